From an optimization exercise on the open Yosys and OpenROAD flow, aimed at small area; shortcuts taken in it are not production practice.
Function was checked by simulation only, so behaviour that the tests miss may differ from the original.
The runs stand in the order in which they began. Some may have run side by side, so a run need not build on the results above it, and the first need not be the original design.
Some runs may be left out. An edit can pass the tests and still lose a function that they never use.

<file path="flow/config.mk">
export PLATFORM = sky130hd
export DESIGN_NAME = imu_tilt_and_gyro_rate_core
export DESIGN_NICKNAME = imu_tilt_and_gyro_rate_core
export VERILOG_FILES = /design/flow/design.v
export SDC_FILE = /design/flow/constraint.sdc
export NUM_CORES = 4
export LEC_CHECK = 0
export CAP_MARGIN = 20
export CORE_MARGIN = 2
export CORE_UTILIZATION = 40
export SLEW_MARGIN = 20
</file>
<file path="flow/constraint.sdc">
create_clock -name core_clock -period 11.0 [get_ports {clk}]
set_input_delay 2.2000 -clock core_clock [delete_from_list [all_inputs] [get_ports {clk}]]
set_output_delay 2.2000 -clock core_clock [all_outputs]
set_load 0.01 [all_outputs]
</file>
<file path="flow/design.v">
`default_nettype none
package itgr_pkg;
    localparam int CORDIC_STEPS   = 16;
    localparam int BIAS_FRAC_BITS = 4;
    localparam int ANG_FRAC  = 20;
    localparam int IN_SCALE  = 8;
    localparam int TAB_IDX_W = 5;
    localparam int STEP_W    = $clog2(CORDIC_STEPS);
    localparam int CW        = 28;    
    localparam int ZW        = 32;    
    localparam int ANG_W     = 17;    
    localparam int SW        = 24;    
    localparam int BIAS_W    = 17 + BIAS_FRAC_BITS;
    localparam int DIFF_W    = BIAS_W + 1;
    localparam int PROD_W    = DIFF_W + 11;
    localparam int DIVN_W    = SW + BIAS_FRAC_BITS;
    localparam int DIVC_W    = $clog2(DIVN_W);
    localparam int RATE_HALF = (BIAS_FRAC_BITS == 0) ? 0 : (1 << (BIAS_FRAC_BITS - 1));
    localparam int RATE_W    = 24;
    localparam int SQ_W      = 48;
    localparam logic [1:0] CFG_CALIB_SAMPLES = 2'd0;
    localparam logic [1:0] CFG_GYRO_GAIN     = 2'd1;
    typedef enum logic [1:0] {
        REQ_CALIB = 2'd0,
        REQ_MEAS  = 2'd1,
        REQ_CLEAR = 2'd2
    } req_t;
    typedef enum logic [2:0] {
        ST_SUMMED   = 3'd0,
        ST_CAL_DONE = 3'd1,
        ST_MEAS     = 3'd2,
        ST_CLEARED  = 3'd3,
        ST_IGNORED  = 3'd4
    } status_t;
    typedef enum logic [3:0] {
        S_IDLE,
        S_CAL_LOAD,
        S_CAL_DIV,
        S_SQ,
        S_SQRT,
        S_ROLL_GO,
        S_ROLL_WAIT,
        S_PITCH_GO,
        S_PITCH_WAIT,
        S_RATE,
        S_FINISH
    } fsm_t;
    typedef enum logic [1:0] {
        C_IDLE,
        C_ITER,
        C_SCALE,
        C_DONE
    } cor_state_t;
endpackage
`default_nettype wire
`default_nettype none
import itgr_pkg::*;
module itgr_cordic (
    input  wire logic                               clk,
    input  wire logic                               rst_n,
    input  wire logic                               start,
    input  wire logic signed [itgr_pkg::CW-1:0]     y_in,
    input  wire logic signed [itgr_pkg::CW-1:0]     x_in,
    output logic                                    done,
    output logic signed [itgr_pkg::ANG_W-1:0]       angle
);
    itgr_pkg::cor_state_t               state_reg, state_next;
    logic [STEP_W-1:0]        step_reg;
    logic signed [CW-1:0]     x_reg, y_reg;
    logic signed [ZW-1:0]     z_reg;
    logic signed [ANG_W-1:0]  angle_reg;
    logic                     special;
    logic signed [CW-1:0]     dx, dy;
    logic signed [ZW-1:0]     tab_val;
    logic [25:0]              tab_raw;
    logic signed [39:0]       zl, prod;
    logic [39:0]              pmag, q;
    assign special = (y_in == '0) || (x_in == '0);
    assign dx      = x_reg >>> step_reg;
    assign dy      = y_reg >>> step_reg;
    always_comb
    begin
        unique case (step_reg)
            4'd0:   tab_raw = 26'd47185920;
            4'd1:   tab_raw = 26'd27855475;
            4'd2:   tab_raw = 26'd14718068;
            4'd3:   tab_raw = 26'd7471121;
            4'd4:   tab_raw = 26'd3750058;
            4'd5:   tab_raw = 26'd1876857;
            4'd6:   tab_raw = 26'd938658;
            4'd7:   tab_raw = 26'd469357;
            4'd8:   tab_raw = 26'd234682;
            4'd9:   tab_raw = 26'd117342;
            4'd10:  tab_raw = 26'd58671;
            4'd11:  tab_raw = 26'd29335;
            4'd12:  tab_raw = 26'd14668;
            4'd13:  tab_raw = 26'd7334;
            4'd14:  tab_raw = 26'd3667;
            4'd15:  tab_raw = 26'd1833;
            default: tab_raw = 26'd0;
        endcase
    end
    assign tab_val = $signed(ZW'(tab_raw));
    assign zl   = {{(40-ZW){z_reg[ZW-1]}}, z_reg};
    assign prod = (zl <<< 6) + (zl <<< 5) + (zl <<< 2);
    assign pmag = prod[39] ? 40'(-prod) : 40'(prod);
    assign q    = (pmag + (40'd1 << (ANG_FRAC - 1))) >> ANG_FRAC;
    always_comb
    begin
        state_next = state_reg;
        unique case (state_reg)
            C_IDLE:
            begin
                if (start)
                    state_next = special ? C_DONE : C_ITER;
            end
            C_ITER:
            begin
                if (step_reg == STEP_W'(CORDIC_STEPS - 1))
                    state_next = C_SCALE;
            end
            C_SCALE: state_next = C_DONE;
            C_DONE:  state_next = C_IDLE;
            default: state_next = C_IDLE;
        endcase
    end
    always_comb
    begin
        done = (state_reg == C_DONE);
    end
    assign angle = angle_reg;
    always_ff @(posedge clk or negedge rst_n)
    begin
        if (!rst_n)
            state_reg <= C_IDLE;
        else
            state_reg <= state_next;
    end
    always_ff @(posedge clk)
    begin
        unique case (state_reg)
            C_IDLE:
            begin
                if (start)
                begin
                    step_reg <= '0;
                    if (y_in == '0)
                        angle_reg <= (x_in < 0) ? ANG_W'(18000) : '0;
                    else if (x_in == '0)
                        angle_reg <= (y_in > 0) ? ANG_W'(9000) : ANG_W'(-9000);
                    else if (x_in < 0)
                    begin
                        z_reg <= (y_in > 0) ? (ZW'(180) <<< ANG_FRAC)
                                            : -(ZW'(180) <<< ANG_FRAC);
                        x_reg <= -x_in;
                        y_reg <= -y_in;
                    end
                    else
                    begin
                        z_reg <= '0;
                        x_reg <= x_in;
                        y_reg <= y_in;
                    end
                end
            end
            C_ITER:
            begin
                step_reg <= step_reg + 1'b1;
                if (y_reg > 0)
                begin
                    x_reg <= x_reg + dy;
                    y_reg <= y_reg - dx;
                    z_reg <= z_reg + tab_val;
                end
                else
                begin
                    x_reg <= x_reg - dy;
                    y_reg <= y_reg + dx;
                    z_reg <= z_reg - tab_val;
                end
            end
            C_SCALE:
            begin
                angle_reg <= prod[39] ? -$signed(ANG_W'(q)) : $signed(ANG_W'(q));
            end
            default:
            begin
            end
        endcase
    end
endmodule
`default_nettype wire
`default_nettype none
import itgr_pkg::*;
module imu_tilt_and_gyro_rate_core (
    input  wire logic         clk,
    input  wire logic         rst_n,
    input  wire logic         s_tvalid,
    output logic              s_tready,
    input  wire logic [95:0]  s_tdata,
    input  wire logic [1:0]   s_tuser,
    output logic              m_tvalid,
    input  wire logic         m_tready,
    output logic [103:0]      m_tdata,
    output logic [2:0]        m_tuser,
    input  wire logic         cfg_valid,
    output logic              cfg_ready,
    input  wire logic [1:0]   cfg_index,
    input  wire logic [9:0]   cfg_data
);
    itgr_pkg::fsm_t                     state_reg, state_next;
    logic [7:0]               calib_samples_reg;
    logic [9:0]               gain_reg;
    logic signed [SW-1:0]     sum_reg [3];
    logic signed [BIAS_W-1:0] bias_reg [3];
    logic [7:0]               count_reg;
    logic                     cal_flag_reg;
    logic [1:0]               axis_reg;
    logic                     phase_reg;
    logic [DIVC_W-1:0]        div_cnt_reg;
    logic                     m_tvalid_reg;
    logic signed [15:0]       ax_reg, ay_reg, az_reg;
    logic signed [15:0]       gyro_reg [3];
    logic [DIVN_W-1:0]        div_num_reg;
    logic [7:0]               div_rem_reg;
    logic                     div_neg_reg;
    logic [31:0]              sq_acc_reg;
    logic [SQ_W-1:0]          sqrt_v_reg, sqrt_res_reg, sqrt_bit_reg;
    logic signed [PROD_W-1:0] prod_reg;
    logic signed [15:0]       roll_reg;
    logic signed [14:0]       pitch_reg;
    logic signed [RATE_W-1:0] rate_reg [3];
    itgr_pkg::status_t                  status_reg;
    logic [103:0]             out_data_reg;
    logic [2:0]               out_user_reg;
    logic signed [15:0]       in_ax, in_ay, in_az;
    logic signed [15:0]       in_g [3];
    logic                     in_fire, load_out, cor_start, cor_done;
    logic [7:0]               target;
    logic signed [CW-1:0]     cor_y, cor_x;
    logic signed [ANG_W-1:0]  cor_angle;
    logic                     div_last;
    logic [8:0]               div_shift;
    logic                     div_qbit;
    logic [DIVN_W-1:0]        div_num_next;
    logic signed [DIVN_W-1:0] div_n;
    logic [SQ_W-1:0]          sqrt_try;
    logic signed [DIFF_W-1:0] rate_diff;
    logic [PROD_W-1:0]        rate_mag, rate_q;
    logic signed [RATE_W-1:0] rate_fix;
    logic signed [ANG_W-1:0]  roll_cl, pitch_cl;
    assign in_ax   = s_tdata[15:0];
    assign in_ay   = s_tdata[31:16];
    assign in_az   = s_tdata[47:32];
    assign in_g[0] = s_tdata[63:48];
    assign in_g[1] = s_tdata[79:64];
    assign in_g[2] = s_tdata[95:80];
    assign target    = (calib_samples_reg == 8'd0) ? 8'd1 : calib_samples_reg;
    assign in_fire   = s_tvalid && s_tready;
    assign cfg_ready = 1'b1;
    assign div_shift    = {div_rem_reg, div_num_reg[DIVN_W-1]};
    assign div_qbit     = (div_shift >= {1'b0, target});
    assign div_num_next = {div_num_reg[DIVN_W-2:0], div_qbit};
    assign div_last     = (div_cnt_reg == DIVC_W'(DIVN_W - 1));
    assign div_n        = $signed({{(DIVN_W-SW){sum_reg[axis_reg][SW-1]}}, sum_reg[axis_reg]})
                          <<< BIAS_FRAC_BITS;
    assign sqrt_try = sqrt_res_reg + sqrt_bit_reg;
    assign rate_diff = ($signed(DIFF_W'(gyro_reg[axis_reg])) <<< BIAS_FRAC_BITS)
                       - $signed(DIFF_W'(bias_reg[axis_reg]));
    assign rate_mag  = prod_reg[PROD_W-1] ? PROD_W'(-prod_reg) : PROD_W'(prod_reg);
    assign rate_q    = (rate_mag + PROD_W'(RATE_HALF)) >> BIAS_FRAC_BITS;
    always_comb
    begin
        if (!prod_reg[PROD_W-1] && rate_q > PROD_W'(8388607))
            rate_fix = RATE_W'(8388607);
        else if (prod_reg[PROD_W-1] && rate_q > PROD_W'(8388608))
            rate_fix = -RATE_W'(8388608);
        else if (prod_reg[PROD_W-1])
            rate_fix = -$signed(RATE_W'(rate_q));
        else
            rate_fix = $signed(RATE_W'(rate_q));
    end
    always_comb
    begin
        if (cor_angle > $signed(ANG_W'(18000)))
            roll_cl = $signed(ANG_W'(18000));
        else if (cor_angle < $signed(ANG_W'(-18000)))
            roll_cl = $signed(ANG_W'(-18000));
        else
            roll_cl = cor_angle;
        if (cor_angle > $signed(ANG_W'(9000)))
            pitch_cl = $signed(ANG_W'(9000));
        else if (cor_angle < $signed(ANG_W'(-9000)))
            pitch_cl = $signed(ANG_W'(-9000));
        else
            pitch_cl = cor_angle;
    end
    always_comb
    begin
        if (state_reg == S_ROLL_GO)
        begin
            cor_y = CW'(ay_reg) <<< IN_SCALE;
            cor_x = CW'(az_reg) <<< IN_SCALE;
        end
        else
        begin
            cor_y = -(CW'(ax_reg) <<< IN_SCALE);
            cor_x = $signed(CW'(sqrt_res_reg[23:0]));
        end
    end
    itgr_cordic u_cordic (
        .clk   (clk),
        .rst_n (rst_n),
        .start (cor_start),
        .y_in  (cor_y),
        .x_in  (cor_x),
        .done  (cor_done),
        .angle (cor_angle)
    );
    always_comb
    begin
        state_next = state_reg;
        unique case (state_reg)
            S_IDLE:
            begin
                if (s_tvalid)
                begin
                    priority case (s_tuser)
                        REQ_CALIB:
                        begin
                            if (count_reg < target && count_reg + 8'd1 == target)
                                state_next = S_CAL_LOAD;
                            else
                                state_next = S_FINISH;
                        end
                        REQ_MEAS: state_next = S_SQ;
                        default:  state_next = S_FINISH;
                    endcase
                end
            end
            S_CAL_LOAD: state_next = S_CAL_DIV;
            S_CAL_DIV:
            begin
                if (div_last)
                    state_next = (axis_reg == 2'd2) ? S_FINISH : S_CAL_LOAD;
            end
            S_SQ:
            begin
                if (phase_reg)
                    state_next = S_SQRT;
            end
            S_SQRT:
            begin
                if (sqrt_bit_reg == SQ_W'(1))
                    state_next = S_ROLL_GO;
            end
            S_ROLL_GO: state_next = S_ROLL_WAIT;
            S_ROLL_WAIT:
            begin
                if (cor_done)
                    state_next = S_PITCH_GO;
            end
            S_PITCH_GO: state_next = S_PITCH_WAIT;
            S_PITCH_WAIT:
            begin
                if (cor_done)
                    state_next = S_RATE;
            end
            S_RATE:
            begin
                if (phase_reg && axis_reg == 2'd2)
                    state_next = S_FINISH;
            end
            S_FINISH:
            begin
                if (!m_tvalid_reg || m_tready)
                    state_next = S_IDLE;
            end
            default: state_next = S_IDLE;
        endcase
    end
    always_comb
    begin
        s_tready  = (state_reg == S_IDLE);
        cor_start = (state_reg == S_ROLL_GO) || (state_reg == S_PITCH_GO);
        load_out  = (state_reg == S_FINISH) && (!m_tvalid_reg || m_tready);
    end
    assign m_tvalid = m_tvalid_reg;
    assign m_tdata  = out_data_reg;
    assign m_tuser  = out_user_reg;
    always_ff @(posedge clk or negedge rst_n)
    begin
        if (!rst_n)
        begin
            state_reg         <= S_IDLE;
            calib_samples_reg <= 8'd60;
            gain_reg          <= 10'd70;
            for (int a = 0; a < 3; a++)
            begin
                sum_reg[a]  <= '0;
                bias_reg[a] <= '0;
            end
            count_reg    <= '0;
            cal_flag_reg <= 1'b0;
            axis_reg     <= '0;
            phase_reg    <= 1'b0;
            div_cnt_reg  <= '0;
            m_tvalid_reg <= 1'b0;
        end
        else
        begin
            state_reg <= state_next;
            if (cfg_valid && cfg_ready)
            begin
                if (cfg_index == CFG_CALIB_SAMPLES)
                    calib_samples_reg <= cfg_data[7:0];
                else if (cfg_index == CFG_GYRO_GAIN)
                    gain_reg <= cfg_data;
            end
            if (load_out)
                m_tvalid_reg <= 1'b1;
            else if (m_tready)
                m_tvalid_reg <= 1'b0;
            unique case (state_reg)
                S_IDLE:
                begin
                    axis_reg  <= '0;
                    phase_reg <= 1'b0;
                    if (in_fire && s_tuser == REQ_CALIB && count_reg < target)
                    begin
                        for (int a = 0; a < 3; a++)
                            sum_reg[a] <= sum_reg[a] + SW'(in_g[a]);
                        count_reg <= count_reg + 8'd1;
                    end
                    else if (in_fire && s_tuser == REQ_CLEAR)
                    begin
                        for (int a = 0; a < 3; a++)
                        begin
                            sum_reg[a]  <= '0;
                            bias_reg[a] <= '0;
                        end
                        count_reg    <= '0;
                        cal_flag_reg <= 1'b0;
                    end
                end
                S_CAL_LOAD: div_cnt_reg <= '0;
                S_CAL_DIV:
                begin
                    div_cnt_reg <= div_cnt_reg + 1'b1;
                    if (div_last)
                    begin
                        bias_reg[axis_reg] <= div_neg_reg
                            ? -$signed(BIAS_W'(div_num_next))
                            : $signed(BIAS_W'(div_num_next));
                        axis_reg <= axis_reg + 2'd1;
                        if (axis_reg == 2'd2)
                            cal_flag_reg <= 1'b1;
                    end
                end
                S_SQ:     phase_reg <= ~phase_reg;
                S_RATE:
                begin
                    phase_reg <= ~phase_reg;
                    if (phase_reg)
                        axis_reg <= axis_reg + 2'd1;
                end
                default:
                begin
                end
            endcase
        end
    end
    always_ff @(posedge clk)
    begin
        if (load_out)
        begin
            out_user_reg <= status_reg;
            out_data_reg <= {cal_flag_reg, rate_reg[2], rate_reg[1], rate_reg[0],
                             pitch_reg, roll_reg};
        end
        unique case (state_reg)
            S_IDLE:
            begin
                if (in_fire)
                begin
                    ax_reg    <= in_ax;
                    ay_reg    <= in_ay;
                    az_reg    <= in_az;
                    for (int a = 0; a < 3; a++)
                    begin
                        gyro_reg[a] <= in_g[a];
                        rate_reg[a] <= '0;
                    end
                    roll_reg  <= '0;
                    pitch_reg <= '0;
                    priority case (s_tuser)
                        REQ_CALIB:
                        begin
                            if (count_reg >= target)
                                status_reg <= ST_IGNORED;
                            else if (count_reg + 8'd1 == target)
                                status_reg <= ST_CAL_DONE;
                            else
                                status_reg <= ST_SUMMED;
                        end
                        REQ_MEAS:  status_reg <= ST_MEAS;
                        REQ_CLEAR: status_reg <= ST_CLEARED;
                        default:   status_reg <= ST_IGNORED;
                    endcase
                end
            end
            S_CAL_LOAD:
            begin
                div_neg_reg <= div_n[DIVN_W-1];
                div_rem_reg <= '0;
                div_num_reg <= (div_n[DIVN_W-1] ? DIVN_W'(-div_n) : DIVN_W'(div_n))
                               + DIVN_W'(target >> 1);
            end
            S_CAL_DIV:
            begin
                div_num_reg <= div_num_next;
                div_rem_reg <= div_qbit ? 8'(div_shift - {1'b0, target}) : div_shift[7:0];
            end
            S_SQ:
            begin
                if (!phase_reg)
                    sq_acc_reg <= 32'(ay_reg * ay_reg);
                else
                begin
                    sqrt_v_reg   <= {SQ_W'(sq_acc_reg + 32'(az_reg * az_reg))} << 16;
                    sqrt_res_reg <= '0;
                    sqrt_bit_reg <= SQ_W'(1) << (SQ_W - 2);
                end
            end
            S_SQRT:
            begin
                if (sqrt_v_reg >= sqrt_try)
                begin
                    sqrt_v_reg   <= sqrt_v_reg - sqrt_try;
                    sqrt_res_reg <= (sqrt_res_reg >> 1) + sqrt_bit_reg;
                end
                else
                    sqrt_res_reg <= sqrt_res_reg >> 1;
                sqrt_bit_reg <= sqrt_bit_reg >> 2;
            end
            S_ROLL_WAIT:
            begin
                if (cor_done)
                    roll_reg <= 16'(roll_cl);
            end
            S_PITCH_WAIT:
            begin
                if (cor_done)
                    pitch_reg <= 15'(pitch_cl);
            end
            S_RATE:
            begin
                if (!phase_reg)
                    prod_reg <= PROD_W'(rate_diff * $signed({1'b0, gain_reg}));
                else
                    rate_reg[axis_reg] <= rate_fix;
            end
            default:
            begin
            end
        endcase
    end
endmodule
`default_nettype wire
</file>
<file path="flow/run.sh">
#!/bin/bash
# synth_recipe.tcl (not shown) runs the flow's synth.tcl, then flattens the netlist and writes it again
# the make line also repeats each setting of config.mk as NAME=value (left out here)
make -C /OpenROAD-flow-scripts/flow DESIGN_CONFIG=/design/flow/config.mk WORK_HOME=/design/flow/orfs CLKGATE_MAP_FILE= SYNTH_SCRIPT=/design/flow/synth_recipe.tcl finish
</file>
==> results of run 1 <==
logic make-up (layout without fill, tap and decap cells):
group / after synthesis / after routing
simple gates: 2603 / 2603
compound gates: 1787 / 1787
fa+ha+maj: 1359 / 1359
buf+inv: 1310 / 1500
flops: 842 / 842
xor+xnor: 695 / 695
mux: 195 / 195
other cells: 1 / 4
final timing paths:
| path | end | slack [ps] | cells after the start |
|---|---|---|---|
| max | prod_reg[31] | 940 | 36 |
| min | out_data_reg[12] | 420 | 0 |
| max reg2reg | prod_reg[31] | 940 | 36 |
| min reg2reg | out_data_reg[12] | 420 | 0 |
| max in group asynchronous | sum_reg[2][4] | 7500 | 3 |
| min in group asynchronous | gain_reg[8] | 1400 | 1 |
metal layers:
| metal | part of all wire | GRT usage | wire length (um) |
|---|---|---|---|
| met1 | 0.46 | 0.2890 | 102200 |
| met2 | 0.47 | 0.3487 | 105100 |
| met3 | 0.045 | 0.02409 | 10110 |
| met4 | 0.031 | 0.06742 | 6995 |
| met5 | 0 | 0 | 0 |
cells in the final DEF, fill, tap and decap left out, types with 30 or more instances in the layout:
cell and instances:
a211oi_1 63, a21o_1 114, a21oi_1 483, a22o_1 30, a22oi_1 61, a31o_2 31
a31oi_1 92, and2_1 287, and3_1 62, buf_4 90, clkbuf_16 105, clkdlybuf4s50_1 222
dfrtp_1 170, edfxtp_1 639, fa_1 730, ha_1 624, inv_1 987, mux2_2 87
mux2i_1 60, mux4_2 48, nand2_1 854, nand2b_1 66, nand3_1 120, nand4_1 41
nor2_1 676, nor2b_1 93, nor3_1 139, nor4_1 40, o211ai_1 30, o21a_1 56
o21ai_0 474, o21bai_1 65, o31ai_1 49, or2_2 42, or3_1 73, xnor2_1 415
xor2_1 278
stage by stage:
step	area (sq um)	utilization	worst slack, ps
2_1_floorplan	83990	-	152.8
3_3_place_gp	89310	0.4270	1055
3_5_place_dp	89310	0.4270	1029
4_1_cts	92810	0.4438	967.2
5_1_grt	92850	0.4439	246.7
6_report	92860	0.4440	935.9
worst max-delay path, delay by kind of cell (launching register included):
| kind | cells | cell delay [ps] |
|---|---|---|
| xor gates and xnor gates | 2 | 540 |
| and+or+nand+nor | 6 | 780 |
| adders and majority gates | 8 | 3660 |
| DFF | 1 | 360 |
| buffers and inverters | 7 | 1200 |
| AOI/OAI and AO/OA | 13 | 3220 |
cell type report:
class / count / area share
multi-input cells: 6640 / 0.5924
flip-flops and latches: 842 / 0.2600
inverters: 996 / 0.04029
well taps: 2805 / 0.03780
repair buffers: 314 / 0.03165
clock buffers: 121 / 0.02970
clock inverters: 69 / 0.008004
diodes: 3 / 0.00008085
==> flow_summary.toml, run 1 <==
[floorplanning]
die_h_um = 462.2
floorplan.rows = 168
start_util = 0.4016
dieWidth_um = 462.2
die_area_sq_um = 213600
pin_count = 225
core_sq_um = 209200

[worst_setup_path]
crit_path_start_kind = "flop"
startpoint = "axis_reg[1]"
r2r_start = "axis_reg[1]"
crit_slowest_cell = "buf_4"
critical_path_class = "reg2reg"
max_stage_delay_ps = 700
arrival_ps = 10570
required_ps = 11510
worst_setup_path_end_kind = "flop"
path_max_fanout = 93

[route]
dr.first_iter.drc_count = 4499
final_antenna_net_count = 0
dr_total_vias = 63610
drc = 0
wire_per_inst_um = 19.03
avgViaCountPerCell = 5.395
wl_um = 224400
firstDrtPassIters = 8

[clock_tree]
cts_num_sinks = 842
cts_setup_buffers = 0
htreeDepth = 3
path_clk_slew_ps = 60
clockBufferDepth = 3
post_cts_resize_count = 0
numCtsBuffers = 100
insertion_delay_ps = 780
clock_tree.root_cell = "clkbuf_16"
cts_tree = "built"
postCtsHoldBufs = 0

[synthesis]
avgSynthCellArea_sq_um = 9.553
yosys.area_share.simple = 0.1471
netlist_top_cells_count = "inv_1, nand2_1, fa_1, nor2_1, edfxtp_1"
synth_top_area_frac = 0.2285
syn_area_sq_um = 83990
yosys.area_share.adder = 0.2677
postSynthCellCount = 8792
ys_seq_elements = 842
synth_top_area_cell = "edfxtp_1"
synth_area_leaders = "edfxtp_1, fa_1, ha_1"
ys.flop_type = "edfxtp_1"
syn-num-nets = 10270
synth_cell_types = 114
async_reset_ff_frac = 0.2102
synth_compound_area_frac = 0.1343
synth_comb_area_leader = "adder cells"
synth_edf_count = 639
synthXorXnorAreaFrac = 0.07273
yosysWarningCount = 6
synthMuxAreaShare = 0.03169
yosysMostFrequentCell = "inv_1"
synth.yosys.seq_area_share = 0.2875

[run]
cap_violations = 0

[hold_path]
hp-class = "reg2reg"
min_from = "roll_reg[12]"

[cells_and_area]
instances_no_fill = 11790
seq_area_sq_um = 24150
layout-drive-gt1-share = 0.06001
fill_cells = 19780
areaGrowthSynthToFinish_pct = 10.56
fin_nets = 10370
multi_input_area_sq_um = 55010

[sta]
setup_viol = 0
fin_crit_sh = 0.9149
finClkSkew_ps = 73.20
hold_viol = 0
tightestPinTransition_ps = 1093
rsz0062_at_grt = "no"
tns_ps = 0
layout_min_cycle_time_ps = 10060
timing.hold.ws_ps = 417.2
report.final.slew_viol_count = 0
slew_headroom = 0.2715
fmax_ghz = 0.09936

[place]
hpwl_um = 174000
dp_cells = 11600
gp_routability_congestion = 0.9001
io_buffers = 223

[run_status]
outcome = "no timing/DRC/antenna violations"

[global_route]
grt_antenna_before_repair = 4
grt_pass1_vias = 64990
grt_use_total = 0.2110
grt_pass1_wl_um = 360400
grt_max_degree = 94
overflow = 0
Power of run 1 is not shown: the default activity estimate is doubtful for this run.
==> run 2: changes to the inputs <==
==> flow/design.v (replaced) <==
`default_nettype none
package itgr_pkg;
    localparam logic [4:0] P_IDLE  = 5'd0;
    localparam logic [4:0] P_ZERO  = 5'd1;
    localparam logic [4:0] P_CSUM  = 5'd2;
    localparam logic [4:0] P_DLOAD = 5'd3;
    localparam logic [4:0] P_DIV   = 5'd4;
    localparam logic [4:0] P_BWR   = 5'd5;
    localparam logic [4:0] P_SQ    = 5'd6;
    localparam logic [4:0] P_SQRT  = 5'd7;
    localparam logic [4:0] P_CLOAD = 5'd8;
    localparam logic [4:0] P_CORD  = 5'd9;
    localparam logic [4:0] P_SCALE = 5'd10;
    localparam logic [4:0] P_FINAL = 5'd11;
    localparam logic [4:0] P_RD    = 5'd12;
    localparam logic [4:0] P_RM    = 5'd13;
    localparam logic [4:0] P_RF    = 5'd14;
    localparam logic [4:0] P_ACC   = 5'd15;
endpackage
`default_nettype wire
`default_nettype none
module itgr_cordic (
    input  wire logic [3:0] step,
    input  wire logic [4:0] bit_idx,
    output logic            tab_bit
);
    logic [25:0] tab_raw;
    always_comb
    begin
        case (step)
            4'd0:   tab_raw = 26'd47185920;
            4'd1:   tab_raw = 26'd27855475;
            4'd2:   tab_raw = 26'd14718068;
            4'd3:   tab_raw = 26'd7471121;
            4'd4:   tab_raw = 26'd3750058;
            4'd5:   tab_raw = 26'd1876857;
            4'd6:   tab_raw = 26'd938658;
            4'd7:   tab_raw = 26'd469357;
            4'd8:   tab_raw = 26'd234682;
            4'd9:   tab_raw = 26'd117342;
            4'd10:  tab_raw = 26'd58671;
            4'd11:  tab_raw = 26'd29335;
            4'd12:  tab_raw = 26'd14668;
            4'd13:  tab_raw = 26'd7334;
            4'd14:  tab_raw = 26'd3667;
            default: tab_raw = 26'd1833;
        endcase
    end
    assign tab_bit = (bit_idx < 5'd26) ? tab_raw[bit_idx] : 1'b0;
endmodule
`default_nettype wire
`default_nettype none
import itgr_pkg::*;
module imu_tilt_and_gyro_rate_core (
    input  wire logic         clk,
    input  wire logic         rst_n,
    input  wire logic         s_tvalid,
    output logic              s_tready,
    input  wire logic [95:0]  s_tdata,
    input  wire logic [1:0]   s_tuser,
    output logic              m_tvalid,
    input  wire logic         m_tready,
    output logic [103:0]      m_tdata,
    output logic [2:0]        m_tuser,
    input  wire logic         cfg_valid,
    output logic              cfg_ready,
    input  wire logic [1:0]   cfg_index,
    input  wire logic [9:0]   cfg_data
);
    logic [4:0]  ph;
    logic [5:0]  j;
    logic [4:0]  k;
    logic [1:0]  m;
    logic        pr;           
    logic [7:0]  calib_reg;
    logic [9:0]  gain_reg;
    logic [7:0]  count_reg;
    logic        flag_reg;
    logic        szero, bzero;
    logic        m_tvalid_reg;
    logic [2:0]  user_reg;
    logic [23:0] sum0, sum1, sum2;
    logic [20:0] bia0, bia1, bia2;
    logic [31:0] ra, rb, rc;
    logic [23:0] rq;
    logic [15:0] f_roll;
    logic [14:0] f_pitch;
    logic [23:0] f_r0, f_r1, f_r2;
    logic        c0, c1, c2;           
    logic [1:0]  c3;                   
    logic        seen0, seen1;         
    logic        d1, d2;               
    logic        xneg, yneg, ynz, ynz_acc, zneg, rneg;
    logic        dneg, bsign;
    logic        gt;
    logic        lownz, b23, hi;
    logic [7:0]  rem;
    logic [9:0]  macc;
    logic signed [15:0] ax, ay, az;
    logic [15:0] gsel;
    logic [7:0]  target;
    assign ax = s_tdata[15:0];
    assign ay = s_tdata[31:16];
    assign az = s_tdata[47:32];
    assign target = (calib_reg == 8'd0) ? 8'd1 : calib_reg;
    always_comb
    begin
        case (m)
            2'd0:    gsel = s_tdata[63:48];
            2'd1:    gsel = s_tdata[79:64];
            default: gsel = s_tdata[95:80];
        endcase
    end
    function automatic logic shbit(input logic [15:0] w, input logic [5:0] jj, input logic [5:0] sh);
        logic [5:0] d;
        d = jj - sh;
        if (jj < sh)
            shbit = 1'b0;
        else if (d > 6'd15)
            shbit = w[15];
        else
            shbit = w[d[3:0]];
    endfunction
    logic [23:0] sum_sel;
    logic [20:0] bia_sel;
    always_comb
    begin
        case (m)
            2'd0:    begin sum_sel = sum0; bia_sel = bia0; end
            2'd1:    begin sum_sel = sum1; bia_sel = bia1; end
            default: begin sum_sel = sum2; bia_sel = bia2; end
        endcase
    end
    logic [23:0] f_rsel;
    always_comb
    begin
        case (m)
            2'd0:    f_rsel = f_r0;
            2'd1:    f_rsel = f_r1;
            default: f_rsel = f_r2;
        endcase
    end
    logic ysp, xsp, ypos, fsp, spneg;
    logic [15:0] kconst, cconst;
    localparam logic [31:0] Z180P = 32'd188743680;
    localparam logic [31:0] Z180N = 32'd0 - 32'd188743680;
    logic sn0, sn1;
    assign sn0 = (j == 6'd0) ? 1'b0 : seen0;
    assign sn1 = (j == 6'd0) ? 1'b0 : seen1;
    always_comb
    begin
        if (!pr)
        begin
            ysp  = (ax == 16'sd0);
            xsp  = (rq == 24'd0);
            ypos = ax[15];
        end
        else
        begin
            ysp  = (ay == 16'sd0);
            xsp  = (az == 16'sd0);
            ypos = !ay[15];
        end
        fsp    = ysp || xsp;
        spneg  = !ysp && !ypos;
        kconst = ysp ? ((pr && az[15]) ? 16'd18000 : 16'd0) : 16'd9000;
        cconst = pr ? 16'd18000 : 16'd9000;
    end
    logic tab_bit;
    itgr_cordic u_tab (
        .step    (k[3:0]),
        .bit_idx (j[4:0]),
        .tab_bit (tab_bit)
    );
    logic [5:0] jlast;
    always_comb
    begin
        case (ph)
            P_ZERO:  jlast = 6'd23;
            P_CSUM:  jlast = 6'd23;
            P_DIV:   jlast = 6'd30;
            P_BWR:   jlast = 6'd48;
            P_SCALE: jlast = 6'd36;
            P_FINAL: jlast = pr ? 6'd15 : 6'd14;
            P_RM:    jlast = 6'd35;
            P_RF:    jlast = 6'd23;
            default: jlast = 6'd31;
        endcase
    end
    logic jend;
    assign jend = (j == jlast);
    assign s_tready  = (ph == P_ACC);
    assign cfg_ready = 1'b1;
    assign m_tvalid  = m_tvalid_reg;
    assign m_tuser   = user_reg;
    assign m_tdata   = {flag_reg, f_r2, f_r1, f_r0, f_pitch, f_roll};
    function automatic logic [1:0] fadd(input logic a, input logic b, input logic c);
        fadd = {(a & b) | (a & c) | (b & c), a ^ b ^ c};
    endfunction
    logic [1:0] s_rm, s_csum, s_dload, s_sq, s_sqrt, s_x, s_y, s_z, s_rd, s_rr;
    logic [2:0] s3;
    logic       b_csum, b_sq_op, b_sq_a, sq_abit, sq_inv;
    logic       sqrt_s, sqrt_rsh, sqrt_t;
    logic       tapx, tapy, dir, opx, opy, opz, cin;
    logic       ld_xsrc, ld_ysrc, ld_xneg, ld_yneg, ld_x, ld_y, ld_z;
    logic       sc_c, sc_t2, sc_t5, sc_t6, sc_p, sc_m, sc_r;
    logic       fin_v, fin_o;
    logic       rd_b;
    logic       rm_d, rm_m, rm_r;
    logic [10:0] rm_t;
    logic       rf_v;
    logic       dl_s, dl_h;
    logic [8:0] dv_sh;
    logic       dv_ge;
    logic       bw_v;
    logic [15:0] sq_a;
    always_comb
    begin
        b_csum = szero ? 1'b0 : sum_sel[0];
        s_csum = fadd(b_csum, gsel[(j > 6'd15) ? 4'd15 : j[3:0]], (j == 6'd0) ? 1'b0 : c0);
        dl_s = (j >= 6'd4 && j <= 6'd27) ? (sum_sel[0] ^ (dneg & seen0)) : 1'b0;
        dl_h = (j < 6'd7) ? target[j[2:0] + 3'd1] : 1'b0;
        s_dload = fadd(dl_s, dl_h, (j == 6'd0) ? 1'b0 : c0);
        dv_sh = {rem, rb[0]};
        dv_ge = (dv_sh >= {1'b0, target});
        bw_v = rb[0] ^ (dneg & seen0);
        sq_a    = m[0] ? az : ay;
        sq_abit = sq_a[k[3:0]];
        sq_inv  = (k == 5'd15);
        b_sq_a  = (m == 2'd0 && k == 5'd0) ? 1'b0 : ra[0];
        b_sq_op = sq_abit & (sq_inv ^ shbit(sq_a, j, {1'b0, k}));
        s_sq    = fadd(b_sq_a, b_sq_op, (j == 6'd0) ? (sq_abit & sq_inv) : c0);
        sqrt_s   = (k < 5'd16) ? ra[30] : 1'b0;
        sqrt_rsh = (j < 6'd2) ? sqrt_s : ((k == 5'd0) ? 1'b0 : d2);
        if (j == 6'd0)
            sqrt_t = 1'b1;
        else if (j == 6'd1)
            sqrt_t = rneg;
        else if (j < 6'd26)
            sqrt_t = rq[j - 6'd2];
        else
            sqrt_t = 1'b0;
        s_sqrt = fadd(sqrt_rsh, rneg ? sqrt_t : ~sqrt_t, (j == 6'd0) ? ~rneg : c0);
        if (!pr)
        begin
            ld_xsrc = (j < 6'd24) ? rq[j[4:0]] : 1'b0;
            ld_xneg = 1'b0;
            ld_ysrc = shbit(ax, j, 6'd8);
            ld_yneg = 1'b1;
            ld_z    = 1'b0;
        end
        else
        begin
            ld_xsrc = shbit(az, j, 6'd8);
            ld_xneg = az[15];
            ld_ysrc = shbit(ay, j, 6'd8);
            ld_yneg = az[15];
            if (!az[15])
                ld_z = 1'b0;
            else if (!ay[15])
                ld_z = Z180P[j[4:0]];
            else
                ld_z = Z180N[j[4:0]];
        end
        ld_x = ld_xsrc ^ (ld_xneg & sn0);
        ld_y = ld_ysrc ^ (ld_yneg & sn1);
        dir  = !yneg && ynz;
        tapy = ({1'b0, j} + {1'b0, k} > 7'd31) ? yneg : rc[k[3:0]];
        tapx = ({1'b0, j} + {1'b0, k} > 7'd31) ? xneg : rb[k[3:0]];
        opx  = dir ? tapy : ~tapy;
        opy  = dir ? ~tapx : tapx;
        opz  = dir ? tab_bit : ~tab_bit;
        s_x  = fadd(rb[0], opx, (j == 6'd0) ? ~dir : c0);
        s_y  = fadd(rc[0], opy, (j == 6'd0) ? dir : c1);
        s_z  = fadd(ra[0], opz, (j == 6'd0) ? ~dir : c2);
        sc_t2 = (j < 6'd2) ? 1'b0 : (j > 6'd33) ? zneg : ra[30];
        sc_t5 = (j < 6'd5) ? 1'b0 : (j > 6'd36) ? zneg : ra[27];
        sc_t6 = (j < 6'd6) ? 1'b0 : ra[26];
        s3    = {2'b00, sc_t2} + {2'b00, sc_t5} + {2'b00, sc_t6} + {1'b0, (j == 6'd0) ? 2'b00 : c3};
        sc_p  = s3[0];
        sc_m  = sc_p ^ (zneg & sn0);
        s_rr  = fadd(sc_m, (j == 6'd19), (j == 6'd0) ? 1'b0 : c0);
        sc_r  = s_rr[0];
        sc_c  = (j >= 6'd20 && j < 6'd36) ? cconst[4'(j - 6'd20)] : 1'b0;
        if (fsp)
            fin_v = kconst[j[3:0]];
        else if (gt)
            fin_v = cconst[j[3:0]];
        else
            fin_v = pr ? f_roll[0] : f_pitch[0];
        if (j[3:0] == 4'd15)
            fin_v = 1'b0;
        fin_o = fin_v ^ ((fsp ? spneg : zneg) & sn0);
        rd_b = bzero ? 1'b0 : ((j <= 6'd20) ? bia_sel[0] : bsign);
        s_rd = fadd(shbit(gsel, j, 6'd4), ~rd_b, (j == 6'd0) ? 1'b1 : c0);
        rm_d = (j < 6'd32) ? rb[0] : 1'b0;
        rm_m = (j < 6'd32) ? (rm_d ^ (dneg & sn0)) : 1'b0;
        rm_t = {1'b0, (j == 6'd0) ? 10'd0 : macc} + (rm_m ? {1'b0, gain_reg} : 11'd0);
        s_rm = fadd(rm_t[0], (j == 6'd3), (j == 6'd0) ? 1'b0 : c1);
        rm_r = s_rm[0];
        if (dneg ? (hi || (b23 && lownz)) : (hi || b23))
            rf_v = dneg ? (j == 6'd23) : (j != 6'd23);
        else
            rf_v = f_rsel[0] ^ (dneg & sn0);
    end
    always_ff @(posedge clk or negedge rst_n)
    begin
        if (!rst_n)
        begin
            ph           <= P_IDLE;
            j            <= '0;
            k            <= '0;
            m            <= '0;
            pr           <= 1'b0;
            calib_reg    <= 8'd60;
            gain_reg     <= 10'd70;
            count_reg    <= '0;
            flag_reg     <= 1'b0;
            szero        <= 1'b1;
            bzero        <= 1'b1;
            m_tvalid_reg <= 1'b0;
        end
        else
        begin
            if (cfg_valid)
            begin
                if (cfg_index == 2'd0)
                    calib_reg <= cfg_data[7:0];
                else if (cfg_index == 2'd1)
                    gain_reg <= cfg_data;
            end
            if (ph == P_ACC)
                m_tvalid_reg <= 1'b1;
            else if (m_tready)
                m_tvalid_reg <= 1'b0;
            if (ph == P_IDLE)
                j <= '0;
            else
                j <= jend ? 6'd0 : j + 6'd1;
            unique case (ph)
                P_IDLE:
                begin
                    m  <= '0;
                    k  <= '0;
                    pr <= 1'b0;
                    if (s_tvalid && !m_tvalid_reg)
                    begin
                        case (s_tuser)
                            2'd1: ph <= P_SQ;
                            2'd0:
                            begin
                                ph <= P_ZERO;
                                if (count_reg < target)
                                    count_reg <= count_reg + 8'd1;
                            end
                            2'd2:
                            begin
                                ph        <= P_ZERO;
                                szero     <= 1'b1;
                                bzero     <= 1'b1;
                                count_reg <= '0;
                                flag_reg  <= 1'b0;
                            end
                            default: ph <= P_ZERO;
                        endcase
                    end
                end
                P_ZERO:
                    if (jend)
                        ph <= (s_tuser == 2'd0 && user_reg != 3'd4) ? P_CSUM : P_ACC;
                P_CSUM:
                    if (jend)
                    begin
                        m <= m + 2'd1;
                        if (m == 2'd2)
                        begin
                            szero <= 1'b0;
                            m     <= '0;
                            ph    <= (count_reg == target) ? P_DLOAD : P_ACC;
                        end
                    end
                P_DLOAD:
                    if (jend)
                    begin
                        ph <= P_DIV;
                        k  <= '0;
                    end
                P_DIV:
                    if (jend)
                    begin
                        k <= k + 5'd1;
                        if (k == 5'd27)
                            ph <= P_BWR;
                    end
                P_BWR:
                    if (jend)
                    begin
                        m <= m + 2'd1;
                        if (m == 2'd2)
                        begin
                            bzero    <= 1'b0;
                            flag_reg <= 1'b1;
                            ph       <= P_ACC;
                        end
                        else
                            ph <= P_DLOAD;
                    end
                P_SQ:
                    if (jend)
                    begin
                        k <= k + 5'd1;
                        if (k == 5'd15)
                        begin
                            k <= '0;
                            m <= m + 2'd1;
                            if (m == 2'd1)
                                ph <= P_SQRT;
                        end
                    end
                P_SQRT:
                    if (jend)
                    begin
                        k <= k + 5'd1;
                        if (k == 5'd23)
                            ph <= P_CLOAD;
                    end
                P_CLOAD:
                    if (jend)
                    begin
                        ph <= P_CORD;
                        k  <= '0;
                    end
                P_CORD:
                    if (jend)
                    begin
                        k <= k + 5'd1;
                        if (k == 5'd15)
                            ph <= P_SCALE;
                    end
                P_SCALE:
                    if (jend)
                        ph <= P_FINAL;
                P_FINAL:
                    if (jend)
                    begin
                        pr <= 1'b1;
                        m  <= '0;
                        ph <= pr ? P_RD : P_CLOAD;
                    end
                P_RD:
                    if (jend)
                        ph <= P_RM;
                P_RM:
                    if (jend)
                        ph <= P_RF;
                P_RF:
                    if (jend)
                    begin
                        m <= m + 2'd1;
                        ph <= (m == 2'd2) ? P_ACC : P_RD;
                    end
                P_ACC:
                    ph <= P_IDLE;
                default:
                    ph <= P_IDLE;
            endcase
        end
    end
    always_ff @(posedge clk)
    begin
        unique case (ph)
            P_IDLE:
            begin
                rneg <= 1'b0;
                rq   <= '0;
                if (s_tvalid && !m_tvalid_reg)
                begin
                    case (s_tuser)
                        2'd1: user_reg <= 3'd2;
                        2'd0:
                        begin
                            if (count_reg >= target)
                                user_reg <= 3'd4;
                            else if (count_reg + 8'd1 == target)
                                user_reg <= 3'd1;
                            else
                                user_reg <= 3'd0;
                        end
                        2'd2:    user_reg <= 3'd3;
                        default: user_reg <= 3'd4;
                    endcase
                end
            end
            P_ZERO:
            begin
                f_roll  <= {1'b0, f_roll[15:1]};
                f_pitch <= {1'b0, f_pitch[14:1]};
                f_r0    <= {1'b0, f_r0[23:1]};
                f_r1    <= {1'b0, f_r1[23:1]};
                f_r2    <= {1'b0, f_r2[23:1]};
            end
            P_CSUM:
            begin
                c0 <= s_csum[1];
                case (m)
                    2'd0:    sum0 <= {s_csum[0], sum0[23:1]};
                    2'd1:    sum1 <= {s_csum[0], sum1[23:1]};
                    default: sum2 <= {s_csum[0], sum2[23:1]};
                endcase
            end
            P_DLOAD:
            begin
                c0 <= s_dload[1];
                rb <= {s_dload[0], rb[31:1]};
                if (j == 6'd0)
                begin
                    dneg  <= sum_sel[23];
                    seen0 <= 1'b0;
                    rem   <= '0;
                end
                if (j >= 6'd4 && j <= 6'd27)
                begin
                    seen0 <= seen0 | sum_sel[0];
                    case (m)
                        2'd0:    sum0 <= {sum0[0], sum0[23:1]};
                        2'd1:    sum1 <= {sum1[0], sum1[23:1]};
                        default: sum2 <= {sum2[0], sum2[23:1]};
                    endcase
                end
            end
            P_DIV:
            begin
                if (j == 6'd27)
                begin
                    rb  <= {dv_ge, rb[31:1]};
                    rem <= dv_ge ? 8'(dv_sh - {1'b0, target}) : dv_sh[7:0];
                end
                else
                    rb <= {rb[0], rb[31:1]};
                seen0 <= 1'b0;
            end
            P_BWR:
            begin
                rb <= {rb[0], rb[31:1]};
                if (j >= 6'd28)
                begin
                    seen0 <= seen0 | rb[0];
                    case (m)
                        2'd0:    bia0 <= {bw_v, bia0[20:1]};
                        2'd1:    bia1 <= {bw_v, bia1[20:1]};
                        default: bia2 <= {bw_v, bia2[20:1]};
                    endcase
                end
            end
            P_SQ:
            begin
                c0 <= s_sq[1];
                ra <= {s_sq[0], ra[31:1]};
            end
            P_SQRT:
            begin
                c0 <= s_sqrt[1];
                rb <= {s_sqrt[0], rb[31:1]};
                d1 <= rb[0];
                d2 <= d1;
                if (j < 6'd30)
                    ra <= {ra[0], ra[31:1]};
                if (j == 6'd31)
                begin
                    rneg <= s_sqrt[0];
                    rq   <= {rq[22:0], ~s_sqrt[0]};
                end
            end
            P_CLOAD:
            begin
                if (j == 6'd0)
                begin
                    seen0   <= ld_xsrc;
                    seen1   <= ld_ysrc;
                    ynz_acc <= ld_y;
                end
                else
                begin
                    seen0   <= seen0 | ld_xsrc;
                    seen1   <= seen1 | ld_ysrc;
                    ynz_acc <= ynz_acc | ld_y;
                end
                rb <= {ld_x, rb[31:1]};
                rc <= {ld_y, rc[31:1]};
                ra <= {ld_z, ra[31:1]};
                if (j == 6'd31)
                begin
                    xneg <= ld_x;
                    yneg <= ld_y;
                    zneg <= ld_z;
                    ynz  <= ynz_acc | ld_y;
                end
            end
            P_CORD:
            begin
                c0 <= s_x[1];
                c1 <= s_y[1];
                c2 <= s_z[1];
                rb <= {s_x[0], rb[31:1]};
                rc <= {s_y[0], rc[31:1]};
                ra <= {s_z[0], ra[31:1]};
                ynz_acc <= (j == 6'd0) ? s_y[0] : (ynz_acc | s_y[0]);
                if (j == 6'd31)
                begin
                    xneg <= s_x[0];
                    yneg <= s_y[0];
                    zneg <= s_z[0];
                    ynz  <= ynz_acc | s_y[0];
                end
            end
            P_SCALE:
            begin
                ra <= {ra[0], ra[31:1]};
                c3 <= s3[2:1];
                c0 <= s_rr[1];
                seen0 <= (j == 6'd0) ? sc_p : (seen0 | sc_p);
                if (j >= 6'd20)
                    gt <= (sc_r & ~sc_c) | (~(sc_r ^ sc_c) & ((j == 6'd20) ? 1'b0 : gt));
                if (j >= 6'd20 && j < 6'd36 && pr)
                    f_roll <= {sc_r, f_roll[15:1]};
                if (j >= 6'd20 && j < 6'd35 && !pr)
                    f_pitch <= {sc_r, f_pitch[14:1]};
            end
            P_FINAL:
            begin
                seen0 <= (j == 6'd0) ? fin_v : (seen0 | fin_v);
                if (pr)
                    f_roll <= {fin_o, f_roll[15:1]};
                else
                    f_pitch <= {fin_o, f_pitch[14:1]};
            end
            P_RD:
            begin
                c0 <= s_rd[1];
                rb <= {s_rd[0], rb[31:1]};
                if (j == 6'd20)
                    bsign <= bia_sel[0];
                if (j <= 6'd20)
                begin
                    case (m)
                        2'd0:    bia0 <= {bia0[0], bia0[20:1]};
                        2'd1:    bia1 <= {bia1[0], bia1[20:1]};
                        default: bia2 <= {bia2[0], bia2[20:1]};
                    endcase
                end
                if (j == 6'd31)
                    dneg <= s_rd[0];
            end
            P_RM:
            begin
                rb   <= {rb[0], rb[31:1]};
                macc <= rm_t[10:1];
                c1   <= s_rm[1];
                seen0 <= (j == 6'd0) ? rm_d : (seen0 | rm_d);
                if (j >= 6'd4 && j <= 6'd27)
                begin
                    case (m)
                        2'd0:    f_r0 <= {rm_r, f_r0[23:1]};
                        2'd1:    f_r1 <= {rm_r, f_r1[23:1]};
                        default: f_r2 <= {rm_r, f_r2[23:1]};
                    endcase
                end
                if (j == 6'd4)
                    lownz <= rm_r;
                else if (j > 6'd4 && j <= 6'd26)
                    lownz <= lownz | rm_r;
                if (j == 6'd27)
                    b23 <= rm_r;
                if (j == 6'd28)
                    hi <= rm_r;
                else if (j > 6'd28)
                    hi <= hi | rm_r;
            end
            P_RF:
            begin
                seen0 <= (j == 6'd0) ? f_rsel[0] : (seen0 | f_rsel[0]);
                case (m)
                    2'd0:    f_r0 <= {rf_v, f_r0[23:1]};
                    2'd1:    f_r1 <= {rf_v, f_r1[23:1]};
                    default: f_r2 <= {rf_v, f_r2[23:1]};
                endcase
            end
            default:
            begin
            end
        endcase
    end
endmodule
`default_nettype wire
==> run 2 against run 1 <==
Against the previous run:
- first-iteration DRC count decreased by 70%
- count of clock-buffer cells in the layout decreased by 67
- worst setup slack improved by 5000 ps
- critical path type unchanged
==> flow_summary.toml, run 2 <==
[run_status]
outcome = "no timing/DRC/antenna violations"

[worst_setup_path]
r2r_start = "j[1]"
r2r_cells = 15
critical_path_class = "reg2reg"
r2r_setup_slack_ps = 5970
worst_setup_path_end_kind = "flop"
arrival_ps = 5460
crit_path_start_kind = "flop"
required_ps = 11430
path_max_fanout = 21
timing.rr.end = "macc[8]"

[hold_path]
hp-class = "reg2reg"
min_from = "ra[4]"
whs_path_depth = 0
holdPathEnd = "ra[3]"

[clock_tree]
cts_setup_buffers = 0
post_cts_resize_count = 0
postCtsHoldBufs = 0
htreeDepth = 2
cts_num_sinks = 448
insertion_delay_ps = 600
numCtsBuffers = 47
path_clk_slew_ps = 60
clock_tree.root_cell = "clkbuf_16"
clockBufferDepth = 3
cts_tree = "built"

[run]
cap_violations = 0

[place]
io_buffers = 223
hpwl_um = 40100
dpl-instance-area_sq_um = 25280
gp_routability_congestion = 0.9103
dp_slack_ps = 5544

[synthesis]
ys_seq_elements = 448
syn-num-nets = 1899
synth_edf_count = 400
synth_top_area_cell = "edfxtp_1"
netlist_top_cells_count = "edfxtp_1, nand2_1, nor2_1, a21oi_1, o21ai_0"
avgSynthCellArea_sq_um = 13.16
synth_area_leaders = "edfxtp_1, mux4_2, dfrtp_1"
yosysWarningCount = 2
synth_top_area_frac = 0.5389
async_reset_ff_frac = 0.1071
syn_area_sq_um = 22290
synth.yosys.seq_area_share = 0.5933
yosysMostFrequentCell = "edfxtp_1"
synth_cell_types = 91
postSynthCellCount = 1694
ys.flop_type = "edfxtp_1"

[floorplanning]
pin_count = 225
dieWidth_um = 240.1
core_sq_um = 55090
die_area_sq_um = 57630
die_h_um = 240.1
floorplan.rows = 86
start_util = 0.4046

[sta]
hold_viol = 0
tightestPinTransition_ps = 1084
fin_crit_sh = 0.4573
report.final.slew_viol_count = 0
tns_ps = 0
slew_headroom = 0.2773
finClkSkew_ps = 46.57
setup_ws_ps = 5970
setup_viol = 0
fmax_ghz = 0.1988
layout_min_cycle_time_ps = 5030
rsz0062_at_grt = "no"

[route]
avgViaCountPerCell = 5.618
wl_um = 58080
dr.first_iter.drc_count = 1333
dr_total_vias = 15130
drc = 0
firstDrtPassIters = 7
wire_per_inst_um = 21.57
final_antenna_net_count = 0

[cells_and_area]
fin_area_sq_um = 26950
areaGrowthSynthToFinish_pct = 20.91
layout-drive-gt1-share = 0.1204
fill_cells = 4890
final_common_cell = "edfxtp_1"
diodes = 0
layout_common_cells = "edfxtp_1, clkdlybuf4s50_1, nand2_1"
fin_nets = 2112

[global_route]
grt_pass1_vias = 14960
grt_use_met3 = 0.03662
globalRoute.busiestLayer = "met2"
grt_use_total = 0.2009
overflow = 0
grt_max_degree = 65
met1_usage = 0.2906
use_met2 = 0.3091
grt_antenna_before_repair = 0
grt_pass1_wl_um = 89390
==> run 2: cell count changes after synthesis, moves of 131 or more <==
cell / before / now
inv_1: 988 / 67
nand2_1: 856 / 116
fa_1: 730 / 16
nor2_1: 680 / 105
ha_1: 628 / 74
a21oi_1: 484 / 86
o21ai_0: 476 / 81
xnor2_1: 415 / 20
xor2_1: 278 / 14
edfxtp_1: 639 / 400
and2_1: 288 / 56
clkbuf_1: 271 / 43
dfrtp_1: 170 / 39
==> run 2: layout make-up <==
type	count	area [sq um]	area share
sequential	448	13230	0.4908
tap	748	935.9	0.03472
timing repair buffer	252	2445	0.09071
clock inverter	32	441.7	0.01639
clock buffer	54	1222	0.04536
inverter	75	281.5	0.01045
multi-input combinational	1083	8398	0.3116
==> run 2: logic make-up (layout without fill, tap and decap cells) <==
kind of cell	after synthesis	count (layout)	share of synthesized area
compound gates	375	375	0.1135
flops	448	448	0.5933
buf+inv	163	413	0.03110
other cells	1	1	0.0001682
fa+ha+maj	90	90	0.05591
mux	107	107	0.08352
xor+xnor	34	34	0.01336
simple gates	476	476	0.1092
==> run 2: routing by layer <==
layer,up-vias,part of all wire
met5,-,0
met3,84,0.074
met2,553,0.45
met4,0,0.024
met1,7581,0.45
li1,6907,-
==> run 2: per-stage QoR <==
step / util / instances / hold slack, ps
global placement: 0.4589 / 2606 / 401.5
global route: 0.4892 / 2692 / 398.9
floorplan: - / 1694 / 400.3
finish: 0.4892 / 2692 / 386.2
detailed placement: 0.4589 / 2606 / 404.5
CTS: 0.4891 / 2692 / 379.0
==> run 2: how the worst max path moves through the flow <==
stage | start | to | slack [ps] | depth (start not counted)
5_1_grt | j[1] | macc[7] | 5400 | 16
2_1_floorplan | s_tdata[46] | ra[31] | 6490 | 9
3_3_place_gp | s_tdata[31] | ra[31] | 5580 | 10
6_report | j[1] | macc[8] | 5970 | 15
4_1_cts | j[1] | macc[8] | 5880 | 15
3_5_place_dp | s_tdata[31] | ra[31] | 5540 | 10
==> run 2: worst max-delay path, cell delays in order (launching register included) <==
cell	delay, ps
dfrtp_2	620
inv_2	380
ha_1	390
and3_1	560
o21ai_0	170
a21oi_1	700
nand2_1	230
inv_1	100
ha_1	230
a21o_1	150
a21oi_1	220
o21ai_0	120
a21oi_1	230
o21ai_0	230
or4_1	450
nand3_1	90
Power of run 2 is not shown: the default activity estimate is doubtful for this run.
==> run 3: changes to the inputs <==
==> flow/design.v (replaced) <==
`default_nettype none
package itgr_pkg;
    localparam logic [4:0] P_IDLE  = 5'd0;
    localparam logic [4:0] P_ZERO  = 5'd1;
    localparam logic [4:0] P_CSUM  = 5'd2;
    localparam logic [4:0] P_DLOAD = 5'd3;
    localparam logic [4:0] P_DIV   = 5'd4;
    localparam logic [4:0] P_BWR   = 5'd5;
    localparam logic [4:0] P_SQ    = 5'd6;
    localparam logic [4:0] P_SQRT  = 5'd7;
    localparam logic [4:0] P_CLOAD = 5'd8;
    localparam logic [4:0] P_CORD  = 5'd9;
    localparam logic [4:0] P_SCALE = 5'd10;
    localparam logic [4:0] P_FINAL = 5'd11;
    localparam logic [4:0] P_RD    = 5'd12;
    localparam logic [4:0] P_RM    = 5'd13;
    localparam logic [4:0] P_RF    = 5'd14;
    localparam logic [4:0] P_ACC   = 5'd15;
endpackage
`default_nettype wire
`default_nettype none
module itgr_cordic (
    input  wire logic [3:0] step,
    input  wire logic [4:0] bit_idx,
    output logic            tab_bit
);
    logic [25:0] tab_raw;
    always_comb
    begin
        case (step)
            4'd0:   tab_raw = 26'd47185920;
            4'd1:   tab_raw = 26'd27855475;
            4'd2:   tab_raw = 26'd14718068;
            4'd3:   tab_raw = 26'd7471121;
            4'd4:   tab_raw = 26'd3750058;
            4'd5:   tab_raw = 26'd1876857;
            4'd6:   tab_raw = 26'd938658;
            4'd7:   tab_raw = 26'd469357;
            4'd8:   tab_raw = 26'd234682;
            4'd9:   tab_raw = 26'd117342;
            4'd10:  tab_raw = 26'd58671;
            4'd11:  tab_raw = 26'd29335;
            4'd12:  tab_raw = 26'd14668;
            4'd13:  tab_raw = 26'd7334;
            4'd14:  tab_raw = 26'd3667;
            default: tab_raw = 26'd1833;
        endcase
    end
    assign tab_bit = (bit_idx < 5'd26) ? tab_raw[bit_idx] : 1'b0;
endmodule
`default_nettype wire
`default_nettype none
import itgr_pkg::*;
module imu_tilt_and_gyro_rate_core (
    input  wire logic         clk,
    input  wire logic         rst_n,
    input  wire logic         s_tvalid,
    output logic              s_tready,
    input  wire logic [95:0]  s_tdata,
    input  wire logic [1:0]   s_tuser,
    output logic              m_tvalid,
    input  wire logic         m_tready,
    output logic [103:0]      m_tdata,
    output logic [2:0]        m_tuser,
    input  wire logic         cfg_valid,
    output logic              cfg_ready,
    input  wire logic [1:0]   cfg_index,
    input  wire logic [9:0]   cfg_data
);
    logic [4:0]  ph;
    logic [6:0]  j;
    logic [4:0]  k;
    logic [1:0]  m;
    logic        pr;           
    logic [1:0]  pa;           
    logic [4:0]  pb;           
    logic [7:0]  calib_reg;
    logic [9:0]  gain_reg;
    logic [7:0]  count_reg;
    logic        flag_reg;
    logic        szero, bzero, bzarm;
    logic        m_tvalid_reg;
    logic [2:0]  user_reg;
    logic [71:0] sumr, biar;
    logic [15:0] f_roll;
    logic [14:0] f_pitch;
    logic        se;
    logic [23:0] f_rx, f_ry, f_rz;
    logic        xe;
    logic [1:0]  ye;
    logic [4:0]  ze;
    logic        c0, c1, c2;           
    logic [1:0]  c3;                   
    logic        seen0, seen1;         
    logic        d1, d2;               
    logic        dq1, dq2, dq3;        
    logic        qb;                   
    logic        yneg, ynew, ynz, ynz_acc, zneg, rneg;
    logic        dneg, bsign;
    logic        gt;
    logic        lownz, b23, hi;
    logic [7:0]  rem;
    logic [9:0]  macc;
    logic signed [15:0] ax, ay, az;
    logic [15:0] gsel;
    logic [7:0]  target;
    logic [1:0]  gidx;
    assign ax = s_tdata[15:0];
    assign ay = s_tdata[31:16];
    assign az = s_tdata[47:32];
    assign target = (calib_reg == 8'd0) ? 8'd1 : calib_reg;
    assign gidx = (ph == P_CSUM) ? pa : m;
    always_comb
    begin
        case (gidx)
            2'd0:    gsel = s_tdata[63:48];
            2'd1:    gsel = s_tdata[79:64];
            default: gsel = s_tdata[95:80];
        endcase
    end
    function automatic logic shbit(input logic [15:0] w, input logic [6:0] jj, input logic [6:0] sh);
        logic [6:0] d;
        d = jj - sh;
        if (jj < sh)
            shbit = 1'b0;
        else if (d > 7'd15)
            shbit = w[15];
        else
            shbit = w[d[3:0]];
    endfunction
    function automatic logic [1:0] fadd(input logic a, input logic b, input logic c);
        fadd = {(a & b) | (a & c) | (b & c), a ^ b ^ c};
    endfunction
    logic [23:0] f_rsel;
    always_comb
    begin
        case (m)
            2'd0:    f_rsel = f_rx;
            2'd1:    f_rsel = f_ry;
            default: f_rsel = f_rz;
        endcase
    end
    logic ysp, xsp, ypos, fsp, spneg;
    logic [15:0] kconst, cconst;
    localparam logic [28:0] Z180P = 29'd188743680;
    localparam logic [28:0] Z180N = 29'd0 - 29'd188743680;
    logic sn0, sn1;
    assign sn0 = (j == 7'd0) ? 1'b0 : seen0;
    assign sn1 = (j == 7'd0) ? 1'b0 : seen1;
    always_comb
    begin
        if (!pr)
        begin
            ysp  = (ax == 16'sd0);
            xsp  = (ay == 16'sd0) && (az == 16'sd0);
            ypos = ax[15];
        end
        else
        begin
            ysp  = (ay == 16'sd0);
            xsp  = (az == 16'sd0);
            ypos = !ay[15];
        end
        fsp    = ysp || xsp;
        spneg  = !ysp && !ypos;
        kconst = ysp ? ((pr && az[15]) ? 16'd18000 : 16'd0) : 16'd9000;
        cconst = pr ? 16'd18000 : 16'd9000;
    end
    logic tab_bit;
    itgr_cordic u_tab (
        .step    (k[3:0]),
        .bit_idx (j[4:0]),
        .tab_bit (tab_bit)
    );
    logic [6:0] jlast;
    always_comb
    begin
        case (ph)
            P_CSUM:  jlast = 7'd71;
            P_DLOAD: jlast = 7'd28;
            P_DIV:   jlast = 7'd27;
            P_BWR:   jlast = 7'd23;
            P_SQRT:  jlast = 7'd29;
            P_CLOAD: jlast = 7'd28;
            P_CORD:  jlast = 7'd28;
            P_SCALE: jlast = 7'd36;
            P_FINAL: jlast = pr ? 7'd15 : 7'd14;
            P_RD:    jlast = 7'd23;
            P_RM:    jlast = 7'd35;
            P_RF:    jlast = 7'd23;
            default: jlast = 7'd31;
        endcase
    end
    logic jend, syncp, stall, act;
    assign jend  = (j == jlast);
    assign syncp = (ph == P_CSUM || ph == P_DLOAD || ph == P_BWR || ph == P_RD);
    assign stall = syncp && (j == 7'd0)
                   && !((pb == 5'd0) && (pa == ((ph == P_CSUM) ? 2'd0 : m)));
    assign act   = !stall;
    assign s_tready  = (ph == P_ACC);
    assign cfg_ready = 1'b1;
    assign m_tvalid  = m_tvalid_reg;
    assign m_tuser   = user_reg;
    assign m_tdata   = {flag_reg, f_rz, f_ry, f_rx, f_pitch, f_roll};
    logic [1:0] s_rm, s_csum, s_dload, s_sq, s_sqrt, s_x, s_y, s_z, s_rd, s_rr;
    logic [2:0] s3;
    logic       sum_h, bias_h;
    logic       b_sq_op, b_sq_a, sq_abit, sq_inv;
    logic       sqrt_s, sqrt_rsh, sqrt_t, q_new;
    logic       tapx, tapy, dir, opx, opy, opz;
    logic       ld_xsrc, ld_ysrc, ld_xneg, ld_yneg, ld_x, ld_y, ld_z;
    logic       sc_c, sc_t2, sc_t5, sc_t6, sc_p, sc_m, sc_r;
    logic       fin_v, fin_o;
    logic       rm_m, rm_r;
    logic [10:0] rm_t;
    logic       rf_v;
    logic       dl_s, dl_h;
    logic [8:0] dv_sh;
    logic       dv_ge;
    logic       bw_q, bw_v;
    logic [15:0] sq_a;
    assign sum_h  = szero ? 1'b0 : sumr[0];
    assign bias_h = bzero ? 1'b0 : biar[0];
    always_comb
    begin
        s_csum = fadd(sum_h, gsel[(pb > 5'd15) ? 4'd15 : pb[3:0]], (pb == 5'd0) ? 1'b0 : c0);
        dl_s = (j >= 7'd4 && j <= 7'd27) ? (sumr[68] ^ (dneg & seen0)) : 1'b0;
        dl_h = (j < 7'd7) ? target[j[2:0] + 3'd1] : 1'b0;
        s_dload = fadd(dl_s, dl_h, (j == 7'd0) ? 1'b0 : c0);
        dv_sh = {rem, f_rz[0]};
        dv_ge = (dv_sh >= {1'b0, target});
        bw_q = ze[4];
        bw_v = (j <= 7'd20) ? (bw_q ^ (dneg & sn0)) : bsign;
        sq_a    = m[0] ? az : ay;
        sq_abit = sq_a[k[3:0]];
        sq_inv  = (k == 5'd15);
        b_sq_a  = (m == 2'd0 && k == 5'd0) ? 1'b0 : f_roll[0];
        b_sq_op = sq_abit & (sq_inv ^ shbit(sq_a, j, {2'b00, k}));
        s_sq    = fadd(b_sq_a, b_sq_op, (j == 7'd0) ? (sq_abit & sq_inv) : c0);
        sqrt_s   = (k < 5'd16) ? f_pitch[14] : 1'b0;
        sqrt_rsh = (j < 7'd2) ? sqrt_s : ((k == 5'd0) ? 1'b0 : d2);
        if (j == 7'd0)
            sqrt_t = 1'b1;
        else if (j == 7'd1)
            sqrt_t = rneg;
        else if (j == 7'd2)
            sqrt_t = qb;
        else
            sqrt_t = dq3;
        s_sqrt = fadd(sqrt_rsh, rneg ? sqrt_t : ~sqrt_t, (j == 7'd0) ? ~rneg : c0);
        q_new  = (j == 7'd0) ? qb : dq1;
        if (!pr)
        begin
            ld_xsrc = q_new;
            ld_xneg = 1'b0;
            ld_ysrc = shbit(ax, j, 7'd8);
            ld_yneg = 1'b1;
            ld_z    = 1'b0;
        end
        else
        begin
            ld_xsrc = shbit(az, j, 7'd8);
            ld_xneg = az[15];
            ld_ysrc = shbit(ay, j, 7'd8);
            ld_yneg = az[15];
            if (!az[15])
                ld_z = 1'b0;
            else if (!ay[15])
                ld_z = Z180P[j[4:0]];
            else
                ld_z = Z180N[j[4:0]];
        end
        ld_x = ld_xsrc ^ (ld_xneg & sn0);
        ld_y = ld_ysrc ^ (ld_yneg & sn1);
        dir  = !yneg && ynz;
        tapy = ({2'b00, k} + j > 7'd25) ? yneg : f_ry[k[3:0]];
        tapx = ({2'b00, k} + j > 7'd24) ? 1'b0 : f_rx[k[3:0]];
        opx  = dir ? tapy : ~tapy;
        opy  = dir ? ~tapx : tapx;
        opz  = dir ? tab_bit : ~tab_bit;
        s_x  = fadd(f_rx[0], opx, (j == 7'd0) ? ~dir : c0);
        s_y  = fadd(f_ry[0], opy, (j == 7'd0) ? dir : c1);
        s_z  = fadd(f_rz[0], opz, (j == 7'd0) ? ~dir : c2);
        sc_t2 = (j < 7'd2) ? 1'b0 : (j > 7'd30) ? zneg : ze[3];
        sc_t5 = (j < 7'd5) ? 1'b0 : (j > 7'd33) ? zneg : ze[0];
        sc_t6 = (j < 7'd6) ? 1'b0 : (j > 7'd34) ? zneg : f_rz[23];
        s3    = {2'b00, sc_t2} + {2'b00, sc_t5} + {2'b00, sc_t6} + {1'b0, (j == 7'd0) ? 2'b00 : c3};
        sc_p  = s3[0];
        sc_m  = sc_p ^ (zneg & sn0);
        s_rr  = fadd(sc_m, (j == 7'd19), (j == 7'd0) ? 1'b0 : c0);
        sc_r  = s_rr[0];
        sc_c  = (j >= 7'd20 && j < 7'd36) ? cconst[4'(j - 7'd20)] : 1'b0;
        if (fsp)
            fin_v = kconst[j[3:0]];
        else if (gt)
            fin_v = cconst[j[3:0]];
        else
            fin_v = pr ? f_roll[0] : f_pitch[0];
        if (j[3:0] == 4'd15)
            fin_v = 1'b0;
        fin_o = fin_v ^ ((fsp ? spneg : zneg) & sn0);
        s_rd = fadd(shbit(gsel, j, 7'd4), ~bias_h, (j == 7'd0) ? 1'b1 : c0);
        rm_m = (j < 7'd24) ? (f_rsel[0] ^ (dneg & sn0)) : 1'b0;
        rm_t = {1'b0, (j == 7'd0) ? 10'd0 : macc} + (rm_m ? {1'b0, gain_reg} : 11'd0);
        s_rm = fadd(rm_t[0], (j == 7'd3), (j == 7'd0) ? 1'b0 : c1);
        rm_r = s_rm[0];
        if (dneg ? (hi || (b23 && lownz)) : (hi || b23))
            rf_v = dneg ? (j == 7'd23) : (j != 7'd23);
        else
            rf_v = f_rsel[0] ^ (dneg & sn0);
    end
    logic rs_en, roll_en, pitch_en, rs_in, roll_in, pitch_in;
    logic rx_en, ry_en, rz_en, rx_in, ry_in, rz_in;
    logic fx_en, fy_en, fz_en, fr_in;
    always_comb
    begin
        rs_en = 1'b0; roll_en = 1'b0; pitch_en = 1'b0;
        rs_in = 1'b0; roll_in = 1'b0; pitch_in = 1'b0;
        rx_en = 1'b0; ry_en = 1'b0; rz_en = 1'b0;
        rx_in = 1'b0; ry_in = 1'b0; rz_in = 1'b0;
        fx_en = 1'b0; fy_en = 1'b0; fz_en = 1'b0; fr_in = 1'b0;
        unique case (ph)
            P_ZERO:
            begin
                rs_en = 1'b1;
                fx_en = 1'b1; fy_en = 1'b1; fz_en = 1'b1;
            end
            P_DLOAD:
            begin
                rz_en = act;
                rz_in = s_dload[0];
            end
            P_DIV:
            begin
                rz_en = 1'b1;
                rz_in = (j == 7'd27) ? dv_ge : f_rz[0];
            end
            P_BWR:
            begin
                rz_en = act;
                rz_in = f_rz[0];
            end
            P_SQ:
            begin
                rs_en = 1'b1;
                rs_in = s_sq[0];
            end
            P_SQRT:
            begin
                rs_en = (j < 7'd30);
                rs_in = f_roll[0];
                ry_en = (j < 7'd26);
                ry_in = s_sqrt[0];
                rx_en = (j < 7'd25);
                rx_in = q_new;
            end
            P_CLOAD:
            begin
                rx_en = (j < 7'd25);
                rx_in = ld_x;
                ry_en = (j < 7'd26);
                ry_in = ld_y;
                rz_en = 1'b1;
                rz_in = ld_z;
            end
            P_CORD:
            begin
                rx_en = (j < 7'd25);
                rx_in = s_x[0];
                ry_en = (j < 7'd26);
                ry_in = s_y[0];
                rz_en = 1'b1;
                rz_in = s_z[0];
            end
            P_SCALE:
            begin
                rz_en    = 1'b1;
                rz_in    = f_rz[0];
                roll_en  = pr && (j >= 7'd20) && (j < 7'd36);
                pitch_en = !pr && (j >= 7'd20) && (j < 7'd35);
                roll_in  = sc_r;
                pitch_in = sc_r;
            end
            P_FINAL:
            begin
                roll_en  = pr;
                pitch_en = !pr;
                roll_in  = fin_o;
                pitch_in = fin_o;
            end
            P_RD:
            begin
                fx_en = act && (m == 2'd0);
                fy_en = act && (m == 2'd1);
                fz_en = act && (m == 2'd2);
                fr_in = s_rd[0];
            end
            P_RM:
            begin
                fx_en = (j <= 7'd27) && (m == 2'd0);
                fy_en = (j <= 7'd27) && (m == 2'd1);
                fz_en = (j <= 7'd27) && (m == 2'd2);
                fr_in = rm_r;
            end
            P_RF:
            begin
                fx_en = (m == 2'd0);
                fy_en = (m == 2'd1);
                fz_en = (m == 2'd2);
                fr_in = rf_v;
            end
            default:
            begin
            end
        endcase
    end
    always_ff @(posedge clk)
    begin
        if (rs_en)
        begin
            f_roll  <= {f_pitch[0], f_roll[15:1]};
            f_pitch <= {se, f_pitch[14:1]};
            se      <= rs_in;
        end
        if (roll_en)
            f_roll <= {roll_in, f_roll[15:1]};
        if (pitch_en)
            f_pitch <= {pitch_in, f_pitch[14:1]};
        if (rx_en)
        begin
            f_rx <= {xe, f_rx[23:1]};
            xe   <= rx_in;
        end
        else if (fx_en)
            f_rx <= {fr_in, f_rx[23:1]};
        if (ry_en)
        begin
            f_ry <= {ye[0], f_ry[23:1]};
            ye   <= {ry_in, ye[1]};
        end
        else if (fy_en)
            f_ry <= {fr_in, f_ry[23:1]};
        if (rz_en)
        begin
            f_rz <= {ze[0], f_rz[23:1]};
            ze   <= {rz_in, ze[4:1]};
        end
        else if (fz_en)
            f_rz <= {fr_in, f_rz[23:1]};
    end
    logic sum_in, bias_in;
    assign sum_in  = (ph == P_CSUM && act) ? s_csum[0] : sum_h;
    assign bias_in = (ph == P_BWR && act) ? bw_v : bias_h;
    always_ff @(posedge clk)
    begin
        sumr <= {sum_in, sumr[71:1]};
        biar <= {bias_in, biar[71:1]};
    end
    always_ff @(posedge clk or negedge rst_n)
    begin
        if (!rst_n)
        begin
            ph           <= P_IDLE;
            j            <= '0;
            k            <= '0;
            m            <= '0;
            pr           <= 1'b0;
            pa           <= '0;
            pb           <= '0;
            calib_reg    <= 8'd60;
            gain_reg     <= 10'd70;
            count_reg    <= '0;
            flag_reg     <= 1'b0;
            szero        <= 1'b1;
            bzero        <= 1'b1;
            bzarm        <= 1'b1;
            m_tvalid_reg <= 1'b0;
        end
        else
        begin
            if (pb == 5'd23 && pa == 2'd2)
            begin
                if (bzarm)
                    bzarm <= 1'b0;
                else
                    bzero <= 1'b0;
            end
            if (pb == 5'd23)
            begin
                pb <= '0;
                pa <= (pa == 2'd2) ? 2'd0 : pa + 2'd1;
            end
            else
                pb <= pb + 5'd1;
            if (cfg_valid)
            begin
                if (cfg_index == 2'd0)
                    calib_reg <= cfg_data[7:0];
                else if (cfg_index == 2'd1)
                    gain_reg <= cfg_data;
            end
            if (ph == P_ACC)
                m_tvalid_reg <= 1'b1;
            else if (m_tready)
                m_tvalid_reg <= 1'b0;
            if (ph == P_IDLE || ph == P_ACC)
                j <= '0;
            else if (act)
                j <= jend ? 7'd0 : j + 7'd1;
            unique case (ph)
                P_IDLE:
                begin
                    m  <= '0;
                    k  <= '0;
                    pr <= 1'b0;
                    if (s_tvalid && !m_tvalid_reg)
                    begin
                        case (s_tuser)
                            2'd1: ph <= P_SQ;
                            2'd0:
                            begin
                                if (count_reg < target)
                                begin
                                    count_reg <= count_reg + 8'd1;
                                    ph        <= P_CSUM;
                                end
                                else
                                    ph <= P_ZERO;
                            end
                            2'd2:
                            begin
                                ph        <= P_ZERO;
                                szero     <= 1'b1;
                                bzero     <= 1'b1;
                                bzarm     <= 1'b1;
                                count_reg <= '0;
                                flag_reg  <= 1'b0;
                            end
                            default: ph <= P_ZERO;
                        endcase
                    end
                end
                P_ZERO:
                    if (jend)
                        ph <= P_ACC;
                P_CSUM:
                    if (act && jend)
                    begin
                        szero <= 1'b0;
                        m     <= '0;
                        ph    <= (count_reg == target) ? P_DLOAD : P_ZERO;
                    end
                P_DLOAD:
                    if (act && jend)
                    begin
                        ph <= P_DIV;
                        k  <= '0;
                    end
                P_DIV:
                    if (jend)
                    begin
                        k <= k + 5'd1;
                        if (k == 5'd27)
                            ph <= P_BWR;
                    end
                P_BWR:
                    if (act && jend)
                    begin
                        m <= m + 2'd1;
                        if (m == 2'd2)
                        begin
                            flag_reg <= 1'b1;
                            ph       <= P_ZERO;
                        end
                        else
                            ph <= P_DLOAD;
                    end
                P_SQ:
                    if (jend)
                    begin
                        k <= k + 5'd1;
                        if (k == 5'd15)
                        begin
                            k <= '0;
                            m <= m + 2'd1;
                            if (m == 2'd1)
                                ph <= P_SQRT;
                        end
                    end
                P_SQRT:
                    if (jend)
                    begin
                        k <= k + 5'd1;
                        if (k == 5'd23)
                            ph <= P_CLOAD;
                    end
                P_CLOAD:
                    if (jend)
                    begin
                        ph <= P_CORD;
                        k  <= '0;
                    end
                P_CORD:
                    if (jend)
                    begin
                        k <= k + 5'd1;
                        if (k == 5'd15)
                            ph <= P_SCALE;
                    end
                P_SCALE:
                    if (jend)
                        ph <= P_FINAL;
                P_FINAL:
                    if (jend)
                    begin
                        pr <= 1'b1;
                        m  <= '0;
                        ph <= pr ? P_RD : P_CLOAD;
                    end
                P_RD:
                    if (act && jend)
                        ph <= P_RM;
                P_RM:
                    if (jend)
                        ph <= P_RF;
                P_RF:
                    if (jend)
                    begin
                        m <= m + 2'd1;
                        ph <= (m == 2'd2) ? P_ACC : P_RD;
                    end
                P_ACC:
                    ph <= P_IDLE;
                default:
                    ph <= P_IDLE;
            endcase
        end
    end
    always_ff @(posedge clk)
    begin
        unique case (ph)
            P_IDLE:
            begin
                rneg <= 1'b0;
                qb   <= 1'b0;
                if (s_tvalid && !m_tvalid_reg)
                begin
                    case (s_tuser)
                        2'd1: user_reg <= 3'd2;
                        2'd0:
                        begin
                            if (count_reg >= target)
                                user_reg <= 3'd4;
                            else if (count_reg + 8'd1 == target)
                                user_reg <= 3'd1;
                            else
                                user_reg <= 3'd0;
                        end
                        2'd2:    user_reg <= 3'd3;
                        default: user_reg <= 3'd4;
                    endcase
                end
            end
            P_CSUM:
                if (act)
                    c0 <= s_csum[1];
            P_DLOAD:
                if (act)
                begin
                    c0 <= s_dload[1];
                    if (j == 7'd0)
                    begin
                        dneg  <= sumr[23];
                        seen0 <= 1'b0;
                        rem   <= '0;
                    end
                    if (j >= 7'd4 && j <= 7'd27)
                        seen0 <= seen0 | sumr[68];
                end
            P_DIV:
                if (j == 7'd27)
                    rem <= dv_ge ? 8'(dv_sh - {1'b0, target}) : dv_sh[7:0];
            P_BWR:
                if (act)
                begin
                    seen0 <= (j == 7'd0) ? bw_q : (seen0 | bw_q);
                    if (j == 7'd20)
                        bsign <= bw_v;
                end
            P_SQ:
                c0 <= s_sq[1];
            P_SQRT:
            begin
                c0  <= s_sqrt[1];
                d1  <= f_ry[0];
                d2  <= d1;
                dq1 <= (k == 5'd0) ? 1'b0 : f_rx[0];
                dq2 <= dq1;
                dq3 <= dq2;
                if (j == 7'd25)
                begin
                    rneg <= s_sqrt[0];
                    qb   <= ~s_sqrt[0];
                end
            end
            P_CLOAD:
            begin
                dq1   <= f_rx[0];
                seen0 <= sn0 | ld_xsrc;
                seen1 <= sn1 | ld_ysrc;
                if (j < 7'd26)
                    ynz_acc <= ((j == 7'd0) ? 1'b0 : ynz_acc) | ld_y;
                if (j == 7'd25)
                begin
                    yneg <= ld_y;
                    ynz  <= ynz_acc | ld_y;
                end
                if (j == 7'd28)
                    zneg <= ld_z;
            end
            P_CORD:
            begin
                c0 <= s_x[1];
                c1 <= s_y[1];
                c2 <= s_z[1];
                if (j < 7'd26)
                    ynz_acc <= ((j == 7'd0) ? 1'b0 : ynz_acc) | s_y[0];
                if (j == 7'd25)
                    ynew <= s_y[0];
                if (j == 7'd28)
                begin
                    yneg <= ynew;
                    ynz  <= ynz_acc;
                    zneg <= s_z[0];
                end
            end
            P_SCALE:
            begin
                c3    <= s3[2:1];
                c0    <= s_rr[1];
                seen0 <= sn0 | sc_p;
                if (j >= 7'd20)
                    gt <= (sc_r & ~sc_c) | (~(sc_r ^ sc_c) & ((j == 7'd20) ? 1'b0 : gt));
            end
            P_FINAL:
                seen0 <= sn0 | fin_v;
            P_RD:
                if (act)
                begin
                    c0 <= s_rd[1];
                    if (j == 7'd23)
                        dneg <= s_rd[0];
                end
            P_RM:
            begin
                macc  <= rm_t[10:1];
                c1    <= s_rm[1];
                seen0 <= sn0 | f_rsel[0];
                if (j == 7'd4)
                    lownz <= rm_r;
                else if (j > 7'd4 && j <= 7'd26)
                    lownz <= lownz | rm_r;
                if (j == 7'd27)
                    b23 <= rm_r;
                if (j == 7'd28)
                    hi <= rm_r;
                else if (j > 7'd28)
                    hi <= hi | rm_r;
            end
            P_RF:
                seen0 <= sn0 | f_rsel[0];
            default:
            begin
            end
        endcase
    end
endmodule
`default_nettype wire
==> run 3 against run 2 <==
Against the previous run:
- worst setup slack got worse by 88 ps
- worst hold slack got worse by 71 ps
- die area decreased by 19%
- design area decreased by 18%
- area after synthesis decreased by 19%
- register-to-register slack got worse by 90 ps
- non-clock buffer count decreased by 5
- critical path type unchanged
==> flow_summary.toml, run 3 <==
[synthesis]
synth_edf_count = 158
postSynthCellCount = 1654
syn_area_sq_um = 18010
synth.yosys.seq_area_share = 0.5033
synth_top_area_frac = 0.2634
yosysWarningCount = 2
ys.flop_type = "edfxtp_1"
yosysMostFrequentCell = "edfxtp_1"
synth_top_area_cell = "edfxtp_1"
ys_seq_elements = 359
synth_area_leaders = "edfxtp_1, dfxtp_1, dfrtp_1"
synth_cell_types = 87
avgSynthCellArea_sq_um = 10.89
netlist_top_cells_count = "edfxtp_1, dfxtp_1, nand2_1, o21ai_0, nor2_1"
syn-num-nets = 1859
async_reset_ff_frac = 0.1588

[worst_setup_path]
path_cells = "inv_1 > ha_1 > nor2b_1 > and3_1 > nor2_1 > xor2_1 > nor3b_2 > and2_1 > ha_1 > inv_1 > fa_1 > nor2b_1 > o21ai_0 > a21boi_0 > o21ai_0 > nand2b_1 > a21o_1 > a21oi_1 > xnor2_1"
max_stage_delay_ps = 550
crit_slowest_cell = "nor3b_2"
crit_path_start_kind = "flop"
path_delay_family = "simple AND/OR/NAND/NOR gates"
critical_path_class = "reg2reg"
worst_setup_path_end_kind = "flop"
required_ps = 11320
arrival_ps = 5430
cp.buffers_inverters = 2
path_max_fanout = 12

[route]
wire_per_inst_um = 21.35
firstDrtPassIters = 5
avgViaCountPerCell = 5.695
dr.first_iter.drc_count = 1512
wl_um = 52770
final_antenna_net_count = 0
drc = 0
dr_total_vias = 14080

[clock_tree]
postCtsHoldBufs = 0
numCtsBuffers = 39
cts_tree = "built"
clock_tree.root_cell = "clkbuf_16"
cts_setup_buffers = 0
insertion_delay_ps = 580
path_clk_slew_ps = 60
cts_num_sinks = 359
post_cts_resize_count = 0
clockBufferDepth = 3
htreeDepth = 2

[floorplanning]
die_area_sq_um = 46750
start_util = 0.4065
floorplan.rows = 77
dieWidth_um = 216.2
core_sq_um = 44320
pin_count = 225
die_h_um = 216.2

[cells_and_area]
final_common_cell = "clkdlybuf4s50_1"
fin_nets = 2054
final_util = 0.5005
instances_no_fill = 2472
layout_common_cells = "clkdlybuf4s50_1, edfxtp_1, dfxtp_1"
areaGrowthSynthToFinish_pct = 23.12
layout-drive-gt1-share = 0.1016
diodes = 0

[sta]
setup_viol = 0
fmax_ghz = 0.1954
tns_ps = 0
slew_headroom = 0.3010
finClkSkew_ps = 27.78
fin_crit_sh = 0.4653
tightestPinTransition_ps = 1049
layout_min_cycle_time_ps = 5119
hold_viol = 0
rsz0062_at_grt = "no"
setup_ws_ps = 5881
report.final.slew_viol_count = 0

[place]
dp_cells = 2400
dp_slack_ps = 5545
gp_routability_congestion = 0.9283
hpwl_um = 37380
io_buffers = 223

[global_route]
grt_pass1_vias = 13850
grt_use_met3 = 0.03832
use_met2 = 0.3475
grt_antenna_before_repair = 0
globalRoute.busiestLayer = "met2"
overflow = 0
grt_max_degree = 58
met1_usage = 0.3131
grt_pass1_wl_um = 81210
grt_use_total = 0.2214

[run_status]
outcome = "no timing/DRC/antenna violations"

[run]
cap_violations = 0

[hold_path]
hp-class = "reg2reg"
run 3: final cells by class:
class                      instances  area [sq um]
multi-input combinational       1132          8318
tap                              592         740.7
inverter                          70         262.8
clock buffer                      52          1107
clock inverter                    20         276.5
timing repair buffer             247          2407
sequential                       359          9067
fill                            3989         22140
run 3: routing by layer:
layer	part of all wire	vias to the layer above
li1	-	6487
met1	0.46	6933
met2	0.45	588
met3	0.074	71
met4	0.021	0
met5	0	-
run 3: worst paths after layout:
path	from	to	slack (ps)	cells past startpoint
setup reg to reg	j[3]	macc[7]	5880	19
max in group asynchronous	rst_n	j[0]	8620	2
hold / removal	sumr[15]	sumr[14]	310	0
hold reg to reg	sumr[15]	sumr[14]	310	0
min in group asynchronous	rst_n	j[0]	1820	2
setup / recovery	j[3]	macc[7]	5880	19
run 3: kinds of logic after synthesis:
| family | synth area share |
|---|---|
| buf+inv | 0.03646 |
| mux | 0.09126 |
| simple gates | 0.1292 |
| flops | 0.5033 |
| compound gates | 0.1480 |
| xor+xnor | 0.02188 |
| other cells | 0.0002082 |
| fa+ha+maj | 0.06973 |
run 3: per-stage QoR:
stage | instance area [sq um] | hold WS [ps]
finish | 22180 | 314.9
global route | 22180 | 320.9
CTS | 22170 | 321.7
detailed placement | 20790 | 312.1
global placement | 20780 | 310.5
floorplan | 18010 | 309.6
Power of run 3 is not shown: the default activity estimate is doubtful for this run.
==> run 4: changes to the inputs <==
--- a/flow/design.v
+++ b/flow/design.v
@@ -91,46 +91,73 @@
     logic [4:0]  ze;
     logic        c0, c1, c2;           
     logic [1:0]  c3;                   
-    logic        seen0, seen1;         
+    logic        seen0;                
     logic        d1, d2;               
     logic        dq1, dq2, dq3;        
     logic        qb;                   
-    logic        yneg, ynew, ynz, ynz_acc, zneg, rneg;
+    logic        abit;                 
+    logic        yneg, ynz, ynz_acc, zneg, rneg;
     logic        dneg, bsign;
     logic        gt;
     logic        lownz, b23, hi;
     logic [7:0]  rem;
     logic [9:0]  macc;
     logic signed [15:0] ax, ay, az;
-    logic [15:0] gsel;
     logic [7:0]  target;
-    logic [1:0]  gidx;
     assign ax = s_tdata[15:0];
     assign ay = s_tdata[31:16];
     assign az = s_tdata[47:32];
     assign target = (calib_reg == 8'd0) ? 8'd1 : calib_reg;
-    assign gidx = (ph == P_CSUM) ? pa : m;
+    function automatic logic [1:0] fadd(input logic a, input logic b, input logic c);
+        fadd = {(a & b) | (a & c) | (b & c), a ^ b ^ c};
+    endfunction
+    logic [2:0]  in_word;
+    logic [6:0]  in_pos, in_off, in_d;
+    logic [3:0]  in_idx;
+    logic [15:0] in_w;
+    logic        in_raw, in_low, in_bit;
     always_comb
     begin
-        case (gidx)
-            2'd0:    gsel = s_tdata[63:48];
-            2'd1:    gsel = s_tdata[79:64];
-            default: gsel = s_tdata[95:80];
+        in_word = 3'd0;
+        in_pos  = j;
+        in_off  = 7'd0;
+        unique case (ph)
+            P_CSUM:
+            begin
+                in_word = {1'b0, pa} + 3'd3;
+                in_pos  = {2'b00, pb};
+            end
+            P_RD:
+            begin
+                in_word = {1'b0, m} + 3'd3;
+                in_off  = 7'd4;
+            end
+            P_SQ:
+            begin
+                in_word = m[0] ? 3'd2 : 3'd1;
+                in_off  = (j == 7'd0) ? 7'd0 : {2'b00, k};
+                in_pos  = (j == 7'd0) ? {2'b00, k} : j;
+            end
+            default:    
+            begin
+                in_word = !m[0] ? 3'd2 : (pr ? 3'd1 : 3'd0);
+                in_off  = 7'd8;
+            end
+        endcase
+        in_d   = in_pos - in_off;
+        in_low = (in_pos < in_off);
+        in_idx = (in_d > 7'd15) ? 4'd15 : in_d[3:0];
+        case (in_word)
+            3'd0:    in_w = s_tdata[15:0];
+            3'd1:    in_w = s_tdata[31:16];
+            3'd2:    in_w = s_tdata[47:32];
+            3'd3:    in_w = s_tdata[63:48];
+            3'd4:    in_w = s_tdata[79:64];
+            default: in_w = s_tdata[95:80];
         endcase
+        in_raw = in_w[in_idx];
+        in_bit = in_low ? 1'b0 : in_raw;
     end
-    function automatic logic shbit(input logic [15:0] w, input logic [6:0] jj, input logic [6:0] sh);
-        logic [6:0] d;
-        d = jj - sh;
-        if (jj < sh)
-            shbit = 1'b0;
-        else if (d > 7'd15)
-            shbit = w[15];
-        else
-            shbit = w[d[3:0]];
-    endfunction
-    function automatic logic [1:0] fadd(input logic a, input logic b, input logic c);
-        fadd = {(a & b) | (a & c) | (b & c), a ^ b ^ c};
-    endfunction
     logic [23:0] f_rsel;
     always_comb
     begin
@@ -144,9 +171,8 @@
     logic [15:0] kconst, cconst;
     localparam logic [28:0] Z180P = 29'd188743680;
     localparam logic [28:0] Z180N = 29'd0 - 29'd188743680;
-    logic sn0, sn1;
+    logic sn0;
     assign sn0 = (j == 7'd0) ? 1'b0 : seen0;
-    assign sn1 = (j == 7'd0) ? 1'b0 : seen1;
     always_comb
     begin
         if (!pr)
@@ -208,34 +234,36 @@
     logic       b_sq_op, b_sq_a, sq_abit, sq_inv;
     logic       sqrt_s, sqrt_rsh, sqrt_t, q_new;
     logic       tapx, tapy, dir, opx, opy, opz;
-    logic       ld_xsrc, ld_ysrc, ld_xneg, ld_yneg, ld_x, ld_y, ld_z;
+    logic       ld_src, ld_neg, ld_v, ld_z;
     logic       sc_c, sc_t2, sc_t5, sc_t6, sc_p, sc_m, sc_r;
     logic       fin_v, fin_o;
     logic       rm_m, rm_r;
     logic [10:0] rm_t;
     logic       rf_v;
-    logic       dl_s, dl_h;
+    logic       dl_raw, dl_s, dl_h;
     logic [8:0] dv_sh;
+    logic [9:0] dv_diff;
     logic       dv_ge;
     logic       bw_q, bw_v;
-    logic [15:0] sq_a;
+    logic [6:0] jk;
     assign sum_h  = szero ? 1'b0 : sumr[0];
     assign bias_h = bzero ? 1'b0 : biar[0];
     always_comb
     begin
-        s_csum = fadd(sum_h, gsel[(pb > 5'd15) ? 4'd15 : pb[3:0]], (pb == 5'd0) ? 1'b0 : c0);
-        dl_s = (j >= 7'd4 && j <= 7'd27) ? (sumr[68] ^ (dneg & seen0)) : 1'b0;
-        dl_h = (j < 7'd7) ? target[j[2:0] + 3'd1] : 1'b0;
+        s_csum = fadd(sum_h, in_bit, (pb == 5'd0) ? 1'b0 : c0);
+        dl_raw  = (j >= 7'd4 && j <= 7'd27) ? sumr[68] : 1'b0;
+        dl_s    = dl_raw ^ (dneg & sn0);
+        dl_h    = (j < 7'd7) ? target[j[2:0] + 3'd1] : 1'b0;
         s_dload = fadd(dl_s, dl_h, (j == 7'd0) ? 1'b0 : c0);
-        dv_sh = {rem, f_rz[0]};
-        dv_ge = (dv_sh >= {1'b0, target});
+        dv_sh   = {rem, f_rz[0]};
+        dv_diff = {1'b0, dv_sh} - {2'b00, target};
+        dv_ge   = !dv_diff[9];
         bw_q = ze[4];
         bw_v = (j <= 7'd20) ? (bw_q ^ (dneg & sn0)) : bsign;
-        sq_a    = m[0] ? az : ay;
-        sq_abit = sq_a[k[3:0]];
+        sq_abit = (j == 7'd0) ? in_raw : abit;
         sq_inv  = (k == 5'd15);
         b_sq_a  = (m == 2'd0 && k == 5'd0) ? 1'b0 : f_roll[0];
-        b_sq_op = sq_abit & (sq_inv ^ shbit(sq_a, j, {2'b00, k}));
+        b_sq_op = sq_abit & (sq_inv ^ ((j < {2'b00, k}) ? 1'b0 : in_raw));
         s_sq    = fadd(b_sq_a, b_sq_op, (j == 7'd0) ? (sq_abit & sq_inv) : c0);
         sqrt_s   = (k < 5'd16) ? f_pitch[14] : 1'b0;
         sqrt_rsh = (j < 7'd2) ? sqrt_s : ((k == 5'd0) ? 1'b0 : d2);
@@ -249,32 +277,27 @@
             sqrt_t = dq3;
         s_sqrt = fadd(sqrt_rsh, rneg ? sqrt_t : ~sqrt_t, (j == 7'd0) ? ~rneg : c0);
         q_new  = (j == 7'd0) ? qb : dq1;
-        if (!pr)
+        if (!m[0])
         begin
-            ld_xsrc = q_new;
-            ld_xneg = 1'b0;
-            ld_ysrc = shbit(ax, j, 7'd8);
-            ld_yneg = 1'b1;
-            ld_z    = 1'b0;
+            ld_src = pr ? in_bit : q_new;
+            ld_neg = pr && az[15];
         end
         else
         begin
-            ld_xsrc = shbit(az, j, 7'd8);
-            ld_xneg = az[15];
-            ld_ysrc = shbit(ay, j, 7'd8);
-            ld_yneg = az[15];
-            if (!az[15])
-                ld_z = 1'b0;
-            else if (!ay[15])
-                ld_z = Z180P[j[4:0]];
-            else
-                ld_z = Z180N[j[4:0]];
+            ld_src = in_bit;
+            ld_neg = !pr || az[15];
         end
-        ld_x = ld_xsrc ^ (ld_xneg & sn0);
-        ld_y = ld_ysrc ^ (ld_yneg & sn1);
+        ld_v = ld_src ^ (ld_neg & sn0);
+        if (!pr || !az[15])
+            ld_z = 1'b0;
+        else if (!ay[15])
+            ld_z = Z180P[j[4:0]];
+        else
+            ld_z = Z180N[j[4:0]];
+        jk   = {2'b00, k} + j;
         dir  = !yneg && ynz;
-        tapy = ({2'b00, k} + j > 7'd25) ? yneg : f_ry[k[3:0]];
-        tapx = ({2'b00, k} + j > 7'd24) ? 1'b0 : f_rx[k[3:0]];
+        tapy = (jk > 7'd25) ? yneg : f_ry[k[3:0]];
+        tapx = (jk > 7'd24) ? 1'b0 : f_rx[k[3:0]];
         opx  = dir ? tapy : ~tapy;
         opy  = dir ? ~tapx : tapx;
         opz  = dir ? tab_bit : ~tab_bit;
@@ -287,7 +310,7 @@
         s3    = {2'b00, sc_t2} + {2'b00, sc_t5} + {2'b00, sc_t6} + {1'b0, (j == 7'd0) ? 2'b00 : c3};
         sc_p  = s3[0];
         sc_m  = sc_p ^ (zneg & sn0);
-        s_rr  = fadd(sc_m, (j == 7'd19), (j == 7'd0) ? 1'b0 : c0);
+        s_rr  = fadd(sc_m, (j == 7'd19), (j == 7'd0) ? 1'b0 : c1);
         sc_r  = s_rr[0];
         sc_c  = (j >= 7'd20 && j < 7'd36) ? cconst[4'(j - 7'd20)] : 1'b0;
         if (fsp)
@@ -299,7 +322,7 @@
         if (j[3:0] == 4'd15)
             fin_v = 1'b0;
         fin_o = fin_v ^ ((fsp ? spneg : zneg) & sn0);
-        s_rd = fadd(shbit(gsel, j, 7'd4), ~bias_h, (j == 7'd0) ? 1'b1 : c0);
+        s_rd = fadd(in_bit, ~bias_h, (j == 7'd0) ? 1'b1 : c0);
         rm_m = (j < 7'd24) ? (f_rsel[0] ^ (dneg & sn0)) : 1'b0;
         rm_t = {1'b0, (j == 7'd0) ? 10'd0 : macc} + (rm_m ? {1'b0, gain_reg} : 11'd0);
         s_rm = fadd(rm_t[0], (j == 7'd3), (j == 7'd0) ? 1'b0 : c1);
@@ -356,11 +379,11 @@
             end
             P_CLOAD:
             begin
-                rx_en = (j < 7'd25);
-                rx_in = ld_x;
-                ry_en = (j < 7'd26);
-                ry_in = ld_y;
-                rz_en = 1'b1;
+                rx_en = !m[0] && (j < 7'd25);
+                rx_in = ld_v;
+                ry_en = m[0] && (j < 7'd26);
+                ry_in = ld_v;
+                rz_en = !m[0];
                 rz_in = ld_z;
             end
             P_CORD:
@@ -584,7 +607,10 @@
                             k <= '0;
                             m <= m + 2'd1;
                             if (m == 2'd1)
+                            begin
+                                m  <= '0;
                                 ph <= P_SQRT;
+                            end
                         end
                     end
                 P_SQRT:
@@ -597,8 +623,13 @@
                 P_CLOAD:
                     if (jend)
                     begin
-                        ph <= P_CORD;
-                        k  <= '0;
+                        m <= m + 2'd1;
+                        if (m[0])
+                        begin
+                            m  <= '0;
+                            ph <= P_CORD;
+                            k  <= '0;
+                        end
                     end
                 P_CORD:
                     if (jend)
@@ -636,6 +667,37 @@
             endcase
         end
     end
+    logic ybit;
+    assign ybit = (ph == P_CLOAD) ? ld_v : s_y[0];
+    always_ff @(posedge clk)
+    begin
+        d1  <= f_ry[0];
+        d2  <= d1;
+        dq1 <= (ph == P_SQRT && k == 5'd0) ? 1'b0 : f_rx[0];
+        dq2 <= dq1;
+        dq3 <= dq2;
+        macc <= rm_t[10:1];
+        c3   <= s3[2:1];
+        ynz_acc <= (j < 7'd26) ? (((j == 7'd0) ? 1'b0 : ynz_acc) | ybit) : ynz_acc;
+        unique case (ph)
+            P_CSUM:  c0 <= s_csum[1];
+            P_DLOAD: c0 <= s_dload[1];
+            P_SQ:    c0 <= s_sq[1];
+            P_SQRT:  c0 <= s_sqrt[1];
+            P_RD:    c0 <= s_rd[1];
+            default: c0 <= s_x[1];
+        endcase
+        c1 <= (ph == P_SCALE) ? s_rr[1] : (ph == P_RM) ? s_rm[1] : s_y[1];
+        c2 <= s_z[1];
+        unique case (ph)
+            P_DLOAD: seen0 <= sn0 | dl_raw;
+            P_BWR:   seen0 <= sn0 | bw_q;
+            P_CLOAD: seen0 <= sn0 | ld_src;
+            P_SCALE: seen0 <= sn0 | sc_p;
+            P_FINAL: seen0 <= sn0 | fin_v;
+            default: seen0 <= sn0 | f_rsel[0];
+        endcase
+    end
     always_ff @(posedge clk)
     begin
         unique case (ph)
@@ -646,116 +708,63 @@
                 if (s_tvalid && !m_tvalid_reg)
                 begin
                     case (s_tuser)
-                        2'd1: user_reg <= 3'd2;
-                        2'd0:
-                        begin
-                            if (count_reg >= target)
-                                user_reg <= 3'd4;
-                            else if (count_reg + 8'd1 == target)
-                                user_reg <= 3'd1;
-                            else
-                                user_reg <= 3'd0;
-                        end
+                        2'd1:    user_reg <= 3'd2;
+                        2'd0:    user_reg <= (count_reg < target) ? 3'd0 : 3'd4;
                         2'd2:    user_reg <= 3'd3;
                         default: user_reg <= 3'd4;
                     endcase
                 end
             end
             P_CSUM:
-                if (act)
-                    c0 <= s_csum[1];
+                if (count_reg == target)
+                    user_reg <= 3'd1;
             P_DLOAD:
-                if (act)
+                if (act && j == 7'd0)
                 begin
-                    c0 <= s_dload[1];
-                    if (j == 7'd0)
-                    begin
-                        dneg  <= sumr[23];
-                        seen0 <= 1'b0;
-                        rem   <= '0;
-                    end
-                    if (j >= 7'd4 && j <= 7'd27)
-                        seen0 <= seen0 | sumr[68];
+                    dneg <= sumr[23];
+                    rem  <= '0;
                 end
             P_DIV:
                 if (j == 7'd27)
-                    rem <= dv_ge ? 8'(dv_sh - {1'b0, target}) : dv_sh[7:0];
+                    rem <= dv_ge ? dv_diff[7:0] : dv_sh[7:0];
             P_BWR:
-                if (act)
-                begin
-                    seen0 <= (j == 7'd0) ? bw_q : (seen0 | bw_q);
-                    if (j == 7'd20)
-                        bsign <= bw_v;
-                end
+                if (j == 7'd20)
+                    bsign <= bw_v;
             P_SQ:
-                c0 <= s_sq[1];
+                if (j == 7'd0)
+                    abit <= in_raw;
             P_SQRT:
-            begin
-                c0  <= s_sqrt[1];
-                d1  <= f_ry[0];
-                d2  <= d1;
-                dq1 <= (k == 5'd0) ? 1'b0 : f_rx[0];
-                dq2 <= dq1;
-                dq3 <= dq2;
                 if (j == 7'd25)
                 begin
                     rneg <= s_sqrt[0];
                     qb   <= ~s_sqrt[0];
                 end
-            end
             P_CLOAD:
-            begin
-                dq1   <= f_rx[0];
-                seen0 <= sn0 | ld_xsrc;
-                seen1 <= sn1 | ld_ysrc;
-                if (j < 7'd26)
-                    ynz_acc <= ((j == 7'd0) ? 1'b0 : ynz_acc) | ld_y;
-                if (j == 7'd25)
+                if (j == 7'd28)
                 begin
-                    yneg <= ld_y;
-                    ynz  <= ynz_acc | ld_y;
+                    if (m[0])
+                    begin
+                        yneg <= ye[1];
+                        ynz  <= ynz_acc;
+                    end
+                    else
+                        zneg <= ld_z;
                 end
-                if (j == 7'd28)
-                    zneg <= ld_z;
-            end
             P_CORD:
-            begin
-                c0 <= s_x[1];
-                c1 <= s_y[1];
-                c2 <= s_z[1];
-                if (j < 7'd26)
-                    ynz_acc <= ((j == 7'd0) ? 1'b0 : ynz_acc) | s_y[0];
-                if (j == 7'd25)
-                    ynew <= s_y[0];
                 if (j == 7'd28)
                 begin
-                    yneg <= ynew;
+                    yneg <= ye[1];
                     ynz  <= ynz_acc;
                     zneg <= s_z[0];
                 end
-            end
             P_SCALE:
-            begin
-                c3    <= s3[2:1];
-                c0    <= s_rr[1];
-                seen0 <= sn0 | sc_p;
                 if (j >= 7'd20)
                     gt <= (sc_r & ~sc_c) | (~(sc_r ^ sc_c) & ((j == 7'd20) ? 1'b0 : gt));
-            end
-            P_FINAL:
-                seen0 <= sn0 | fin_v;
             P_RD:
-                if (act)
-                begin
-                    c0 <= s_rd[1];
-                    if (j == 7'd23)
-                        dneg <= s_rd[0];
-                end
+                if (act && j == 7'd23)
+                    dneg <= s_rd[0];
             P_RM:
             begin
-                macc  <= rm_t[10:1];
-                c1    <= s_rm[1];
-                seen0 <= sn0 | f_rsel[0];
                 if (j == 7'd4)
                     lownz <= rm_r;
                 else if (j > 7'd4 && j <= 7'd26)
@@ -767,8 +776,6 @@
                 else if (j > 7'd28)
                     hi <= hi | rm_r;
             end
-            P_RF:
-                seen0 <= sn0 | f_rsel[0];
             default:
             begin
             end
==> flow/flow/run.sh (new file) <==
#!/bin/bash
# Own layout flow: the standard flow, with the port buffers made from the
# smallest buffer cell and a clock tree built from small clock buffers without
# dummy loads. Each tool's full output goes to a log file in this folder.
set -euo pipefail
export BUFFER_PORTS_ARGS="-buffer_cell sky130_fd_sc_hd__buf_1"
export CTS_ARGS="-sink_clustering_enable -repair_clock_nets -dont_use_dummy_load -buf_list {sky130_fd_sc_hd__clkbuf_2 sky130_fd_sc_hd__clkbuf_4 sky130_fd_sc_hd__clkbuf_8} -sink_clustering_size 18 -sink_clustering_max_diameter 50"
bash standard.sh > standard_flow.log 2>&1
cp -r orfs/logs ./orfs_logs 2>/dev/null || true
==> flow/standard.sh (new file) <==
#!/bin/bash
# synth_recipe.tcl (not shown) runs the flow's synth.tcl, then flattens the netlist and writes it again
# the make line also repeats each setting of config.mk as NAME=value (left out here)
make -C /OpenROAD-flow-scripts/flow DESIGN_CONFIG=/design/flow/config.mk WORK_HOME=/design/flow/orfs CLKGATE_MAP_FILE= SYNTH_SCRIPT=/design/flow/synth_recipe.tcl "${@:-finish}"
--- a/flow/config.mk
+++ b/flow/config.mk
@@ -5,7 +5,8 @@
 export SDC_FILE = /design/flow/constraint.sdc
 export NUM_CORES = 4
 export LEC_CHECK = 0
+export ABC_AREA = 1
 export CAP_MARGIN = 20
 export CORE_MARGIN = 2
-export CORE_UTILIZATION = 40
+export CORE_UTILIZATION = 65
 export SLEW_MARGIN = 20
removed: flow/run.sh
==> run 4 against run 3 <==
Against the previous run:
- still clean on timing, DRC and antenna
- worst setup slack got worse by 910 ps
- critical path depth rose by 14
- worst hold slack improved by 7.7 ps
- register-to-register slack got worse by 910 ps
- wire length rose by 0.34%
- core utilization rose by 22 points
- via count rose by 7.2%
- clock skew rose by 73 ps
- final cell count rose by 0.93%
- first-iteration DRC count rose by 24%
- global-route usage rose by 16 points
==> flow_summary.toml, run 4 <==
[synthesis]
ys_seq_elements = 358
synth_area_leaders = "edfxtp_1, dfxtp_1, nand2_1"
synth.yosys.seq_area_share = 0.5181
ys.flop_type = "dfxtp_1"
synth_top_area_cell = "edfxtp_1"
synth_edf_count = 136
syn_area_sq_um = 17040
yosysMostFrequentCell = "nand2_1"
async_reset_ff_frac = 0.1592
synth_cell_types = 61
yosysWarningCount = 2
syn-num-nets = 2153
avgSynthCellArea_sq_um = 8.749
postSynthCellCount = 1947
netlist_top_cells_count = "nand2_1, inv_1, nor2_1, dfxtp_1, edfxtp_1"
synth_top_area_frac = 0.2397

[worst_setup_path]
startpoint = "j[2]"
crit_path_start_kind = "flop"
r2r_start = "j[2]"
crit_slowest_cell = "dfrtp_1"
worst_setup_path_end_kind = "flop"
crit_top_cell = "nand2_1"
required_ps = 11330
path_max_fanout = 17
critical_path_class = "reg2reg"
arrival_ps = 6360
max_stage_delay_ps = 590

[clock_tree]
postCtsHoldBufs = 0
path_clk_slew_ps = 100
numCtsBuffers = 34
cts_tree = "built"
clock_tree.root_cell = "clkbuf_8"
cts_num_sinks = 358
htreeDepth = 2
insertion_delay_ps = 580
post_cts_resize_count = 0
cts_setup_buffers = 0
clockBufferDepth = 3

[place]
io_buffers = 223
dp_cells = 2461
gp_routability_congestion = 1.048
hpwl_um = 40600

[sta]
finClkSkew_ps = 100.4
fin_crit_sh = 0.5485
layout_min_cycle_time_ps = 6033
tightestPinTransition_ps = 1057
setup_viol = 0
timing.hold.ws_ps = 322.6
slew_headroom = 0.2771
tns_ps = 0
fmax_ghz = 0.1657
hold_viol = 0
rsz0062_at_grt = "no"
report.final.slew_viol_count = 0

[floorplanning]
dieWidth_um = 165.9
core_sq_um = 25910
die_area_sq_um = 27520
die_h_um = 165.9
start_util = 0.6574
floorplan.rows = 59
pin_count = 225

[cells_and_area]
instances_no_fill = 2495
layout-drive-gt1-share = 0.04722
final_common_cell = "nand2_1"
fill_cells = 1963
layout_common_cells = "nand2_1, inv_1, nor2_1"
fin_nets = 2368
areaGrowthSynthToFinish_pct = 8.983
multi_input_area_sq_um = 6852
seq_area_sq_um = 8826
diodes = 0

[route]
avgViaCountPerCell = 6.052
dr.first_iter.drc_count = 1868
dr_total_vias = 15100
wire_per_inst_um = 21.22
wl_um = 52950
drc = 0
firstDrtPassIters = 7
final_antenna_net_count = 0

[global_route]
grt_antenna_before_repair = 2
grt_pass1_wl_um = 81250
grt_max_degree = 58
grt_use_total = 0.3769
grt_pass1_vias = 14690
overflow = 0

[hold_path]
hp-class = "reg2reg"
min_from = "biar[48]"

[run_status]
outcome = "no timing/DRC/antenna violations"

[run]
cap_violations = 0
run 4: cell types whose count changed in the layout (fill, tap and decap cells not counted), sizes merged, moves of 25 or more:
cell and change:
clkdlybuf4s50 -222, inv +214, buf +207, nand2 +188, nor2 +169, nand3 +46
mux2i -45, mux4 -36, mux2 -33, nand4 +30, o21ai +28, nand2b -27
nor2b -25
run 4: worst max-delay path, delay by kind of cell, from the launching register on:
family,cells,cell delay [ps]
AND/OR/NAND/NOR,19,2110
adder cells (fa/ha/maj),4,1460
buffers and inverters,6,1050
AO/OA/AOI/OAI,4,630
flip-flops,1,590
run 4: stage by stage:
stage | utilization | worst slack, ps | area (sq um)
3_3_place_gp | 0.6984 | 5298 | 18100
3_5_place_dp | 0.6984 | 5075 | 18100
4_1_cts | 0.7165 | 5153 | 18560
6_report | 0.7165 | 4967 | 18570
2_1_floorplan | - | 6128 | 17040
5_1_grt | 0.7165 | 4447 | 18570
run 4: worst paths after layout:
path	endpoint	slack [ps]	cells past startpoint
worst max-delay path	f_rx[23]	4970	33
worst min register to register	biar[47]	320	0
max in group asynchronous	j[0]	8620	2
worst min-delay path	biar[47]	320	0
min in group asynchronous	j[5]	1810	2
worst max register to register	f_rx[23]	4970	33
run 4: area by class of cell:
| type | count | share of cell area |
|---|---|---|
| repair buffers | 233 | 0.04920 |
| clock buffers | 34 | 0.02521 |
| flip-flops and latches | 358 | 0.4754 |
| multi-input cells | 1246 | 0.3691 |
| inverters | 289 | 0.05857 |
| well taps | 335 | 0.02258 |
run 4: routing by layer:
layer | GRT usage | vias up | part of all wire
met5 | 0 | - | 0.00023
met4 | 0.2174 | 2 | 0.062
met3 | 0.07412 | 224 | 0.10
met2 | 0.6100 | 1032 | 0.47
met1 | 0.4760 | 6997 | 0.37
li1 | - | 6844 | -
run 4: kinds of logic (layout without fill, tap and decap cells):
kind of cell | count (synthesis) | count (layout) | share of synthesized area
mux | 1 | 1 | 0.0006610
simple gates | 790 | 790 | 0.1996
buf+inv | 343 | 556 | 0.07977
fa+ha+maj | 91 | 91 | 0.07389
flops | 358 | 358 | 0.5181
compound gates | 329 | 329 | 0.1103
other cells | 1 | 1 | 0.0002201
xor+xnor | 34 | 34 | 0.01748
Power of run 4 is not shown: the default activity estimate is doubtful for this run.
==> run 5: changes to the inputs <==
==> flow/flow/run.sh (replaced) <==
#!/bin/bash
# Own layout flow: the standard flow, with the port buffers made from the
# smallest buffer cell and a clock tree built from small clock buffers without
# dummy loads. Each tool's full output goes to a log file in this folder.
set -euo pipefail
export BUFFER_PORTS_ARGS="-buffer_cell sky130_fd_sc_hd__buf_1"
export CTS_ARGS="-sink_clustering_enable -repair_clock_nets -dont_use_dummy_load -buf_list {sky130_fd_sc_hd__clkbuf_2 sky130_fd_sc_hd__clkbuf_4 sky130_fd_sc_hd__clkbuf_8} -sink_clustering_size 12 -sink_clustering_max_diameter 40"
bash standard.sh > standard_flow.log 2>&1
cp -r orfs/logs ./orfs_logs 2>/dev/null || true
==> run 5 against run 4 <==
Against the previous run:
- still clean
- register-to-register slack about the same
- critical path depth fell by 3
- first-iteration DRC count is 4.3% lower
- worst setup slack got worse by 11 ps
- critical path type unchanged
==> flow_summary.toml, run 5 <==
[place]
gp_routability_congestion = 1.048
dp_cells = 2461
dpl-instance-area_sq_um = 18100
io_buffers = 223
hpwl_um = 40600

[worst_setup_path]
path_max_fanout = 17
path_delay_family = "simple AND/OR/NAND/NOR gates"
crit_slowest_cell = "dfrtp_1"
crit_top_cell = "nand2_1"
max_stage_delay_ps = 710
required_ps = 11350
timing.rr.end = "f_rx[23]"
arrival_ps = 6390
crit_path_start_kind = "flop"
r2r_cells = 30
cp.buffers_inverters = 6
critical_path_class = "reg2reg"
r2r_start = "j[2]"
r2r_setup_slack_ps = 4960
worst_setup_path_end_kind = "flop"

[clock_tree]
numCtsBuffers = 45
htreeDepth = 2
cts_setup_buffers = 0
post_cts_resize_count = 0
path_clk_slew_ps = 70
insertion_delay_ps = 600
clock_tree.root_cell = "clkbuf_8"
cts_tree = "built"
cts_num_sinks = 358
postCtsHoldBufs = 0
clockBufferDepth = 3

[floorplanning]
floorplan.rows = 59
dieWidth_um = 165.9
start_util = 0.6574
die_area_sq_um = 27520
die_h_um = 165.9
pin_count = 225
core_sq_um = 25910

[route]
firstDrtPassIters = 6
wl_um = 53490
dr_total_vias = 15180
dr.first_iter.drc_count = 1788
drc = 0
avgViaCountPerCell = 6.055
final_antenna_net_count = 0
wire_per_inst_um = 21.34

[synthesis]
syn_area_sq_um = 17040
synthMuxAreaShare = 0.0006610
synth_compound_area_frac = 0.1103
yosysWarningCount = 2
synth_top_area_cell = "edfxtp_1"
syn-num-nets = 2153
ys.flop_type = "dfxtp_1"
avgSynthCellArea_sq_um = 8.749
synth_area_leaders = "edfxtp_1, dfxtp_1, nand2_1"
synth_edf_count = 136
postSynthCellCount = 1947
yosys.area_share.simple = 0.1996
yosys.area_share.adder = 0.07389
netlist_top_cells_count = "nand2_1, inv_1, nor2_1, dfxtp_1, edfxtp_1"
synthXorXnorAreaFrac = 0.01748
synth.yosys.seq_area_share = 0.5181
synth_top_area_frac = 0.2397
synth_cell_types = 61
async_reset_ff_frac = 0.1592
yosysMostFrequentCell = "nand2_1"
ys_seq_elements = 358
synth_comb_area_leader = "simple AND/OR/NAND/NOR gates"

[sta]
layout_min_cycle_time_ps = 6044
fmax_ghz = 0.1654
report.final.slew_viol_count = 0
slew_headroom = 0.3063
fin_crit_sh = 0.5495
rsz0062_at_grt = "no"
tightestPinTransition_ps = 1038
hold_viol = 0
tns_ps = 0
finClkSkew_ps = 91.85
setup_viol = 0

[cells_and_area]
layout-drive-gt1-share = 0.05205
final_util = 0.7225
fin_nets = 2379
fin_area_sq_um = 18720
fill_cells = 1911
instances_no_fill = 2507
final_common_cell = "nand2_1"
areaGrowthSynthToFinish_pct = 9.894
layout_common_cells = "nand2_1, inv_1, nor2_1"

[global_route]
grt_max_degree = 58
grt_pass1_wl_um = 81940
overflow = 0
grt_antenna_before_repair = 1
grt_pass1_vias = 14860
grt_use_total = 0.3802

[hold_path]
hp-class = "reg2reg"
min_from = "biar[48]"
holdPathEnd = "biar[47]"
whs_path_depth = 0

[run_status]
outcome = "no timing/DRC/antenna violations"

[run]
cap_violations = 0
-- run 5: cell counts after synthesis --
No cell type changed its count.
-- run 5: cell families after synthesis --
kind of cell | Yosys count
flops | 358
xor+xnor | 34
mux | 1
compound gates | 329
buf+inv | 343
fa+ha+maj | 91
simple gates | 790
other cells | 1
-- run 5: through the flow --
stage | worst slack (ps) | hold WS, ps
global placement | 5298 | 310.8
detailed placement | 5075 | 312.1
finish | 4956 | 303.3
global route | 4465 | 309.8
CTS | 5165 | 305.0
floorplan | 6128 | 309.6
-- run 5: layout make-up --
type	count	area (sq um)	share of cell area
flip-flops and latches	358	8826	0.4715
well taps	335	419.2	0.02239
repair buffers	233	913.4	0.04879
diodes	1	2.502	0.0001337
clock buffers	45	619.3	0.03308
inverters	289	1087	0.05808
multi-input cells	1246	6853	0.3661
-- run 5: metal layers --
metal	share of wire	up-vias	GRT usage
met5	0.00024	-	0
met2	0.47	991	0.6237
met1	0.37	7070	0.4737
met3	0.094	253	0.07316
li1	-	6863	-
met4	0.064	2	0.2193
-- run 5: worst register-to-register path, delay by kind of cell (launching register included) --
| kind | cells | cell delay [ps] |
|---|---|---|
| and+or+nand+nor | 15 | 1800 |
| buffers and inverters | 6 | 1030 |
| adders and majority gates | 3 | 1100 |
| DFF | 1 | 710 |
| AOI/OAI and AO/OA | 6 | 1250 |
-- run 5: how the worst max path moves through the flow --
| stage | cells past startpoint | endpoint | slack, ps | from |
|---|---|---|---|---|
| 2_1_floorplan | 32 | f_rz[23] | 6130 | j[0] |
| 3_3_place_gp | 32 | f_rz[23] | 5300 | j[2] |
| 3_5_place_dp | 33 | f_rx[23] | 5070 | j[2] |
| 4_1_cts | 33 | f_rx[23] | 5170 | j[2] |
| 5_1_grt | 33 | f_rx[23] | 4460 | j[2] |
| 6_report | 30 | f_rx[23] | 4960 | j[2] |
Power of run 5 is not shown: the default activity estimate is doubtful for this run.
==> run 6: changes to the inputs <==
--- a/flow/design.v
+++ b/flow/design.v
@@ -16,6 +16,7 @@
     localparam logic [4:0] P_RM    = 5'd13;
     localparam logic [4:0] P_RF    = 5'd14;
     localparam logic [4:0] P_ACC   = 5'd15;
+    localparam logic [4:0] P_RQ    = 5'd16;
 endpackage
 `default_nettype wire
 `default_nettype none
@@ -93,15 +94,14 @@
     logic [1:0]  c3;                   
     logic        seen0;                
     logic        d1, d2;               
-    logic        dq1, dq2, dq3;        
+    logic        dq1;                  
+    logic        nb, qd;               
     logic        qb;                   
     logic        abit;                 
     logic        yneg, ynz, ynz_acc, zneg, rneg;
     logic        dneg, bsign;
     logic        gt;
     logic        lownz, b23, hi;
-    logic [7:0]  rem;
-    logic [9:0]  macc;
     logic signed [15:0] ax, ay, az;
     logic [7:0]  target;
     assign ax = s_tdata[15:0];
@@ -132,6 +132,11 @@
                 in_word = {1'b0, m} + 3'd3;
                 in_off  = 7'd4;
             end
+            P_RM:
+            begin
+                in_word = {1'b0, m} + 3'd3;
+                in_off  = 7'd11;
+            end
             P_SQ:
             begin
                 in_word = m[0] ? 3'd2 : 3'd1;
@@ -212,23 +217,37 @@
             P_SCALE: jlast = 7'd36;
             P_FINAL: jlast = pr ? 7'd15 : 7'd14;
             P_RD:    jlast = 7'd23;
-            P_RM:    jlast = 7'd35;
+            P_RM:    jlast = 7'd29;
+            P_RQ:    jlast = 7'd28;
             P_RF:    jlast = 7'd23;
             default: jlast = 7'd31;
         endcase
     end
     logic jend, syncp, stall, act;
     assign jend  = (j == jlast);
-    assign syncp = (ph == P_CSUM || ph == P_DLOAD || ph == P_BWR || ph == P_RD);
-    assign stall = syncp && (j == 7'd0)
-                   && !((pb == 5'd0) && (pa == ((ph == P_CSUM) ? 2'd0 : m)));
+    logic [1:0] sync_pa;
+    logic [4:0] sync_pb;
+    always_comb
+    begin
+        sync_pa = m;
+        sync_pb = 5'd0;
+        if (ph == P_CSUM)
+            sync_pa = 2'd0;
+        else if (ph == P_RM)
+        begin
+            sync_pa = (m == 2'd0) ? 2'd2 : m - 2'd1;
+            sync_pb = 5'd17;
+        end
+    end
+    assign syncp = (ph == P_CSUM || ph == P_DLOAD || ph == P_BWR || ph == P_RD || ph == P_RM);
+    assign stall = syncp && (j == 7'd0) && !((pb == sync_pb) && (pa == sync_pa));
     assign act   = !stall;
     assign s_tready  = (ph == P_ACC);
     assign cfg_ready = 1'b1;
     assign m_tvalid  = m_tvalid_reg;
     assign m_tuser   = user_reg;
     assign m_tdata   = {flag_reg, f_rz, f_ry, f_rx, f_pitch, f_roll};
-    logic [1:0] s_rm, s_csum, s_dload, s_sq, s_sqrt, s_x, s_y, s_z, s_rd, s_rr;
+    logic [1:0] s_dv, s_pm, s_rq, s_csum, s_dload, s_sq, s_sqrt, s_x, s_y, s_z, s_rd, s_rr;
     logic [2:0] s3;
     logic       sum_h, bias_h;
     logic       b_sq_op, b_sq_a, sq_abit, sq_inv;
@@ -237,13 +256,10 @@
     logic       ld_src, ld_neg, ld_v, ld_z;
     logic       sc_c, sc_t2, sc_t5, sc_t6, sc_p, sc_m, sc_r;
     logic       fin_v, fin_o;
-    logic       rm_m, rm_r;
-    logic [10:0] rm_t;
+    logic       rm_dc, rm_sn, rm_m, rm_p;
     logic       rf_v;
     logic       dl_raw, dl_s, dl_h;
-    logic [8:0] dv_sh;
-    logic [9:0] dv_diff;
-    logic       dv_ge;
+    logic       dv_n, dv_sh;
     logic       bw_q, bw_v;
     logic [6:0] jk;
     assign sum_h  = szero ? 1'b0 : sumr[0];
@@ -255,9 +271,9 @@
         dl_s    = dl_raw ^ (dneg & sn0);
         dl_h    = (j < 7'd7) ? target[j[2:0] + 3'd1] : 1'b0;
         s_dload = fadd(dl_s, dl_h, (j == 7'd0) ? 1'b0 : c0);
-        dv_sh   = {rem, f_rz[0]};
-        dv_diff = {1'b0, dv_sh} - {2'b00, target};
-        dv_ge   = !dv_diff[9];
+        dv_n  = (j < 7'd8) ? target[j[2:0]] : 1'b0;
+        dv_sh = (j == 7'd0) ? nb : ((k == 5'd1) ? 1'b0 : dq1);
+        s_dv  = fadd(dv_sh, rneg ? dv_n : ~dv_n, (j == 7'd0) ? ~rneg : c0);
         bw_q = ze[4];
         bw_v = (j <= 7'd20) ? (bw_q ^ (dneg & sn0)) : bsign;
         sq_abit = (j == 7'd0) ? in_raw : abit;
@@ -271,10 +287,8 @@
             sqrt_t = 1'b1;
         else if (j == 7'd1)
             sqrt_t = rneg;
-        else if (j == 7'd2)
-            sqrt_t = qb;
         else
-            sqrt_t = dq3;
+            sqrt_t = f_rx[23];    
         s_sqrt = fadd(sqrt_rsh, rneg ? sqrt_t : ~sqrt_t, (j == 7'd0) ? ~rneg : c0);
         q_new  = (j == 7'd0) ? qb : dq1;
         if (!m[0])
@@ -322,11 +336,13 @@
         if (j[3:0] == 4'd15)
             fin_v = 1'b0;
         fin_o = fin_v ^ ((fsp ? spneg : zneg) & sn0);
-        s_rd = fadd(in_bit, ~bias_h, (j == 7'd0) ? 1'b1 : c0);
-        rm_m = (j < 7'd24) ? (f_rsel[0] ^ (dneg & sn0)) : 1'b0;
-        rm_t = {1'b0, (j == 7'd0) ? 10'd0 : macc} + (rm_m ? {1'b0, gain_reg} : 11'd0);
-        s_rm = fadd(rm_t[0], (j == 7'd3), (j == 7'd0) ? 1'b0 : c1);
-        rm_r = s_rm[0];
+        rm_dc = (ph == P_RM) ? ((j == 7'd7) ? 1'b1 : c0) : ((j == 7'd0) ? 1'b1 : c0);
+        s_rd  = fadd(in_bit, ~bias_h, rm_dc);
+        rm_sn = (j == 7'd7) ? 1'b0 : seen0;
+        rm_m  = (j < 7'd7) ? 1'b0 : (s_rd[0] ^ (dneg & rm_sn));
+        rm_p  = (k == 5'd0 || j == 7'd29) ? 1'b0 : f_rz[0];
+        s_pm  = fadd(rm_p, rm_m & gain_reg[k[3:0]], (j == 7'd0) ? 1'b0 : c1);
+        s_rq  = fadd(f_rz[1], (j == 7'd0) ? f_rz[0] : c1, 1'b0);
         if (dneg ? (hi || (b23 && lownz)) : (hi || b23))
             rf_v = dneg ? (j == 7'd23) : (j != 7'd23);
         else
@@ -356,7 +372,9 @@
             P_DIV:
             begin
                 rz_en = 1'b1;
-                rz_in = (j == 7'd27) ? dv_ge : f_rz[0];
+                rz_in = (j == 7'd27) ? qd : f_rz[0];
+                rx_en = (k != 5'd0) && (j < 7'd25);
+                rx_in = s_dv[0];
             end
             P_BWR:
             begin
@@ -411,19 +429,18 @@
                 roll_in  = fin_o;
                 pitch_in = fin_o;
             end
-            P_RD:
+            P_RM:
             begin
-                fx_en = act && (m == 2'd0);
-                fy_en = act && (m == 2'd1);
-                fz_en = act && (m == 2'd2);
-                fr_in = s_rd[0];
+                rz_en = act;
+                rz_in = s_pm[0];
             end
-            P_RM:
+            P_RQ:
             begin
-                fx_en = (j <= 7'd27) && (m == 2'd0);
-                fy_en = (j <= 7'd27) && (m == 2'd1);
-                fz_en = (j <= 7'd27) && (m == 2'd2);
-                fr_in = rm_r;
+                rz_en = 1'b1;
+                rz_in = (m == 2'd2) ? s_rq[0] : f_rz[0];
+                fx_en = (m == 2'd0) && (j < 7'd24);
+                fy_en = (m == 2'd1) && (j < 7'd24);
+                fr_in = s_rq[0];
             end
             P_RF:
             begin
@@ -484,10 +501,6 @@
         if (!rst_n)
         begin
             ph           <= P_IDLE;
-            j            <= '0;
-            k            <= '0;
-            m            <= '0;
-            pr           <= 1'b0;
             pa           <= '0;
             pb           <= '0;
             calib_reg    <= 8'd60;
@@ -526,16 +539,9 @@
                 m_tvalid_reg <= 1'b1;
             else if (m_tready)
                 m_tvalid_reg <= 1'b0;
-            if (ph == P_IDLE || ph == P_ACC)
-                j <= '0;
-            else if (act)
-                j <= jend ? 7'd0 : j + 7'd1;
             unique case (ph)
                 P_IDLE:
                 begin
-                    m  <= '0;
-                    k  <= '0;
-                    pr <= 1'b0;
                     if (s_tvalid && !m_tvalid_reg)
                     begin
                         case (s_tuser)
@@ -570,26 +576,22 @@
                     if (act && jend)
                     begin
                         szero <= 1'b0;
-                        m     <= '0;
                         ph    <= (count_reg == target) ? P_DLOAD : P_ZERO;
                     end
                 P_DLOAD:
                     if (act && jend)
                     begin
                         ph <= P_DIV;
-                        k  <= '0;
                     end
                 P_DIV:
                     if (jend)
                     begin
-                        k <= k + 5'd1;
-                        if (k == 5'd27)
+                        if (k == 5'd28)
                             ph <= P_BWR;
                     end
                 P_BWR:
                     if (act && jend)
                     begin
-                        m <= m + 2'd1;
                         if (m == 2'd2)
                         begin
                             flag_reg <= 1'b1;
@@ -601,14 +603,10 @@
                 P_SQ:
                     if (jend)
                     begin
-                        k <= k + 5'd1;
                         if (k == 5'd15)
                         begin
-                            k <= '0;
-                            m <= m + 2'd1;
                             if (m == 2'd1)
                             begin
-                                m  <= '0;
                                 ph <= P_SQRT;
                             end
                         end
@@ -616,25 +614,20 @@
                 P_SQRT:
                     if (jend)
                     begin
-                        k <= k + 5'd1;
                         if (k == 5'd23)
                             ph <= P_CLOAD;
                     end
                 P_CLOAD:
                     if (jend)
                     begin
-                        m <= m + 2'd1;
                         if (m[0])
                         begin
-                            m  <= '0;
                             ph <= P_CORD;
-                            k  <= '0;
                         end
                     end
                 P_CORD:
                     if (jend)
                     begin
-                        k <= k + 5'd1;
                         if (k == 5'd15)
                             ph <= P_SCALE;
                     end
@@ -644,20 +637,25 @@
                 P_FINAL:
                     if (jend)
                     begin
-                        pr <= 1'b1;
-                        m  <= '0;
                         ph <= pr ? P_RD : P_CLOAD;
                     end
                 P_RD:
                     if (act && jend)
+                    begin
                         ph <= P_RM;
+                    end
                 P_RM:
+                    if (act && jend)
+                    begin
+                        if (k == 5'd9)
+                            ph <= P_RQ;
+                    end
+                P_RQ:
                     if (jend)
                         ph <= P_RF;
                 P_RF:
                     if (jend)
                     begin
-                        m <= m + 2'd1;
                         ph <= (m == 2'd2) ? P_ACC : P_RD;
                     end
                 P_ACC:
@@ -667,6 +665,87 @@
             endcase
         end
     end
+    logic [4:0] k_next;
+    always_ff @(posedge clk or negedge rst_n)
+    begin
+        if (!rst_n)
+            k <= '0;
+        else
+            k <= k_next;
+    end
+    always_ff @(posedge clk)
+    begin
+        if (ph == P_IDLE || ph == P_ACC)
+            j <= '0;
+        else if (act)
+            j <= jend ? 7'd0 : j + 7'd1;
+        unique case (ph)
+            P_IDLE:
+            begin
+                m  <= '0;
+                pr <= 1'b0;
+            end
+            P_CSUM:
+                if (act && jend)
+                    m <= '0;
+            P_BWR:
+                if (act && jend)
+                    m <= m + 2'd1;
+            P_SQ:
+                if (jend && k == 5'd15)
+                    m <= m[0] ? 2'd0 : m + 2'd1;
+            P_CLOAD:
+                if (jend)
+                    m <= m[0] ? 2'd0 : m + 2'd1;
+            P_FINAL:
+                if (jend)
+                begin
+                    pr <= 1'b1;
+                    m  <= '0;
+                end
+            P_RF:
+                if (jend)
+                    m <= m + 2'd1;
+            default:
+            begin
+            end
+        endcase
+    end
+    always_comb
+    begin
+        k_next = k;
+        unique case (ph)
+            P_IDLE:
+                k_next = '0;
+            P_DLOAD:
+                if (act && jend)
+                    k_next = '0;
+            P_RD:
+                if (act && jend)
+                    k_next = '0;
+            P_DIV:
+                if (jend)
+                    k_next = k + 5'd1;
+            P_SQRT:
+                if (jend)
+                    k_next = k + 5'd1;
+            P_CORD:
+                if (jend)
+                    k_next = k + 5'd1;
+            P_SQ:
+                if (jend)
+                    k_next = (k == 5'd15) ? 5'd0 : k + 5'd1;
+            P_CLOAD:
+                if (jend && m[0])
+                    k_next = '0;
+            P_RM:
+                if (act && jend)
+                    k_next = k + 5'd1;
+            default:
+            begin
+            end
+        endcase
+    end
     logic ybit;
     assign ybit = (ph == P_CLOAD) ? ld_v : s_y[0];
     always_ff @(posedge clk)
@@ -674,20 +753,24 @@
         d1  <= f_ry[0];
         d2  <= d1;
         dq1 <= (ph == P_SQRT && k == 5'd0) ? 1'b0 : f_rx[0];
-        dq2 <= dq1;
-        dq3 <= dq2;
-        macc <= rm_t[10:1];
         c3   <= s3[2:1];
         ynz_acc <= (j < 7'd26) ? (((j == 7'd0) ? 1'b0 : ynz_acc) | ybit) : ynz_acc;
         unique case (ph)
             P_CSUM:  c0 <= s_csum[1];
             P_DLOAD: c0 <= s_dload[1];
+            P_DIV:   c0 <= s_dv[1];
+            P_RM:    c0 <= s_rd[1];
             P_SQ:    c0 <= s_sq[1];
             P_SQRT:  c0 <= s_sqrt[1];
             P_RD:    c0 <= s_rd[1];
             default: c0 <= s_x[1];
         endcase
-        c1 <= (ph == P_SCALE) ? s_rr[1] : (ph == P_RM) ? s_rm[1] : s_y[1];
+        unique case (ph)
+            P_SCALE: c1 <= s_rr[1];
+            P_RM:    c1 <= s_pm[1];
+            P_RQ:    c1 <= s_rq[1];
+            default: c1 <= s_y[1];
+        endcase
         c2 <= s_z[1];
         unique case (ph)
             P_DLOAD: seen0 <= sn0 | dl_raw;
@@ -695,6 +778,7 @@
             P_CLOAD: seen0 <= sn0 | ld_src;
             P_SCALE: seen0 <= sn0 | sc_p;
             P_FINAL: seen0 <= sn0 | fin_v;
+            P_RM:    seen0 <= rm_sn | s_rd[0];
             default: seen0 <= sn0 | f_rsel[0];
         endcase
     end
@@ -722,11 +806,19 @@
                 if (act && j == 7'd0)
                 begin
                     dneg <= sumr[23];
-                    rem  <= '0;
+                    rneg <= 1'b0;
+                    qd   <= 1'b0;
                 end
             P_DIV:
+            begin
                 if (j == 7'd27)
-                    rem <= dv_ge ? dv_diff[7:0] : dv_sh[7:0];
+                    nb <= f_rz[0];
+                if (j == 7'd24 && k != 5'd0)
+                begin
+                    rneg <= s_dv[0];
+                    qd   <= ~s_dv[0];
+                end
+            end
             P_BWR:
                 if (j == 7'd20)
                     bsign <= bw_v;
@@ -763,18 +855,18 @@
             P_RD:
                 if (act && j == 7'd23)
                     dneg <= s_rd[0];
-            P_RM:
+            P_RQ:
             begin
-                if (j == 7'd4)
-                    lownz <= rm_r;
-                else if (j > 7'd4 && j <= 7'd26)
-                    lownz <= lownz | rm_r;
-                if (j == 7'd27)
-                    b23 <= rm_r;
-                if (j == 7'd28)
-                    hi <= rm_r;
-                else if (j > 7'd28)
-                    hi <= hi | rm_r;
+                if (j == 7'd0)
+                    lownz <= s_rq[0];
+                else if (j <= 7'd22)
+                    lownz <= lownz | s_rq[0];
+                if (j == 7'd23)
+                    b23 <= s_rq[0];
+                if (j == 7'd24)
+                    hi <= s_rq[0];
+                else if (j > 7'd24 && j <= 7'd27)
+                    hi <= hi | s_rq[0];
             end
             default:
             begin
==> run 6 against run 5 <==
Against the previous run:
- non-clock buffer count down 1
- final cell count fell by 6.6%
- core utilization grew 0.38 points
- fmax shrank 19%
- design area shrank 6.2%
- still clean
- synthesized cell count is 8.3% lower
- flip-flop and latch count shrank 17
==> flow_summary.toml, run 6 <==
[cells_and_area]
layout_common_cells = "nand2_1, inv_1, buf_1"
fill_cells = 1868
diodes = 0
fin_nets = 2206
final_util = 0.7263
layout-drive-gt1-share = 0.05751
areaGrowthSynthToFinish_pct = 10.59
final_common_cell = "nand2_1"

[global_route]
overflow = 0
grt_max_degree = 49
globalRoute.busiestLayer = "met2"
met1_usage = 0.5042
grt_pass1_vias = 13500
grt_antenna_before_repair = 0
grt_pass1_wl_um = 73660
use_met2 = 0.5773
grt_use_met3 = 0.07515
grt_use_total = 0.3706

[clock_tree]
cts_tree = "built"
postCtsHoldBufs = 0
htreeDepth = 2
clock_tree.root_cell = "clkbuf_8"
numCtsBuffers = 41
post_cts_resize_count = 0
path_clk_slew_ps = 80
insertion_delay_ps = 580
cts_setup_buffers = 0
clockBufferDepth = 3
cts_num_sinks = 341

[route]
final_antenna_net_count = 0
drc = 0
firstDrtPassIters = 6
avgViaCountPerCell = 6.007
dr.first_iter.drc_count = 1758
dr_total_vias = 14060
wire_per_inst_um = 20.67
wl_um = 48400

[synthesis]
avgSynthCellArea_sq_um = 8.896
async_reset_ff_frac = 0.1408
synth_area_leaders = "edfxtp_1, dfxtp_1, nand2_1"
synth_top_area_cell = "edfxtp_1"
synth.yosys.seq_area_share = 0.5297
synth_edf_count = 133
yosys.area_share.simple = 0.2061
synth_cell_types = 67
ys_seq_elements = 341
yosys.area_share.adder = 0.06382
synthXorXnorAreaFrac = 0.01379
syn-num-nets = 1972
yosysWarningCount = 2
postSynthCellCount = 1785
synth_comb_area_leader = "simple AND/OR/NAND/NOR gates"
synth_compound_area_frac = 0.1151
synthMuxAreaShare = 0.002127
netlist_top_cells_count = "nand2_1, inv_1, nor2_1, dfxtp_1, edfxtp_1"
syn_area_sq_um = 15880
ys.flop_type = "dfxtp_1"
yosysMostFrequentCell = "nand2_1"
synth_top_area_frac = 0.2515

[worst_setup_path]
required_ps = 11300
startpoint = "j[5]"
arrival_ps = 7790
r2r_start = "j[5]"
crit_top_cell = "nand2_1"
path_max_fanout = 15
cp.buffers_inverters = 3
crit_path_start_kind = "flop"
critical_path_class = "reg2reg"
path_delay_family = "simple AND/OR/NAND/NOR gates"
worst_setup_path_end_kind = "flop"
crit_slowest_cell = "fa_1"
r2r_setup_slack_ps = 3510
max_stage_delay_ps = 690

[place]
gp_routability_congestion = 1.091
dp_slack_ps = 3757
io_buffers = 223
hpwl_um = 36330

[sta]
setup_ws_ps = 3508
setup_viol = 0
fin_crit_sh = 0.6811
tns_ps = 0
slew_headroom = 0.2960
report.final.slew_viol_count = 0
layout_min_cycle_time_ps = 7492
fmax_ghz = 0.1335
finClkSkew_ps = 93.19
tightestPinTransition_ps = 1053
rsz0062_at_grt = "no"
hold_viol = 0

[floorplanning]
pin_count = 225
dieWidth_um = 160.3
core_sq_um = 24180
start_util = 0.6568
floorplan.rows = 57
die_h_um = 160.3
die_area_sq_um = 25700

[hold_path]
hp-class = "reg2reg"
min_from = "sumr[43]"

[run_status]
outcome = "no timing/DRC/antenna violations"

[run]
cap_violations = 0
-- run 6: changes by cell type after synthesis, moves of 6 or more --
cell      change
inv_1        -46
nor2_1       -92
ha_1         -18
nand2_1      +59
buf_1         +6
clkbuf_1     -10
nand3_1      +15
o21ai_1      -10
nor3_1       -13
dfrtp_1       -9
nand4_1      -21
a21oi_1      -24
xor2_1       -10
-- run 6: per-stage QoR --
| stage | instance area (sq um) | instances | hold slack, ps |
|---|---|---|---|
| 6_report | 17560 | 2341 | 320.3 |
| 5_1_grt | 17560 | 2341 | 328.9 |
| 4_1_cts | 17560 | 2341 | 323.1 |
| 3_5_place_dp | 17000 | 2300 | 312.1 |
| 3_3_place_gp | 17000 | 2300 | 310.5 |
| 2_1_floorplan | 15880 | 1785 | 309.6 |
-- run 6: per-layer routing --
layer / part of all wire / vias to the layer above / routed length, um
met2: 0.45 / 916 / 21620
met4: 0.052 / 0 / 2521
met1: 0.39 / 6544 / 19000
met5: 0 / - / 0
li1: - / 6394 / -
met3: 0.11 / 208 / 5247
-- run 6: final timing paths --
check	cells after the start	end
hold reg to reg	0	sumr[42]
min in group asynchronous	2	count_reg[3]
max in group asynchronous	2	pb[4]
hold / removal	0	sumr[42]
setup reg to reg	35	ze[4]
setup / recovery	35	ze[4]
-- run 6: area by class of cell --
class	instances	area, sq um	area share
Tap cell	324	405.4	0.02309
Multi-Input combinational cell	1162	6370	0.3627
Clock buffer	41	564.3	0.03213
Timing Repair Buffer	232	905.9	0.05159
Sequential cell	341	8411	0.4789
Inverter	241	904.6	0.05151
-- run 6: kinds of logic after synthesis --
group / Yosys count
buffers and inverters: 282
flip-flops: 341
multiplexers: 3
AND/OR/NAND/NOR: 752
other: 1
AO/OA/AOI/OAI: 309
adder cells (fa/ha/maj): 72
XOR/XNOR: 25
Power of run 6 is not shown: the default activity estimate is doubtful for this run.
==> run 7: changes to the inputs <==
--- a/flow/config.mk
+++ b/flow/config.mk
@@ -8,5 +8,5 @@
 export ABC_AREA = 1
 export CAP_MARGIN = 20
 export CORE_MARGIN = 2
-export CORE_UTILIZATION = 65
+export CORE_UTILIZATION = 50
 export SLEW_MARGIN = 20
==> run 7 against run 6 <==
Against the previous run:
- still clean on timing, DRC and antenna
- via count is 3.6% lower
- worst setup slack better by 190 ps
- synthesized cell count stayed put
- area after synthesis stayed put
- worst hold slack worse by 16 ps
- core utilization is 16 points lower
- wire length is 0.48% higher
- design area is 0.88% higher
- critical path type unchanged
- largest cell class unchanged
==> flow_summary.toml, run 7 <==
[global_route]
grt_pass1_vias = 12950
grt_use_total = 0.2903
overflow = 0
grt_antenna_before_repair = 1
grt_pass1_wl_um = 74170
grt_max_degree = 49

[worst_setup_path]
startpoint = "j[5]"
r2r_start = "j[5]"
r2r_setup_slack_ps = 3700
arrival_ps = 7630
crit_path_start_kind = "flop"
required_ps = 11330
crit_slowest_cell = "fa_1"
path_max_fanout = 15
worst_setup_path_end_kind = "flop"
critical_path_class = "reg2reg"
crit_top_cell = "nand2_1"
max_stage_delay_ps = 670
timing.rr.end = "ze[4]"
r2r_cells = 33
endpoint = "ze[4]"

[sta]
fin_crit_sh = 0.6637
slew_headroom = 0.3191
layout_min_cycle_time_ps = 7301
setup_viol = 0
finClkSkew_ps = 104.6
hold_viol = 0
rsz0062_at_grt = "no"
fmax_ghz = 0.1370
tns_ps = 0
tightestPinTransition_ps = 1021
report.final.slew_viol_count = 0

[cells_and_area]
diodes = 0
layout-drive-gt1-share = 0.05938
areaGrowthSynthToFinish_pct = 11.56
fin_nets = 2210
layout_common_cells = "nand2_1, inv_1, buf_1"
final_common_cell = "nand2_1"

[clock_tree]
cts_tree = "built"
post_cts_resize_count = 0
clock_tree.root_cell = "clkbuf_8"
path_clk_slew_ps = 80
clockBufferDepth = 3
numCtsBuffers = 44
cts_num_sinks = 341
cts_setup_buffers = 0
insertion_delay_ps = 590
postCtsHoldBufs = 0
htreeDepth = 2

[synthesis]
ys_seq_elements = 341
yosysWarningCount = 2
avgSynthCellArea_sq_um = 8.896
synth_cell_types = 67
syn_area_sq_um = 15880
synth_area_leaders = "edfxtp_1, dfxtp_1, nand2_1"
syn-num-nets = 1972
synth.yosys.seq_area_share = 0.5297
async_reset_ff_frac = 0.1408
ys.flop_type = "dfxtp_1"
yosysMostFrequentCell = "nand2_1"
synth_top_area_frac = 0.2515
synth_edf_count = 133
netlist_top_cells_count = "nand2_1, inv_1, nor2_1, dfxtp_1, edfxtp_1"
postSynthCellCount = 1785
synth_top_area_cell = "edfxtp_1"

[route]
wire_per_inst_um = 20.07
final_antenna_net_count = 0
avgViaCountPerCell = 5.593
dr.first_iter.drc_count = 1341
dr_total_vias = 13550
firstDrtPassIters = 6
drc = 0
wl_um = 48630

[floorplanning]
die_h_um = 182.2
die_area_sq_um = 33200
pin_count = 225
core_sq_um = 31390
floorplan.rows = 65
start_util = 0.5058
dieWidth_um = 182.2

[run_status]
outcome = "no timing/DRC/antenna violations"

[hold_path]
whs_path_depth = 0
hp-class = "reg2reg"

[run]
cap_violations = 0

[place]
gp_routability_congestion = 0.9961
hpwl_um = 36780
io_buffers = 223
[run 7: stage by stage]
step             util  setup WS, ps  std cells  hold WS (ps)  instance area [sq um]
2_1_floorplan       -          4943       1785         309.6                  15880
3_3_place_gp   0.5445          4035       2378         310.5                  17090
3_5_place_dp   0.5445          3809       2378         312.1                  17090
4_1_cts        0.5638          3889       2422         304.5                  17700
5_1_grt        0.5643          3153       2423         320.5                  17710
6_report       0.5643          3699       2423         304.5                  17710
[run 7: logic make-up (layout without fill, tap and decap cells)]
logic type / Yosys count / after routing / synth area share
adder cells (fa/ha/maj): 72 / 72 / 0.06382
other: 1 / 1 / 0.0002362
XOR/XNOR: 25 / 25 / 0.01379
AND/OR/NAND/NOR: 752 / 752 / 0.2061
AO/OA/AOI/OAI: 309 / 309 / 0.1151
buffers and inverters: 282 / 518 / 0.06918
multiplexers: 3 / 3 / 0.002127
flip-flops: 341 / 341 / 0.5297
[run 7: metal layers]
layer,track usage,vias to the layer above,share of wire
met5,0,-,0.00093
met4,0.1277,2,0.046
met3,0.05648,147,0.089
met2,0.4395,680,0.42
met1,0.4073,6305,0.44
li1,-,6419,-
[run 7: how the worst min path moves through the flow]
| stage | endpoint | start | slack (ps) |
|---|---|---|---|
| 4_1_cts | d2 | d1 | 300 |
| 5_1_grt | d2 | d1 | 320 |
| 6_report | d2 | d1 | 300 |
| 3_3_place_gp | biar[2] | biar[3] | 310 |
| 3_5_place_dp | biar[31] | biar[32] | 310 |
| 2_1_floorplan | biar[0] | biar[1] | 310 |
[run 7: cell type report]
class,instances,area (sq um)
clock buffer,44,605.6
timing repair buffer,233,920.9
inverter,241,904.6
multi-input combinational,1162,6370
tap,402,503.0
fill,2935,13680
sequential,341,8411
[run 7: worst max-delay path, delay by kind of cell, from the launching register on]
kind,cells,cell delay (ps)
simple gates,16,2300
flops,1,370
compound gates,9,1620
fa+ha+maj,4,1810
xor+xnor,1,220
buf+inv,3,790
Power of run 7 is not shown: the default activity estimate is doubtful for this run.
==> run 8: changes to the inputs <==
==> flow/flow/run.sh (replaced) <==
#!/bin/bash
# Own layout flow, built on the standard flow (standard.sh):
#  2. the synthesis runs again with own_synth.tcl: the same script, but ABC maps
#     the logic with abc_area_nf.script and no adder cells are placed;
#  4. the rest of the standard flow runs, with the port buffers made from the
#     smallest buffer cell and a clock tree of small clock buffers without
#     dummy loads.
# Each tool's full output goes to a log file in this folder.
set -euo pipefail
W=$(pwd)
RES=$W/orfs/results/$FLOW_PLATFORM/imu_tilt_and_gyro_rate_core/base
LOGS=$W/orfs/logs/$FLOW_PLATFORM/imu_tilt_and_gyro_rate_core/base

bash standard.sh synth > synth_standard.log 2>&1
mkdir -p ref_synth
cp $RES/1_2_yosys.v $RES/1_2_yosys.sdc $RES/1_synth.odb $RES/1_synth.sdc ref_synth/
cp $LOGS/1_2_yosys.log ref_synth/1_2_yosys.log

rm -f $RES/1_2_yosys.v $RES/1_2_yosys.sdc $RES/1_synth.odb $RES/1_synth.sdc
if ADDER_MAP_FILE= make -C "$FLOW_HOME" DESIGN_CONFIG=$W/config.mk WORK_HOME=$W/orfs \
      CLKGATE_MAP_FILE= SYNTH_SCRIPT=$W/flow/own_synth.tcl synth > synth_own.log 2>&1 \
   && python3 $W/flow/cmp_regs.py ref_synth/1_2_yosys.v $RES/1_2_yosys.v > regs_compare.log 2>&1; then
  echo "using the own synthesis" >> regs_compare.log
else
  echo "falling back to the standard synthesis" >> regs_compare.log
  cp ref_synth/1_2_yosys.v ref_synth/1_2_yosys.sdc ref_synth/1_synth.odb ref_synth/1_synth.sdc $RES/
fi
touch $RES/1_synth.odb $RES/1_synth.sdc

export BUFFER_PORTS_ARGS="-buffer_cell sky130_fd_sc_hd__buf_1"
export CTS_ARGS="-sink_clustering_enable -repair_clock_nets -dont_use_dummy_load -buf_list {sky130_fd_sc_hd__clkbuf_4} -sink_clustering_size 10 -sink_clustering_max_diameter 35"
bash standard.sh > standard_flow.log 2>&1
cp -r orfs/logs ./orfs_logs 2>/dev/null || true
==> flow/flow/abc_area_nf.script (new file) <==
strash
&get -n
&fraig -x
&put
dc2
strash
&get -n
&dch -f
&nf -R 1000
&put
==> flow/flow/cmp_regs.py (new file) <==
import re, sys
def ffs(path):
    s = open(path).read()
    out = set()
    for m in re.finditer(r'^\s*(sky130_fd_sc_hd__(\w+?))\s+(\\\S+|\S+)\s*\(', s, re.M):
        cell, base, inst = m.group(1), m.group(2), m.group(3)
        if re.match(r'(e?df|sdf|dl)', base):
            out.add((re.sub(r'_\d+$', '', cell), inst))
    return out
a, b = ffs(sys.argv[1]), ffs(sys.argv[2])
print(len(a), len(b), "same" if a == b else "DIFFERENT")
if a != b:
    print(sorted(a - b)[:10]); print(sorted(b - a)[:10])
    sys.exit(1)
==> flow/flow/own_synth.tcl (new file) <==
# The standard synthesis script (synth_recipe.tcl), with one change: the
# combinational logic is mapped by ABC with abc_area_nf.script (next to this
# file) instead of ORFS's area script. Registers are mapped before ABC runs,
# so they come out as in the standard synthesis.
proc synth {args} { yosys synth -nofsm -noshare {*}$args }
set ::own_abc_script [file join [file dirname [file normalize [info script]]] abc_area_nf.script]
proc own_abc_script_trace {name1 name2 op} {
  upvar #0 abc_args a
  set i [lsearch -exact $a -script]
  if { $i >= 0 && [lindex $a [expr {$i + 1}]] ne $::own_abc_script } {
    lset a [expr {$i + 1}] $::own_abc_script
  }
}
trace add variable ::abc_args write own_abc_script_trace
source $::env(SCRIPTS_DIR)/synth.tcl
# left out here: clear keep_hierarchy, flatten, clean up, hide names made inside functions, write 1_2_yosys.v
==> run 8 against run 7 <==
Against the previous run:
- core utilization is 1.0 points higher
- worst hold slack got worse by 8.8 ps
- sequential share of layout area increased by 5.2 points
- design area down 9.9%
- synthesized cell count is 26% lower
- count of clock-buffer cells in the layout increased by 9
- still clean on timing, DRC and antenna
- worst setup slack lost 1300 ps
- register-to-register slack worse by 1300 ps
- non-clock buffer count grew 9
- area after synthesis down 11%
==> flow_summary.toml, run 8 <==
[sta]
setup_viol = 0
layout_min_cycle_time_ps = 8629
rsz0062_at_grt = "no"
fin_crit_sh = 0.7844
finClkSkew_ps = 79.33
tightestPinTransition_ps = 1005
fmax_ghz = 0.1159
slew_headroom = 0.3275
hold_viol = 0
report.final.slew_viol_count = 0
tns_ps = 0

[synthesis]
syn_area_sq_um = 14100
ys_seq_elements = 341
yosysMostFrequentCell = "nand2_1"
synthXorXnorAreaFrac = 0.03833
synth_compound_area_frac = 0.1709
synth_edf_count = 133
netlist_top_cells_count = "nand2_1, dfxtp_1, edfxtp_1, nor2_1, a21oi_1"
postSynthCellCount = 1328
synth_cell_types = 64
synth_top_area_cell = "edfxtp_1"
synth_top_area_frac = 0.2832
synthMuxAreaShare = 0.02050
avgSynthCellArea_sq_um = 10.62
synth_comb_area_leader = "compound AO/OA/AOI/OAI gates"
syn-num-nets = 1443
async_reset_ff_frac = 0.1408
yosys.area_share.simple = 0.1598
ys.flop_type = "dfxtp_1"
synth_area_leaders = "edfxtp_1, dfxtp_1, dfrtp_1"
synth.yosys.seq_area_share = 0.5964
yosys.area_share.adder = 0.006388
yosysWarningCount = 2

[global_route]
grt_use_total = 0.2947
grt_pass1_vias = 11160
overflow = 0
grt_antenna_before_repair = 1
grt_max_degree = 49
grt_pass1_wl_um = 65930

[worst_setup_path]
arrival_ps = 9090
crit_path_start_kind = "flop"
path_delay_family = "simple AND/OR/NAND/NOR gates"
max_stage_delay_ps = 700
path_max_fanout = 14
required_ps = 11460
worst_setup_path_end_kind = "flop"
cp.buffers_inverters = 1
crit_slowest_cell = "nor3b_1"
critical_path_class = "reg2reg"

[place]
gp_routability_congestion = 0.9893
hpwl_um = 32890
io_buffers = 223
dpl-instance-area_sq_um = 15530
dp_cells = 1945

[route]
wl_um = 45050
dr.first_iter.drc_count = 1548
final_antenna_net_count = 0
dr_total_vias = 12350
avgViaCountPerCell = 6.175
wire_per_inst_um = 22.52
firstDrtPassIters = 8
drc = 0

[clock_tree]
clock_tree.root_cell = "clkbuf_4"
post_cts_resize_count = 0
path_clk_slew_ps = 90
postCtsHoldBufs = 0
numCtsBuffers = 53
clockBufferDepth = 3
insertion_delay_ps = 720
cts_tree = "built"
htreeDepth = 2
cts_num_sinks = 341
cts_setup_buffers = 0

[floorplanning]
core_sq_um = 27780
die_h_um = 171.9
floorplan.rows = 61
dieWidth_um = 171.9
die_area_sq_um = 29560
start_util = 0.5076
pin_count = 225

[cells_and_area]
fin_area_sq_um = 15960
areaGrowthSynthToFinish_pct = 13.19
instances_no_fill = 2000
final_common_cell = "buf_1"
layout-drive-gt1-share = 0.05552
fin_nets = 1738
layout_common_cells = "buf_1, nand2_1, dfxtp_1"

[run]
cap_violations = 0

[hold_path]
hp-class = "reg2reg"

[run_status]
outcome = "no timing/DRC/antenna violations"
run 8: cell count changes after synthesis, sizes merged, moves of 30 or more:
cell / change
inv: -236
nor2: -55
ha: -57
nand2: -219
o21ai: -44
xnor2: +30
nand3: -51
run 8: cell type report:
| class | instances | area (sq um) |
|---|---|---|
| fill | 2546 | 11820 |
| antenna | 1 | 2.502 |
| multi-input combinational | 961 | 5608 |
| timing repair buffer | 242 | 980.9 |
| tap | 378 | 473.0 |
| clock buffer | 53 | 397.9 |
| sequential | 341 | 8411 |
| inverter | 24 | 90.09 |
run 8: worst paths after layout:
| check | cells after the start | startpoint | slack, ps | to |
|---|---|---|---|---|
| max in group asynchronous | 2 | rst_n | 8910 | pb[1] |
| min in group asynchronous | 2 | rst_n | 1580 | gain_reg[0] |
| worst max register to register | 30 | j[5] | 2370 | ze[4] |
| worst max-delay path | 30 | j[5] | 2370 | ze[4] |
| worst min register to register | 0 | biar[44] | 300 | biar[43] |
| worst min-delay path | 0 | biar[44] | 300 | biar[43] |
run 8: logic make-up (layout without fill, tap and decap cells):
| logic type | after synthesis | after routing |
|---|---|---|
| simple gates | 490 | 490 |
| compound gates | 375 | 375 |
| flops | 341 | 341 |
| xor+xnor | 60 | 60 |
| mux | 26 | 26 |
| buf+inv | 26 | 319 |
| fa+ha+maj | 9 | 9 |
| other cells | 1 | 2 |
run 8: metrics by stage:
step	hold WS, ps	utilization	worst slack (ps)
floorplan	309.6	-	3683
global placement	311.0	0.5589	1798
detailed placement	312.1	0.5591	1560
CTS	298.6	0.5735	1594
global route	299.9	0.5746	1683
finish	295.7	0.5746	2371
run 8: routing by layer:
metal	GRT usage	up-vias	routed length [um]
met5	0	-	0
met4	0.09390	0	1261
met3	0.06409	120	4379
met2	0.4404	688	20050
met1	0.4282	5939	19360
li1	-	5602	-
run 8: worst register-to-register path, delay by kind of cell, from the launching register on:
kind | cells | cell delay (ps)
simple gates | 9 | 2980
compound gates | 13 | 2450
fa+ha+maj | 4 | 1630
xor+xnor | 3 | 740
flops | 1 | 410
buf+inv | 1 | 220
Power of run 8 is not shown: the default activity estimate is doubtful for this run.
==> run 9: changes to the inputs <==
--- a/flow/flow/run.sh
+++ b/flow/flow/run.sh
@@ -28,6 +28,6 @@
 touch $RES/1_synth.odb $RES/1_synth.sdc
 
 export BUFFER_PORTS_ARGS="-buffer_cell sky130_fd_sc_hd__buf_1"
-export CTS_ARGS="-sink_clustering_enable -repair_clock_nets -dont_use_dummy_load -buf_list {sky130_fd_sc_hd__clkbuf_4} -sink_clustering_size 10 -sink_clustering_max_diameter 35"
+export CTS_ARGS="-sink_clustering_enable -repair_clock_nets -dont_use_dummy_load -buf_list {sky130_fd_sc_hd__clkbuf_2 sky130_fd_sc_hd__clkbuf_4 sky130_fd_sc_hd__clkbuf_8} -sink_clustering_size 12 -sink_clustering_max_diameter 40"
 bash standard.sh > standard_flow.log 2>&1
 cp -r orfs/logs ./orfs_logs 2>/dev/null || true
==> run 9 against run 8 <==
Against the previous run:
- die area unchanged
- still clean
- design area increased by 1.5%
- critical path depth stayed put
- global-route usage about the same
- via count down 0.28%
- core utilization increased by 0.84 points
- critical endpoint unchanged
==> flow_summary.toml, run 9 <==
[run_status]
outcome = "no timing/DRC/antenna violations"

[floorplanning]
core_sq_um = 27780
pin_count = 225
dieWidth_um = 171.9
die_area_sq_um = 29560
start_util = 0.5076
floorplan.rows = 61
die_h_um = 171.9

[synthesis]
synth_cell_types = 64
ys_seq_elements = 341
netlist_top_cells_count = "nand2_1, dfxtp_1, edfxtp_1, nor2_1, a21oi_1"
avgSynthCellArea_sq_um = 10.62
syn-num-nets = 1443
ys.flop_type = "dfxtp_1"
synth_edf_count = 133
postSynthCellCount = 1328
synth_area_leaders = "edfxtp_1, dfxtp_1, dfrtp_1"
async_reset_ff_frac = 0.1408
synth_top_area_cell = "edfxtp_1"
synth_top_area_frac = 0.2832
yosysMostFrequentCell = "nand2_1"
syn_area_sq_um = 14100
synth.yosys.seq_area_share = 0.5964
yosysWarningCount = 2

[cells_and_area]
final_common_cell = "buf_1"
layout_common_cells = "buf_1, nand2_1, dfxtp_1"
fin_nets = 1731
diodes = 0
layout-drive-gt1-share = 0.05143
areaGrowthSynthToFinish_pct = 14.84

[route]
firstDrtPassIters = 8
final_antenna_net_count = 0
wl_met1_um = 19310
wire_per_inst_um = 22.62
wl_met3_um = 4305
drc = 0
avgViaCountPerCell = 6.182
routed.top_layer = "met4"
wl_um = 45050
met2_wirelength_um = 20190
dr_total_vias = 12320
dr.first_iter.drc_count = 1387

[worst_setup_path]
arrival_ps = 8960
r2r_cells = 30
critical_path_class = "reg2reg"
path_max_fanout = 14
crit_path_start_kind = "flop"
max_stage_delay_ps = 690
worst_setup_path_end_kind = "flop"
required_ps = 11310
crit_slowest_cell = "nor3b_1"

[sta]
setup_viol = 0
layout_min_cycle_time_ps = 8643
report.final.slew_viol_count = 0
rsz0062_at_grt = "no"
tns_ps = 0
fin_crit_sh = 0.7857
tightestPinTransition_ps = 1040
fmax_ghz = 0.1157
slew_headroom = 0.3069
setup_ws_ps = 2357
finClkSkew_ps = 91.00
hold_viol = 0

[place]
io_buffers = 223
dp_slack_ps = 1560
gp_routability_congestion = 0.9893
hpwl_um = 32890

[global_route]
grt_pass1_vias = 11160
overflow = 0
grt_pass1_wl_um = 65870
grt_use_total = 0.2948
grt_antenna_before_repair = 0
grt_max_degree = 49

[clock_tree]
post_cts_resize_count = 0
cts_tree = "built"
cts_num_sinks = 341
numCtsBuffers = 46
path_clk_slew_ps = 70
htreeDepth = 2
clock_tree.root_cell = "clkbuf_8"
clockBufferDepth = 3
insertion_delay_ps = 590
postCtsHoldBufs = 0
cts_setup_buffers = 0

[hold_path]
hp-class = "reg2reg"
whs_path_depth = 0

[run]
cap_violations = 0
## run 9: changes by cell type in the layout (fill, tap and decap cells not counted)
cell	delta
clkbuf_4	-53
clkbuf_8	+46
diode_2	-1
## run 9: path summary, 6_finish.rpt
path | start | end | slack, ps
setup / recovery | j[5] | ze[4] | 2360
hold / removal | sumr[65] | sumr[64] | 300
setup reg to reg | j[5] | ze[4] | 2360
hold reg to reg | sumr[65] | sumr[64] | 300
max in group asynchronous | rst_n | pb[1] | 8750
min in group asynchronous | rst_n | calib_reg[0] | 1720
## run 9: layout make-up
cell class | count | area, sq um
multi-input cells | 961 | 5608
well taps | 378 | 473.0
clock buffers | 46 | 633.1
inverters | 24 | 90.09
flip-flops and latches | 341 | 8411
fillers | 2497 | 11590
repair buffers | 242 | 980.9
## run 9: logic make-up after synthesis
logic type / Yosys count / synth area share
compound gates: 375 / 0.1709
buf+inv: 26 / 0.007453
simple gates: 490 / 0.1598
fa+ha+maj: 9 / 0.006388
other cells: 1 / 0.0002659
mux: 26 / 0.02050
xor+xnor: 60 / 0.03833
flops: 341 / 0.5964
## run 9: metal layers
layer  vias to the layer above  global-route usage
met4                         0             0.09463
li1                       5568                   -
met5                         -                   0
met3                       111             0.06249
met2                       679              0.4433
met1                      5957              0.4268
## run 9: critical path: cells and delay by family, from the launching register on
| family | cells | cell delay [ps] |
|---|---|---|
| simple gates | 9 | 2970 |
| compound gates | 13 | 2450 |
| fa+ha+maj | 4 | 1630 |
| xor+xnor | 3 | 750 |
| flops | 1 | 400 |
| buf+inv | 1 | 230 |
## run 9: metrics by stage
stage	cells	util	hold WS, ps	instance area (sq um)
3_3_place_gp	1944	0.5589	311.0	15530
2_1_floorplan	1328	-	309.6	14100
4_1_cts	1991	0.5819	304.7	16170
3_5_place_dp	1945	0.5591	312.1	15530
5_1_grt	1992	0.5830	309.8	16200
6_report	1992	0.5830	302.1	16200
Power of run 9 is not shown: the default activity estimate is doubtful for this run.
==> run 10: changes to the inputs <==
--- a/flow/flow/run.sh
+++ b/flow/flow/run.sh
@@ -28,6 +28,6 @@
 touch $RES/1_synth.odb $RES/1_synth.sdc
 
 export BUFFER_PORTS_ARGS="-buffer_cell sky130_fd_sc_hd__buf_1"
-export CTS_ARGS="-sink_clustering_enable -repair_clock_nets -dont_use_dummy_load -buf_list {sky130_fd_sc_hd__clkbuf_2 sky130_fd_sc_hd__clkbuf_4 sky130_fd_sc_hd__clkbuf_8} -sink_clustering_size 12 -sink_clustering_max_diameter 40"
+export CTS_ARGS="-sink_clustering_enable -repair_clock_nets -dont_use_dummy_load -buf_list {sky130_fd_sc_hd__clkbuf_4} -sink_clustering_size 13 -sink_clustering_max_diameter 40"
 bash standard.sh > standard_flow.log 2>&1
 cp -r orfs/logs ./orfs_logs 2>/dev/null || true
==> run 10 against run 9 <==
Against the previous run:
- worst setup slack better by 70 ps
- clock skew up 46 ps
- worst hold slack better by 21 ps
- first-iteration DRC count increased by 6.3%
- final cell count is the same
- global-route usage is 0.070 points lower
- critical path type unchanged
- design area is 1.8% lower
- critical endpoint unchanged
- count of clock-buffer cells in the layout fell by 1
- die area did not move
- core utilization is 1.1 points lower
==> flow_summary.toml, run 10 <==
[global_route]
globalRoute.busiestLayer = "met2"
grt_antenna_before_repair = 1
met1_usage = 0.4218
grt_max_degree = 49
overflow = 0
grt_use_met3 = 0.07004
grt_pass1_vias = 11100
use_met2 = 0.4405
grt_pass1_wl_um = 65710
grt_use_total = 0.2941

[sta]
finClkSkew_ps = 137.4
hold_viol = 0
setup_viol = 0
fmax_ghz = 0.1166
tightestPinTransition_ps = 1053
layout_min_cycle_time_ps = 8573
fin_crit_sh = 0.7794
rsz0062_at_grt = "no"
slew_headroom = 0.2908
timing.hold.ws_ps = 322.8
tns_ps = 0
report.final.slew_viol_count = 0

[synthesis]
ys_seq_elements = 341
synthXorXnorAreaFrac = 0.03833
synth_cell_types = 64
yosys.area_share.simple = 0.1598
synth_top_area_frac = 0.2832
yosysWarningCount = 2
avgSynthCellArea_sq_um = 10.62
synthMuxAreaShare = 0.02050
syn_area_sq_um = 14100
synth_area_leaders = "edfxtp_1, dfxtp_1, dfrtp_1"
async_reset_ff_frac = 0.1408
syn-num-nets = 1443
synth.yosys.seq_area_share = 0.5964
yosysMostFrequentCell = "nand2_1"
synth_comb_area_leader = "compound AO/OA/AOI/OAI gates"
synth_top_area_cell = "edfxtp_1"
ys.flop_type = "dfxtp_1"
netlist_top_cells_count = "nand2_1, dfxtp_1, edfxtp_1, nor2_1, a21oi_1"
yosys.area_share.adder = 0.006388
synth_compound_area_frac = 0.1709
postSynthCellCount = 1328
synth_edf_count = 133

[clock_tree]
insertion_delay_ps = 720
clock_tree.root_cell = "clkbuf_4"
cts_setup_buffers = 0
cts_tree = "built"
numCtsBuffers = 45
htreeDepth = 2
clockBufferDepth = 3
postCtsHoldBufs = 0
cts_num_sinks = 341
post_cts_resize_count = 0
path_clk_slew_ps = 120

[cells_and_area]
layout-drive-gt1-share = 0.05084
fin_nets = 1730
areaGrowthSynthToFinish_pct = 12.77
final_common_cell = "buf_1"
instances_no_fill = 1992
fill_cells = 2534
fin_area_sq_um = 15900
seq_area_sq_um = 8411
layout_common_cells = "buf_1, nand2_1, dfxtp_1"
multi_input_area_sq_um = 5608

[route]
wire_per_inst_um = 22.52
dr.first_iter.drc_count = 1474
final_antenna_net_count = 0
avgViaCountPerCell = 6.182
firstDrtPassIters = 7
wl_um = 44850
dr_total_vias = 12310
drc = 0

[worst_setup_path]
path_delay_family = "simple AND/OR/NAND/NOR gates"
timing.rr.end = "ze[4]"
worst_setup_path_end_kind = "flop"
crit_slowest_cell = "nor3b_1"
path_max_fanout = 14
r2r_setup_slack_ps = 2430
critical_path_class = "reg2reg"
r2r_start = "j[5]"
r2r_cells = 30
arrival_ps = 9020
required_ps = 11440
cp.buffers_inverters = 1
max_stage_delay_ps = 690
crit_path_start_kind = "flop"

[floorplanning]
floorplan.rows = 61
dieWidth_um = 171.9
pin_count = 225
start_util = 0.5076
core_sq_um = 27780
die_area_sq_um = 29560
die_h_um = 171.9

[hold_path]
holdPathEnd = "biar[30]"
min_from = "biar[31]"
hp-class = "reg2reg"
whs_path_depth = 0

[place]
gp_routability_congestion = 0.9893
dp_cells = 1945
dpl-instance-area_sq_um = 15530
hpwl_um = 32890
io_buffers = 223

[run_status]
outcome = "no timing/DRC/antenna violations"

[run]
cap_violations = 0
run 10: layout make-up:
| type | instances | share of cell area |
|---|---|---|
| Inverter | 24 | 0.005665 |
| Clock buffer | 45 | 0.02124 |
| Multi-Input combinational cell | 961 | 0.3526 |
| Antenna cell | 1 | 0.0001574 |
| Sequential cell | 341 | 0.5289 |
| Timing Repair Buffer | 242 | 0.06168 |
| Tap cell | 378 | 0.02974 |
run 10: worst reg2reg max path, delay by kind of cell (launching register included):
| kind | cells | cell delay [ps] |
|---|---|---|
| fa+ha+maj | 4 | 1630 |
| compound gates | 13 | 2460 |
| xor+xnor | 3 | 740 |
| simple gates | 9 | 2950 |
| flops | 1 | 410 |
| buf+inv | 1 | 220 |
run 10: stage by stage:
step,utilization,worst slack [ps]
2_1_floorplan,-,3683
3_3_place_gp,0.5589,1798
3_5_place_dp,0.5591,1560
4_1_cts,0.5713,1627
5_1_grt,0.5724,1720
6_report,0.5724,2427
run 10: kinds of logic (layout without fill, tap and decap cells):
family,after synthesis,count (layout)
flops,341,341
fa+ha+maj,9,9
xor+xnor,60,60
compound gates,375,375
buf+inv,26,311
mux,26,26
other cells,1,2
simple gates,490,490
run 10: metal layers:
metal | up-vias | wire [um]
li1 | 5600 | -
met1 | 5916 | 19320
met2 | 661 | 19700
met3 | 137 | 4371
met4 | 0 | 1465
met5 | - | 0
run 10: how the worst max path moves through the flow:
stage                     depth (start not counted)  endpoint  slack [ps]  start
final                                            30     ze[4]        2430   j[5]
after detailed placement                         29     ze[4]        1560   j[5]
after global placement                           29     ze[4]        1800   j[5]
after floorplan                                  29     ze[4]        3680   j[5]
after CTS                                        29     ze[4]        1630   j[5]
after global routing                             30     ze[4]        1720   j[5]
Power of run 10 is not shown: the default activity estimate is doubtful for this run.
==> run 11: changes to the inputs <==
--- a/flow/flow/run.sh
+++ b/flow/flow/run.sh
@@ -28,6 +28,6 @@
 touch $RES/1_synth.odb $RES/1_synth.sdc
 
 export BUFFER_PORTS_ARGS="-buffer_cell sky130_fd_sc_hd__buf_1"
-export CTS_ARGS="-sink_clustering_enable -repair_clock_nets -dont_use_dummy_load -buf_list {sky130_fd_sc_hd__clkbuf_4} -sink_clustering_size 13 -sink_clustering_max_diameter 40"
+export CTS_ARGS="-sink_clustering_enable -repair_clock_nets -dont_use_dummy_load -buf_list {sky130_fd_sc_hd__clkbuf_2} -sink_clustering_size 6 -sink_clustering_max_diameter 30"
 bash standard.sh > standard_flow.log 2>&1
 cp -r orfs/logs ./orfs_logs 2>/dev/null || true
==> run 11 against run 10 <==
Against the previous run:
- via count up 1.6%
- critical path depth did not move
- still clean on timing, DRC and antenna
- fmax down 1.6%
- sequential share of layout area fell by 0.17 points
- worst setup slack worse by 140 ps
- core utilization rose by 0.18 points
- critical endpoint unchanged
- highest routed layer unchanged
- largest cell class unchanged
- first-iteration DRC count is 19% higher
- critical path type unchanged
==> flow_summary.toml, run 11 <==
[cells_and_area]
fin_nets = 1762
seq_area_sq_um = 8411
layout-drive-gt1-share = 0.06930
final_util = 0.5742
fill_cells = 2556
final_common_cell = "buf_1"
multi_input_area_sq_um = 5608
areaGrowthSynthToFinish_pct = 13.12
layout_common_cells = "buf_1, nand2_1, dfxtp_1"

[global_route]
met1_usage = 0.4237
grt_pass1_vias = 11390
use_met2 = 0.4412
grt_antenna_before_repair = 1
grt_use_met3 = 0.07691
grt_pass1_wl_um = 66520
overflow = 0
grt_use_total = 0.2982
grt_max_degree = 49
globalRoute.busiestLayer = "met2"

[worst_setup_path]
path_delay_family = "simple AND/OR/NAND/NOR gates"
required_ps = 11490
worst_setup_path_end_kind = "flop"
arrival_ps = 9210
timing.rr.end = "ze[4]"
cp.buffers_inverters = 1
path_max_fanout = 14
r2r_start = "j[5]"
r2r_cells = 30
crit_slowest_cell = "nor3b_1"
max_stage_delay_ps = 690
r2r_setup_slack_ps = 2290
cp_num_cells = 30
critical_path_class = "reg2reg"
crit_path_start_kind = "flop"

[synthesis]
ys_seq_elements = 341
avgSynthCellArea_sq_um = 10.62
synth_area_leaders = "edfxtp_1, dfxtp_1, dfrtp_1"
synth.yosys.seq_area_share = 0.5964
yosysWarningCount = 2
synth_top_area_cell = "edfxtp_1"
syn-num-nets = 1443
syn_area_sq_um = 14100
synth_cell_types = 64
yosysMostFrequentCell = "nand2_1"
postSynthCellCount = 1328
netlist_top_cells_count = "nand2_1, dfxtp_1, edfxtp_1, nor2_1, a21oi_1"
async_reset_ff_frac = 0.1408
ys.flop_type = "dfxtp_1"
synth_edf_count = 133
synth_top_area_frac = 0.2832

[clock_tree]
insertion_delay_ps = 870
post_cts_resize_count = 0
clockBufferDepth = 3
cts_setup_buffers = 0
path_clk_slew_ps = 110
clock_tree.root_cell = "clkbuf_2"
htreeDepth = 3
cts_num_sinks = 341
cts_tree = "built"
numCtsBuffers = 77
postCtsHoldBufs = 0

[floorplanning]
dieWidth_um = 171.9
start_util = 0.5076
core_sq_um = 27780
floorplan.rows = 61
die_area_sq_um = 29560
die_h_um = 171.9
pin_count = 225

[route]
dr_total_vias = 12510
avgViaCountPerCell = 6.177
final_antenna_net_count = 0
wl_um = 45340
dr.first_iter.drc_count = 1749
firstDrtPassIters = 8
wire_per_inst_um = 22.39
drc = 0

[sta]
layout_min_cycle_time_ps = 8714
tns_ps = 0
fmax_ghz = 0.1148
setup_viol = 0
setup_ws_ps = 2286
finClkSkew_ps = 127.6
report.final.slew_viol_count = 0
fin_crit_sh = 0.7922
hold_viol = 0
tightestPinTransition_ps = 1032
slew_headroom = 0.3122
rsz0062_at_grt = "no"

[place]
hpwl_um = 32890
io_buffers = 223
gp_routability_congestion = 0.9893
dp_slack_ps = 1560

[hold_path]
holdPathEnd = "sumr[56]"
min_from = "sumr[57]"
whs_path_depth = 0
hp-class = "reg2reg"

[run_status]
outcome = "no timing/DRC/antenna violations"

[run]
cap_violations = 0
==> run 11: cell counts after synthesis <==
No cell type changed its count.
==> run 11: metrics by stage <==
stage / hold slack [ps] / instance area [sq um] / instances
finish: 253.6 / 15950 / 2025
global route: 239.0 / 15950 / 2025
CTS: 247.6 / 15920 / 2022
detailed placement: 312.1 / 15530 / 1945
global placement: 311.0 / 15530 / 1944
floorplan: 309.6 / 14100 / 1328
==> run 11: logic make-up (layout without fill, tap and decap cells) <==
group                    count (synthesis)  in the layout  share of synthesized area
multiplexers                            26             26                    0.02050
flip-flops                             341            341                     0.5964
AO/OA/AOI/OAI                          375            375                     0.1709
AND/OR/NAND/NOR                        490            490                     0.1598
XOR/XNOR                                60             60                    0.03833
buffers and inverters                   26            343                   0.007453
other                                    1              3                  0.0002659
adder cells (fa/ha/maj)                  9              9                   0.006388
==> run 11: final cells by class <==
cell class                 count  share of cell area
inverter                      24            0.005647
tap                          378             0.02965
sequential                   341              0.5272
clock buffer                  77             0.02416
antenna                        2           0.0003137
multi-input combinational    961              0.3515
timing repair buffer         242             0.06149
==> run 11: worst max-delay path by stage <==
| stage | start | endpoint | slack [ps] |
|---|---|---|---|
| floorplan | j[5] | ze[4] | 3680 |
| global placement | j[5] | ze[4] | 1800 |
| detailed placement | j[5] | ze[4] | 1560 |
| CTS | j[5] | ze[4] | 1500 |
| global route | j[5] | ze[4] | 1590 |
| finish | j[5] | ze[4] | 2290 |
==> run 11: metal layers <==
layer,vias to the layer above,share of wire
li1,5645,-
met2,692,0.44
met5,-,0
met1,6041,0.43
met3,131,0.096
met4,0,0.032
==> run 11: worst reg2reg max path, delay by kind of cell (launching register included) <==
family,cells,cell delay (ps)
simple gates,9,2950
compound gates,13,2500
fa+ha+maj,4,1630
xor+xnor,3,750
flops,1,410
buf+inv,1,220
Power of run 11 is not shown: the default activity estimate is doubtful for this run.
==> run 12: changes to the inputs <==
--- a/flow/flow/run.sh
+++ b/flow/flow/run.sh
@@ -28,6 +28,6 @@
 touch $RES/1_synth.odb $RES/1_synth.sdc
 
 export BUFFER_PORTS_ARGS="-buffer_cell sky130_fd_sc_hd__buf_1"
-export CTS_ARGS="-sink_clustering_enable -repair_clock_nets -dont_use_dummy_load -buf_list {sky130_fd_sc_hd__clkbuf_2} -sink_clustering_size 6 -sink_clustering_max_diameter 30"
+export CTS_ARGS="-sink_clustering_enable -repair_clock_nets -dont_use_dummy_load -buf_list {sky130_fd_sc_hd__clkbuf_4} -sink_clustering_size 10 -sink_clustering_max_diameter 35"
 bash standard.sh > standard_flow.log 2>&1
 cp -r orfs/logs ./orfs_logs 2>/dev/null || true
==> flow/flow/abc_area_nf.script (replaced) <==
strash
&get -n
&fraig -x
&put
dc2
strash
&get -n
&dch -f
&nf -R 1000
&put
strash
&get -n
&dch -f
&nf -R 1000
&put
strash
&get -n
&dch -f
&nf -R 1000
&put
==> run 12 against run 11 <==
Against the previous run:
- clock skew fell by 27 ps
- first-iteration DRC count fell by 11%
- fmax fell by 3.0%
- area after synthesis fell by 0.87%
- global-route usage fell by 0.22 points
- via count fell by 1.6%
- final cell count fell by 2.1%
- die area fell by 0.85%
- design area fell by 0.85%
- critical path depth rose by 3
- non-clock buffer count did not move
==> flow_summary.toml, run 12 <==
[worst_setup_path]
worst_setup_path_end_kind = "flop"
crit_top_cell = "a21oi_1"
critical_path_class = "reg2reg"
startpoint = "j[6]"
crit_slowest_cell = "nor3_1"
r2r_start = "j[6]"
required_ps = 11440
path_max_fanout = 8
max_stage_delay_ps = 700
arrival_ps = 9420
crit_path_start_kind = "flop"

[cells_and_area]
instances_no_fill = 1983
areaGrowthSynthToFinish_pct = 13.15
layout_common_cells = "buf_1, dfxtp_1, nor2_1"
fin_nets = 1721
final_common_cell = "buf_1"
layout-drive-gt1-share = 0.05362
fin_area_sq_um = 15820

[place]
dpl-instance-area_sq_um = 15400
dp_cells = 1928
io_buffers = 223
gp_routability_congestion = 1.013
hpwl_um = 32900

[route]
met2_wirelength_um = 19690
wl_met1_um = 19210
routed.top_layer = "met4"
drc = 0
wl_um = 44740
wl_met3_um = 4055
wire_per_inst_um = 22.56
final_antenna_net_count = 0
dr.first_iter.drc_count = 1555
firstDrtPassIters = 6
dr_total_vias = 12310
avgViaCountPerCell = 6.208

[run_status]
outcome = "no timing/DRC/antenna violations"

[sta]
finClkSkew_ps = 100.2
tightestPinTransition_ps = 1104
layout_min_cycle_time_ps = 8986
setup_viol = 0
fin_crit_sh = 0.8169
rsz0062_at_grt = "no"
slew_headroom = 0.2565
tns_ps = 0
fmax_ghz = 0.1113
report.final.slew_viol_count = 0
hold_viol = 0

[synthesis]
async_reset_ff_frac = 0.1408
syn-num-nets = 1427
netlist_top_cells_count = "dfxtp_1, nor2_1, nand2_1, edfxtp_1, a21oi_1"
avgSynthCellArea_sq_um = 10.66
synth_top_area_frac = 0.2857
postSynthCellCount = 1312
ys.flop_type = "dfxtp_1"
synth_area_leaders = "edfxtp_1, dfxtp_1, dfrtp_1"
synth.yosys.seq_area_share = 0.6016
synth_top_area_cell = "edfxtp_1"
ys_seq_elements = 341
synth_cell_types = 57
synth_edf_count = 133
yosysWarningCount = 2
yosysMostFrequentCell = "dfxtp_1"
syn_area_sq_um = 13980

[clock_tree]
htreeDepth = 2
path_clk_slew_ps = 90
clockBufferDepth = 3
clock_tree.root_cell = "clkbuf_4"
insertion_delay_ps = 720
cts_num_sinks = 341
cts_setup_buffers = 0
cts_tree = "built"
numCtsBuffers = 52
postCtsHoldBufs = 0
post_cts_resize_count = 0

[floorplanning]
die_area_sq_um = 29310
floorplan.rows = 61
dieWidth_um = 171.2
start_util = 0.5060
core_sq_um = 27630
die_h_um = 171.2
pin_count = 225

[global_route]
overflow = 0
grt_pass1_wl_um = 65860
grt_max_degree = 49
grt_use_total = 0.2959
grt_antenna_before_repair = 2
grt_pass1_vias = 11360

[hold_path]
min_from = "sumr[71]"
hp-class = "reg2reg"

[run]
cap_violations = 0
run 12: worst max-delay path, delay by kind of cell, from the launching register on:
kind            cells  cell delay, ps
simple gates       12            3290
fa+ha+maj           2             760
compound gates     13            3080
flops               1             390
xor+xnor            5            1150
buf+inv             1             100
run 12: path summary, 6_finish.rpt:
path	cells after the start	endpoint	slack (ps)
max reg2reg	33	ze[4]	2010
max in group asynchronous	2	pb[1]	8840
min	0	sumr[70]	300
min reg2reg	0	sumr[70]	300
min in group asynchronous	2	gain_reg[5]	1590
max	33	ze[4]	2010
run 12: metal layers:
| metal | up-vias | global-route usage |
|---|---|---|
| met1 | 5905 | 0.4297 |
| met3 | 137 | 0.04924 |
| met2 | 710 | 0.4432 |
| met4 | 0 | 0.1175 |
| met5 | - | 0 |
| li1 | 5559 | - |
run 12: cell families (layout without fill, tap and decap cells):
| logic type | count (synthesis) | in the layout | share of synthesized area |
|---|---|---|---|
| flops | 341 | 341 | 0.6016 |
| buf+inv | 26 | 318 | 0.007518 |
| fa+ha+maj | 8 | 8 | 0.005728 |
| xor+xnor | 57 | 57 | 0.03571 |
| other cells | 1 | 2 | 0.0002682 |
| simple gates | 480 | 480 | 0.1578 |
| compound gates | 371 | 371 | 0.1696 |
| mux | 28 | 28 | 0.02175 |
run 12: layout make-up:
cell class | count | area, sq um
diodes | 1 | 2.502
clock buffers | 52 | 390.4
fillers | 2532 | 11810
inverters | 24 | 90.09
multi-input cells | 945 | 5473
flip-flops and latches | 341 | 8411
well taps | 378 | 473.0
repair buffers | 242 | 978.4
run 12: per-stage QoR:
| step | hold slack [ps] | setup slack [ps] | util |
|---|---|---|---|
| after global placement | 309.8 | 2568 | 0.5572 |
| after global routing | 311.4 | 1090 | 0.5725 |
| after detailed placement | 312.1 | 2149 | 0.5576 |
| after floorplan | 309.6 | 4023 | - |
| after CTS | 304.2 | 2202 | 0.5717 |
| final | 300.7 | 2014 | 0.5725 |
Power of run 12 is not shown: the default activity estimate is doubtful for this run.
==> run 13: changes to the inputs <==
--- a/flow/design.v
+++ b/flow/design.v
@@ -14,7 +14,6 @@
     localparam logic [4:0] P_FINAL = 5'd11;
     localparam logic [4:0] P_RD    = 5'd12;
     localparam logic [4:0] P_RM    = 5'd13;
-    localparam logic [4:0] P_RF    = 5'd14;
     localparam logic [4:0] P_ACC   = 5'd15;
     localparam logic [4:0] P_RQ    = 5'd16;
 endpackage
@@ -79,7 +78,7 @@
     logic [9:0]  gain_reg;
     logic [7:0]  count_reg;
     logic        flag_reg;
-    logic        szero, bzero, bzarm;
+    logic        bzero, bzarm;         
     logic        m_tvalid_reg;
     logic [2:0]  user_reg;
     logic [71:0] sumr, biar;
@@ -101,7 +100,6 @@
     logic        yneg, ynz, ynz_acc, zneg, rneg;
     logic        dneg, bsign;
     logic        gt;
-    logic        lownz, b23, hi;
     logic signed [15:0] ax, ay, az;
     logic [7:0]  target;
     assign ax = s_tdata[15:0];
@@ -163,15 +161,6 @@
         in_raw = in_w[in_idx];
         in_bit = in_low ? 1'b0 : in_raw;
     end
-    logic [23:0] f_rsel;
-    always_comb
-    begin
-        case (m)
-            2'd0:    f_rsel = f_rx;
-            2'd1:    f_rsel = f_ry;
-            default: f_rsel = f_rz;
-        endcase
-    end
     logic ysp, xsp, ypos, fsp, spneg;
     logic [15:0] kconst, cconst;
     localparam logic [28:0] Z180P = 29'd188743680;
@@ -219,7 +208,6 @@
             P_RD:    jlast = 7'd23;
             P_RM:    jlast = 7'd29;
             P_RQ:    jlast = 7'd28;
-            P_RF:    jlast = 7'd23;
             default: jlast = 7'd31;
         endcase
     end
@@ -257,12 +245,12 @@
     logic       sc_c, sc_t2, sc_t5, sc_t6, sc_p, sc_m, sc_r;
     logic       fin_v, fin_o;
     logic       rm_dc, rm_sn, rm_m, rm_p;
-    logic       rf_v;
+    logic       rf_v, rs_c;
     logic       dl_raw, dl_s, dl_h;
     logic       dv_n, dv_sh;
     logic       bw_q, bw_v;
     logic [6:0] jk;
-    assign sum_h  = szero ? 1'b0 : sumr[0];
+    assign sum_h  = bzero ? 1'b0 : sumr[0];
     assign bias_h = bzero ? 1'b0 : biar[0];
     always_comb
     begin
@@ -343,10 +331,11 @@
         rm_p  = (k == 5'd0 || j == 7'd29) ? 1'b0 : f_rz[0];
         s_pm  = fadd(rm_p, rm_m & gain_reg[k[3:0]], (j == 7'd0) ? 1'b0 : c1);
         s_rq  = fadd(f_rz[1], (j == 7'd0) ? f_rz[0] : c1, 1'b0);
-        if (dneg ? (hi || (b23 && lownz)) : (hi || b23))
+        if (gt)
             rf_v = dneg ? (j == 7'd23) : (j != 7'd23);
         else
-            rf_v = f_rsel[0] ^ (dneg & sn0);
+            rf_v = s_rq[0] ^ (dneg & sn0);
+        rs_c = dneg ? (j == 7'd1 || j == 7'd25) : (j <= 7'd24);
     end
     logic rs_en, roll_en, pitch_en, rs_in, roll_in, pitch_in;
     logic rx_en, ry_en, rz_en, rx_in, ry_in, rz_in;
@@ -437,16 +426,9 @@
             P_RQ:
             begin
                 rz_en = 1'b1;
-                rz_in = (m == 2'd2) ? s_rq[0] : f_rz[0];
+                rz_in = (m == 2'd2) ? rf_v : f_rz[0];
                 fx_en = (m == 2'd0) && (j < 7'd24);
                 fy_en = (m == 2'd1) && (j < 7'd24);
-                fr_in = s_rq[0];
-            end
-            P_RF:
-            begin
-                fx_en = (m == 2'd0);
-                fy_en = (m == 2'd1);
-                fz_en = (m == 2'd2);
                 fr_in = rf_v;
             end
             default:
@@ -507,7 +489,6 @@
             gain_reg     <= 10'd70;
             count_reg    <= '0;
             flag_reg     <= 1'b0;
-            szero        <= 1'b1;
             bzero        <= 1'b1;
             bzarm        <= 1'b1;
             m_tvalid_reg <= 1'b0;
@@ -559,7 +540,6 @@
                             2'd2:
                             begin
                                 ph        <= P_ZERO;
-                                szero     <= 1'b1;
                                 bzero     <= 1'b1;
                                 bzarm     <= 1'b1;
                                 count_reg <= '0;
@@ -575,7 +555,6 @@
                 P_CSUM:
                     if (act && jend)
                     begin
-                        szero <= 1'b0;
                         ph    <= (count_reg == target) ? P_DLOAD : P_ZERO;
                     end
                 P_DLOAD:
@@ -652,12 +631,7 @@
                     end
                 P_RQ:
                     if (jend)
-                        ph <= P_RF;
-                P_RF:
-                    if (jend)
-                    begin
                         ph <= (m == 2'd2) ? P_ACC : P_RD;
-                    end
                 P_ACC:
                     ph <= P_IDLE;
                 default:
@@ -703,7 +677,7 @@
                     pr <= 1'b1;
                     m  <= '0;
                 end
-            P_RF:
+            P_RQ:
                 if (jend)
                     m <= m + 2'd1;
             default:
@@ -779,7 +753,7 @@
             P_SCALE: seen0 <= sn0 | sc_p;
             P_FINAL: seen0 <= sn0 | fin_v;
             P_RM:    seen0 <= rm_sn | s_rd[0];
-            default: seen0 <= sn0 | f_rsel[0];
+            default: seen0 <= sn0 | s_rq[0];
         endcase
     end
     always_ff @(posedge clk)
@@ -855,19 +829,9 @@
             P_RD:
                 if (act && j == 7'd23)
                     dneg <= s_rd[0];
-            P_RQ:
-            begin
-                if (j == 7'd0)
-                    lownz <= s_rq[0];
-                else if (j <= 7'd22)
-                    lownz <= lownz | s_rq[0];
-                if (j == 7'd23)
-                    b23 <= s_rq[0];
-                if (j == 7'd24)
-                    hi <= s_rq[0];
-                else if (j > 7'd24 && j <= 7'd27)
-                    hi <= hi | s_rq[0];
-            end
+            P_RM:
+                if (act && k == 5'd9 && j != 7'd0)
+                    gt <= (s_pm[0] & ~rs_c) | (~(s_pm[0] ^ rs_c) & ((j == 7'd1) ? 1'b1 : gt));
             default:
             begin
             end
==> run 13 against run 12 <==
Against the previous run:
- die area fell by 0.64%
- still clean on timing, DRC and antenna
- first-iteration DRC count decreased by 13%
- design area hardly changed
- highest routed layer unchanged
- clock skew fell by 29 ps
- critical endpoint is now gt
- sequential share of layout area shrank 0.72 points
- non-clock buffer count increased by 10
- largest cell class unchanged
- count of clock-buffer cells in the layout rose by 1
- synthesized cell count is 0.23% lower
==> flow_summary.toml, run 13 <==
[run_status]
outcome = "no timing/DRC/antenna violations"

[synthesis]
postSynthCellCount = 1309
synth.yosys.seq_area_share = 0.5972
avgSynthCellArea_sq_um = 10.61
synth_cell_types = 63
netlist_top_cells_count = "dfxtp_1, nand2_1, nor2_1, edfxtp_1, a21oi_1"
synth_top_area_cell = "edfxtp_1"
syn-num-nets = 1424
synth_edf_count = 130
synth_top_area_frac = 0.2811
yosysMostFrequentCell = "dfxtp_1"
ys_seq_elements = 337
synth_area_leaders = "edfxtp_1, dfxtp_1, dfrtp_1"
async_reset_ff_frac = 0.1395
syn_area_sq_um = 13890
ys.flop_type = "dfxtp_1"
yosysWarningCount = 2

[floorplanning]
floorplan.rows = 61
pin_count = 225
start_util = 0.5041
die_h_um = 170.7
die_area_sq_um = 29130
core_sq_um = 27550
dieWidth_um = 170.7

[clock_tree]
clockBufferDepth = 3
postCtsHoldBufs = 0
cts_tree = "built"
numCtsBuffers = 53
insertion_delay_ps = 700
post_cts_resize_count = 0
cts_num_sinks = 337
clock_tree.root_cell = "clkbuf_4"
cts_setup_buffers = 0
path_clk_slew_ps = 90
htreeDepth = 2

[worst_setup_path]
crit_path_start_kind = "flop"
crit_slowest_cell = "nand2_1"
critical_path_class = "reg2reg"
path_max_fanout = 20
max_stage_delay_ps = 460
r2r_cells = 37
worst_setup_path_end_kind = "flop"
arrival_ps = 8510
required_ps = 11360

[hold_path]
whs_path_depth = 0
hp-class = "reg2reg"

[route]
wl_um = 46010
dr_total_vias = 12150
final_antenna_net_count = 0
avgViaCountPerCell = 6.100
dr.first_iter.drc_count = 1353
drc = 0
wire_per_inst_um = 23.11
firstDrtPassIters = 9

[cells_and_area]
fin_nets = 1729
layout_common_cells = "buf_1, dfxtp_1, nand2_1"
fill_cells = 2490
layout-drive-gt1-share = 0.05831
areaGrowthSynthToFinish_pct = 13.86
final_common_cell = "buf_1"

[sta]
report.final.slew_viol_count = 0
setup_viol = 0
fin_crit_sh = 0.7408
hold_viol = 0
tns_ps = 0
fmax_ghz = 0.1227
tightestPinTransition_ps = 1126
finClkSkew_ps = 71.73
rsz0062_at_grt = "no"
layout_min_cycle_time_ps = 8149
slew_headroom = 0.2464

[place]
gp_routability_congestion = 0.9960
io_buffers = 223
hpwl_um = 34270

[global_route]
grt_antenna_before_repair = 1
grt_pass1_wl_um = 68410
grt_max_degree = 48
grt_pass1_vias = 11380
overflow = 0
grt_use_total = 0.3130

[run]
cap_violations = 0
-- run 13: logic make-up (layout without fill, tap and decap cells) --
logic type	after synthesis	in the layout	synth area share
compound gates	370	370	0.1707
xor+xnor	52	52	0.03279
fa+ha+maj	10	10	0.007207
buf+inv	26	329	0.007568
flops	337	337	0.5972
mux	25	25	0.01964
other cells	1	2	0.0002700
simple gates	488	488	0.1646
-- run 13: area by class of cell --
type	instances	area (sq um)	share of cell area
tap	378	473.0	0.02991
clock buffer	53	397.9	0.02516
sequential	337	8294	0.5245
antenna	1	2.502	0.0001583
multi-input combinational	946	5499	0.3478
timing repair buffer	252	1056	0.06678
inverter	24	90.09	0.005697
-- run 13: metrics by stage --
step / instance area (sq um) / utilization / std cells / setup WS, ps / hold WS, ps
after floorplan: 13890 / - / 1309 / 4060 / 309.6
after global placement: 15410 / 0.5594 / 1937 / 3268 / 311.5
after detailed placement: 15410 / 0.5594 / 1937 / 3035 / 312.1
after CTS: 15810 / 0.5738 / 1990 / 3047 / 292.3
after global routing: 15810 / 0.5739 / 1991 / 1999 / 304.5
final: 15810 / 0.5739 / 1991 / 2851 / 292.6
-- run 13: worst max-delay path: cells and delay by family (launching register included) --
kind | cells | cell delay [ps]
AND/OR/NAND/NOR | 14 | 2750
AO/OA/AOI/OAI | 14 | 2400
XOR/XNOR | 4 | 900
adder cells (fa/ha/maj) | 2 | 800
buffers and inverters | 3 | 710
flip-flops | 1 | 300
-- run 13: worst paths after layout --
kind	startpoint	end	slack, ps
min reg2reg	biar[49]	biar[48]	290
max reg2reg	j[1]	gt	2850
max	j[1]	gt	2850
min in group asynchronous	rst_n	calib_reg[6]	1610
min	biar[49]	biar[48]	290
max in group asynchronous	rst_n	ph[4]	8900
-- run 13: per-layer routing --
layer  up-vias  share of wire  GRT usage
li1       5541              -          -
met1      5720           0.41     0.4222
met2       758           0.45     0.4952
met3       127          0.096    0.05852
met4         0          0.044     0.1364
met5         -              0          0
Power of run 13 is not shown: the default activity estimate is doubtful for this run.
==> run 14: changes to the inputs <==
--- a/flow/design.v
+++ b/flow/design.v
@@ -1,21 +1,21 @@
 `default_nettype none
 package itgr_pkg;
-    localparam logic [4:0] P_IDLE  = 5'd0;
-    localparam logic [4:0] P_ZERO  = 5'd1;
-    localparam logic [4:0] P_CSUM  = 5'd2;
-    localparam logic [4:0] P_DLOAD = 5'd3;
-    localparam logic [4:0] P_DIV   = 5'd4;
-    localparam logic [4:0] P_BWR   = 5'd5;
-    localparam logic [4:0] P_SQ    = 5'd6;
-    localparam logic [4:0] P_SQRT  = 5'd7;
-    localparam logic [4:0] P_CLOAD = 5'd8;
-    localparam logic [4:0] P_CORD  = 5'd9;
-    localparam logic [4:0] P_SCALE = 5'd10;
-    localparam logic [4:0] P_FINAL = 5'd11;
-    localparam logic [4:0] P_RD    = 5'd12;
-    localparam logic [4:0] P_RM    = 5'd13;
-    localparam logic [4:0] P_ACC   = 5'd15;
-    localparam logic [4:0] P_RQ    = 5'd16;
+    localparam logic [3:0] P_IDLE  = 4'd0;
+    localparam logic [3:0] P_ZERO  = 4'd1;
+    localparam logic [3:0] P_CSUM  = 4'd2;
+    localparam logic [3:0] P_DLOAD = 4'd3;
+    localparam logic [3:0] P_DIV   = 4'd4;
+    localparam logic [3:0] P_BWR   = 4'd5;
+    localparam logic [3:0] P_SQ    = 4'd6;
+    localparam logic [3:0] P_SQRT  = 4'd7;
+    localparam logic [3:0] P_CLOAD = 4'd8;
+    localparam logic [3:0] P_CORD  = 4'd9;
+    localparam logic [3:0] P_SCALE = 4'd10;
+    localparam logic [3:0] P_FINAL = 4'd11;
+    localparam logic [3:0] P_RD    = 4'd12;
+    localparam logic [3:0] P_RM    = 4'd13;
+    localparam logic [3:0] P_ACC   = 4'd15;
+    localparam logic [3:0] P_RQ    = 4'd14;
 endpackage
 `default_nettype wire
 `default_nettype none
@@ -67,8 +67,10 @@
     input  wire logic [1:0]   cfg_index,
     input  wire logic [9:0]   cfg_data
 );
-    logic [4:0]  ph;
+    logic [3:0]  ph;
+    logic [5:0]  j6;           
     logic [6:0]  j;
+    assign j = {1'b0, j6};
     logic [4:0]  k;
     logic [1:0]  m;
     logic        pr;           
@@ -121,10 +123,7 @@
         in_off  = 7'd0;
         unique case (ph)
             P_CSUM:
-            begin
-                in_word = {1'b0, pa} + 3'd3;
-                in_pos  = {2'b00, pb};
-            end
+                in_word = {1'b0, m} + 3'd3;
             P_RD:
             begin
                 in_word = {1'b0, m} + 3'd3;
@@ -196,7 +195,7 @@
     always_comb
     begin
         case (ph)
-            P_CSUM:  jlast = 7'd71;
+            P_CSUM:  jlast = 7'd23;
             P_DLOAD: jlast = 7'd28;
             P_DIV:   jlast = 7'd27;
             P_BWR:   jlast = 7'd23;
@@ -219,9 +218,7 @@
     begin
         sync_pa = m;
         sync_pb = 5'd0;
-        if (ph == P_CSUM)
-            sync_pa = 2'd0;
-        else if (ph == P_RM)
+        if (ph == P_RM)
         begin
             sync_pa = (m == 2'd0) ? 2'd2 : m - 2'd1;
             sync_pb = 5'd17;
@@ -254,7 +251,7 @@
     assign bias_h = bzero ? 1'b0 : biar[0];
     always_comb
     begin
-        s_csum = fadd(sum_h, in_bit, (pb == 5'd0) ? 1'b0 : c0);
+        s_csum = fadd(sum_h, in_bit, (j == 7'd0) ? 1'b0 : c0);
         dl_raw  = (j >= 7'd4 && j <= 7'd27) ? sumr[68] : 1'b0;
         dl_s    = dl_raw ^ (dneg & sn0);
         dl_h    = (j < 7'd7) ? target[j[2:0] + 3'd1] : 1'b0;
@@ -553,10 +550,8 @@
                     if (jend)
                         ph <= P_ACC;
                 P_CSUM:
-                    if (act && jend)
-                    begin
-                        ph    <= (count_reg == target) ? P_DLOAD : P_ZERO;
-                    end
+                    if (act && jend && m == 2'd2)
+                        ph <= (count_reg == target) ? P_DLOAD : P_ZERO;
                 P_DLOAD:
                     if (act && jend)
                     begin
@@ -650,9 +645,9 @@
     always_ff @(posedge clk)
     begin
         if (ph == P_IDLE || ph == P_ACC)
-            j <= '0;
+            j6 <= '0;
         else if (act)
-            j <= jend ? 7'd0 : j + 7'd1;
+            j6 <= jend ? 6'd0 : j6 + 6'd1;
         unique case (ph)
             P_IDLE:
             begin
@@ -661,7 +656,7 @@
             end
             P_CSUM:
                 if (act && jend)
-                    m <= '0;
+                    m <= (m == 2'd2) ? 2'd0 : m + 2'd1;
             P_BWR:
                 if (act && jend)
                     m <= m + 2'd1;
==> run 14 against run 13 <==
Against the previous run:
- still clean
- design area down 2.7%
- worst hold slack worse by 3.0 ps
- area after synthesis down 2.1%
- largest cell class unchanged
==> flow_summary.toml, run 14 <==
[synthesis]
yosysMostFrequentCell = "dfxtp_1"
ys_seq_elements = 335
avgSynthCellArea_sq_um = 10.84
syn_area_sq_um = 13600
postSynthCellCount = 1254
synth_top_area_cell = "edfxtp_1"
synth_edf_count = 130
ys.flop_type = "dfxtp_1"
yosysWarningCount = 2
syn-num-nets = 1369
synth_cell_types = 56
async_reset_ff_frac = 0.1373
synth.yosys.seq_area_share = 0.6067
netlist_top_cells_count = "dfxtp_1, nand2_1, edfxtp_1, nor2_1, a21oi_1"
synth_top_area_frac = 0.2871
synth_area_leaders = "edfxtp_1, dfxtp_1, dfrtp_1"

[route]
wl_um = 43420
drc = 0
avgViaCountPerCell = 6.180
dr_total_vias = 11660
firstDrtPassIters = 10
wire_per_inst_um = 23.02
dr.first_iter.drc_count = 1378
final_antenna_net_count = 0

[cells_and_area]
layout_common_cells = "buf_1, dfxtp_1, nand2_1"
fin_nets = 1660
areaGrowthSynthToFinish_pct = 13.10
final_common_cell = "buf_1"
layout-drive-gt1-share = 0.05314

[worst_setup_path]
crit_slowest_cell = "or3_1"
max_stage_delay_ps = 590
path_delay_family = "simple AND/OR/NAND/NOR gates"
required_ps = 11380
timing.rr.end = "gt"
path_max_fanout = 21
r2r_cells = 29
crit_top_cell = "a21oi_1"
r2r_setup_slack_ps = 3930
worst_setup_path_end_kind = "flop"
critical_path_class = "reg2reg"
r2r_start = "j6[3]"
arrival_ps = 7450
crit_path_start_kind = "flop"
cp.buffers_inverters = 0

[sta]
finClkSkew_ps = 107.2
report.final.slew_viol_count = 0
layout_min_cycle_time_ps = 7066
tightestPinTransition_ps = 1143
fin_crit_sh = 0.6424
slew_headroom = 0.2300
hold_viol = 0
rsz0062_at_grt = "no"
tns_ps = 0
fmax_ghz = 0.1415
setup_viol = 0

[global_route]
grt_max_degree = 47
grt_pass1_wl_um = 63890
grt_use_total = 0.2950
overflow = 0
grt_pass1_vias = 10920
grt_antenna_before_repair = 2

[floorplanning]
die_area_sq_um = 28530
core_sq_um = 26800
start_util = 0.5073
die_h_um = 168.9
pin_count = 225
floorplan.rows = 60
dieWidth_um = 168.9

[place]
hpwl_um = 31880
io_buffers = 223
gp_routability_congestion = 0.9993

[hold_path]
whs_path_depth = 0
hp-class = "reg2reg"
min_from = "biar[52]"
holdPathEnd = "biar[51]"

[clock_tree]
cts_tree = "built"
clock_tree.root_cell = "clkbuf_4"
htreeDepth = 2
insertion_delay_ps = 710
cts_num_sinks = 335
post_cts_resize_count = 0
postCtsHoldBufs = 0
cts_setup_buffers = 0
clockBufferDepth = 3
numCtsBuffers = 49
path_clk_slew_ps = 100

[run]
cap_violations = 0

[run_status]
outcome = "no timing/DRC/antenna violations"
run 14: worst max-delay path by stage:
stage,end,cells after the start,startpoint
after global routing,gt,29,j6[3]
after floorplan,gt,29,j6[3]
after global placement,gt,29,j6[3]
after detailed placement,gt,29,j6[3]
after CTS,gt,29,j6[3]
final,gt,29,j6[3]
run 14: through the flow:
step	hold slack, ps	utilization	instances	instance area, sq um	setup slack, ps
6_report	289.6	0.5738	1886	15380	3934
5_1_grt	311.9	0.5738	1886	15380	3203
4_1_cts	303.1	0.5732	1884	15360	4039
3_5_place_dp	312.1	0.5595	1835	14990	4067
3_3_place_gp	310.3	0.5595	1835	14990	4301
2_1_floorplan	309.6	-	1254	13600	5019
run 14: cells by family (layout without fill, tap and decap cells):
family / Yosys count / count (layout) / synth area share
fa+ha+maj: 8 / 8 / 0.005890
flops: 335 / 335 / 0.6067
compound gates: 359 / 359 / 0.1684
xor+xnor: 61 / 61 / 0.03929
other cells: 1 / 3 / 0.0002758
buf+inv: 25 / 314 / 0.007453
simple gates: 433 / 433 / 0.1463
mux: 32 / 32 / 0.02567
run 14: cell type report:
| class | count | area [sq um] |
|---|---|---|
| repair buffers | 242 | 980.9 |
| well taps | 341 | 426.7 |
| inverters | 23 | 86.33 |
| clock buffers | 49 | 367.9 |
| flip-flops and latches | 335 | 8249 |
| multi-input cells | 894 | 5263 |
| fillers | 2400 | 11420 |
| diodes | 2 | 5.005 |
run 14: worst register-to-register path, delay by kind of cell, from the launching register on:
| kind | cells | cell delay [ps] |
|---|---|---|
| xor gates and xnor gates | 5 | 1120 |
| and+or+nand+nor | 9 | 2350 |
| adders and majority gates | 1 | 250 |
| AOI/OAI and AO/OA | 12 | 2010 |
| DFF | 1 | 580 |
| muxes | 2 | 490 |
run 14: routing by layer:
metal,track usage,share of wire,vias up,routed length (um)
met5,0,0,-,0
met4,0.1237,0.040,0,1717
met3,0.05191,0.089,120,3860
met2,0.4674,0.45,680,19720
met1,0.4025,0.42,5540,18120
li1,-,-,5316,-
Power of run 14 is not shown: the default activity estimate is doubtful for this run.
==> run 15: changes to the inputs <==
--- a/flow/config.mk
+++ b/flow/config.mk
@@ -9,4 +9,5 @@
 export CAP_MARGIN = 20
 export CORE_MARGIN = 2
 export CORE_UTILIZATION = 50
+export GPL_TIMING_DRIVEN = 0
 export SLEW_MARGIN = 20
==> run 15 against run 14 <==
Against the previous run:
- count of clock-buffer cells in the layout shrank 1
- final cell count shrank 0.85%
- worst hold slack improved by 38 ps
- flip-flop and latch count is the same
- highest routed layer unchanged
- area after synthesis unchanged
- clock skew down 24 ps
- critical path depth stayed put
- via count is 1.1% lower
- non-clock buffer count shrank 15
- design area down 0.59%
- die area did not move
- global-route usage is 1.2 points lower
==> flow_summary.toml, run 15 <==
[run_status]
outcome = "no timing/DRC/antenna violations"

[place]
gp_routability_congestion = 1.015
io_buffers = 223
hpwl_um = 29600

[route]
wl_um = 41150
final_antenna_net_count = 0
dr_total_vias = 11520
dr.first_iter.drc_count = 1218
firstDrtPassIters = 8
wire_per_inst_um = 22.01
drc = 0
avgViaCountPerCell = 6.162

[clock_tree]
cts_setup_buffers = 0
path_clk_slew_ps = 100
insertion_delay_ps = 680
clock_tree.root_cell = "clkbuf_4"
numCtsBuffers = 48
postCtsHoldBufs = 0
post_cts_resize_count = 0
htreeDepth = 2
cts_num_sinks = 335
cts_tree = "built"
clockBufferDepth = 3

[synthesis]
synth_area_leaders = "edfxtp_1, dfxtp_1, dfrtp_1"
synth_cell_types = 56
postSynthCellCount = 1254
avgSynthCellArea_sq_um = 10.84
synth_edf_count = 130
syn-num-nets = 1369
ys.flop_type = "dfxtp_1"
netlist_top_cells_count = "dfxtp_1, nand2_1, edfxtp_1, nor2_1, a21oi_1"
ys_seq_elements = 335
yosysWarningCount = 2
async_reset_ff_frac = 0.1373
yosysMostFrequentCell = "dfxtp_1"
synth_top_area_frac = 0.2871
syn_area_sq_um = 13600
synth_top_area_cell = "edfxtp_1"
synth.yosys.seq_area_share = 0.6067

[run]
cap_violations = 0

[cells_and_area]
seq_area_sq_um = 8249
layout-drive-gt1-share = 0.04650
final_util = 0.5704
final_common_cell = "buf_1"
areaGrowthSynthToFinish_pct = 12.43
fill_cells = 2415
fin_nets = 1644
multi_input_area_sq_um = 5279
layout_common_cells = "buf_1, dfxtp_1, nand2_1"

[hold_path]
holdPathEnd = "biar[27]"
whs_path_depth = 0
hp-class = "reg2reg"
min_from = "biar[28]"

[floorplanning]
core_sq_um = 26800
die_area_sq_um = 28530
pin_count = 225
floorplan.rows = 60
start_util = 0.5073
die_h_um = 168.9
dieWidth_um = 168.9

[worst_setup_path]
r2r_cells = 29
required_ps = 11330
timing.rr.end = "gt"
worst_setup_path_end_kind = "flop"
crit_slowest_cell = "nor3_1"
r2r_start = "j6[3]"
path_max_fanout = 22
cp.buffers_inverters = 1
critical_path_class = "reg2reg"
r2r_setup_slack_ps = 2020
path_delay_family = "simple AND/OR/NAND/NOR gates"
max_stage_delay_ps = 840
arrival_ps = 9310
crit_path_start_kind = "flop"
crit_top_cell = "a21oi_1"

[sta]
tightestPinTransition_ps = 1165
tns_ps = 0
layout_min_cycle_time_ps = 8978
hold_viol = 0
report.final.slew_viol_count = 0
fin_crit_sh = 0.8162
setup_viol = 0
rsz0062_at_grt = "no"
fmax_ghz = 0.1114
slew_headroom = 0.2149
finClkSkew_ps = 82.81

[global_route]
grt_antenna_before_repair = 1
grt_max_degree = 29
grt_pass1_wl_um = 62150
grt_use_total = 0.2832
grt_pass1_vias = 10720
overflow = 0
## run 15: cell counts after synthesis
Identical to the previous run, type by type.
## run 15: stage by stage
| stage | setup slack [ps] | cells | instance area, sq um | hold WS [ps] |
|---|---|---|---|---|
| 6_report | 2022 | 1870 | 15290 | 327.7 |
| 5_1_grt | 1742 | 1870 | 15290 | 331.8 |
| 4_1_cts | 2109 | 1868 | 15270 | 314.5 |
| 3_5_place_dp | 2149 | 1820 | 14910 | 312.1 |
| 3_3_place_gp | 2285 | 1818 | 14860 | 311.6 |
| 2_1_floorplan | 5019 | 1254 | 13600 | 309.6 |
## run 15: worst max path at each step
stage,to,startpoint,cells past startpoint,slack (ps)
floorplan,gt,j6[3],29,5020
global placement,ze[4],j6[3],29,2290
detailed placement,gt,j6[3],29,2150
CTS,gt,j6[3],29,2110
global route,gt,j6[3],29,1740
finish,gt,j6[3],29,2020
## run 15: logic make-up after synthesis
logic type / share of synthesized area
adders and majority gates: 0.005890
muxes: 0.02567
DFF: 0.6067
AOI/OAI and AO/OA: 0.1684
other: 0.0002758
and+or+nand+nor: 0.1463
buffers and inverters: 0.007453
xor gates and xnor gates: 0.03929
## run 15: routing by layer
metal / GRT usage / share of wire / up-vias
met2: 0.4369 / 0.45 / 657
li1: - / - / 5292
met3: 0.05775 / 0.090 / 98
met1: 0.3906 / 0.42 / 5476
met4: 0.1214 / 0.039 / 0
met5: 0 / 0 / -
## run 15: cell type report
type | instances | area share
buffer | 2 | 0.0009822
antenna | 2 | 0.0003274
sequential | 335 | 0.5396
tap | 341 | 0.02791
clock buffer | 48 | 0.02357
inverter | 23 | 0.005647
multi-input combinational | 894 | 0.3453
timing repair buffer | 225 | 0.05664
Power of run 15 is not shown: the default activity estimate is doubtful for this run.
==> run 16: changes to the inputs <==
--- a/flow/design.v
+++ b/flow/design.v
@@ -96,12 +96,8 @@
     logic        seen0;                
     logic        d1, d2;               
     logic        dq1;                  
-    logic        nb, qd;               
-    logic        qb;                   
-    logic        abit;                 
-    logic        yneg, ynz, ynz_acc, zneg, rneg;
-    logic        dneg, bsign;
-    logic        gt;
+    logic        sb, sg, yg, rz;
+    logic        ynz_acc;
     logic signed [15:0] ax, ay, az;
     logic [7:0]  target;
     assign ax = s_tdata[15:0];
@@ -253,15 +249,15 @@
     begin
         s_csum = fadd(sum_h, in_bit, (j == 7'd0) ? 1'b0 : c0);
         dl_raw  = (j >= 7'd4 && j <= 7'd27) ? sumr[68] : 1'b0;
-        dl_s    = dl_raw ^ (dneg & sn0);
+        dl_s    = dl_raw ^ (sg & sn0);
         dl_h    = (j < 7'd7) ? target[j[2:0] + 3'd1] : 1'b0;
         s_dload = fadd(dl_s, dl_h, (j == 7'd0) ? 1'b0 : c0);
         dv_n  = (j < 7'd8) ? target[j[2:0]] : 1'b0;
-        dv_sh = (j == 7'd0) ? nb : ((k == 5'd1) ? 1'b0 : dq1);
-        s_dv  = fadd(dv_sh, rneg ? dv_n : ~dv_n, (j == 7'd0) ? ~rneg : c0);
+        dv_sh = (j == 7'd0) ? sb : ((k == 5'd1) ? 1'b0 : dq1);
+        s_dv  = fadd(dv_sh, rz ? dv_n : ~dv_n, (j == 7'd0) ? ~rz : c0);
         bw_q = ze[4];
-        bw_v = (j <= 7'd20) ? (bw_q ^ (dneg & sn0)) : bsign;
-        sq_abit = (j == 7'd0) ? in_raw : abit;
+        bw_v = (j <= 7'd20) ? (bw_q ^ (sg & sn0)) : sb;
+        sq_abit = (j == 7'd0) ? in_raw : sb;
         sq_inv  = (k == 5'd15);
         b_sq_a  = (m == 2'd0 && k == 5'd0) ? 1'b0 : f_roll[0];
         b_sq_op = sq_abit & (sq_inv ^ ((j < {2'b00, k}) ? 1'b0 : in_raw));
@@ -271,11 +267,11 @@
         if (j == 7'd0)
             sqrt_t = 1'b1;
         else if (j == 7'd1)
-            sqrt_t = rneg;
+            sqrt_t = rz;
         else
             sqrt_t = f_rx[23];    
-        s_sqrt = fadd(sqrt_rsh, rneg ? sqrt_t : ~sqrt_t, (j == 7'd0) ? ~rneg : c0);
-        q_new  = (j == 7'd0) ? qb : dq1;
+        s_sqrt = fadd(sqrt_rsh, rz ? sqrt_t : ~sqrt_t, (j == 7'd0) ? ~rz : c0);
+        q_new  = (j == 7'd0) ? ((ph == P_SQRT && k == 5'd0) ? 1'b0 : sb) : dq1;
         if (!m[0])
         begin
             ld_src = pr ? in_bit : q_new;
@@ -294,8 +290,8 @@
         else
             ld_z = Z180N[j[4:0]];
         jk   = {2'b00, k} + j;
-        dir  = !yneg && ynz;
-        tapy = (jk > 7'd25) ? yneg : f_ry[k[3:0]];
+        dir  = !yg && rz;
+        tapy = (jk > 7'd25) ? yg : f_ry[k[3:0]];
         tapx = (jk > 7'd24) ? 1'b0 : f_rx[k[3:0]];
         opx  = dir ? tapy : ~tapy;
         opy  = dir ? ~tapx : tapx;
@@ -303,36 +299,36 @@
         s_x  = fadd(f_rx[0], opx, (j == 7'd0) ? ~dir : c0);
         s_y  = fadd(f_ry[0], opy, (j == 7'd0) ? dir : c1);
         s_z  = fadd(f_rz[0], opz, (j == 7'd0) ? ~dir : c2);
-        sc_t2 = (j < 7'd2) ? 1'b0 : (j > 7'd30) ? zneg : ze[3];
-        sc_t5 = (j < 7'd5) ? 1'b0 : (j > 7'd33) ? zneg : ze[0];
-        sc_t6 = (j < 7'd6) ? 1'b0 : (j > 7'd34) ? zneg : f_rz[23];
+        sc_t2 = (j < 7'd2) ? 1'b0 : (j > 7'd30) ? sg : ze[3];
+        sc_t5 = (j < 7'd5) ? 1'b0 : (j > 7'd33) ? sg : ze[0];
+        sc_t6 = (j < 7'd6) ? 1'b0 : (j > 7'd34) ? sg : f_rz[23];
         s3    = {2'b00, sc_t2} + {2'b00, sc_t5} + {2'b00, sc_t6} + {1'b0, (j == 7'd0) ? 2'b00 : c3};
         sc_p  = s3[0];
-        sc_m  = sc_p ^ (zneg & sn0);
+        sc_m  = sc_p ^ (sg & sn0);
         s_rr  = fadd(sc_m, (j == 7'd19), (j == 7'd0) ? 1'b0 : c1);
         sc_r  = s_rr[0];
         sc_c  = (j >= 7'd20 && j < 7'd36) ? cconst[4'(j - 7'd20)] : 1'b0;
         if (fsp)
             fin_v = kconst[j[3:0]];
-        else if (gt)
+        else if (yg)
             fin_v = cconst[j[3:0]];
         else
             fin_v = pr ? f_roll[0] : f_pitch[0];
         if (j[3:0] == 4'd15)
             fin_v = 1'b0;
-        fin_o = fin_v ^ ((fsp ? spneg : zneg) & sn0);
+        fin_o = fin_v ^ ((fsp ? spneg : sg) & sn0);
         rm_dc = (ph == P_RM) ? ((j == 7'd7) ? 1'b1 : c0) : ((j == 7'd0) ? 1'b1 : c0);
         s_rd  = fadd(in_bit, ~bias_h, rm_dc);
         rm_sn = (j == 7'd7) ? 1'b0 : seen0;
-        rm_m  = (j < 7'd7) ? 1'b0 : (s_rd[0] ^ (dneg & rm_sn));
+        rm_m  = (j < 7'd7) ? 1'b0 : (s_rd[0] ^ (sg & rm_sn));
         rm_p  = (k == 5'd0 || j == 7'd29) ? 1'b0 : f_rz[0];
         s_pm  = fadd(rm_p, rm_m & gain_reg[k[3:0]], (j == 7'd0) ? 1'b0 : c1);
         s_rq  = fadd(f_rz[1], (j == 7'd0) ? f_rz[0] : c1, 1'b0);
-        if (gt)
-            rf_v = dneg ? (j == 7'd23) : (j != 7'd23);
+        if (yg)
+            rf_v = sg ? (j == 7'd23) : (j != 7'd23);
         else
-            rf_v = s_rq[0] ^ (dneg & sn0);
-        rs_c = dneg ? (j == 7'd1 || j == 7'd25) : (j <= 7'd24);
+            rf_v = s_rq[0] ^ (sg & sn0);
+        rs_c = sg ? (j == 7'd1 || j == 7'd25) : (j <= 7'd24);
     end
     logic rs_en, roll_en, pitch_en, rs_in, roll_in, pitch_in;
     logic rx_en, ry_en, rz_en, rx_in, ry_in, rz_in;
@@ -358,7 +354,7 @@
             P_DIV:
             begin
                 rz_en = 1'b1;
-                rz_in = (j == 7'd27) ? qd : f_rz[0];
+                rz_in = (j == 7'd27) ? sb : f_rz[0];
                 rx_en = (k != 5'd0) && (j < 7'd25);
                 rx_in = s_dv[0];
             end
@@ -756,8 +752,8 @@
         unique case (ph)
             P_IDLE:
             begin
-                rneg <= 1'b0;
-                qb   <= 1'b0;
+                rz <= 1'b0;
+                sb   <= 1'b0;
                 if (s_tvalid && !m_tvalid_reg)
                 begin
                     case (s_tuser)
@@ -774,59 +770,59 @@
             P_DLOAD:
                 if (act && j == 7'd0)
                 begin
-                    dneg <= sumr[23];
-                    rneg <= 1'b0;
-                    qd   <= 1'b0;
+                    sg <= sumr[23];
+                    rz <= 1'b0;
+                    sb   <= 1'b0;
                 end
             P_DIV:
             begin
                 if (j == 7'd27)
-                    nb <= f_rz[0];
+                    sb <= f_rz[0];
                 if (j == 7'd24 && k != 5'd0)
                 begin
-                    rneg <= s_dv[0];
-                    qd   <= ~s_dv[0];
+                    rz <= s_dv[0];
+                    sb   <= ~s_dv[0];
                 end
             end
             P_BWR:
                 if (j == 7'd20)
-                    bsign <= bw_v;
+                    sb <= bw_v;
             P_SQ:
                 if (j == 7'd0)
-                    abit <= in_raw;
+                    sb <= in_raw;
             P_SQRT:
                 if (j == 7'd25)
                 begin
-                    rneg <= s_sqrt[0];
-                    qb   <= ~s_sqrt[0];
+                    rz <= s_sqrt[0];
+                    sb   <= ~s_sqrt[0];
                 end
             P_CLOAD:
                 if (j == 7'd28)
                 begin
                     if (m[0])
                     begin
-                        yneg <= ye[1];
-                        ynz  <= ynz_acc;
+                        yg <= ye[1];
+                        rz  <= ynz_acc;
                     end
                     else
-                        zneg <= ld_z;
+                        sg <= ld_z;
                 end
             P_CORD:
                 if (j == 7'd28)
                 begin
-                    yneg <= ye[1];
-                    ynz  <= ynz_acc;
-                    zneg <= s_z[0];
+                    yg <= ye[1];
+                    rz  <= ynz_acc;
+                    sg <= s_z[0];
                 end
             P_SCALE:
                 if (j >= 7'd20)
-                    gt <= (sc_r & ~sc_c) | (~(sc_r ^ sc_c) & ((j == 7'd20) ? 1'b0 : gt));
+                    yg <= (sc_r & ~sc_c) | (~(sc_r ^ sc_c) & ((j == 7'd20) ? 1'b0 : yg));
             P_RD:
                 if (act && j == 7'd23)
-                    dneg <= s_rd[0];
+                    sg <= s_rd[0];
             P_RM:
                 if (act && k == 5'd9 && j != 7'd0)
-                    gt <= (s_pm[0] & ~rs_c) | (~(s_pm[0] ^ rs_c) & ((j == 7'd1) ? 1'b1 : gt));
+                    yg <= (s_pm[0] & ~rs_c) | (~(s_pm[0] ^ rs_c) & ((j == 7'd1) ? 1'b1 : yg));
             default:
             begin
             end
==> run 16 against run 15 <==
Against the previous run:
- design area is 0.63% lower
- critical path depth is 2 lower
- worst setup slack worse by 340 ps
- flip-flop and latch count is 7 lower
- count of clock-buffer cells in the layout is 3 higher
- core utilization hardly changed
- sequential share of layout area is 1.0 points lower
- clock skew is 9.4 ps higher
==> flow_summary.toml, run 16 <==
[run_status]
outcome = "no timing/DRC/antenna violations"

[place]
dp_cells = 1842
gp_routability_congestion = 1.017
io_buffers = 223
hpwl_um = 29790

[cells_and_area]
areaGrowthSynthToFinish_pct = 13.03
layout-drive-gt1-share = 0.05155
instances_no_fill = 1895
fin_nets = 1669
final_common_cell = "buf_1"
fill_cells = 2422
layout_common_cells = "buf_1, dfxtp_1, nand2_1"

[worst_setup_path]
critical_path_class = "reg2reg"
crit_slowest_cell = "dfxtp_1"
crit_top_cell = "a21oi_1"
max_stage_delay_ps = 1050
required_ps = 11370
arrival_ps = 9690
worst_setup_path_end_kind = "flop"
cp.buffers_inverters = 3
path_max_fanout = 22
crit_path_start_kind = "flop"
path_delay_family = "compound AO/OA/AOI/OAI gates"

[clock_tree]
clockBufferDepth = 3
path_clk_slew_ps = 90
clock_tree.root_cell = "clkbuf_4"
cts_num_sinks = 328
insertion_delay_ps = 700
post_cts_resize_count = 0
cts_tree = "built"
htreeDepth = 2
numCtsBuffers = 51
postCtsHoldBufs = 0
cts_setup_buffers = 0

[sta]
fmax_ghz = 0.1073
layout_min_cycle_time_ps = 9322
setup_viol = 0
rsz0062_at_grt = "no"
hold_viol = 0
tns_ps = 0
tightestPinTransition_ps = 1150
finClkSkew_ps = 92.25
slew_headroom = 0.2265
report.final.slew_viol_count = 0
fin_crit_sh = 0.8475
timing.hold.ws_ps = 264.2

[synthesis]
postSynthCellCount = 1273
synth_cell_types = 61
synth_edf_count = 123
avgSynthCellArea_sq_um = 10.56
synth.yosys.seq_area_share = 0.5982
ys_seq_elements = 328
netlist_top_cells_count = "dfxtp_1, nand2_1, edfxtp_1, nor2_1, a21oi_1"
syn-num-nets = 1388
async_reset_ff_frac = 0.1402
synth_area_leaders = "edfxtp_1, dfxtp_1, dfrtp_1"
synth_top_area_cell = "edfxtp_1"
yosysMostFrequentCell = "dfxtp_1"
syn_area_sq_um = 13440
yosysWarningCount = 2
synth_top_area_frac = 0.2748
ys.flop_type = "dfxtp_1"

[global_route]
overflow = 0
grt_use_total = 0.2839
grt_max_degree = 40
grt_antenna_before_repair = 2
grt_pass1_vias = 10950
grt_pass1_wl_um = 61840

[route]
avgViaCountPerCell = 6.201
drc = 0
wire_per_inst_um = 21.71
firstDrtPassIters = 8
dr.first_iter.drc_count = 1339
wl_um = 41150
final_antenna_net_count = 0
dr_total_vias = 11750

[floorplanning]
pin_count = 225
die_area_sq_um = 28210
dieWidth_um = 167.9
floorplan.rows = 60
die_h_um = 167.9
start_util = 0.5043
core_sq_um = 26650

[hold_path]
hp-class = "reg2reg"

[run]
cap_violations = 0
-- run 16: changes by cell type in the layout (fill, tap and decap cells not counted), sizes merged, moves of 8 or more --
cell,change
nand2,+15
xor2,+8
nor2,-12
a31oi,+8
nor3,+18
a21o,-9
xnor2,-10
a22oi,-8
-- run 16: kinds of logic after synthesis --
| logic type | count (synthesis) | share of synthesized area |
|---|---|---|
| and+or+nand+nor | 456 | 0.1575 |
| adders and majority gates | 5 | 0.003724 |
| buffers and inverters | 31 | 0.009216 |
| other | 1 | 0.0002790 |
| xor gates and xnor gates | 59 | 0.03845 |
| AOI/OAI and AO/OA | 370 | 0.1739 |
| DFF | 328 | 0.5982 |
| muxes | 23 | 0.01871 |
-- run 16: worst reg2reg max path: stages (launching register included) --
cell and delay [ps]:
dfxtp_1 1050, clkinv_1 750, nand2_1 880, nor2_1 190, a21oi_1 290, clkinv_1 100, maj3_1 390, o21ai_0 280
clkinv_1 110, a21oi_1 250, o22ai_1 100, a21oi_1 260, xnor2_1 210, nand2_1 130, nor3_1 720, o211ai_1 190
a21oi_1 190, a311oi_1 60, a21oi_1 370, a21boi_0 960, xnor2_1 340, xor2_1 240, and3_1 210, nor2_1 130
xor2_1 220, o21ai_0 130, a32oi_1 150, o21ai_0 110
-- run 16: cell type report --
class | count | area [sq um] | share of cell area
Tap cell | 341 | 426.7 | 0.02809
Inverter | 29 | 108.9 | 0.007166
Clock buffer | 51 | 382.9 | 0.02520
Sequential cell | 328 | 8041 | 0.5294
Timing Repair Buffer | 228 | 888.4 | 0.05848
Buffer | 2 | 15.01 | 0.0009884
Multi-Input combinational cell | 914 | 5323 | 0.3504
Antenna cell | 2 | 5.005 | 0.0003295
-- run 16: per-stage QoR --
stage / utilization / cell area [sq um] / worst slack, ps
floorplan: - / 13440 / 4634
global placement: 0.5517 / 14700 / 2033
detailed placement: 0.5551 / 14790 / 2041
CTS: 0.5695 / 15180 / 1917
global route: 0.5700 / 15190 / 1161
finish: 0.5700 / 15190 / 1678
-- run 16: worst paths after layout --
check,startpoint,end,slack [ps],depth (start not counted)
max,j6[0],yg,1680,27
min,biar[12],biar[11],260,0
max reg2reg,j6[0],yg,1680,27
min reg2reg,biar[12],biar[11],260,0
max in group asynchronous,rst_n,gain_reg[2],8950,2
min in group asynchronous,rst_n,count_reg[1],1450,1
-- run 16: per-layer routing --
metal / part of all wire / global-route usage / routed length (um)
met1: 0.43 / 0.4032 / 17710
met4: 0.038 / 0.1187 / 1546
met5: 0.00022 / 0 / 9
met2: 0.44 / 0.4238 / 18130
met3: 0.091 / 0.06088 / 3748
Power of run 16 is not shown: the default activity estimate is doubtful for this run.
==> run 17: changes to the inputs <==
--- a/flow/design.v
+++ b/flow/design.v
@@ -92,12 +92,9 @@
     logic [1:0]  ye;
     logic [4:0]  ze;
     logic        c0, c1, c2;           
-    logic [1:0]  c3;                   
     logic        seen0;                
-    logic        d1, d2;               
     logic        dq1;                  
     logic        sb, sg, yg, rz;
-    logic        ynz_acc;
     logic signed [15:0] ax, ay, az;
     logic [7:0]  target;
     assign ax = s_tdata[15:0];
@@ -263,7 +260,7 @@
         b_sq_op = sq_abit & (sq_inv ^ ((j < {2'b00, k}) ? 1'b0 : in_raw));
         s_sq    = fadd(b_sq_a, b_sq_op, (j == 7'd0) ? (sq_abit & sq_inv) : c0);
         sqrt_s   = (k < 5'd16) ? f_pitch[14] : 1'b0;
-        sqrt_rsh = (j < 7'd2) ? sqrt_s : ((k == 5'd0) ? 1'b0 : d2);
+        sqrt_rsh = (j < 7'd2) ? sqrt_s : ((k == 5'd0) ? 1'b0 : c2);    
         if (j == 7'd0)
             sqrt_t = 1'b1;
         else if (j == 7'd1)
@@ -302,7 +299,7 @@
         sc_t2 = (j < 7'd2) ? 1'b0 : (j > 7'd30) ? sg : ze[3];
         sc_t5 = (j < 7'd5) ? 1'b0 : (j > 7'd33) ? sg : ze[0];
         sc_t6 = (j < 7'd6) ? 1'b0 : (j > 7'd34) ? sg : f_rz[23];
-        s3    = {2'b00, sc_t2} + {2'b00, sc_t5} + {2'b00, sc_t6} + {1'b0, (j == 7'd0) ? 2'b00 : c3};
+        s3    = {2'b00, sc_t2} + {2'b00, sc_t5} + {2'b00, sc_t6} + {1'b0, (j == 7'd0) ? 2'b00 : {c2, c0}};
         sc_p  = s3[0];
         sc_m  = sc_p ^ (sg & sn0);
         s_rr  = fadd(sc_m, (j == 7'd19), (j == 7'd0) ? 1'b0 : c1);
@@ -711,15 +708,9 @@
             end
         endcase
     end
-    logic ybit;
-    assign ybit = (ph == P_CLOAD) ? ld_v : s_y[0];
     always_ff @(posedge clk)
     begin
-        d1  <= f_ry[0];
-        d2  <= d1;
         dq1 <= (ph == P_SQRT && k == 5'd0) ? 1'b0 : f_rx[0];
-        c3   <= s3[2:1];
-        ynz_acc <= (j < 7'd26) ? (((j == 7'd0) ? 1'b0 : ynz_acc) | ybit) : ynz_acc;
         unique case (ph)
             P_CSUM:  c0 <= s_csum[1];
             P_DLOAD: c0 <= s_dload[1];
@@ -728,21 +719,24 @@
             P_SQ:    c0 <= s_sq[1];
             P_SQRT:  c0 <= s_sqrt[1];
             P_RD:    c0 <= s_rd[1];
+            P_SCALE: c0 <= s3[1];
             default: c0 <= s_x[1];
         endcase
         unique case (ph)
+            P_SQRT:  c1 <= f_ry[0];
             P_SCALE: c1 <= s_rr[1];
             P_RM:    c1 <= s_pm[1];
             P_RQ:    c1 <= s_rq[1];
             default: c1 <= s_y[1];
         endcase
-        c2 <= s_z[1];
+        c2 <= (ph == P_SCALE) ? s3[2] : (ph == P_SQRT) ? c1 : s_z[1];
         unique case (ph)
             P_DLOAD: seen0 <= sn0 | dl_raw;
             P_BWR:   seen0 <= sn0 | bw_q;
             P_CLOAD: seen0 <= sn0 | ld_src;
             P_SCALE: seen0 <= sn0 | sc_p;
             P_FINAL: seen0 <= sn0 | fin_v;
+            P_CORD:  seen0 <= (j < 7'd26) ? (sn0 | s_y[0]) : seen0;
             P_RM:    seen0 <= rm_sn | s_rd[0];
             default: seen0 <= sn0 | s_rq[0];
         endcase
@@ -802,7 +796,7 @@
                     if (m[0])
                     begin
                         yg <= ye[1];
-                        rz  <= ynz_acc;
+                        rz  <= seen0;
                     end
                     else
                         sg <= ld_z;
@@ -811,7 +805,7 @@
                 if (j == 7'd28)
                 begin
                     yg <= ye[1];
-                    rz  <= ynz_acc;
+                    rz  <= seen0;
                     sg <= s_z[0];
                 end
             P_SCALE:
==> run 17 against run 16 <==
Against the previous run:
- still clean
- non-clock buffer count is the same
- die area shrank 1.5%
- final cell count shrank 1.6%
- flip-flop and latch count shrank 5
- via count shrank 1.4%
- worst setup slack gained 990 ps
- core utilization grew 0.26 points
- worst hold slack gained 16 ps
- synthesized cell count shrank 1.6%
- largest cell class unchanged
==> flow_summary.toml, run 17 <==
[worst_setup_path]
critical_path_class = "reg2reg"
endpoint = "yg"
r2r_setup_slack_ps = 2670
cp.buffers_inverters = 1
required_ps = 11380
path_delay_family = "simple AND/OR/NAND/NOR gates"
worst_setup_path_end_kind = "flop"
r2r_cells = 27
cp_num_cells = 27
crit_path_start_kind = "flop"
crit_slowest_cell = "nor3_1"
startpoint = "j6[2]"
arrival_ps = 8710
path_max_fanout = 17
crit_top_cell = "a21oi_1"
max_stage_delay_ps = 750
r2r_start = "j6[2]"
timing.rr.end = "yg"

[synthesis]
netlist_top_cells_count = "dfxtp_1, nand2_1, edfxtp_1, nor2_1, a21oi_1"
ys_seq_elements = 323
synth_top_area_frac = 0.2791
postSynthCellCount = 1252
yosysWarningCount = 2
syn-num-nets = 1367
avgSynthCellArea_sq_um = 10.57
yosysMostFrequentCell = "dfxtp_1"
synth_top_area_cell = "edfxtp_1"
async_reset_ff_frac = 0.1424
synth_edf_count = 123
syn_area_sq_um = 13230
synth.yosys.seq_area_share = 0.5999
synth_cell_types = 60
synth_area_leaders = "edfxtp_1, dfxtp_1, dfrtp_1"
ys.flop_type = "dfxtp_1"

[sta]
report.final.slew_viol_count = 0
layout_min_cycle_time_ps = 8330
finClkSkew_ps = 96.12
setup_viol = 0
fmax_ghz = 0.1201
slew_headroom = 0.2143
tightestPinTransition_ps = 1174
hold_viol = 0
tns_ps = 0
rsz0062_at_grt = "no"
fin_crit_sh = 0.7572

[floorplanning]
pin_count = 225
dieWidth_um = 166.7
start_util = 0.5079
floorplan.rows = 59
core_sq_um = 26060
die_h_um = 166.7
die_area_sq_um = 27790

[route]
dr.first_iter.drc_count = 1573
firstDrtPassIters = 8
avgViaCountPerCell = 6.212
wire_per_inst_um = 22.66
dr_total_vias = 11590
wl_um = 42260
final_antenna_net_count = 0
drc = 0

[cells_and_area]
fin_nets = 1642
layout-drive-gt1-share = 0.04525
fill_cells = 2359
final_common_cell = "buf_1"
layout_common_cells = "buf_1, dfxtp_1, nand2_1"
areaGrowthSynthToFinish_pct = 12.75

[place]
io_buffers = 223
hpwl_um = 31160
gp_routability_congestion = 0.9997

[clock_tree]
insertion_delay_ps = 680
numCtsBuffers = 45
path_clk_slew_ps = 90
htreeDepth = 2
cts_num_sinks = 323
clockBufferDepth = 3
postCtsHoldBufs = 0
post_cts_resize_count = 0
clock_tree.root_cell = "clkbuf_4"
cts_tree = "built"
cts_setup_buffers = 0

[run_status]
outcome = "no timing/DRC/antenna violations"

[run]
cap_violations = 0

[global_route]
overflow = 0
grt_pass1_wl_um = 64540
grt_antenna_before_repair = 5
grt_pass1_vias = 10990
grt_use_total = 0.2988
grt_max_degree = 31

[hold_path]
hp-class = "reg2reg"
==> run 17: cell types whose count changed after synthesis, moves of 6 or more <==
cell,before,now
a211oi_1,11,4
a222oi_1,20,29
nand2_1,156,136
nand3_1,34,48
nor2_1,111,123
o211ai_1,16,7
o21ai_0,84,95
xor2_1,26,20
==> run 17: kinds of logic after synthesis <==
kind of cell,synth area share
compound gates,0.1709
xor+xnor,0.03706
fa+ha+maj,0.003782
buf+inv,0.008225
flops,0.5999
mux,0.01985
other cells,0.0002834
simple gates,0.1600
==> run 17: worst min path at each step <==
| stage | to | depth (start not counted) | startpoint |
|---|---|---|---|
| after detailed placement | biar[17] | 0 | biar[18] |
| after CTS | sumr[18] | 0 | sumr[19] |
| after global routing | sumr[70] | 0 | sumr[71] |
| after global placement | sumr[2] | 0 | sumr[3] |
| final | sumr[70] | 0 | sumr[71] |
| after floorplan | biar[0] | 0 | biar[1] |
==> run 17: through the flow <==
step                  util  instance area, sq um  setup WS [ps]  instances  hold slack [ps]
floorplan                -                 13230           5250       1252            309.6
global placement    0.5561                 14490           2912       1810            310.0
detailed placement  0.5587                 14560           2957       1815            312.1
CTS                 0.5717                 14900           2940       1860            280.2
global route        0.5726                 14920           1951       1865            285.5
finish              0.5726                 14920           2670       1865            279.8
==> run 17: worst reg2reg max path, delay by kind of cell (launching register included) <==
family / cells / cell delay, ps
compound gates: 9 / 1950
buf+inv: 1 / 80
fa+ha+maj: 2 / 470
simple gates: 10 / 3770
flops: 1 / 570
xor+xnor: 5 / 1250
==> run 17: final cells by class <==
| cell class | instances | area, sq um | share of cell area |
|---|---|---|---|
| sequential | 323 | 7940 | 0.5321 |
| antenna | 5 | 12.51 | 0.0008385 |
| clock buffer | 45 | 337.8 | 0.02264 |
| buffer | 2 | 15.01 | 0.001006 |
| timing repair buffer | 228 | 897.1 | 0.06012 |
| inverter | 25 | 93.84 | 0.006289 |
| multi-input combinational | 902 | 5206 | 0.3489 |
| tap | 335 | 419.2 | 0.02809 |
==> run 17: metal layers <==
metal  track usage  vias to the layer above  routed length (um)
li1              -                     5306                   -
met1        0.4071                     5437               17140
met2        0.4517                      711               18600
met3       0.06606                      132                4279
met4        0.1533                        0                2244
met5             0                        -                   0
Power of run 17 is not shown: the default activity estimate is doubtful for this run.
==> run 18: changes to the inputs <==
--- a/flow/flow/run.sh
+++ b/flow/flow/run.sh
@@ -28,6 +28,6 @@
 touch $RES/1_synth.odb $RES/1_synth.sdc
 
 export BUFFER_PORTS_ARGS="-buffer_cell sky130_fd_sc_hd__buf_1"
-export CTS_ARGS="-sink_clustering_enable -repair_clock_nets -dont_use_dummy_load -buf_list {sky130_fd_sc_hd__clkbuf_4} -sink_clustering_size 10 -sink_clustering_max_diameter 35"
+export CTS_ARGS="-sink_clustering_enable -repair_clock_nets -dont_use_dummy_load -buf_list {sky130_fd_sc_hd__clkbuf_8} -sink_clustering_size 18 -sink_clustering_max_diameter 50"
 bash standard.sh > standard_flow.log 2>&1
 cp -r orfs/logs ./orfs_logs 2>/dev/null || true
==> run 18 against run 17 <==
Against the previous run:
- fmax is 2.0% lower
- design area is 0.29% higher
- global-route usage is 0.23 points lower
- die area stayed put
- first-iteration DRC count is 8.3% lower
- non-clock buffer count stayed put
- flip-flop and latch count stayed put
- synthesized cell count stayed put
- via count is 0.23% lower
- critical path depth stayed put
- highest routed layer unchanged
- count of clock-buffer cells in the layout is 17 lower
==> flow_summary.toml, run 18 <==
[clock_tree]
insertion_delay_ps = 640
cts_tree = "built"
post_cts_resize_count = 0
clock_tree.root_cell = "clkbuf_8"
cts_num_sinks = 323
postCtsHoldBufs = 0
cts_setup_buffers = 0
path_clk_slew_ps = 100
numCtsBuffers = 28
clockBufferDepth = 3
htreeDepth = 1

[run_status]
outcome = "no timing/DRC/antenna violations"

[sta]
timing.hold.ws_ps = 300.4
rsz0062_at_grt = "no"
report.final.slew_viol_count = 0
setup_viol = 0
tightestPinTransition_ps = 1174
hold_viol = 0
fmax_ghz = 0.1176
fin_crit_sh = 0.7729
tns_ps = 0
finClkSkew_ps = 137.0
layout_min_cycle_time_ps = 8501
slew_headroom = 0.2162

[global_route]
grt_pass1_vias = 10810
grt_antenna_before_repair = 4
grt_use_total = 0.2964
grt_pass1_wl_um = 64270
grt_max_degree = 31
overflow = 0

[worst_setup_path]
critical_path_class = "reg2reg"
cp_num_cells = 27
r2r_cells = 27
arrival_ps = 8850
crit_slowest_cell = "nor3_1"
path_max_fanout = 17
crit_top_cell = "a21oi_1"
max_stage_delay_ps = 780
endpoint = "yg"
startpoint = "j6[2]"
timing.rr.end = "yg"
worst_setup_path_end_kind = "flop"
r2r_start = "j6[2]"
r2r_setup_slack_ps = 2500
path_delay_family = "simple AND/OR/NAND/NOR gates"
crit_path_start_kind = "flop"
cp.buffers_inverters = 1
required_ps = 11350

[route]
firstDrtPassIters = 9
avgViaCountPerCell = 6.258
dr.first_iter.drc_count = 1442
wl_um = 42250
final_antenna_net_count = 0
wire_per_inst_um = 22.87
drc = 0
dr_total_vias = 11560

[floorplanning]
start_util = 0.5079
floorplan.rows = 59
die_area_sq_um = 27790
die_h_um = 166.7
dieWidth_um = 166.7
pin_count = 225
core_sq_um = 26060

[cells_and_area]
multi_input_area_sq_um = 5206
seq_area_sq_um = 7939
final_common_cell = "buf_1"
instances_no_fill = 1847
fin_nets = 1625
final_util = 0.5743
layout-drive-gt1-share = 0.03382
layout_common_cells = "buf_1, dfxtp_1, nand2_1"
fill_cells = 2343
areaGrowthSynthToFinish_pct = 13.08

[synthesis]
ys.flop_type = "dfxtp_1"
syn-num-nets = 1367
ys_seq_elements = 323
synth_area_leaders = "edfxtp_1, dfxtp_1, dfrtp_1"
postSynthCellCount = 1252
synth_top_area_cell = "edfxtp_1"
synth.yosys.seq_area_share = 0.5999
yosysWarningCount = 2
syn_area_sq_um = 13230
synth_cell_types = 60
synth_top_area_frac = 0.2791
avgSynthCellArea_sq_um = 10.57
async_reset_ff_frac = 0.1424
synth_edf_count = 123
yosysMostFrequentCell = "dfxtp_1"
netlist_top_cells_count = "dfxtp_1, nand2_1, edfxtp_1, nor2_1, a21oi_1"

[place]
hpwl_um = 31160
gp_routability_congestion = 0.9997
dp_cells = 1815
io_buffers = 223

[hold_path]
hp-class = "reg2reg"

[run]
cap_violations = 0
## run 18: cell counts after synthesis
No cell type changed its count.
## run 18: routing by layer
layer | track usage | share of wire | vias up | wire [um]
met1 | 0.4093 | 0.41 | 5469 | 17370
li1 | - | - | 5240 | -
met4 | 0.1421 | 0.054 | 0 | 2293
met5 | 0 | 0 | - | 0
met3 | 0.05846 | 0.095 | 139 | 3996
met2 | 0.4522 | 0.44 | 711 | 18590
## run 18: area by class of cell
type | count | area share
Sequential cell | 323 | 0.5305
Multi-Input combinational cell | 902 | 0.3479
Timing Repair Buffer | 228 | 0.05994
Tap cell | 335 | 0.02801
Clock buffer | 28 | 0.02575
Inverter | 25 | 0.006270
Buffer | 2 | 0.001003
Antenna cell | 4 | 0.0006688
## run 18: worst min-delay path by stage
stage / from / to / slack [ps] / depth (start not counted)
after detailed placement: biar[18] / biar[17] / 310 / 0
after CTS: sumr[71] / sumr[70] / 310 / 0
after global routing: sumr[71] / sumr[70] / 300 / 0
final: sumr[71] / sumr[70] / 300 / 0
after global placement: sumr[3] / sumr[2] / 310 / 0
after floorplan: biar[1] / biar[0] / 310 / 0
## run 18: cell families (layout without fill, tap and decap cells)
family	count (synthesis)	count (layout)	share of synthesized area
compound gates	360	360	0.1709
xor+xnor	56	56	0.03706
fa+ha+maj	5	5	0.003782
buf+inv	27	283	0.008225
flops	323	323	0.5999
mux	24	24	0.01985
other cells	1	5	0.0002834
simple gates	456	456	0.1600
## run 18: metrics by stage
step	setup slack [ps]	area [sq um]
4_1_cts	2923	14950
3_3_place_gp	2912	14490
5_1_grt	1966	14970
6_report	2499	14970
2_1_floorplan	5250	13230
3_5_place_dp	2957	14560
Power of run 18 is not shown: the default activity estimate is doubtful for this run.

-- what the ideal ports hide --
The flow's constraints put no driver on any port. The routed layouts listed below were extracted and timed again, unchanged, in two steps. Step 1 (the two cells are an assumption about what drives the block):
set clk [get_ports {clk}]
set_driving_cell -lib_cell sky130_fd_sc_hd__clkbuf_16 $clk
set_driving_cell -lib_cell sky130_fd_sc_hd__buf_2 [delete_from_list [all_inputs] $clk]
Step 2, shift: input delay + t, output delay - t, t = (earliest + latest rising clock arrival at the registers) / 2. This alone moves slack from input paths to output paths. a / b / c = ideal ports / drivers / drivers and shift; a / b = the first two.
| run | shift t [ns] | slack for setup (ns) | latest minus earliest clock arrival (ns) | slew at the worst register clock pin (ns) | worst slew at a driven data input, ns |
|---|---|---|---|---|---|
| run 1 | 0.828 | 0.936 / 0.936 / 0.936 | 0.073 / 0.073 | 0.07 / 0.07 | 0.08 |
| run 2 | 0.637 | 5.970 / 5.970 / 5.517 | 0.047 / 0.047 | 0.07 / 0.07 | 0.05 |
| run 3 | 0.618 | 5.881 / 5.881 / 5.436 | 0.029 / 0.030 | 0.06 / 0.06 | 0.06 |
| run 4 | 0.584 | 4.967 / 4.967 / 4.967 | 0.101 / 0.101 | 0.11 / 0.11 | 0.06 |
| run 5 | 0.606 | 4.956 / 4.956 / 4.956 | 0.091 / 0.092 | 0.08 / 0.08 | 0.06 |
| run 6 | 0.579 | 3.508 / 3.508 / 3.508 | 0.093 / 0.093 | 0.08 / 0.08 | 0.05 |
| run 7 | 0.586 | 3.699 / 3.699 / 3.699 | 0.105 / 0.104 | 0.08 / 0.08 | 0.05 |
| run 8 | 0.729 | 2.371 / 2.371 / 2.371 | 0.086 / 0.087 | 0.10 / 0.10 | 0.05 |
| run 9 | 0.595 | 2.357 / 2.357 / 2.357 | 0.098 / 0.098 | 0.08 / 0.08 | 0.05 |
| run 10 | 0.701 | 2.427 / 2.427 / 2.427 | 0.146 / 0.146 | 0.12 / 0.12 | 0.05 |
| run 11 | 0.851 | 2.286 / 2.286 / 2.286 | 0.128 / 0.128 | 0.12 / 0.12 | 0.05 |
| run 12 | 0.714 | 2.014 / 2.014 / 2.014 | 0.100 / 0.101 | 0.11 / 0.11 | 0.04 |
| run 13 | 0.706 | 2.851 / 2.851 / 2.851 | 0.072 / 0.072 | 0.11 / 0.11 | 0.05 |
| run 14 | 0.708 | 3.934 / 3.934 / 3.934 | 0.107 / 0.107 | 0.11 / 0.11 | 0.11 |
| run 15 | 0.688 | 2.022 / 2.022 / 2.022 | 0.088 / 0.088 | 0.10 / 0.10 | 0.13 |
| run 16 | 0.698 | 1.678 / 1.678 / 1.678 | 0.092 / 0.092 | 0.11 / 0.11 | 0.05 |
| run 17 | 0.681 | 2.670 / 2.670 / 2.670 | 0.096 / 0.097 | 0.11 / 0.11 | 0.13 |
| run 18 | 0.615 | 2.499 / 2.499 / 2.499 | 0.142 / 0.143 | 0.10 / 0.10 | 0.13 |
After both steps every run listed still meets setup and hold. The setup slack of run 2, which loses most, moves by 0.000 ns with the drivers and by -0.453 ns with both steps.
